Source: an optimization exercise on an open RTL-to-GDS flow (aim: small area, a short achievable clock period and few clock cycles per item). Production flows keep margins and buffers that such runs may drop. Only simulation tests tie the RTL to the original design; equivalence was not proved. Order is by start time. A run may have started before the one above it ended, and the first run may already hold edits. The series may have gaps, and a smaller design here may also do less where the tests do not look.

## design/flow/run.sh

```bash
#!/bin/bash
# synth_recipe.tcl (not shown) runs the flow's synth.tcl, then flattens the netlist and writes it again
# the make line also repeats each setting of config.mk as NAME=value (left out here)
make -C /OpenROAD-flow-scripts/flow DESIGN_CONFIG=/design/flow/config.mk WORK_HOME=/design/flow/orfs CLKGATE_MAP_FILE= SYNTH_SCRIPT=/design/flow/synth_recipe.tcl finish
```

## design/flow/config.mk

```make
export PLATFORM = sky130hd
export DESIGN_NAME = joint_angle_cosine
export DESIGN_NICKNAME = joint_angle_cosine
export VERILOG_FILES = /design/flow/design.v
export SDC_FILE = /design/flow/constraint.sdc
export NUM_CORES = 4
export LEC_CHECK = 0
export CAP_MARGIN = 20
export CORE_MARGIN = 2
export CORE_UTILIZATION = 40
export SLEW_MARGIN = 20
```

## design/flow/constraint.sdc

```tcl
create_clock -name core_clock -period 7.0 [get_ports {i_clk}]
set_input_delay 1.4000 -clock core_clock [delete_from_list [all_inputs] [get_ports {i_clk}]]
set_output_delay 1.4000 -clock core_clock [all_outputs]
set_load 0.01 [all_outputs]
```

## design/flow/design.v

```verilog
package jac_pkg;
    localparam int COORD_BITS = 16;
    localparam int FRAC_BITS  = 14;
    localparam int COS_BITS   = FRAC_BITS + 2;
    localparam int DIFF_W     = COORD_BITS + 1;
    localparam int SQ_W       = 2 * DIFF_W;
    localparam int DOT_W      = SQ_W + 2;
    localparam int RW         = DIFF_W;
    localparam int REM_W      = RW + 3;
    typedef struct packed {
        logic signed [COORD_BITS-1:0] end1_x;
        logic signed [COORD_BITS-1:0] end1_y;
        logic signed [COORD_BITS-1:0] end1_z;
        logic signed [COORD_BITS-1:0] vertex_x;
        logic signed [COORD_BITS-1:0] vertex_y;
        logic signed [COORD_BITS-1:0] vertex_z;
        logic signed [COORD_BITS-1:0] end2_x;
        logic signed [COORD_BITS-1:0] end2_y;
        logic signed [COORD_BITS-1:0] end2_z;
    } t_in_beat;
    typedef struct packed {
        logic signed [COS_BITS-1:0] cosine_q14;
        logic                       degenerate;
    } t_out_beat;
    typedef struct packed {
        logic            vld;
        logic [SQ_W-1:0] sa;
        logic [SQ_W-1:0] sb;
        logic [SQ_W-1:0] mag;
        logic            neg;
        logic            degen;
    } t_root_in;
    typedef struct packed {
        logic            vld;
        logic [RW-1:0]   la;
        logic [RW-1:0]   lb;
        logic [SQ_W-1:0] mag;
        logic            neg;
        logic            degen;
    } t_root_out;
    typedef struct packed {
        logic            vld;
        logic [SQ_W-1:0] den;
        logic [SQ_W-1:0] mag;
        logic            neg;
        logic            degen;
    } t_div_in;
    typedef struct packed {
        logic                 vld;
        logic [FRAC_BITS-1:0] q;
        logic                 neg;
        logic                 degen;
        logic                 sat;
    } t_div_out;
endpackage
import jac_pkg::*;
module jac_root_pipe (
    input  logic      i_clk,
    input  logic      i_rst_n,
    input  logic      i_adv,
    input  jac_pkg::t_root_in  i_in,
    output jac_pkg::t_root_out o_out
);
    logic [SQ_W-1:0]  r_rad [0:RW-1][0:1];
    logic [REM_W-1:0] r_rem [0:RW-1][0:1];
    logic [RW-1:0]    r_q   [0:RW-1][0:1];
    logic             r_vld [0:RW-1];
    logic [SQ_W-1:0]  r_mag [0:RW-1];
    logic             r_neg [0:RW-1];
    logic             r_dgn [0:RW-1];
    for (genvar k = 0; k < RW; k++) begin : g_stage
        logic [SQ_W-1:0]  c_rad [0:1];
        logic [REM_W-1:0] c_rem [0:1];
        logic [RW-1:0]    c_q   [0:1];
        logic             c_vld;
        logic [SQ_W-1:0]  c_mag;
        logic             c_neg;
        logic             c_dgn;
        if (k == 0) begin : g_head
            always_comb begin
                c_rad[0] = i_in.sa;
                c_rad[1] = i_in.sb;
                c_rem[0] = '0;
                c_rem[1] = '0;
                c_q[0]   = '0;
                c_q[1]   = '0;
                c_vld    = i_in.vld;
                c_mag    = i_in.mag;
                c_neg    = i_in.neg;
                c_dgn    = i_in.degen;
            end
        end else begin : g_body
            always_comb begin
                c_rad[0] = r_rad[k-1][0];
                c_rad[1] = r_rad[k-1][1];
                c_rem[0] = r_rem[k-1][0];
                c_rem[1] = r_rem[k-1][1];
                c_q[0]   = r_q[k-1][0];
                c_q[1]   = r_q[k-1][1];
                c_vld = r_vld[k-1];
                c_mag = r_mag[k-1];
                c_neg = r_neg[k-1];
                c_dgn = r_dgn[k-1];
            end
        end
        for (genvar l = 0; l < 2; l++) begin : g_lane
            logic [REM_W-1:0] n_sh;
            logic [REM_W-1:0] n_trial;
            always_comb begin
                n_sh    = {c_rem[l][REM_W-3:0], c_rad[l][SQ_W-1-2*k -: 2]};
                n_trial = REM_W'({c_q[l], 2'b01});
            end
            always_ff @(posedge i_clk) begin
                if (i_adv) begin
                    r_rad[k][l] <= c_rad[l];
                    if (n_sh >= n_trial) begin
                        r_rem[k][l] <= n_sh - n_trial;
                        r_q[k][l]   <= {c_q[l][RW-2:0], 1'b1};
                    end else begin
                        r_rem[k][l] <= n_sh;
                        r_q[k][l]   <= {c_q[l][RW-2:0], 1'b0};
                    end
                end
            end
        end
        always_ff @(posedge i_clk) begin
            if (!i_rst_n) begin
                r_vld[k] <= 1'b0;
            end else if (i_adv) begin
                r_vld[k] <= c_vld;
            end
        end
        always_ff @(posedge i_clk) begin
            if (i_adv) begin
                r_mag[k] <= c_mag;
                r_neg[k] <= c_neg;
                r_dgn[k] <= c_dgn;
            end
        end
    end
    always_comb begin
        o_out.vld   = r_vld[RW-1];
        o_out.la    = r_q[RW-1][0];
        o_out.lb    = r_q[RW-1][1];
        o_out.mag   = r_mag[RW-1];
        o_out.neg   = r_neg[RW-1];
        o_out.degen = r_dgn[RW-1];
    end
endmodule
import jac_pkg::*;
module jac_div_pipe (
    input  logic     i_clk,
    input  logic     i_rst_n,
    input  logic     i_adv,
    input  jac_pkg::t_div_in  i_in,
    output jac_pkg::t_div_out o_out
);
    logic [SQ_W-1:0]      r_rem [0:FRAC_BITS-1];
    logic [SQ_W-1:0]      r_den [0:FRAC_BITS-1];
    logic [FRAC_BITS-1:0] r_q   [0:FRAC_BITS-1];
    logic                 r_vld [0:FRAC_BITS-1];
    logic                 r_neg [0:FRAC_BITS-1];
    logic                 r_dgn [0:FRAC_BITS-1];
    logic                 r_sat [0:FRAC_BITS-1];
    for (genvar k = 0; k < FRAC_BITS; k++) begin : g_stage
        logic [SQ_W-1:0]      c_rem;
        logic [SQ_W-1:0]      c_den;
        logic [FRAC_BITS-1:0] c_q;
        logic                 c_vld;
        logic                 c_neg;
        logic                 c_dgn;
        logic                 c_sat;
        logic [SQ_W:0]        n_sh;
        logic [SQ_W:0]        n_diff;
        if (k == 0) begin : g_head
            always_comb begin
                c_rem = i_in.mag;
                c_den = i_in.den;
                c_q   = '0;
                c_vld = i_in.vld;
                c_neg = i_in.neg;
                c_dgn = i_in.degen;
                c_sat = (i_in.mag >= i_in.den);
            end
        end else begin : g_body
            always_comb begin
                c_rem = r_rem[k-1];
                c_den = r_den[k-1];
                c_q   = r_q[k-1];
                c_vld = r_vld[k-1];
                c_neg = r_neg[k-1];
                c_dgn = r_dgn[k-1];
                c_sat = r_sat[k-1];
            end
        end
        always_comb begin
            n_sh   = {c_rem, 1'b0};
            n_diff = n_sh - {1'b0, c_den};
        end
        always_ff @(posedge i_clk) begin
            if (!i_rst_n) begin
                r_vld[k] <= 1'b0;
            end else if (i_adv) begin
                r_vld[k] <= c_vld;
            end
        end
        always_ff @(posedge i_clk) begin
            if (i_adv) begin
                r_den[k] <= c_den;
                r_neg[k] <= c_neg;
                r_dgn[k] <= c_dgn;
                r_sat[k] <= c_sat;
                if (n_sh >= {1'b0, c_den}) begin
                    r_rem[k] <= n_diff[SQ_W-1:0];
                    r_q[k]   <= {c_q[FRAC_BITS-2:0], 1'b1};
                end else begin
                    r_rem[k] <= n_sh[SQ_W-1:0];
                    r_q[k]   <= {c_q[FRAC_BITS-2:0], 1'b0};
                end
            end
        end
    end
    always_comb begin
        o_out.vld   = r_vld[FRAC_BITS-1];
        o_out.q     = r_q[FRAC_BITS-1];
        o_out.neg   = r_neg[FRAC_BITS-1];
        o_out.degen = r_dgn[FRAC_BITS-1];
        o_out.sat   = r_sat[FRAC_BITS-1];
    end
endmodule
import jac_pkg::*;
module joint_angle_cosine (
    input  logic                         i_clk,
    input  logic                         i_rst_n,
    input  logic                         i_pt_valid,
    output logic                         o_pt_ready,
    input  logic signed [COORD_BITS-1:0] i_end1_x,
    input  logic signed [COORD_BITS-1:0] i_end1_y,
    input  logic signed [COORD_BITS-1:0] i_end1_z,
    input  logic signed [COORD_BITS-1:0] i_vertex_x,
    input  logic signed [COORD_BITS-1:0] i_vertex_y,
    input  logic signed [COORD_BITS-1:0] i_vertex_z,
    input  logic signed [COORD_BITS-1:0] i_end2_x,
    input  logic signed [COORD_BITS-1:0] i_end2_y,
    input  logic signed [COORD_BITS-1:0] i_end2_z,
    output logic                         o_cos_valid,
    input  logic                         i_cos_ready,
    output logic signed [COS_BITS-1:0]   o_cos_cosine_q14,
    output logic                         o_cos_degenerate
);
    logic                     w_adv;
    logic                     r_s1_vld;
    logic signed [DIFF_W-1:0] r_a [0:2];
    logic signed [DIFF_W-1:0] r_b [0:2];
    logic                     r_s2_vld;
    logic signed [SQ_W-1:0]   r_pd [0:2];
    logic signed [SQ_W-1:0]   r_pa [0:2];
    logic signed [SQ_W-1:0]   r_pb [0:2];
    jac_pkg::t_root_in r_s3;
    jac_pkg::t_root_in n_s3;
    logic signed [DOT_W-1:0]  n_dot;
    jac_pkg::t_root_out w_root;
    jac_pkg::t_div_in r_s4;
    jac_pkg::t_div_out w_div;
    logic                     r_out_vld;
    jac_pkg::t_out_beat r_out;
    logic [FRAC_BITS:0]       n_qf;
    logic [COS_BITS-1:0]      n_qx;
    assign w_adv      = !r_out_vld || i_cos_ready;
    assign o_pt_ready = w_adv;
    always_ff @(posedge i_clk) begin
        if (!i_rst_n) begin
            r_s1_vld  <= 1'b0;
            r_s2_vld  <= 1'b0;
            r_out_vld <= 1'b0;
        end else if (w_adv) begin
            r_s1_vld  <= i_pt_valid;
            r_s2_vld  <= r_s1_vld;
            r_out_vld <= w_div.vld;
        end
    end
    always_ff @(posedge i_clk) begin
        if (w_adv) begin
            r_a[0] <= DIFF_W'(i_end1_x) - DIFF_W'(i_vertex_x);
            r_a[1] <= DIFF_W'(i_end1_y) - DIFF_W'(i_vertex_y);
            r_a[2] <= DIFF_W'(i_end1_z) - DIFF_W'(i_vertex_z);
            r_b[0] <= DIFF_W'(i_end2_x) - DIFF_W'(i_vertex_x);
            r_b[1] <= DIFF_W'(i_end2_y) - DIFF_W'(i_vertex_y);
            r_b[2] <= DIFF_W'(i_end2_z) - DIFF_W'(i_vertex_z);
        end
    end
    for (genvar i = 0; i < 3; i++) begin : g_prod
        always_ff @(posedge i_clk) begin
            if (w_adv) begin
                r_pd[i] <= r_a[i] * r_b[i];
                r_pa[i] <= r_a[i] * r_a[i];
                r_pb[i] <= r_b[i] * r_b[i];
            end
        end
    end
    always_comb begin
        n_dot    = DOT_W'(r_pd[0]) + DOT_W'(r_pd[1]) + DOT_W'(r_pd[2]);
        n_s3.vld = r_s2_vld;
        n_s3.sa  = SQ_W'(unsigned'(r_pa[0])) + SQ_W'(unsigned'(r_pa[1]))
                 + SQ_W'(unsigned'(r_pa[2]));
        n_s3.sb  = SQ_W'(unsigned'(r_pb[0])) + SQ_W'(unsigned'(r_pb[1]))
                 + SQ_W'(unsigned'(r_pb[2]));
        n_s3.neg = n_dot[DOT_W-1];
        n_s3.mag = n_dot[DOT_W-1] ? SQ_W'(-n_dot) : SQ_W'(n_dot);
        n_s3.degen = (n_s3.sa == '0) || (n_s3.sb == '0);
    end
    always_ff @(posedge i_clk) begin
        if (!i_rst_n) begin
            r_s3.vld <= 1'b0;
        end else if (w_adv) begin
            r_s3.vld <= n_s3.vld;
        end
        if (w_adv) begin
            r_s3.sa    <= n_s3.sa;
            r_s3.sb    <= n_s3.sb;
            r_s3.mag   <= n_s3.mag;
            r_s3.neg   <= n_s3.neg;
            r_s3.degen <= n_s3.degen;
        end
    end
    jac_root_pipe u_root (
        .i_clk   (i_clk),
        .i_rst_n (i_rst_n),
        .i_adv   (w_adv),
        .i_in    (r_s3),
        .o_out   (w_root)
    );
    always_ff @(posedge i_clk) begin
        if (!i_rst_n) begin
            r_s4.vld <= 1'b0;
        end else if (w_adv) begin
            r_s4.vld <= w_root.vld;
        end
        if (w_adv) begin
            r_s4.den   <= SQ_W'(w_root.la * w_root.lb);
            r_s4.mag   <= w_root.mag;
            r_s4.neg   <= w_root.neg;
            r_s4.degen <= w_root.degen;
        end
    end
    jac_div_pipe u_div (
        .i_clk   (i_clk),
        .i_rst_n (i_rst_n),
        .i_adv   (w_adv),
        .i_in    (r_s4),
        .o_out   (w_div)
    );
    always_comb begin
        n_qf = w_div.sat ? {1'b1, {FRAC_BITS{1'b0}}} : {1'b0, w_div.q};
        n_qx = w_div.neg ? -{1'b0, n_qf} : {1'b0, n_qf};
    end
    always_ff @(posedge i_clk) begin
        if (w_adv) begin
            r_out.degenerate <= w_div.degen;
            r_out.cosine_q14 <= w_div.degen ? '0 : signed'(n_qx);
        end
    end
    assign o_cos_valid      = r_out_vld;
    assign o_cos_cosine_q14 = r_out.cosine_q14;
    assign o_cos_degenerate = r_out.degenerate;
endmodule
```

==> out/qor.txt, run 1 <==
1st-iter DRT viols: 9989
Die span in x: 828 µm
Commonest cells post-synth: inv_1 (4422), edfxtp_1 (3608), fa_1 (2827)
FF-to-FF Start: r_a[2][4]$_DFFE_PP_
CP most frequent cell: fa_1
Global-route wire length before repair: 983000 µm
Final Max Tran Viols: 0
Yosys warns: 73
Share of the synthesized area in the top cell type: 39.9%
Synth unique cells: 88
Vias per cell: 4.98
CTS Sinks: 3644
Worst setup path startpoint: r_a[2][4]$_DFFE_PP_
Worst path slowest cell: fa_1
Least-Margin Pin Slew: 1190 ps
ANT nets after route: 0
Clock transition at path regs: 60 ps
H-tree levels: 5
Gr usage total: 18.2%
Final Hold Viols: 0
Worst Path Arrival: 7530 ps
Post-synth EDFFs: 3608
Routed wire length: 620000 µm
Ys flop type: edfxtp_1
Vias: 169000
Post-DP HPWL: 490000 µm
Mapped Cells: 23900
Part of the Yosys area used for sequential elements: 40.2%
Final setup violation count: 0
Synth area leader: edfxtp_1
Cts bufs inserted: 404
Final worst slack: 234 ps
Syn avg cell area: 11.3 µm²
# DRC: 0
Max stage delay on crit path: 520 ps
Cell area after synthesis: 271000 µm²
Async S/R FF share, synth: 0%
Cell with the most instances after synthesis: inv_1
Gr ovfl total: 0
Hold crit path type: flip-flop to flip-flop
Row cnt: 302
Status: finished clean
Filler cell count: 62400
Nets@finish: 29500
Share of layout cells above drive strength 1: 6.87%
Final min period: 6770 ps
Worst path buffer plus inverter count: 8
Hold path start: u_root.r_mag[6][23]$_DFFE_PP_
Largest cells by area after synthesis: edfxtp_1 (40%), fa_1 (21%), ha_1 (8.9%)
Layout Cells excl Fill: 34000
Max Root-Sink Buffers: 4
Number of synthesized register bits: 3644
Initial core utilization: 40.1%
Crit path max-delay family: adder cells
Worst EP required: 7760 ps
DP Worst Slack: -84.2 ps
RSZ-0062 raised after global routing: true
Io pins: 167
Final GP Congestion: 0.889
Initial antenna violation count: 29
Crit end category: flip-flop
Slew HR: 21.0%
WHS: 348 ps
Root buf cell: clkbuf_16
Period utilization: 96.7%
Port buffer count: 166
Skew-Pair Late Insertion Delay: 1070 ps
Grt peak-use layer: met2
Critical path class: flip-flop to flip-flop
Largest net degree at the start of global routing: 181
Fin Clk Skew: 93.4 ps
Core footprint: 676000 µm²
Pre-antenna DRT Iters: 8
Final setup TNS: 0 ps
M2 GR Usage: 32.3%
Die Ht: 828 µm
Met1 usage: 22.7%
CTS tree: built
Max Clk Rate: 148 MHz
Vias in the first global route: 176000
Drt wl/cell: 18.3 µm
Max Fanout on Critical Path: 16
Syn-to-layout area delta: 11.2%
Crit start category: flip-flop
Die Area: 685000 µm²
Max cap viols: 0
Post-Place Cells: 33100
GR Layer Usage met3: 1.67%
## through the flow
step | util (%) | cell area (µm²)
4_1_cts | 44.5 | 301000
3_3_place_gp | 42.6 | 288000
5_1_grt | 44.6 | 302000
3_5_place_dp | 42.6 | 288000
6_report | 44.6 | 302000
2_1_floorplan | - | 272000
## worst register-to-register path: cells and delay by family, from the launching register on
kind,cells,cell delay (ps)
adders and majority gates,7,3320
and+or+nand+nor,3,380
buffers and inverters,8,790
DFF,1,460
xor gates and xnor gates,1,120
AOI/OAI and AO/OA,7,1440
## path summary, 6_finish.rpt
kind                                                      end  cells after the start  slack [ps]
worst min register to register  u_root.r_mag[7][23]$_DFFE_PP_                      0         350
worst max-delay path                    r_pa[2][33]$_DFFE_PP_                     26         230
worst min-delay path            u_root.r_mag[7][23]$_DFFE_PP_                      0         350
worst max register to register          r_pa[2][33]$_DFFE_PP_                     26         230
## sequential cells by signal, summed over array words and instances, names as in the netlist, 102 cells and up
register and flops:
u_root.r_rad 544, u_root.r_mag 578, r_pd 102, u_div.r_rem 442
u_root.r_q 306, r_s3 105, u_div.r_den 442, u_root.r_rem 522
u_div.r_q 105
## cells by family (layout without fill, tap and decap cells)
logic type | count (synthesis) | in the layout | share of synthesized area [%]
DFF | 3644 | 3644 | 40.2
and+or+nand+nor | 5597 | 5597 | 10.0
xor gates and xnor gates | 1245 | 1245 | 4.02
AOI/OAI and AO/OA | 3433 | 3433 | 8.08
muxes | 252 | 252 | 1.03
other | 1 | 45 | 0.00138
buffers and inverters | 5015 | 6015 | 6.94
adders and majority gates | 4760 | 4760 | 29.8
## layer usage
layer  wire length, µm  up-vias  part of all wire [%]
met5                27        -                0.0044
met4             30300        4                   4.9
met3             21600      936                   3.5
met2            312000     3021                    50
met1            256000    84200                    41
li1                  -    81000                     -
## cell usage in the layout, fill, tap and decap left out, types with 207 or more instances in the layout
master | Yosys | routed
inv_1 | 4422 | 4420
edfxtp_1 | 3608 | 3608
buf_4 | 0 | 581
and2_1 | 901 | 899
o21ai_0 | 751 | 742
mux2_2 | 222 | 222
nand3_1 | 247 | 247
nor2_1 | 1175 | 1166
fa_1 | 2827 | 2824
a21oi_1 | 994 | 985
xnor2_1 | 838 | 837
xor2_1 | 407 | 407
ha_1 | 1933 | 1932
nor3_1 | 324 | 320
clkbuf_16 | 0 | 413
nand2_1 | 1838 | 1836
o21a_1 | 213 | 213
nor2b_1 | 208 | 207
a21o_1 | 435 | 435
## repair_timing
action,CTS,global route
hold buffers,0,0
setup endpoints to repair,1,51
cloned,0,4
pin swaps,0,22
gates resized for setup,1,79
endpoints found under the hold margin,0,0
setup buffers,0,36
## area by class of cell
type / instances / area [µm²] / share of cell area (%)
tap: 8968 / 11200 / 3.72
sequential: 3644 / 109000 / 36.1
inverter: 4437 / 16700 / 5.53
clock buffer: 477 / 10500 / 3.48
antenna: 37 / 92.6 / 0.0307
timing repair buffer: 837 / 7690 / 2.55
clock inverter: 264 / 2630 / 0.872
multi-input combinational: 15300 / 144000 / 47.7
Testbench counts, summed over its fixed seeds: cycles 4,144, items 4,000.
Power of run 1 is left out: the tool's default activity adds up to more than one toggle a clock period on the data nets, which glitch-free logic cannot reach.
## Run 2: large edit since run 1, in outline
design/flow/design.v: 366 -> 7578 lines; modules unchanged: 0
  joint_angle_cosine: edited, 135 -> 7572 lines, shown in part
  removed: jac_root_pipe, jac_div_pipe
  code outside the modules changed too, not shown
==> module joint_angle_cosine, changes in run 2, first 49 of 7657 lines <==
@@ -17,119 +17,7556 @@
     output logic signed [COS_BITS-1:0]   o_cos_cosine_q14,
     output logic                         o_cos_degenerate
 );
-    logic                     w_adv;
-    logic                     r_s1_vld;
-    logic signed [DIFF_W-1:0] r_a [0:2];
-    logic signed [DIFF_W-1:0] r_b [0:2];
-    logic                     r_s2_vld;
-    logic signed [SQ_W-1:0]   r_pd [0:2];
-    logic signed [SQ_W-1:0]   r_pa [0:2];
-    logic signed [SQ_W-1:0]   r_pb [0:2];
-    jac_pkg::t_root_in r_s3;
-    jac_pkg::t_root_in n_s3;
-    logic signed [DOT_W-1:0]  n_dot;
-    jac_pkg::t_root_out w_root;
-    jac_pkg::t_div_in r_s4;
-    jac_pkg::t_div_out w_div;
-    logic                     r_out_vld;
-    jac_pkg::t_out_beat r_out;
-    logic [FRAC_BITS:0]       n_qf;
-    logic [COS_BITS-1:0]      n_qx;
-    assign w_adv      = !r_out_vld || i_cos_ready;
-    assign o_pt_ready = w_adv;
+    localparam int LAT = 26;
+    localparam int CAP = 28;
+    localparam int FD  = 27;
+    logic            w_acc, w_take, w_ofree;
+    logic [LAT-1:0]  r_vld;
+    logic [4:0]       r_cnt;
+    logic            r_rdy;
+    logic            r_ov;
+    logic [16:0]     r_od;
+    logic [16:0]     r_mem [0:FD-1];
+    logic [4:0]       r_wp, r_rp;
+    logic [5:0]       r_fn;
+    logic            w_pv;
+    logic [16:0]     w_pd;
+    logic            w_fne, w_push, w_pop;
+    assign o_pt_ready = r_rdy;
+    assign w_acc   = i_pt_valid & r_rdy;
+    assign w_take  = r_ov & i_cos_ready;
+    assign w_ofree = ~r_ov | i_cos_ready;
+    assign w_pv    = r_vld[LAT-1];
+    assign w_fne   = (r_fn != '0);
+    assign w_pop   = w_ofree & w_fne;
+    assign w_push  = w_pv & (w_fne | ~w_ofree);
     always_ff @(posedge i_clk) begin
         if (!i_rst_n) begin
==> run 2 against run 1 <==
Compared with the run above: via count down 33%; clock skew down 31 ps; worst hold slack worse by 64 ps; design area down 36%; sequential share of layout area down 3.5 points; critical path type unchanged; synthesized cell count down 31%; global-route usage up 1.4 points; critical path depth down 3; register-to-register slack better by 1000 ps; clock-buffer cell count down 71; first-iteration DRC count down 37%; synthesized area down 36%.
==> out/qor.txt, run 2 <==
Crit end category: flip-flop (unchanged)
Die span in x: 664 µm (was 828 µm)
RSZ-0062 raised after global routing: false (was true)
Drt wl/cell: 19.0 µm (was 18.3 µm)
CTS Sinks: 2913 (was 3644)
# DRC: 0 (unchanged)
Max Root-Sink Buffers: 4 (unchanged)
1st-iter DRT viols: 6268 (was 9989)
Post-CTS Setup Bufs: 0 (unchanged)
Fin Clk Skew: 62.3 ps (was 93.4 ps)
Max Clk Rate: 174 MHz (was 148 MHz)
Yosys warns: 1 (was 73)
WHS: 285 ps (was 348 ps)
Synth unique cells: 107 (was 88)
Cell area after synthesis: 174000 µm² (was 271000 µm²)
Max cap viols: 0 (unchanged)
Core footprint: 434000 µm² (was 676000 µm²)
Ys flop type: dfxtp_1 (was edfxtp_1)
Gr usage total: 19.5% (was 18.2%)
Initial antenna violation count: 19 (was 29)
H-tree levels: 5 (unchanged)
Worst EP required: 7800 ps (was 7760 ps)
Post-DP HPWL: 332000 µm (was 490000 µm)
Io pins: 167 (unchanged)
Status: finished clean (unchanged)
Post-Place Cells: 22200 (was 33100)
Vias in the first global route: 117000 (was 176000)
Commonest cells post-synth: dfxtp_1 (2437), inv_1 (2147), fa_1 (1474) (was inv_1 (4422), edfxtp_1 (3608), fa_1 (2827))
Largest Register: r_mem (was u_root.r_mag)
Part of the Yosys area used for sequential elements: 36.2% (was 40.2%)
Syn avg cell area: 10.5 µm² (was 11.3 µm²)
Row cnt: 242 (was 302)
Final Max Tran Viols: 0 (unchanged)
Vias: 113000 (was 169000)
Cell Chain, Critical Path: xnor2_1 > ha_1 > o21a_1 > o21a_1 > o21ai_1 > nand2b_1 > a41o_1 > o41a_1 > a211oi_2 > a21oi_2 > xnor2_4 > xor2_1 > ha_1 > nor3b_1 > o21ai_1 > nand2b_1 > a21oi_1 > o311ai_1 > o211a_1 > o31ai_1 > xnor2_1 > xnor2_1 > xor2_1
Routed wire length: 433000 µm (was 620000 µm)
Final GP Congestion: 0.931 (was 0.889)
Hold crit path type: flip-flop to flip-flop (unchanged)
Nets@finish: 19700 (was 29500)
Share of the synthesized area in the top cell type: 28.0% (was 39.9%)
Final setup violation count: 0 (unchanged)
Async S/R FF share, synth: 0% (unchanged)
Die Ht: 664 µm (was 828 µm)
Share of layout cells above drive strength 1: 5.60% (was 6.87%)
Largest net degree at the start of global routing: 71 (was 181)
Commonest non-fill, non-tap cell in the layout: dfxtp_1 (was inv_1)
Final setup TNS: 0 ps (unchanged)
CP most frequent cell: xnor2_1 (was fa_1)
Syn-to-layout area delta: 11.0% (was 11.2%)
Synth area leader: dfxtp_1 (was edfxtp_1)
Skew-Pair Late Insertion Delay: 930 ps (was 1070 ps)
Worst path buffer plus inverter count: 0 (was 8)
Root buf cell: clkbuf_16 (unchanged)
Worst Path Arrival: 6550 ps (was 7530 ps)
Cell with the most instances after synthesis: dfxtp_1 (was inv_1)
Final min period: 5750 ps (was 6770 ps)
Vias per cell: 4.96 (was 4.98)
Design Area, Final: 194000 µm² (was 302000 µm²)
Initial core utilization: 40.2% (was 40.1%)
Critical path class: flip-flop to flip-flop (unchanged)
Slew HR: 22.2% (was 21.0%)
ANT nets after route: 0 (unchanged)
Post-CTS Resized: 0 (was 1)
Number of synthesized register bits: 2913 (was 3644)
Clock transition at path regs: 60 ps (about the same)
Post-synth EDFFs: 476 (was 3608)
Max reg flops: 459 (was 578)
Cts bufs inserted: 316 (was 404)
Max stage delay on crit path: 780 ps (was 520 ps)
CTS tree: built (unchanged)
Crit start category: flip-flop (unchanged)
Commonest cells after routing, fill and taps aside: dfxtp_1 (2418), inv_1 (2147), fa_1 (1474), xnor2_1 (1459), ha_1 (1273) (was inv_1 (4420), edfxtp_1 (3608), fa_1 (2824), ha_1 (1932), nand2_1 (1836))
Gr ovfl total: 0 (unchanged)
Placement Cell Area: 183000 µm² (was 288000 µm²)
Die Area: 441000 µm² (was 685000 µm²)
Final Hold Viols: 0 (unchanged)
Port buffer count: 166 (unchanged)
Least-Margin Pin Slew: 1170 ps (was 1190 ps)
Max Fanout on Critical Path: 14 (was 16)
Period utilization: 82.2% (was 96.7%)
CTS Hold Bufs: 0 (unchanged)
Crit path max-delay family: compound AO/OA/AOI/OAI gates (was adder cells)
Mapped Cells: 16600 (was 23900)
Pre-antenna DRT Iters: 5 (was 8)
Global-route wire length before repair: 677000 µm (was 983000 µm)
Worst path slowest cell: dfxtp_1 (was fa_1)
Largest cells by area after synthesis: dfxtp_1 (28%), fa_1 (17%), ha_1 (9.1%) (was edfxtp_1 (40%), fa_1 (21%), ha_1 (8.9%))
Layout Cells excl Fill: 22800 (was 34000)
[run 2: cell types whose count changed after synthesis, moves of 282 or more]
cell	change
dfxtp_1	+2401
xnor2_1	+623
and2_1	+334
edfxtp_1	-3132
nand2_1	-1080
inv_1	-2275
a21oi_1	-289
fa_1	-1353
ha_1	-660
o21ai_0	-282
nor2_1	-462
[run 2: kinds of logic (layout without fill, tap and decap cells)]
group,Yosys count,after routing,share of synthesized area (%)
multiplexers,210,210,2.06
buffers and inverters,2561,3036,5.58
flip-flops,2913,2913,36.2
adder cells (fa/ha/maj),2747,2747,26.1
other,0,28,0
AND/OR/NAND/NOR,3786,3786,11.3
AO/OA/AOI/OAI,2467,2467,9.13
XOR/XNOR,1905,1905,9.69
[run 2: stage by stage]
step / setup slack (ps) / utilization, %
finish: 1250 / 44.6
global route: 695 / 44.6
CTS: 1180 / 44.6
detailed placement: 1230 / 42.1
global placement: 1230 / 42.1
floorplan: 1540 / -
[run 2: routing by layer]
layer | global-route usage (%) | vias up | part of all wire, % | routed length, µm
li1 | - | 54600 | - | -
met1 | 24.8 | 55300 | 43 | 185000
met2 | 33.9 | 2641 | 48 | 208000
met3 | 2.42 | 772 | 4.8 | 21000
met4 | 7.50 | 10 | 4.4 | 19000
met5 | 0 | - | 0.016 | 69
[run 2: layout make-up]
class	count	area, µm²
Multi-Input combinational cell	11100	102000
Clock buffer	406	8750
Antenna cell	28	70.1
Clock inverter	167	2020
Tap cell	5734	7170
Sequential cell	2913	63100
Fill cell	41100	241000
Timing Repair Buffer	312	2770
Inverter	2151	8070
[run 2: worst paths after layout]
path                        start                   end  slack (ps)  cells past startpoint
max reg2reg   r_Rb_s8[14]$_DFF_P_   r_Rb_s9[16]$_DFF_P_        1250                     23
min reg2reg  r_mag_s6[31]$_DFF_P_  r_mag_s7[31]$_DFF_P_         280                      0
min          r_mag_s6[31]$_DFF_P_  r_mag_s7[31]$_DFF_P_         280                      0
max           r_Rb_s8[14]$_DFF_P_   r_Rb_s9[16]$_DFF_P_        1250                     23
Testbench counts for the RTL of run 2, summed over its fixed seeds: cycles 4,108, items 4,000.
Power of run 2 is left out for the same reason.
## Run 3: large edit since run 2, in outline
design/flow/design.v: 7578 -> 7724 lines; modules unchanged: 0
  joint_angle_cosine: edited, 7572 -> 7718 lines, shown in part
==> module joint_angle_cosine, changes in run 3, first 41 of 9148 lines <==
@@ -17,12 +17,12 @@
     output logic signed [COS_BITS-1:0]   o_cos_cosine_q14,
     output logic                         o_cos_degenerate
 );
-    localparam int LAT = 26;
-    localparam int CAP = 28;
-    localparam int FD  = 27;
+    localparam int LAT = 31;
+    localparam int CAP = 33;
+    localparam int FD  = 32;
     logic            w_acc, w_take, w_ofree;
     logic [LAT-1:0]  r_vld;
-    logic [4:0]       r_cnt;
+    logic [5:0]       r_cnt;
     logic            r_rdy;
     logic            r_ov;
     logic [16:0]     r_od;
@@ -51,8 +51,8 @@
             r_fn  <= '0;
         end else begin
             r_vld <= {r_vld[LAT-2:0], w_acc};
-            r_cnt <= r_cnt + {4'd0, w_acc} - {4'd0, w_take};
-            r_rdy <= (r_cnt + {4'd0, w_acc} - {4'd0, w_take}) < CAP;
+            r_cnt <= r_cnt + {5'd0, w_acc} - {5'd0, w_take};
+            r_rdy <= (r_cnt + {5'd0, w_acc} - {5'd0, w_take}) < CAP;
             if (w_ofree) r_ov <= w_fne | w_pv;
             if (w_push) r_wp <= (r_wp == FD - 1) ? '0 : r_wp + 1'b1;
             if (w_pop)  r_rp <= (r_rp == FD - 1) ? '0 : r_rp + 1'b1;
@@ -1730,5843 +1730,5989 @@
     assign b_812 = b_633 ^ b_749;
     logic b_813;
     assign b_813 = b_633 & b_749;
-    logic b_814;
-    assign b_814 = r_xa0_s1[0] ^ b_634;
-    logic b_815;
-    assign b_815 = r_xa0_s1[0] & b_634;
-    logic b_816;
-    assign b_816 = b_635 ^ b_752 ^ b_751;
+    logic [33:0] w_qa0_s1_814;
+    assign w_qa0_s1_814 = {1'b0, b_813, b_811, b_809, b_807, b_805, b_803, b_801, b_799, b_797, b_795, b_793, b_791, b_789, b_787, b_785, b_783, b_781, b_779, b_777, b_775, b_773, b_771, b_769, b_767, b_765, b_763, b_761, b_759, b_757, b_755, b_753, b_751, b_750};
+    logic [33:0] w_qa1_s1_815;
--- a/design/flow/config.mk
+++ b/design/flow/config.mk
@@ -7,5 +7,6 @@
 export LEC_CHECK = 0
 export CAP_MARGIN = 20
 export CORE_MARGIN = 2
-export CORE_UTILIZATION = 40
+export CORE_UTILIZATION = 55
+export SETUP_SLACK_MARGIN = 2.9
 export SLEW_MARGIN = 20
==> run 3 against run 2 <==
Compared with the run above: still clean on timing, DRC and antenna; worst hold slack better by 22 ps; synthesized cell count is 1.4% higher; fmax is 42% higher.
==> out/qor.txt, run 3 <==
Routed wire length: 450000 µm (was 433000 µm)
Crit start category: flip-flop (unchanged)
RSZ-0062 raised after global routing: true (was false)
Initial core utilization: 55.3% (was 40.2%)
Async S/R FF share, synth: 0% (unchanged)
Vias in the first global route: 119000 (was 117000)
Largest cells by area after synthesis: dfxtp_1 (33%), fa_1 (16%), ha_1 (8.9%) (was dfxtp_1 (28%), fa_1 (17%), ha_1 (9.1%))
Filler cell count: 28000 (was 41100)
Max Fanout on Critical Path: 3 (was 14)
Die span in x: 589 µm (was 664 µm)
Synth area leader: dfxtp_1 (unchanged)
Syn avg cell area: 11.2 µm² (was 10.5 µm²)
Yosys warns: 1 (unchanged)
Commonest non-fill, non-tap cell in the layout: dfxtp_1 (unchanged)
Row cnt: 214 (was 242)
Io pins: 167 (unchanged)
Cts bufs inserted: 382 (was 316)
Crit end category: flip-flop (unchanged)
Final Max Tran Viols: 0 (unchanged)
Share of the synthesized area in the top cell type: 33.0% (was 28.0%)
Slew HR: 8.28% (was 22.2%)
Period utilization: 57.8% (was 82.2%)
Worst EP required: 7830 ps (was 7800 ps)
Worst reg2reg path depth: 9 (was 23)
1st-iter DRT viols: 6162 (was 6268)
Post-synth EDFFs: 561 (was 476)
Part of the Yosys area used for sequential elements: 42.0% (was 36.2%)
Final min period: 4040 ps (was 5750 ps)
Port buffer count: 166 (unchanged)
Share of layout cells above drive strength 1: 8.08% (was 5.60%)
Worst setup path startpoint: r_sb0_s1$_DFF_P_ (was r_Rb_s8[14]$_DFF_P_)
Critical path class: flip-flop to flip-flop (unchanged)
Die Area: 347000 µm² (was 441000 µm²)
Commonest cells after routing, fill and taps aside: dfxtp_1 (2967), inv_1 (1918), xnor2_1 (1579), fa_1 (1494), ha_1 (1342) (was dfxtp_1 (2418), inv_1 (2147), fa_1 (1474), xnor2_1 (1459), ha_1 (1273))
Hold path start: r_sqb_s3[17]$_DFF_P_ (was r_mag_s6[31]$_DFF_P_)
Core footprint: 340000 µm² (was 434000 µm²)
Post-DP HPWL: 342000 µm (was 332000 µm)
Vias per cell: 5.22 (was 4.96)
WHS: 307 ps (was 285 ps)
Final Hold Viols: 0 (unchanged)
Largest net degree at the start of global routing: 137 (was 71)
Post-Place Cells: 21300 (was 22200)
Post-layout util: 62.0% (was 44.6%)
Commonest cells post-synth: dfxtp_1 (3107), inv_1 (1925), xnor2_1 (1584) (was dfxtp_1 (2437), inv_1 (2147), fa_1 (1474))
ANT nets after route: 0 (unchanged)
Final setup TNS: 0 ps (unchanged)
Synth unique cells: 109 (was 107)
Nets@finish: 20200 (was 19700)
CTS tree: built (unchanged)
Final GP Congestion: 0.938 (was 0.931)
Gr usage total: 25.9% (was 19.5%)
Max Clk Rate: 247 MHz (was 174 MHz)
Max Root-Sink Buffers: 4 (unchanged)
Root buf cell: clkbuf_16 (unchanged)
Global-route wire length before repair: 691000 µm (was 677000 µm)
Ys flop type: dfxtp_1 (unchanged)
CTS Hold Bufs: 0 (unchanged)
Layout Cells excl Fill: 22100 (was 22800)
Least-Margin Pin Slew: 1370 ps (was 1170 ps)
CTS Sinks: 3668 (was 2913)
Syn-to-layout area delta: 12.1% (was 11.0%)
Status: finished clean (unchanged)
Number of synthesized register bits: 3668 (was 2913)
Max reg flops: 544 (was 459)
Clock transition at path regs: 60 ps (about the same)
Largest Register: r_mem (unchanged)
Largest registers: r_mem: 544 flops, r_dr0_s3: 36 flops
Gr ovfl total: 0 (unchanged)
Vias: 115000 (was 113000)
Initial antenna violation count: 13 (was 19)
FF-to-FF Start: r_sb0_s1$_DFF_P_ (was r_Rb_s8[14]$_DFF_P_)
Hold path cells: 0 (unchanged)
Cell area after synthesis: 188000 µm² (was 174000 µm²)
Final setup violation count: 0 (unchanged)
# DRC: 0 (unchanged)
Cell with the most instances after synthesis: dfxtp_1 (unchanged)
H-tree levels: 5 (unchanged)
Worst Path Arrival: 4870 ps (was 6550 ps)
Die Ht: 589 µm (was 664 µm)
Pre-antenna DRT Iters: 6 (was 5)
Hold crit path type: flip-flop to flip-flop (unchanged)
Fin Clk Skew: 51.2 ps (was 62.3 ps)
Mapped Cells: 16800 (was 16600)
Max cap viols: 0 (unchanged)
Skew-Pair Late Insertion Delay: 940 ps (was 930 ps)
Drt wl/cell: 20.4 µm (was 19.0 µm)
run 3: cell types whose count changed after synthesis, moves of 51 or more:
cell	before	now
nand2_1	758	1157
a21o_1	301	386
edfxtp_1	476	561
inv_1	2147	1925
xnor2_1	1461	1584
o21ai_0	469	366
nor2_1	713	601
and2_1	1235	786
ha_1	1273	1347
mux2i_1	85	25
dfxtp_1	2437	3107
mux4_2	119	170
run 3: worst paths after layout:
| check | to | slack, ps |
|---|---|---|
| worst min-delay path | r_radb_s4[17]$_DFF_P_ | 310 |
| worst max register to register | r_qb1_s2[16]$_DFF_P_ | 2960 |
| worst min register to register | r_radb_s4[17]$_DFF_P_ | 310 |
| worst max-delay path | r_qb1_s2[16]$_DFF_P_ | 2960 |
run 3: cell families (layout without fill, tap and decap cells):
logic type                 count (synthesis)  in the layout  share of synthesized area, %
muxes                                    202            204                          2.21
adders and majority gates               2853           2853                          25.0
other                                      0             26                             0
and+or+nand+nor                         3473           3473                          9.10
DFF                                     3668           3668                          42.0
buffers and inverters                   2327           3055                          4.66
xor gates and xnor gates                1969           1969                          9.16
AOI/OAI and AO/OA                       2321           2321                          7.95
run 3: metal layers:
layer | routed length, µm | GRT usage [%] | vias to the layer above
met5 | 13 | 0 | -
met2 | 218000 | 44.7 | 2706
met4 | 30100 | 14.7 | 2
li1 | - | - | 55700
met1 | 180000 | 31.2 | 56100
met3 | 21900 | 3.66 | 817
run 3: worst max-delay path: stages (launching register included):
cell and delay [ps]:
dfxtp_1 670, and2_1 280, fa_1 430, inv_1 90, fa_1 430, fa_1 510, fa_1 520, fa_1 530
inv_1 60, fa_1 440
run 3: final cells by class:
class	instances	area [µm²]	area share, %
clock buffers	500	10700	5.08
flip-flops and latches	3668	79500	37.7
well taps	4536	5680	2.69
inverters	1926	7250	3.44
clock inverters	210	2640	1.25
diodes	26	65.1	0.0308
multi-input cells	10800	101000	48.0
repair buffers	419	3900	1.85
run 3: metrics by stage:
| stage | instance area (µm²) | setup WS [ps] |
|---|---|---|
| 3_5_place_dp | 196000 | 1810 |
| 5_1_grt | 211000 | 2800 |
| 6_report | 211000 | 2960 |
| 4_1_cts | 209000 | 2900 |
| 2_1_floorplan | 189000 | 2700 |
| 3_3_place_gp | 196000 | 1880 |
run 3: what timing repair did:
item                                   CTS  global route
endpoints found under the hold margin    0             0
cloned                                   0             3
resized for setup                      190           201
setup endpoints to repair              144           205
pin swaps                                8            24
setup buffers                            9            91
Testbench counts for the RTL of run 3, summed over its fixed seeds: cycles 4,128, items 4,000.
Power of run 3 is left out for the same reason.
--- run 4: outline of the changes from run 3 ---
design/flow/design.v: 7724 -> 8094 lines; modules unchanged: 0
  joint_angle_cosine: edited, 7718 -> 8088 lines, shown in part
==> module joint_angle_cosine, changes in run 4, first 47 of 12160 lines <==
@@ -17,9 +17,9 @@
     output logic signed [COS_BITS-1:0]   o_cos_cosine_q14,
     output logic                         o_cos_degenerate
 );
-    localparam int LAT = 31;
-    localparam int CAP = 33;
-    localparam int FD  = 32;
+    localparam int LAT = 32;
+    localparam int CAP = 34;
+    localparam int FD  = 33;
     logic            w_acc, w_take, w_ofree;
     logic [LAT-1:0]  r_vld;
     logic [5:0]       r_cnt;
@@ -27,8 +27,8 @@
     logic            r_ov;
     logic [16:0]     r_od;
     logic [16:0]     r_mem [0:FD-1];
-    logic [4:0]       r_wp, r_rp;
-    logic [5:0]       r_fn;
+    logic [5:0]       r_wp, r_rp;
+    logic [6:0]       r_fn;
     logic            w_pv;
     logic [16:0]     w_pd;
     logic            w_fne, w_push, w_pop;
@@ -56,7 +56,7 @@
             if (w_ofree) r_ov <= w_fne | w_pv;
             if (w_push) r_wp <= (r_wp == FD - 1) ? '0 : r_wp + 1'b1;
             if (w_pop)  r_rp <= (r_rp == FD - 1) ? '0 : r_rp + 1'b1;
-            r_fn <= r_fn + {5'd0, w_push} - {5'd0, w_pop};
+            r_fn <= r_fn + {6'd0, w_push} - {6'd0, w_pop};
         end
     end
     always_ff @(posedge i_clk) begin
@@ -66,7653 +66,8023 @@
     assign o_cos_valid      = r_ov;
     assign o_cos_degenerate = r_od[16];
     assign o_cos_cosine_q14 = r_od[15:0];
-    logic [16:0] w_da0_s0_1;
-    assign w_da0_s0_1 = {i_end1_x[15], i_end1_x} - {i_vertex_x[15], i_vertex_x};
-    logic [15:0] w_xa0_s0_2;
-    assign w_xa0_s0_2 = w_da0_s0_1[15:0] ^ {16{w_da0_s0_1[16]}};
-    logic [0:0] w_sa0_s0_3;
-    assign w_sa0_s0_3 = w_da0_s0_1[16];
-    logic [16:0] w_da1_s0_4;
-    assign w_da1_s0_4 = {i_end1_y[15], i_end1_y} - {i_vertex_y[15], i_vertex_y};
-    logic [15:0] w_xa1_s0_5;
-    assign w_xa1_s0_5 = w_da1_s0_4[15:0] ^ {16{w_da1_s0_4[16]}};
--- a/design/flow/config.mk
+++ b/design/flow/config.mk
@@ -8,5 +8,5 @@
 export CAP_MARGIN = 20
 export CORE_MARGIN = 2
 export CORE_UTILIZATION = 55
-export SETUP_SLACK_MARGIN = 2.9
+export SETUP_SLACK_MARGIN = 3.2
 export SLEW_MARGIN = 20
==> run 4 against run 3 <==
Compared with the run above: global-route usage rose by 0.95 points; wire length up 8.0%; worst setup slack lost 200 ps; first-iteration DRC count is 20% higher; clock skew rose by 18 ps; register-to-register slack got worse by 200 ps; worst hold slack got worse by 32 ps; utilization grew 0.76 points; synthesized area grew 4.7%; synthesized cell count up 3.8%; fmax decreased by 4.8%; design area grew 6.0%; critical endpoint is now r_sqb_s4[32]$_DFF_P_.
==> out/qor.txt, run 4 <==
Final setup TNS: 0 ps (unchanged)
Clock transition at path regs: 60 ps (about the same)
M2 GR Usage: 45.5% (was 44.7%)
1st-iter DRT viols: 7419 (was 6162)
Worst EP required: 7890 ps (was 7830 ps)
Root buf cell: clkbuf_16 (unchanged)
Yosys warns: 1 (unchanged)
Max reg flops: 561 (was 544)
Worst path buffer plus inverter count: 2 (unchanged)
Final Max Tran Viols: 0 (unchanged)
Largest net degree at the start of global routing: 76 (was 137)
Part of the Yosys area used for sequential elements: 43.1% (was 42.0%)
Slew HR: 20.0% (was 8.28%)
Crit path max-delay family: compound AO/OA/AOI/OAI gates (was adder cells)
Hold crit path type: flip-flop to flip-flop (unchanged)
Final Hold Viols: 0 (unchanged)
Io pins: 167 (unchanged)
Final min period: 4250 ps (was 4040 ps)
Worst path slowest cell: fa_1 (was dfxtp_1)
Status: finished clean (unchanged)
RSZ-0062 raised after global routing: true (unchanged)
Cell with the most instances after synthesis: dfxtp_1 (unchanged)
Initial core utilization: 55.4% (was 55.3%)
Core footprint: 356000 µm² (was 340000 µm²)
Worst Path Arrival: 5140 ps (was 4870 ps)
Critical path class: flip-flop to flip-flop (unchanged)
Row cnt: 219 (was 214)
CTS Sinks: 3953 (was 3668)
Commonest non-fill, non-tap cell in the layout: dfxtp_1 (unchanged)
Largest cells by area after synthesis: dfxtp_1 (34%), fa_1 (16%), edfxtp_1 (8.8%) (was dfxtp_1 (33%), fa_1 (16%), ha_1 (8.9%))
Pre-antenna DRT Iters: 6 (unchanged)
Global-route wire length before repair: 749000 µm (was 691000 µm)
Max cap viols: 0 (unchanged)
CTS Hold Bufs: 0 (unchanged)
Vias in the first global route: 127000 (was 119000)
Crit end category: flip-flop (unchanged)
Gr ovfl total: 0 (unchanged)
Nets@finish: 21100 (was 20200)
Largest registers: r_mem: 561 flops, r_dr0_s4: 36 flops (was r_mem: 544 flops, r_dr0_s3: 36 flops)
Async S/R FF share, synth: 0% (unchanged)
Synth unique cells: 98 (was 109)
Period utilization: 60.6% (was 57.8%)
Syn-to-layout area delta: 13.4% (was 12.1%)
CP most frequent cell: fa_1 (unchanged)
Met1 usage: 34.4% (was 31.2%)
Fin Clk Skew: 69.6 ps (was 51.2 ps)
Ys flop type: dfxtp_1 (unchanged)
Vias per cell: 5.27 (was 5.22)
Max stage delay on crit path: 530 ps (was 670 ps)
Post-synth EDFFs: 578 (was 561)
Least-Margin Pin Slew: 1200 ps (was 1370 ps)
Vias: 122000 (was 115000)
Die Ht: 603 µm (was 589 µm)
Max Root-Sink Buffers: 4 (unchanged)
Design Area, Final: 224000 µm² (was 211000 µm²)
Final setup violation count: 0 (unchanged)
Port buffer count: 166 (unchanged)
Share of the synthesized area in the top cell type: 34.3% (was 33.0%)
Initial antenna violation count: 42 (was 13)
Mapped Cells: 17500 (was 16800)
Commonest cells post-synth: dfxtp_1 (3375), inv_1 (1945), xnor2_1 (1538) (was dfxtp_1 (3107), inv_1 (1925), xnor2_1 (1584))
Final GP Congestion: 0.893 (was 0.938)
Number of synthesized register bits: 3953 (was 3668)
Gr usage total: 26.9% (was 25.9%)
H-tree levels: 5 (unchanged)
GR Layer Usage met3: 4.00% (was 3.66%)
Crit start category: flip-flop (unchanged)
Drt wl/cell: 21.0 µm (was 20.4 µm)
Syn avg cell area: 11.3 µm² (was 11.2 µm²)
Share of layout cells above drive strength 1: 9.91% (was 8.08%)
Routed wire length: 486000 µm (was 450000 µm)
Post-DP HPWL: 359000 µm (was 342000 µm)
Max Clk Rate: 236 MHz (was 247 MHz)
Grt peak-use layer: met2 (unchanged)
Largest Register: r_mem (unchanged)
Max Fanout on Critical Path: 4 (was 3)
Cell area after synthesis: 197000 µm² (was 188000 µm²)
Cts bufs inserted: 406 (was 382)
CTS tree: built (unchanged)
Die span in x: 603 µm (was 589 µm)
Cell Chain, Critical Path: fa_1 > inv_1 > fa_1 > inv_2 > fa_2 > a211oi_2 > o21bai_2 > and4_1 > a221o_1 > a221o_2 > a221oi_4 > o211ai_1 > a31o_1 > a21oi_2 > xnor2_1 (was and2_1 > fa_1 > inv_1 > fa_1 > fa_1 > fa_1 > fa_1 > inv_1 > fa_1)
Skew-Pair Late Insertion Delay: 980 ps (was 940 ps)
Commonest cells after routing, fill and taps aside: dfxtp_1 (3249), inv_1 (1932), xnor2_1 (1509), fa_1 (1500), ha_1 (1257) (was dfxtp_1 (2967), inv_1 (1918), xnor2_1 (1579), fa_1 (1494), ha_1 (1342))
ANT nets after route: 0 (unchanged)
Placement Cell Area: 205000 µm² (was 196000 µm²)
Die Area: 363000 µm² (was 347000 µm²)
Synth area leader: dfxtp_1 (unchanged)
# DRC: 0 (unchanged)
[run 4: per-layer routing]
layer	vias up	part of all wire, %
met4	18	5.0
met2	2963	47
li1	58500	-
met1	59700	42
met5	-	0.021
met3	999	5.2
[run 4: timing repair]
action	CTS	global route
pin swaps	124	160
setup buffers	92	127
gates resized for setup	299	284
endpoints found under the setup margin	265	203
gates cloned	0	4
[run 4: stage by stage]
| step | util (%) | setup WS (ps) | cells | hold slack (ps) |
|---|---|---|---|---|
| floorplan | - | 2970 | 17500 | 310 |
| detailed placement | 57.6 | 2340 | 22200 | 312 |
| CTS | 62.1 | 2810 | 23000 | 241 |
| global placement | 57.6 | 2240 | 22200 | 310 |
| finish | 62.8 | 2750 | 23200 | 274 |
| global route | 62.8 | 2670 | 23200 | 252 |
[run 4: path summary, 6_finish.rpt]
| kind | start | cells after the start | to | slack, ps |
|---|---|---|---|---|
| setup / recovery | r_qb1_s3[1]$_DFF_P_ | 15 | r_sqb_s4[32]$_DFF_P_ | 2750 |
| hold / removal | r_mag_s7[0]$_DFF_P_ | 0 | r_mag_s8[0]$_DFF_P_ | 270 |
| setup reg to reg | r_qb1_s3[1]$_DFF_P_ | 15 | r_sqb_s4[32]$_DFF_P_ | 2750 |
| hold reg to reg | r_mag_s7[0]$_DFF_P_ | 0 | r_mag_s8[0]$_DFF_P_ | 270 |
[run 4: cell type report]
cell class / count / area, µm²
Clock inverter: 205 / 2680
Clock buffer: 536 / 11500
Tap cell: 4751 / 5940
Fill cell: 29000 / 133000
Sequential cell: 3953 / 85200
Inverter: 1945 / 7310
Multi-Input combinational cell: 11200 / 106000
Antenna cell: 36 / 90.1
Timing Repair Buffer: 590 / 5200
[run 4: kinds of logic (layout without fill, tap and decap cells)]
kind of cell	after synthesis	after routing	synth area share (%)
adders and majority gates	2850	2850	23.9
and+or+nand+nor	3764	3764	9.93
other	0	36	0
muxes	219	219	2.20
DFF	3953	3953	43.1
buffers and inverters	2344	3276	4.48
AOI/OAI and AO/OA	2447	2447	8.03
xor gates and xnor gates	1883	1883	8.36
Testbench counts for the RTL of run 4, summed over its fixed seeds: cycles 4,132, items 4,000.
Power of run 4 is left out for the same reason.
## Run 5: large edit since run 4, in outline
design/flow/design.v: 8094 -> 8302 lines; modules unchanged: 0
  joint_angle_cosine: edited, 8088 -> 8296 lines, shown in part
==> module joint_angle_cosine, changes in run 5, first 36 of 4766 lines <==
@@ -17,9 +17,9 @@
     output logic signed [COS_BITS-1:0]   o_cos_cosine_q14,
     output logic                         o_cos_degenerate
 );
-    localparam int LAT = 32;
-    localparam int CAP = 34;
-    localparam int FD  = 33;
+    localparam int LAT = 30;
+    localparam int CAP = 32;
+    localparam int FD  = 31;
     logic            w_acc, w_take, w_ofree;
     logic [LAT-1:0]  r_vld;
     logic [5:0]       r_cnt;
@@ -27,8 +27,8 @@
     logic            r_ov;
     logic [16:0]     r_od;
     logic [16:0]     r_mem [0:FD-1];
-    logic [5:0]       r_wp, r_rp;
-    logic [6:0]       r_fn;
+    logic [4:0]       r_wp, r_rp;
+    logic [5:0]       r_fn;
     logic            w_pv;
     logic [16:0]     w_pd;
     logic            w_fne, w_push, w_pop;
@@ -56,7 +56,7 @@
             if (w_ofree) r_ov <= w_fne | w_pv;
             if (w_push) r_wp <= (r_wp == FD - 1) ? '0 : r_wp + 1'b1;
             if (w_pop)  r_rp <= (r_rp == FD - 1) ? '0 : r_rp + 1'b1;
-            r_fn <= r_fn + {6'd0, w_push} - {6'd0, w_pop};
+            r_fn <= r_fn + {5'd0, w_push} - {5'd0, w_pop};
         end
     end
     always_ff @(posedge i_clk) begin
@@ -5406,2683 +5406,2891 @@
     assign w_qc0_s3_2627 = {b_2624, b_2622, b_2620, b_2618, b_2616, b_2614, b_2612, b_2610, b_2608, b_2606, b_2604, b_2602, b_2600, b_2598, b_2596, b_2594, b_2592, b_2590, b_2588, b_2586, b_2584, b_2582, b_2580, b_2578, b_2576, b_2574, b_2572, b_2570, b_2568, b_2566, b_2564, b_2562, b_2560, b_2559};
     logic [33:0] w_qc1_s3_2628;
--- a/design/flow/config.mk
+++ b/design/flow/config.mk
@@ -8,5 +8,5 @@
 export CAP_MARGIN = 20
 export CORE_MARGIN = 2
 export CORE_UTILIZATION = 55
-export SETUP_SLACK_MARGIN = 3.2
+export SETUP_SLACK_MARGIN = 3.3
 export SLEW_MARGIN = 20
==> run 5 against run 4 <==
Compared with the run above: still clean on timing, DRC and antenna; clock skew grew 16 ps; first-iteration DRC count shrank 7.4%; utilization shrank 0.91 points; global-route usage shrank 0.72 points; fmax grew 17%; register-to-register slack gained 620 ps; synthesized cell count grew 5.6%; final cell count grew 3.6%.
==> out/qor.txt, run 5 <==
CP most frequent cell: fa_1 (unchanged)
Max stage delay on crit path: 710 ps (was 530 ps)
CTS Hold Bufs: 0 (unchanged)
Post-DP HPWL: 354000 µm (was 359000 µm)
Adder-Cell Fraction of Synth Area: 25.7% (was 23.9%)
Worst Path Arrival: 4420 ps (was 5140 ps)
Global-route wire length before repair: 744000 µm (was 749000 µm)
Synth area leader: dfxtp_1 (unchanged)
Mux cell area share after synthesis: 2.18% (was 2.20%)
FF-to-FF Start: r_xa1_s2[5]$_DFF_P_ (was r_qb1_s3[1]$_DFF_P_)
Final setup violation count: 0 (unchanged)
Die span in x: 606 µm (was 603 µm)
Yosys warns: 1 (unchanged)
Share of the synthesized area in the top cell type: 31.9% (was 34.3%)
Clock transition at path regs: 60 ps (about the same)
Critical path class: flip-flop to flip-flop (unchanged)
Cell Chain, Critical Path: nand2_1 > fa_1 > inv_1 > fa_1 > fa_1 > inv_1 > fa_1 > inv_1 > fa_1 (was fa_1 > inv_1 > fa_1 > inv_2 > fa_2 > a211oi_2 > o21bai_2 > and4_1 > a221o_1 > a221o_2 > a221oi_4 > o211ai_1 > a31o_1 > a21oi_2 > xnor2_1)
CTS Sinks: 3722 (was 3953)
Vias: 125000 (was 122000)
Largest net degree at the start of global routing: 107 (was 76)
Largest Register: r_mem (unchanged)
Vias per cell: 5.22 (was 5.27)
Crit path max-delay family: adder cells (was compound AO/OA/AOI/OAI gates)
Routed wire length: 475000 µm (was 486000 µm)
Vias in the first global route: 131000 (was 127000)
Largest cells by area after synthesis: dfxtp_1 (32%), fa_1 (17%), ha_1 (8.8%) (was dfxtp_1 (34%), fa_1 (16%), edfxtp_1 (8.8%))
Final Hold Viols: 0 (unchanged)
Syn-to-layout area delta: 12.1% (was 13.4%)
Final min period: 3630 ps (was 4250 ps)
Ys flop type: dfxtp_1 (unchanged)
Simple-gate share of the synthesized area: 9.51% (was 9.93%)
Worst path slowest cell: dfxtp_2 (was fa_1)
Commonest cells after routing, fill and taps aside: dfxtp_1 (3053), inv_1 (2802), fa_1 (1672), xnor2_1 (1454), ha_1 (1391) (was dfxtp_1 (3249), inv_1 (1932), xnor2_1 (1509), fa_1 (1500), ha_1 (1257))
Slew HR: 18.8% (was 20.0%)
Share of layout cells above drive strength 1: 7.97% (was 9.91%)
Die Area: 368000 µm² (was 363000 µm²)
Main combinational cell family by area after synthesis: adder cells (unchanged)
Period utilization: 51.8% (was 60.6%)
Max Clk Rate: 276 MHz (was 236 MHz)
Commonest cells post-synth: dfxtp_1 (3178), inv_1 (2804), fa_1 (1679) (was dfxtp_1 (3375), inv_1 (1945), xnor2_1 (1538))
Initial core utilization: 55.2% (was 55.4%)
RSZ-0062 raised after global routing: true (unchanged)
Io pins: 167 (unchanged)
Max reg flops: 527 (was 561)
Hold crit path type: flip-flop to flip-flop (unchanged)
Post-layout util: 61.9% (was 62.8%)
Filler cell count: 30000 (was 29000)
Status: finished clean (unchanged)
Post-Place Cells: 23100 (was 22200)
R2R Setup Slk: 3370 ps (was 2750 ps)
Layout Cells excl Fill: 24000 (was 23200)
Cell with the most instances after synthesis: dfxtp_1 (unchanged)
Final setup TNS: 0 ps (unchanged)
Max Root-Sink Buffers: 4 (unchanged)
Final Max Tran Viols: 0 (unchanged)
Async S/R FF share, synth: 0% (unchanged)
Core footprint: 362000 µm² (was 356000 µm²)
XOR/XNOR Fraction of Synth Area: 8.10% (was 8.36%)
Number of synthesized register bits: 3722 (was 3953)
Largest registers: r_mem: 527 flops, r_dr0_s4: 36 flops (was r_mem: 561 flops, r_dr0_s4: 36 flops)
Cts bufs inserted: 390 (was 406)
Least-Margin Pin Slew: 1220 ps (was 1200 ps)
Crit end category: flip-flop (unchanged)
Design Area, Final: 224000 µm² (about the same)
Mapped Cells: 18400 (was 17500)
Hold path start: r_mag_s6[20]$_DFF_P_ (was r_mag_s7[0]$_DFF_P_)
Fin Clk Skew: 85.7 ps (was 69.6 ps)
Port buffer count: 166 (unchanged)
Root buf cell: clkbuf_16 (unchanged)
Syn avg cell area: 10.8 µm² (was 11.3 µm²)
Cell area after synthesis: 200000 µm² (was 197000 µm²)
Gr ovfl total: 0 (unchanged)
Drt wl/cell: 19.8 µm (was 21.0 µm)
Crit start category: flip-flop (unchanged)
1st-iter DRT viols: 6871 (was 7419)
Row cnt: 221 (was 219)
H-tree levels: 5 (unchanged)
Worst path buffer plus inverter count: 3 (was 2)
Placement Cell Area: 207000 µm² (was 205000 µm²)
Part of the Yosys area used for sequential elements: 40.1% (was 43.1%)
Pre-antenna DRT Iters: 7 (was 6)
Max cap viols: 0 (unchanged)
Synth unique cells: 101 (was 98)
Gr usage total: 26.2% (was 26.9%)
Die Ht: 606 µm (was 603 µm)
# DRC: 0 (unchanged)
Post-synthesis compound-gate area fraction: 8.41% (was 8.03%)
Initial antenna violation count: 10 (was 42)
Nets@finish: 22100 (was 21100)
CTS tree: built (unchanged)
ANT nets after route: 0 (unchanged)
Commonest non-fill, non-tap cell in the layout: dfxtp_1 (unchanged)
Worst EP required: 7790 ps (was 7890 ps)
Final GP Congestion: 0.883 (was 0.893)
Max Fanout on Critical Path: 18 (was 4)
Worst setup path startpoint: r_xa1_s2[5]$_DFF_P_ (was r_qb1_s3[1]$_DFF_P_)
Skew-Pair Late Insertion Delay: 980 ps (about the same)
Post-synth EDFFs: 544 (was 578)
## run 5: logic make-up (layout without fill, tap and decap cells)
logic type               after synthesis  in the layout
XOR/XNOR                            1847           1847
AND/OR/NAND/NOR                     3678           3678
buffers and inverters               3224           3995
adder cells (fa/ha/maj)             3085           3085
flip-flops                          3722           3722
AO/OA/AOI/OAI                       2632           2633
other                                  0             11
multiplexers                         243            243
## run 5: what timing repair did
item / in CTS / in global routing
gates resized for setup: 185 / 277
endpoints found under the setup margin: 331 / 359
cloned: 1 / 4
setup buffers: 27 / 105
pin swaps: 13 / 40
## run 5: final timing paths
path | cells after the start | endpoint
max | 9 | r_qa2_s3[18]$_DFF_P_
min | 0 | r_mag_s7[20]$_DFF_P_
max reg2reg | 9 | r_qa2_s3[18]$_DFF_P_
min reg2reg | 0 | r_mag_s7[20]$_DFF_P_
## run 5: final cells by class
class / count / area (µm²) / area share, %
diodes: 11 / 27.5 / 0.0123
clock buffers: 541 / 11200 / 4.99
clock inverters: 186 / 2710 / 1.21
inverters: 2804 / 10500 / 4.70
multi-input cells: 11500 / 109000 / 48.6
flip-flops and latches: 3722 / 80300 / 35.9
well taps: 4794 / 6000 / 2.68
repair buffers: 464 / 4230 / 1.89
## run 5: per-layer routing
metal  GRT usage [%]  up-vias  part of all wire [%]
met1            33.7    61300                    43
met4            11.6        0                   5.1
li1                -    60300                     -
met3            2.92      930                   4.5
met2            44.6     2828                    48
met5               0        -                     0
## run 5: through the flow
| stage | setup WS (ps) | hold WS, ps |
|---|---|---|
| after floorplan | 3160 | 310 |
| after global placement | 2350 | 310 |
| after detailed placement | 2320 | 312 |
| after CTS | 3190 | 259 |
| after global routing | 3240 | 260 |
| final | 3370 | 283 |
Testbench counts for the RTL of run 5, summed over its fixed seeds: cycles 4,124, items 4,000.
Power of run 5 is left out for the same reason.
## Run 6: large edit since run 5, in outline
design/flow/design.v: 8302 -> 8750 lines; modules unchanged: 0
  joint_angle_cosine: edited, 8296 -> 8744 lines, shown in part
==> module joint_angle_cosine, changes in run 6, first 17 of 754 lines <==
@@ -8040,10 +8040,42 @@
         r_R_s16 <= w_R_s15_3846;
         r_sat_s16 <= w_sat_s15_3847;
     end
-    logic [34:0] w_R_s16_3848;
-    assign w_R_s16_3848 = {r_R_s16[33:0], ~r_R_s16[34]} + {~r_R_s16[34], r_den_s16 ^ {34{~r_R_s16[34]}}};
-    logic [0:0] w_q_s16_3849;
-    assign w_q_s16_3849 = ~w_R_s16_3848[34];
+    logic [34:0] w_Da_s16_3848;
+    assign w_Da_s16_3848 = {r_R_s16[33:0], ~r_R_s16[34]};
+    logic [34:0] w_Db_s16_3849;
+    assign w_Db_s16_3849 = {~r_R_s16[34], r_den_s16 ^ {34{~r_R_s16[34]}}};
+    logic [34:0] w_dk1_g0_s16_3850;
+    assign w_dk1_g0_s16_3850 = w_Da_s16_3848 & w_Db_s16_3849;
+    logic [34:0] w_dk1_p0_s16_3851;
+    assign w_dk1_p0_s16_3851 = w_Da_s16_3848 ^ w_Db_s16_3849;
+    logic [34:0] w_dk1_g1_s16_3852;
==> run 6 against run 5 <==
Compared with the run above: wire length decreased by 1.6%; sequential cell count unchanged; register-to-register slack got worse by 170 ps; via count decreased by 2.2%.
==> out/qor.txt, run 6 <==
Status: finished clean (unchanged)
Global-route wire length before repair: 729000 µm (was 744000 µm)
Cell with the most instances after synthesis: dfxtp_1 (unchanged)
Io pins: 167 (unchanged)
Max Fanout on Critical Path: 3 (was 18)
Mapped Cells: 18100 (was 18400)
Synth unique cells: 90 (was 101)
Die span in x: 604 µm (was 606 µm)
Number of synthesized register bits: 3722 (unchanged)
Core footprint: 358000 µm² (was 362000 µm²)
Largest cells by area after synthesis: dfxtp_1 (32%), fa_1 (17%), ha_1 (8.9%) (was dfxtp_1 (32%), fa_1 (17%), ha_1 (8.8%))
Syn-to-layout area delta: 12.7% (was 12.1%)
Commonest cells after routing, fill and taps aside: dfxtp_1 (3076), inv_1 (2767), fa_1 (1667), xnor2_1 (1477), ha_1 (1380) (was dfxtp_1 (3053), inv_1 (2802), fa_1 (1672), xnor2_1 (1454), ha_1 (1391))
Max reg flops: 527 (unchanged)
Commonest non-fill, non-tap cell in the layout: dfxtp_1 (unchanged)
Pre-antenna DRT Iters: 7 (unchanged)
Initial core utilization: 55.2% (about the same)
Final Max Tran Viols: 0 (unchanged)
Commonest cells post-synth: dfxtp_1 (3178), inv_1 (2771), fa_1 (1679) (was dfxtp_1 (3178), inv_1 (2804), fa_1 (1679))
CTS Sinks: 3722 (unchanged)
Max Root-Sink Buffers: 4 (unchanged)
RSZ-0062 raised after global routing: true (unchanged)
Drt wl/cell: 19.7 µm (was 19.8 µm)
Max cap viols: 0 (unchanged)
Fin Clk Skew: 67.3 ps (was 85.7 ps)
Largest Register: r_mem (unchanged)
ANT nets after route: 0 (unchanged)
H-tree levels: 5 (unchanged)
Final Hold Viols: 0 (unchanged)
Largest net degree at the start of global routing: 150 (was 107)
Gr usage total: 25.8% (was 26.2%)
Post-layout util: 62.2% (was 61.9%)
Initial antenna violation count: 8 (was 10)
Footprint of the multi-input gates: 108000 µm² (was 109000 µm²)
Cts bufs inserted: 390 (unchanged)
Share of the synthesized area in the top cell type: 32.2% (was 31.9%)
Final setup TNS: 0 ps (unchanged)
Clock transition at path regs: 60 ps (about the same)
# DRC: 0 (unchanged)
Post-synth EDFFs: 544 (unchanged)
CTS tree: built (unchanged)
Vias per cell: 5.16 (was 5.22)
Skew-Pair Late Insertion Delay: 960 ps (was 980 ps)
Part of the Yosys area used for sequential elements: 40.4% (was 40.1%)
Filler cell count: 29600 (was 30000)
Crit end category: flip-flop (unchanged)
Syn avg cell area: 10.9 µm² (was 10.8 µm²)
Crit start category: flip-flop (unchanged)
Port buffer count: 166 (unchanged)
Share of layout cells above drive strength 1: 8.64% (was 7.97%)
Period utilization: 54.2% (was 51.8%)
Register Area: 80200 µm² (was 80300 µm²)
Post-DP HPWL: 349000 µm (was 354000 µm)
Final setup violation count: 0 (unchanged)
Worst Path Arrival: 4660 ps (was 4420 ps)
Yosys warns: 1 (unchanged)
Nets@finish: 21900 (was 22100)
Synth area leader: dfxtp_1 (unchanged)
Ys flop type: dfxtp_1 (unchanged)
Async S/R FF share, synth: 0% (unchanged)
Routed wire length: 468000 µm (was 475000 µm)
Die Area: 364000 µm² (was 368000 µm²)
1st-iter DRT viols: 6679 (was 6871)
Root buf cell: clkbuf_16 (unchanged)
Vias: 123000 (was 125000)
Row cnt: 220 (was 221)
Cell area after synthesis: 198000 µm² (was 200000 µm²)
Gr ovfl total: 0 (unchanged)
Max Clk Rate: 263 MHz (was 276 MHz)
Worst EP required: 7860 ps (was 7790 ps)
Slew HR: 21.9% (was 18.8%)
Vias in the first global route: 127000 (was 131000)
Hold crit path type: flip-flop to flip-flop (unchanged)
Final min period: 3800 ps (was 3630 ps)
Die Ht: 604 µm (was 606 µm)
Final GP Congestion: 0.902 (was 0.883)
Critical path class: flip-flop to flip-flop (unchanged)
Largest registers: r_mem: 527 flops, r_dr0_s4: 36 flops (unchanged)
Least-Margin Pin Slew: 1170 ps (was 1220 ps)
## run 6: path summary, 6_finish.rpt
kind,slack [ps],start,endpoint,depth (start not counted)
worst max-delay path,3200,r_m0_s14[3]$_DFF_P_,r_den_s15[33]$_DFF_P_,13
worst min register to register,280,r_mag_s9[26]$_DFF_P_,r_mag_s10[26]$_DFF_P_,0
worst max register to register,3200,r_m0_s14[3]$_DFF_P_,r_den_s15[33]$_DFF_P_,13
worst min-delay path,280,r_mag_s9[26]$_DFF_P_,r_mag_s10[26]$_DFF_P_,0
## run 6: layout make-up
type,instances,area share (%)
inverters,2786,4.70
repair buffers,555,2.22
clock buffers,523,5.00
diodes,9,0.0101
multi-input cells,11200,48.3
well taps,4773,2.68
flip-flops and latches,3722,36.0
clock inverters,199,1.10
## run 6: cell families after synthesis
family,count (synthesis),synth area share (%)
flops,3722,40.4
fa+ha+maj,3085,25.9
mux,244,2.21
buf+inv,3178,6.04
xor+xnor,1867,8.27
simple gates,3479,9.06
compound gates,2543,8.07
## run 6: metrics by stage
stage          hold slack (ps)  worst slack (ps)  instances  instance area [µm²]
4_1_cts                    271              3160      23700               221000
2_1_floorplan              310              3300      18100               198000
5_1_grt                    276              3080      23800               223000
3_5_place_dp               312              2410      22900               206000
6_report                   276              3200      23800               223000
3_3_place_gp               310              2360      22900               206000
## run 6: critical path, cell delays in order, from the launching register on
cell and delay [ps]:
dfxtp_2 320, fa_2 600, ha_4 220, a211oi_4 220, nor2_2 60, o31a_1 270
and4_1 220, or4_4 510, o211ai_1 200, nand2b_1 130, a31o_4 290, a311oi_4 340
o221ai_1 150, a21o_1 170
## run 6: what timing repair did
action	4_1_cts	5_1_grt
cloned	1	5
setup endpoints to repair	270	207
resized for setup	221	251
hold buffers	0	0
pin swaps	65	132
setup buffers	65	120
## run 6: per-layer routing
layer  global-route usage (%)  share of wire [%]  vias up
li1                         -                  -    59300
met1                     32.9                 43    59800
met2                     44.9                 48     2657
met3                     3.20                4.6      872
met4                     9.96                4.4        4
met5                        0             0.0047        -
Testbench counts for the RTL of run 6, summed over its fixed seeds: cycles 4,124, items 4,000.
Power of run 6 is left out for the same reason.
==> run 7: changes to the inputs <==
--- a/design/flow/config.mk
+++ b/design/flow/config.mk
@@ -8,5 +8,7 @@
 export CAP_MARGIN = 20
 export CORE_MARGIN = 2
 export CORE_UTILIZATION = 55
+export CTS_BUF_LIST = sky130_fd_sc_hd__clkbuf_8
+export CTS_CLUSTER_SIZE = 30
 export SETUP_SLACK_MARGIN = 3.3
 export SLEW_MARGIN = 20
==> run 7 against run 6 <==
Compared with the run above: register-to-register slack about the same; wire length up 0.57%; worst hold slack worse by 41 ps; synthesized cell count unchanged; first-iteration DRC count down 2.3%; via count up 0.88%; final cell count up 1.6%; sequential share of layout area up 0.056 points; worst setup slack better by 12 ps; design area down 0.12%; synthesized area unchanged; highest routed layer unchanged.
==> out/qor.txt, run 7 <==
Status: finished clean (unchanged)
Core footprint: 358000 µm² (unchanged)
Worst Path Arrival: 4890 ps (was 4660 ps)
Vias per cell: 5.12 (was 5.16)
Vias: 124000 (was 123000)
Filler cell count: 29900 (was 29600)
RSZ-0062 raised after global routing: true (unchanged)
Max reg flops: 527 (unchanged)
Max Root-Sink Buffers: 4 (unchanged)
Footprint of the multi-input gates: 108000 µm² (about the same)
Root buf cell: clkbuf_8 (was clkbuf_16)
Fin Clk Skew: 107 ps (was 67.3 ps)
Initial core utilization: 55.2% (unchanged)
Die span in x: 604 µm (unchanged)
Cell area after synthesis: 198000 µm² (unchanged)
Yosys warns: 1 (unchanged)
Skew-Pair Late Insertion Delay: 1210 ps (was 960 ps)
Register Area: 80200 µm² (about the same)
Final Hold Viols: 0 (unchanged)
CTS Sinks: 3722 (unchanged)
Port buffer count: 166 (unchanged)
H-tree levels: 6 (was 5)
Max Clk Rate: 264 MHz (was 263 MHz)
Critical path class: flip-flop to flip-flop (unchanged)
Final GP Congestion: 0.902 (unchanged)
Synth unique cells: 90 (unchanged)
R2R Setup Slk: 3210 ps (was 3200 ps)
Mapped Cells: 18100 (unchanged)
# DRC: 0 (unchanged)
Initial antenna violation count: 8 (unchanged)
Vias in the first global route: 129000 (was 127000)
Async S/R FF share, synth: 0% (unchanged)
Commonest non-fill, non-tap cell in the layout: dfxtp_1 (unchanged)
Worst EP required: 8110 ps (was 7860 ps)
Post-synth EDFFs: 544 (unchanged)
Largest net degree at the start of global routing: 150 (unchanged)
Syn-to-layout area delta: 12.5% (was 12.7%)
Commonest cells post-synth: dfxtp_1 (3178), inv_1 (2771), fa_1 (1679) (unchanged)
Largest Register: r_mem (unchanged)
Period utilization: 54.1% (was 54.2%)
Global-route wire length before repair: 733000 µm (was 729000 µm)
Die Ht: 604 µm (unchanged)
Final Max Tran Viols: 0 (unchanged)
Final setup TNS: 0 ps (unchanged)
Slew HR: 20.0% (was 21.9%)
Hold crit path type: flip-flop to flip-flop (unchanged)
Cell with the most instances after synthesis: dfxtp_1 (unchanged)
Share of the synthesized area in the top cell type: 32.2% (unchanged)
Routed wire length: 470000 µm (was 468000 µm)
Max cap viols: 0 (unchanged)
Cts bufs inserted: 615 (was 390)
CTS tree: built (unchanged)
Part of the Yosys area used for sequential elements: 40.4% (unchanged)
Nets@finish: 22100 (was 21900)
Drt wl/cell: 19.5 µm (was 19.7 µm)
Ys flop type: dfxtp_1 (unchanged)
Syn avg cell area: 10.9 µm² (unchanged)
Share of layout cells above drive strength 1: 9.88% (was 8.64%)
Io pins: 167 (unchanged)
Number of synthesized register bits: 3722 (unchanged)
Largest cells by area after synthesis: dfxtp_1 (32%), fa_1 (17%), ha_1 (8.9%) (unchanged)
Clock transition at path regs: 60 ps (about the same)
Crit start category: flip-flop (unchanged)
1st-iter DRT viols: 6525 (was 6679)
Least-Margin Pin Slew: 1200 ps (was 1170 ps)
Gr ovfl total: 0 (unchanged)
Final setup violation count: 0 (unchanged)
CTS Hold Bufs: 0 (unchanged)
Die Area: 364000 µm² (unchanged)
Max Fanout on Critical Path: 3 (unchanged)
Gr usage total: 26.0% (was 25.8%)
ANT nets after route: 0 (unchanged)
Commonest cells after routing, fill and taps aside: dfxtp_1 (3073), inv_1 (2928), fa_1 (1665), xnor2_1 (1477), ha_1 (1384) (was dfxtp_1 (3076), inv_1 (2767), fa_1 (1667), xnor2_1 (1477), ha_1 (1380))
Row cnt: 220 (unchanged)
Post-DP HPWL: 349000 µm (unchanged)
Largest registers: r_mem: 527 flops, r_dr0_s4: 36 flops (unchanged)
Crit end category: flip-flop (unchanged)
Synth area leader: dfxtp_1 (unchanged)
Pre-antenna DRT Iters: 6 (was 7)
Final min period: 3790 ps (was 3800 ps)
==> run 7: cell counts after synthesis <==
No cell type changed its count.
==> run 7: cell type report <==
| class | count | area share, % |
|---|---|---|
| diodes | 7 | 0.00787 |
| clock buffers | 743 | 4.60 |
| clock inverters | 354 | 1.29 |
| inverters | 2786 | 4.70 |
| multi-input cells | 11200 | 48.4 |
| flip-flops and latches | 3722 | 36.1 |
| well taps | 4773 | 2.68 |
| repair buffers | 571 | 2.29 |
==> run 7: kinds of logic (layout without fill, tap and decap cells) <==
family	count (synthesis)	in the layout	share of synthesized area, %
XOR/XNOR	1867	1867	8.27
other	0	7	0
AND/OR/NAND/NOR	3479	3479	9.06
multiplexers	244	244	2.21
buffers and inverters	3178	4454	6.04
AO/OA/AOI/OAI	2543	2543	8.07
flip-flops	3722	3722	40.4
adder cells (fa/ha/maj)	3085	3085	25.9
==> run 7: timing repair <==
item	in CTS	in global routing
gates resized for setup	215	287
pin swaps	63	142
setup endpoints to repair	267	201
setup buffers	81	119
cloned	1	5
==> run 7: path summary, 6_finish.rpt <==
path,start,endpoint,cells after the start
setup / recovery,r_m0_s14[3]$_DFF_P_,r_den_s15[33]$_DFF_P_,13
hold / removal,r_mag_s9[1]$_DFF_P_,r_mag_s10[1]$_DFF_P_,0
setup reg to reg,r_m0_s14[3]$_DFF_P_,r_den_s15[33]$_DFF_P_,13
hold reg to reg,r_mag_s9[1]$_DFF_P_,r_mag_s10[1]$_DFF_P_,0
==> run 7: per-stage QoR <==
stage	setup slack, ps	area [µm²]	cells	hold WS (ps)	util, %
floorplan	3300	198000	18100	310	-
global placement	2360	206000	22900	310	57.4
detailed placement	2410	206000	22900	312	57.4
CTS	3120	220000	24000	231	61.4
global route	3070	222000	24200	240	62.1
finish	3210	222000	24200	236	62.1
==> run 7: per-layer routing <==
layer / part of all wire [%] / vias to the layer above / GRT usage [%]
li1: - / 59900 / -
met1: 43 / 60100 / 32.7
met2: 48 / 2820 / 44.8
met3: 4.8 / 919 / 3.73
met4: 4.4 / 4 / 10.6
met5: 0.0047 / - / 0
==> run 7: critical path, cell delays in order, from the launching register on <==
cell and delay [ps]:
dfxtp_2 320, fa_2 600, ha_4 220, a211oi_4 200, nor2_2 60, o31a_1 270
and4_1 210, or4_4 530, o211ai_1 190, nand2b_1 130, a31o_4 290, a311oi_4 340
o221ai_1 150, a21o_1 170
Power of run 7 is left out for the same reason.
==> run 8: changes to the inputs <==
==> design/flow/design.v: back to that of run 5 <==
--- a/design/flow/config.mk
+++ b/design/flow/config.mk
@@ -7,8 +7,7 @@
 export LEC_CHECK = 0
 export CAP_MARGIN = 20
 export CORE_MARGIN = 2
-export CORE_UTILIZATION = 55
+export CORE_UTILIZATION = 60
 export CTS_BUF_LIST = sky130_fd_sc_hd__clkbuf_8
-export CTS_CLUSTER_SIZE = 30
-export SETUP_SLACK_MARGIN = 3.3
+export SETUP_SLACK_MARGIN = 3.5
 export SLEW_MARGIN = 20
==> run 8 against run 7 <==
Compared with the run above: register-to-register slack improved by 260 ps; utilization rose by 6.9 points; critical path depth down 6; non-clock buffer count increased by 202; worst setup slack better by 260 ps; highest routed layer is now met4.
==> out/qor.txt, run 8 <==
Post-synth EDFFs: 544 (unchanged)
Hold path start: r_mag_s12[12]$_DFF_P_ (was r_mag_s9[1]$_DFF_P_)
Adder-Cell Fraction of Synth Area: 25.7% (was 25.9%)
Final setup violation count: 0 (unchanged)
Post-synthesis compound-gate area fraction: 8.41% (was 8.07%)
Commonest cells post-synth: dfxtp_1 (3178), inv_1 (2804), fa_1 (1679) (was dfxtp_1 (3178), inv_1 (2771), fa_1 (1679))
Die Ht: 581 µm (was 604 µm)
Final min period: 3520 ps (was 3790 ps)
Initial antenna violation count: 17 (was 8)
Crit end category: flip-flop (unchanged)
Final Hold Viols: 0 (unchanged)
Fin Clk Skew: 102 ps (was 107 ps)
Worst path slowest cell: fa_1 (was fa_2)
R2R Setup Slk: 3480 ps (was 3210 ps)
Cell area after synthesis: 200000 µm² (was 198000 µm²)
Vias per cell: 5.29 (was 5.12)
Cell with the most instances after synthesis: dfxtp_1 (unchanged)
ANT nets after route: 0 (unchanged)
R2r endpoint: r_dr1_s4[27]$_DFF_P_ (was r_den_s15[33]$_DFF_P_)
Routed wire length: 486000 µm (was 470000 µm)
Post-DP HPWL: 353000 µm (was 349000 µm)
Least-Margin Pin Slew: 1000 ps (was 1200 ps)
CTS tree: built (unchanged)
Clock transition at path regs: 60 ps (about the same)
Vias in the first global route: 133000 (was 129000)
RSZ-0062 raised after global routing: true (unchanged)
Main combinational cell family by area after synthesis: adder cells (unchanged)
Max stage delay on crit path: 900 ps (was 600 ps)
Cell Chain, Critical Path: fa_1 > inv_1 > fa_1 > fa_1 > fa_1 > inv_1 > fa_1 (was fa_2 > ha_4 > a211oi_4 > nor2_2 > o31a_1 > and4_1 > or4_4 > o211ai_1 > nand2b_1 > a31o_4 > a311oi_4 > o221ai_1 > a21o_1)
Synth area leader: dfxtp_1 (unchanged)
1st-iter DRT viols: 7621 (was 6525)
Largest net degree at the start of global routing: 123 (was 150)
FF-to-FF Start: r_qb1_s3[27]$_DFF_P_ (was r_m0_s14[3]$_DFF_P_)
Io pins: 167 (unchanged)
Mux cell area share after synthesis: 2.18% (was 2.21%)
Crit path max-delay family: adder cells (was compound AO/OA/AOI/OAI gates)
Root buf cell: clkbuf_8 (unchanged)
Mapped Cells: 18400 (was 18100)
Commonest non-fill, non-tap cell in the layout: dfxtp_1 (unchanged)
Filler cell count: 25400 (was 29900)
DP Worst Slack: 2500 ps (was 2410 ps)
Ys flop type: dfxtp_1 (unchanged)
XOR/XNOR Fraction of Synth Area: 8.10% (was 8.27%)
CTS Sinks: 3722 (unchanged)
CP most frequent cell: fa_1
Part of the Yosys area used for sequential elements: 40.1% (was 40.4%)
Crit start category: flip-flop (unchanged)
Worst Path Arrival: 4540 ps (was 4890 ps)
Row cnt: 211 (was 220)
Largest cells by area after synthesis: dfxtp_1 (32%), fa_1 (17%), ha_1 (8.8%) (was dfxtp_1 (32%), fa_1 (17%), ha_1 (8.9%))
Drt wl/cell: 20.0 µm (was 19.5 µm)
Max Root-Sink Buffers: 4 (unchanged)
Skew-Pair Late Insertion Delay: 1240 ps (was 1210 ps)
Worst Hold Path EP: r_mag_s13[12]$_DFF_P_ (was r_mag_s10[1]$_DFF_P_)
Core footprint: 331000 µm² (was 358000 µm²)
Async S/R FF share, synth: 0% (unchanged)
# DRC: 0 (unchanged)
Simple-gate share of the synthesized area: 9.51% (was 9.06%)
H-tree levels: 6 (unchanged)
Slew HR: 32.8% (was 20.0%)
Final worst slack: 3480 ps (was 3210 ps)
Gr ovfl total: 0 (unchanged)
Pre-antenna DRT Iters: 6 (unchanged)
Largest Register: r_mem (unchanged)
Die span in x: 581 µm (was 604 µm)
Max Fanout on Critical Path: 2 (was 3)
Port buffer count: 166 (unchanged)
Nets@finish: 22600 (was 22100)
Final GP Congestion: 0.894 (was 0.902)
Max cap viols: 0 (unchanged)
Syn-to-layout area delta: 14.2% (was 12.5%)
Global-route wire length before repair: 750000 µm (was 733000 µm)
Gr usage total: 28.6% (was 26.0%)
Syn avg cell area: 10.8 µm² (was 10.9 µm²)
Period utilization: 50.3% (was 54.1%)
Vias: 129000 (was 124000)
Yosys warns: 1 (unchanged)
Critical path class: flip-flop to flip-flop (unchanged)
Worst reg2reg path depth: 7 (was 13)
Max reg flops: 527 (unchanged)
Hold crit path type: flip-flop to flip-flop (unchanged)
Number of synthesized register bits: 3722 (unchanged)
Final setup TNS: 0 ps (unchanged)
Synth unique cells: 101 (was 90)
Final Max Tran Viols: 0 (unchanged)
Largest registers: r_mem: 527 flops, r_dr0_s4: 36 flops (unchanged)
Max Clk Rate: 284 MHz (was 264 MHz)
Initial core utilization: 60.3% (was 55.2%)
Status: finished clean (unchanged)
Die Area: 337000 µm² (was 364000 µm²)
Share of the synthesized area in the top cell type: 31.9% (was 32.2%)
Share of layout cells above drive strength 1: 12.2% (was 9.88%)
Worst EP required: 8020 ps (was 8110 ps)
Hold path cells: 0 (unchanged)
Cts bufs inserted: 605 (was 615)
Commonest cells after routing, fill and taps aside: dfxtp_1 (3015), inv_1 (2934), fa_1 (1642), xnor2_1 (1426), ha_1 (1356) (was dfxtp_1 (3073), inv_1 (2928), fa_1 (1665), xnor2_1 (1477), ha_1 (1384))
Worst path buffer plus inverter count: 2 (was 0)
==> run 8: changes by cell type after synthesis, sizes merged, moves of 34 or more <==
cell	before	now
a21oi	970	912
xnor2	1512	1478
nor2	566	636
o21ai	410	449
==> run 8: layer usage <==
layer / part of all wire, % / routed length [µm] / global-route usage [%] / vias up
met2: 47 / 229000 / 47.7 / 3320
li1: - / - / - / 61500
met3: 5.3 / 25600 / 3.72 / 898
met4: 5.4 / 26400 / 14.5 / 0
met5: 0 / 0 / 0 / -
met1: 42 / 205000 / 36.8 / 62700
==> run 8: cells by family (layout without fill, tap and decap cells) <==
| kind of cell | count (synthesis) | after routing |
|---|---|---|
| flops | 3722 | 3722 |
| simple gates | 3678 | 3678 |
| buf+inv | 3224 | 4674 |
| fa+ha+maj | 3085 | 3085 |
| compound gates | 2632 | 2632 |
| xor+xnor | 1847 | 1847 |
| mux | 243 | 243 |
| other cells | 0 | 26 |
==> run 8: how the worst max path moves through the flow <==
stage | startpoint | cells after the start | to | slack [ps]
after floorplan | r_sat_s30$_DFF_P_ | 7 | r_mem[0][6]$_DFFE_PP_ | 3160
after global placement | i_cos_ready | 8 | r_mem[7][16]$_DFFE_PP_ | 2590
after detailed placement | i_cos_ready | 8 | r_mem[7][8]$_DFFE_PP_ | 2500
after CTS | r_xb2_s2[14]$_DFF_P_ | 10 | r_qb2_s3[21]$_DFF_P_ | 3440
after global routing | r_Rb_s10[13]$_DFF_P_ | 13 | r_Rb_s11[14]$_DFF_P_ | 3400
final | r_qb1_s3[27]$_DFF_P_ | 7 | r_dr1_s4[27]$_DFF_P_ | 3480
==> run 8: through the flow <==
step                      area, µm²  hold WS (ps)  cells  utilization, %
after global placement       207000           310  22700            62.4
after global routing         228000           287  24300            68.9
after CTS                    223000           282  24000            67.4
final                        228000           267  24300            68.9
after detailed placement     207000           312  22700            62.4
after floorplan              200000           310  18400               -
==> run 8: area by class of cell <==
cell class	instances	area, µm²	share of cell area [%]
Sequential cell	3722	80400	35.3
Antenna cell	26	65.1	0.0285
Inverter	2804	10500	4.62
Timing Repair Buffer	773	7680	3.37
Clock buffer	752	10300	4.54
Multi-Input combinational cell	11500	110000	48.4
Tap cell	4366	5460	2.40
Clock inverter	345	3020	1.32
==> run 8: repair_timing <==
action | 4_1_cts | 5_1_grt
cloned | 3 | 15
setup endpoints to repair | 580 | 456
hold buffers | 0 | 0
pin swaps | 58 | 238
endpoints found under the hold margin | 0 | 0
setup buffers | 142 | 279
resized for setup | 472 | 586
Testbench counts for the RTL of run 8, summed over its fixed seeds: cycles 4,124, items 4,000.
Power of run 8 is left out for the same reason.
==> run 9: changes to the inputs <==
--- a/design/flow/config.mk
+++ b/design/flow/config.mk
@@ -7,7 +7,7 @@
 export LEC_CHECK = 0
 export CAP_MARGIN = 20
 export CORE_MARGIN = 2
-export CORE_UTILIZATION = 60
+export CORE_UTILIZATION = 65
 export CTS_BUF_LIST = sky130_fd_sc_hd__clkbuf_8
-export SETUP_SLACK_MARGIN = 3.5
+export SETUP_SLACK_MARGIN = 3.3
 export SLEW_MARGIN = 20
==> run 9 against run 8 <==
Compared with the run above: non-clock buffer count down 301; critical path type unchanged; register-to-register slack lost 120 ps; final cell count decreased by 2.4%; wire length fell by 4.3%.
==> out/qor.txt, run 9 <==
Status: finished clean (unchanged)
Commonest cells post-synth: dfxtp_1 (3178), inv_1 (2804), fa_1 (1679) (unchanged)
Post-DP HPWL: 348000 µm (was 353000 µm)
Max cap viols: 0 (unchanged)
Worst EP required: 8040 ps (was 8020 ps)
Least-Margin Pin Slew: 1130 ps (was 1000 ps)
Synth area leader: dfxtp_1 (unchanged)
Post-synth EDFFs: 544 (unchanged)
Syn avg cell area: 10.8 µm² (unchanged)
Cell with the most instances after synthesis: dfxtp_1 (unchanged)
Filler cell count: 22600 (was 25400)
ANT nets after route: 0 (unchanged)
Hold crit path type: flip-flop to flip-flop (unchanged)
Largest cells by area after synthesis: dfxtp_1 (32%), fa_1 (17%), ha_1 (8.8%) (unchanged)
Synth unique cells: 101 (unchanged)
Drt wl/cell: 19.6 µm (was 20.0 µm)
Vias: 128000 (was 129000)
Share of the synthesized area in the top cell type: 31.9% (unchanged)
Max reg flops: 527 (unchanged)
CTS Hold Bufs: 0 (unchanged)
Critical path class: flip-flop to flip-flop (unchanged)
Vias per cell: 5.38 (was 5.29)
Pre-antenna DRT Iters: 7 (was 6)
Syn-to-layout area delta: 11.2% (was 14.2%)
Mux cell area share after synthesis: 2.18% (unchanged)
Main combinational cell family by area after synthesis: adder cells (unchanged)
Gr usage total: 30.3% (was 28.6%)
Async S/R FF share, synth: 0% (unchanged)
Adder-Cell Fraction of Synth Area: 25.7% (unchanged)
Max stage delay on crit path: 430 ps (was 900 ps)
Initial antenna violation count: 23 (was 17)
Port buffer count: 166 (unchanged)
Commonest cells after routing, fill and taps aside: dfxtp_1 (3051), inv_1 (2949), fa_1 (1678), xnor2_1 (1467), ha_1 (1405) (was dfxtp_1 (3015), inv_1 (2934), fa_1 (1642), xnor2_1 (1426), ha_1 (1356))
CTS Sinks: 3722 (unchanged)
Final Max Tran Viols: 0 (unchanged)
Fin Clk Skew: 89.3 ps (was 102 ps)
Global-route wire length before repair: 730000 µm (was 750000 µm)
Max Fanout on Critical Path: 4 (was 2)
Vias in the first global route: 132000 (was 133000)
Cell Chain, Critical Path: ha_1 > a21o_1 > a21oi_1 > o21ai_1 > a21oi_2 > o31ai_4 > a2111oi_2 > buf_4 > o31ai_1 > buf_4 > a31oi_1 > a21oi_1 > a31o_2 (was fa_1 > inv_1 > fa_1 > fa_1 > fa_1 > inv_1 > fa_1)
Gr ovfl total: 0 (unchanged)
Cts bufs inserted: 598 (was 605)
Die span in x: 558 µm (was 581 µm)
Final min period: 3640 ps (was 3520 ps)
Largest Register: r_mem (unchanged)
Die Area: 312000 µm² (was 337000 µm²)
Row cnt: 203 (was 211)
Worst path slowest cell: a2111oi_2 (was fa_1)
Largest registers: r_mem: 527 flops, r_dr0_s4: 36 flops (unchanged)
CTS tree: built (unchanged)
Simple-gate share of the synthesized area: 9.51% (unchanged)
Yosys warns: 1 (unchanged)
Post-layout util: 72.6% (was 68.9%)
Part of the Yosys area used for sequential elements: 40.1% (unchanged)
Commonest non-fill, non-tap cell in the layout: dfxtp_1 (unchanged)
Period utilization: 52.1% (was 50.3%)
Number of synthesized register bits: 3722 (unchanged)
Final GP Congestion: 0.913 (was 0.894)
Cell area after synthesis: 200000 µm² (unchanged)
Root buf cell: clkbuf_8 (unchanged)
H-tree levels: 6 (unchanged)
Ys flop type: dfxtp_1 (unchanged)
Clock transition at path regs: 60 ps (about the same)
Io pins: 167 (unchanged)
XOR/XNOR Fraction of Synth Area: 8.10% (unchanged)
Final Hold Viols: 0 (unchanged)
# DRC: 0 (unchanged)
Crit start category: flip-flop (unchanged)
Largest net degree at the start of global routing: 56 (was 123)
Worst Path Arrival: 4680 ps (was 4540 ps)
Max Root-Sink Buffers: 4 (unchanged)
Crit end category: flip-flop (unchanged)
RSZ-0062 raised after global routing: true (unchanged)
Mapped Cells: 18400 (unchanged)
Slew HR: 24.3% (was 32.8%)
Core footprint: 306000 µm² (was 331000 µm²)
Max Clk Rate: 274 MHz (was 284 MHz)
Initial core utilization: 65.3% (was 60.3%)
Post-synthesis compound-gate area fraction: 8.41% (unchanged)
Final setup TNS: 0 ps (unchanged)
1st-iter DRT viols: 7714 (was 7621)
Routed wire length: 465000 µm (was 486000 µm)
Nets@finish: 22300 (was 22600)
Die Ht: 558 µm (was 581 µm)
Share of layout cells above drive strength 1: 9.03% (was 12.2%)
Skew-Pair Late Insertion Delay: 1190 ps (was 1240 ps)
Final setup violation count: 0 (unchanged)
[run 9: area by class of cell]
cell class	instances	area, µm²	area share, %
Multi-Input combinational cell	11500	109000	48.9
Sequential cell	3722	80300	36.2
Inverter	2804	10500	4.74
Clock buffer	728	10000	4.52
Tap cell	4100	5130	2.31
Timing Repair Buffer	472	4250	1.92
Clock inverter	343	3030	1.37
Antenna cell	40	100	0.0451
[run 9: what timing repair did]
| action | CTS | global route |
|---|---|---|
| setup buffers | 17 | 127 |
| gates cloned | 2 | 2 |
| resized for setup | 181 | 223 |
| pin swaps | 11 | 29 |
| endpoints found under the hold margin | 0 | 0 |
| endpoints found under the setup margin | 315 | 298 |
[run 9: final timing paths]
kind | startpoint | end | slack (ps) | cells past startpoint
hold / removal | r_mag_s13[17]$_DFF_P_ | r_mag_s14[17]$_DFF_P_ | 270 | 0
setup reg to reg | r_qb0_s4[1]$_DFF_P_ | r_sqb_s5[33]$_DFF_P_ | 3360 | 13
setup / recovery | r_qb0_s4[1]$_DFF_P_ | r_sqb_s5[33]$_DFF_P_ | 3360 | 13
hold reg to reg | r_mag_s13[17]$_DFF_P_ | r_mag_s14[17]$_DFF_P_ | 270 | 0
[run 9: metal layers]
| metal | wire (µm) | track usage [%] | part of all wire [%] | up-vias |
|---|---|---|---|---|
| met5 | 302 | 0 | 0.065 | - |
| met1 | 195000 | 38.9 | 42 | 62100 |
| li1 | - | - | - | 60900 |
| met2 | 216000 | 49.5 | 46 | 3534 |
| met3 | 26100 | 4.53 | 5.6 | 1042 |
| met4 | 28100 | 16.4 | 6.0 | 6 |
[run 9: critical path: cells and delay by family, from the launching register on]
| kind | cells | cell delay [ps] |
|---|---|---|
| fa+ha+maj | 1 | 290 |
| compound gates | 10 | 2480 |
| flops | 1 | 320 |
| buf+inv | 2 | 410 |
[run 9: through the flow]
step                      cell area, µm²  hold WS [ps]  worst slack, ps  cells
after global routing              222000           272             3200  23700
after global placement            206000           310             2380  22400
after CTS                         220000           257             3110  23500
final                             222000           269             3360  23700
after detailed placement          206000           312             2350  22400
after floorplan                   200000           310             3160  18400
[run 9: logic make-up after synthesis]
| group | count (synthesis) |
|---|---|
| flops | 3722 |
| compound gates | 2632 |
| buf+inv | 3224 |
| mux | 243 |
| xor+xnor | 1847 |
| fa+ha+maj | 3085 |
| simple gates | 3678 |
Power of run 9 is left out for the same reason.
--- run 10: outline of the changes from run 9 ---
design/flow/design.v: 8302 -> 5264 lines; modules unchanged: 0
  jac_fa: new, 10 lines
  joint_angle_cosine: edited, 8296 -> 5248 lines, shown in part
==> module jac_fa as of run 10 <==
module jac_fa (
    input  logic i_a,
    input  logic i_b,
    input  logic i_c,
    output logic o_s,
    output logic o_c
);
    assign o_s = i_a ^ i_b ^ i_c;
    assign o_c = (i_a & i_b) | (i_a & i_c) | (i_b & i_c);
endmodule
==> module joint_angle_cosine, changes in run 10, first 26 of 9616 lines <==
@@ -196,890 +196,490 @@
         r_xc2_s2 <= w_xc2_s1_35;
         r_sc2_s2 <= w_sc2_s1_36;
     end
-    logic b_37;
-    assign b_37 = (r_sa2_s2 & r_xa2_s2[15]) ^ r_xa2_s2[8] ^ (r_xa2_s2[7] & r_xa2_s2[8]);
-    logic b_38;
-    assign b_38 = ((r_sa2_s2 & r_xa2_s2[15]) & r_xa2_s2[8]) | ((r_sa2_s2 & r_xa2_s2[15]) & (r_xa2_s2[7] & r_xa2_s2[8])) | (r_xa2_s2[8] & (r_xa2_s2[7] & r_xa2_s2[8]));
-    logic b_39;
-    assign b_39 = (r_sa2_s2 & r_xa2_s2[9]) ^ r_xa2_s2[5] ^ (r_xa2_s2[4] & r_xa2_s2[5]);
-    logic b_40;
-    assign b_40 = ((r_sa2_s2 & r_xa2_s2[9]) & r_xa2_s2[5]) | ((r_sa2_s2 & r_xa2_s2[9]) & (r_xa2_s2[4] & r_xa2_s2[5])) | (r_xa2_s2[5] & (r_xa2_s2[4] & r_xa2_s2[5]));
-    logic b_41;
-    assign b_41 = (r_sa2_s2 & r_xa2_s2[11]) ^ r_xa2_s2[6] ^ (r_xa2_s2[5] & r_xa2_s2[6]);
-    logic b_42;
-    assign b_42 = ((r_sa2_s2 & r_xa2_s2[11]) & r_xa2_s2[6]) | ((r_sa2_s2 & r_xa2_s2[11]) & (r_xa2_s2[5] & r_xa2_s2[6])) | (r_xa2_s2[6] & (r_xa2_s2[5] & r_xa2_s2[6]));
-    logic b_43;
-    assign b_43 = (r_xa2_s2[4] & r_xa2_s2[7]) ^ (r_xa2_s2[3] & r_xa2_s2[8]) ^ (r_xa2_s2[2] & r_xa2_s2[9]);
-    logic b_44;
-    assign b_44 = ((r_xa2_s2[4] & r_xa2_s2[7]) & (r_xa2_s2[3] & r_xa2_s2[8])) | ((r_xa2_s2[4] & r_xa2_s2[7]) & (r_xa2_s2[2] & r_xa2_s2[9])) | ((r_xa2_s2[3] & r_xa2_s2[8]) & (r_xa2_s2[2] & r_xa2_s2[9]));
+    logic b_37, b_38;
+    jac_fa u_b_37 (.i_a((r_sa2_s2 & r_xa2_s2[15])), .i_b(r_xa2_s2[8]), .i_c((r_xa2_s2[7] & r_xa2_s2[8])), .o_s(b_37), .o_c(b_38));
+    logic b_39, b_40;
+    jac_fa u_b_39 (.i_a((r_sa2_s2 & r_xa2_s2[9])), .i_b(r_xa2_s2[5]), .i_c((r_xa2_s2[4] & r_xa2_s2[5])), .o_s(b_39), .o_c(b_40));
+    logic b_41, b_42;
+    jac_fa u_b_41 (.i_a((r_sa2_s2 & r_xa2_s2[11])), .i_b(r_xa2_s2[6]), .i_c((r_xa2_s2[5] & r_xa2_s2[6])), .o_s(b_41), .o_c(b_42));
--- a/design/flow/config.mk
+++ b/design/flow/config.mk
@@ -7,7 +7,7 @@
 export LEC_CHECK = 0
 export CAP_MARGIN = 20
 export CORE_MARGIN = 2
-export CORE_UTILIZATION = 65
-export CTS_BUF_LIST = sky130_fd_sc_hd__clkbuf_8
+export CORE_UTILIZATION = 55
 export SETUP_SLACK_MARGIN = 3.3
 export SLEW_MARGIN = 20
+export SYNTH_HIERARCHICAL = 1
==> run 10 against run 9 <==
Compared with the run above: register-to-register slack lost 60 ps; still clean; critical path depth did not move; highest routed layer unchanged; first-iteration DRC count decreased by 8.7%; worst setup slack got worse by 57 ps.
==> out/qor.txt, run 10 <==
Share of the synthesized area in the top cell type: 32.6% (was 31.9%)
Period utilization: 52.9% (was 52.1%)
Pre-antenna DRT Iters: 6 (was 7)
Filler cell count: 28800 (was 22600)
Share of layout cells above drive strength 1: 8.32% (was 9.03%)
Nets@finish: 20500 (was 22300)
Final Hold Viols: 0 (unchanged)
CTS tree: built (unchanged)
Least-Margin Pin Slew: 1090 ps (was 1130 ps)
Io pins: 167 (unchanged)
Commonest non-fill, non-tap cell in the layout: dfxtp_1 (unchanged)
Top Metal Used: met5 (unchanged)
Skew-Pair Late Insertion Delay: 970 ps (was 1190 ps)
Largest cells by area after synthesis: dfxtp_1 (33%), fa_1 (18%), ha_1 (8.7%) (was dfxtp_1 (32%), fa_1 (17%), ha_1 (8.8%))
Part of the Yosys area used for sequential elements: 41.0% (was 40.1%)
FF-to-FF Start: r_iend10_s1[0]$_DFF_P_ (was r_qb0_s4[1]$_DFF_P_)
R2R Setup Slk: 3300 ps (was 3360 ps)
Cell with the most instances after synthesis: dfxtp_1 (unchanged)
Worst Hold Path EP: r_mag_s13[2]$_DFF_P_ (was r_mag_s14[17]$_DFF_P_)
Largest registers: r_mem: 527 flops, r_dr0_s4: 36 flops, r_dr1_s4: 36 flops (was r_mem: 527 flops, r_dr0_s4: 36 flops)
Crit end category: flip-flop (unchanged)
Worst Path Arrival: 4480 ps (was 4680 ps)
R2r endpoint: r_xc0_s2[4]$_DFF_P_ (was r_sqb_s5[33]$_DFF_P_)
Initial antenna violation count: 20 (was 23)
Final setup violation count: 0 (unchanged)
H-tree levels: 5 (was 6)
Final setup TNS: 0 ps (unchanged)
Status: finished clean (unchanged)
Root buf cell: clkbuf_16 (was clkbuf_8)
# DRC: 0 (unchanged)
Final min period: 3700 ps (was 3640 ps)
Post-Place Cells: 21400 (was 22400)
Worst EP required: 7770 ps (was 8040 ps)
Final GP Congestion: 0.896 (was 0.913)
Syn-to-layout area delta: 11.9% (was 11.2%)
Vias per cell: 5.34 (was 5.38)
Syn avg cell area: 11.7 µm² (was 10.8 µm²)
Routed wire length: 466000 µm (was 465000 µm)
Number of synthesized register bits: 3727 (was 3722)
Port buffer count: 166 (unchanged)
M1 WL: 203000 µm (was 195000 µm)
Crit start category: flip-flop (unchanged)
Mapped Cells: 16700 (was 18400)
Hold crit path type: flip-flop to flip-flop (unchanged)
Max cap viols: 0 (unchanged)
Synth unique cells: 97 (was 101)
Global-route wire length before repair: 724000 µm (was 730000 µm)
Met3 Wirelength: 22700 µm (was 26100 µm)
Async S/R FF share, synth: 0% (unchanged)
Commonest cells post-synth: dfxtp_1 (3183), fa_1 (1787), and2_1 (1584) (was dfxtp_1 (3178), inv_1 (2804), fa_1 (1679))
Die Area: 360000 µm² (was 312000 µm²)
Initial core utilization: 55.3% (was 65.3%)
Vias: 119000 (was 128000)
Clock transition at path regs: 60 ps (about the same)
Slew HR: 27.4% (was 24.3%)
Core footprint: 353000 µm² (was 306000 µm²)
Hold path cells: 0 (unchanged)
RSZ-0062 raised after global routing: true (unchanged)
Final Max Tran Viols: 0 (unchanged)
Cell area after synthesis: 195000 µm² (was 200000 µm²)
ANT nets after route: 0 (unchanged)
Cts bufs inserted: 393 (was 598)
Ys flop type: dfxtp_1 (unchanged)
Gr usage total: 26.1% (was 30.3%)
Max Clk Rate: 270 MHz (was 274 MHz)
Max reg flops: 527 (unchanged)
Gr ovfl total: 0 (unchanged)
Post-synth EDFFs: 544 (unchanged)
Commonest cells after routing, fill and taps aside: dfxtp_1 (3056), fa_1 (1784), and2_1 (1583), ha_1 (1353), xnor2_1 (1351) (was dfxtp_1 (3051), inv_1 (2949), fa_1 (1678), xnor2_1 (1467), ha_1 (1405))
Synth area leader: dfxtp_1 (unchanged)
Vias in the first global route: 124000 (was 132000)
Max Root-Sink Buffers: 4 (unchanged)
Largest net degree at the start of global routing: 76 (was 56)
Post-DP HPWL: 350000 µm (was 348000 µm)
CTS Sinks: 3727 (was 3722)
Die Ht: 600 µm (was 558 µm)
Worst reg2reg path depth: 13 (unchanged)
Fin Clk Skew: 44.6 ps (was 89.3 ps)
Largest Register: r_mem (unchanged)
1st-iter DRT viols: 7041 (was 7714)
Critical path class: flip-flop to flip-flop (unchanged)
Row cnt: 218 (was 203)
Hold path start: r_mag_s12[2]$_DFF_P_ (was r_mag_s13[17]$_DFF_P_)
Layout Cells excl Fill: 22300 (was 23700)
Yosys warns: 7 (was 1)
Max Fanout on Critical Path: 16 (was 4)
Drt wl/cell: 20.9 µm (was 19.6 µm)
Die span in x: 600 µm (was 558 µm)
Met2 wire length: 220000 µm (was 216000 µm)
-- run 10: cell count changes in the layout (fill, tap and decap cells not counted), moves of 43 or more --
cell / change
nand2b_1: -111
a21oi_1: -101
clkbuf_1: +66
inv_1: -1686
ha_1: -52
clkbuf_8: -662
and2_1: +503
fa_1: +106
clkbuf_16: +399
nor2b_1: -43
xnor2_1: -116
nand2_1: -478
-- run 10: repair_timing --
action                     in CTS  in global routing
pin swaps                       7                 43
resized for setup             185                175
setup endpoints to repair     242                199
setup buffers                  24                 83
hold buffers                    0                  0
gates cloned                    0                  2
-- run 10: area by class of cell --
type,count,area [µm²],share of cell area (%)
clock inverters,180,2370,1.09
diodes,31,77.6,0.0355
well taps,4730,5920,2.71
repair buffers,422,3780,1.73
multi-input cells,11400,110000,50.5
inverters,1265,4750,2.17
flip-flops and latches,3727,80300,36.7
clock buffers,532,11100,5.10
-- run 10: stage by stage --
| stage | utilization, % | area (µm²) | setup slack (ps) | hold WS, ps |
|---|---|---|---|---|
| after global placement | 57.4 | 203000 | 2150 | 309 |
| after detailed placement | 57.4 | 203000 | 2270 | 312 |
| after CTS | 61.5 | 217000 | 3300 | 272 |
| after global routing | 61.9 | 219000 | 3190 | 283 |
| after floorplan | - | 196000 | 3220 | 310 |
| final | 61.9 | 219000 | 3300 | 281 |
-- run 10: worst max-delay path by stage --
stage / startpoint / to / depth (start not counted) / slack, ps
floorplan: r_R_s28[34]$_DFF_P_ / r_q_s29[0]$_DFF_P_ / 15 / 3220
global placement: i_cos_ready / r_mem[24][13]$_DFFE_PP_ / 8 / 2150
detailed placement: i_cos_ready / r_fn[4]$_SDFF_PN0_ / 16 / 2270
CTS: r_R_s28[34]$_DFF_P_ / r_q_s29[0]$_DFF_P_ / 12 / 3300
global route: r_iend10_s1[0]$_DFF_P_ / r_xc0_s2[4]$_DFF_P_ / 13 / 3190
finish: r_iend10_s1[0]$_DFF_P_ / r_xc0_s2[4]$_DFF_P_ / 13 / 3300
-- run 10: per-layer routing --
metal | vias up | global-route usage [%]
li1 | 57000 | -
met1 | 58500 | 34.2
met2 | 2692 | 43.8
met3 | 777 | 3.36
met4 | 4 | 10.6
met5 | - | 0
-- run 10: critical path, stage by stage (launching register included) --
cell	delay [ps]
dfxtp_1	300
inv_1	70
ha_1	230
inv_1	70
fa_1	190
a21o_1	120
a21oi_1	90
o21ba_2	220
o31ai_1	390
a211oi_1	170
o31ai_1	440
a211oi_1	130
mux2_4	440
xnor2_1	670
-- run 10: logic make-up after synthesis --
kind of cell,count (synthesis),synth area share (%)
compound gates,2607,8.69
xor+xnor,1731,7.77
fa+ha+maj,3145,27.0
buf+inv,1656,3.20
flops,3727,41.0
mux,251,2.27
other cells,2,0.00384
simple gates,3627,10.1
-- run 10: modules after synthesis, one instance, submodules excluded --
module,copies in the design,flip-flops and latches
jac_fa,1524,0
joint_angle_cosine,1,3727
Testbench counts for the RTL of run 10, summed over its fixed seeds: cycles 4,124, items 4,000.
Power of run 10 is left out for the same reason.
==> run 11: changes to the inputs <==
--- a/design/flow/config.mk
+++ b/design/flow/config.mk
@@ -8,6 +8,9 @@
 export CAP_MARGIN = 20
 export CORE_MARGIN = 2
 export CORE_UTILIZATION = 55
+export CTS_BUF_LIST = sky130_fd_sc_hd__clkbuf_16
+export CTS_CLUSTER_DIAMETER = 100
+export CTS_CLUSTER_SIZE = 20
 export SETUP_SLACK_MARGIN = 3.3
 export SLEW_MARGIN = 20
 export SYNTH_HIERARCHICAL = 1
==> run 11 against run 10 <==
Compared with the run above: clock skew rose by 58 ps; worst hold slack got worse by 19 ps; first-iteration DRC count hardly changed; final cell count fell by 1.9%; die area unchanged; fmax shrank 1.9%; design area decreased by 3.5%.
==> out/qor.txt, run 11 <==
CTS Sinks: 3727 (unchanged)
Hold crit path type: flip-flop to flip-flop (unchanged)
Gr usage total: 25.8% (was 26.1%)
Cell Chain, Critical Path: inv_1 > ha_1 > inv_1 > fa_1 > a21o_1 > a21oi_1 > o21ba_2 > o31ai_1 > a211oi_1 > o31ai_1 > a211oi_1 > mux2_4 > xnor2_1 (unchanged)
Vias: 118000 (was 119000)
M2 GR Usage: 43.7% (was 43.8%)
Max stage delay on crit path: 680 ps (was 670 ps)
Synth unique cells: 97 (unchanged)
Routed wire length: 462000 µm (was 466000 µm)
Met1 usage: 34.2% (about the same)
Cell with the most instances after synthesis: dfxtp_1 (unchanged)
Die span in x: 600 µm (unchanged)
Max cap viols: 0 (unchanged)
Worst reg2reg path depth: 13 (unchanged)
Final GP Congestion: 0.896 (unchanged)
Share of the synthesized area in the top cell type: 32.6% (unchanged)
H-tree levels: 4 (was 5)
Initial core utilization: 55.3% (unchanged)
Max Root-Sink Buffers: 4 (unchanged)
Filler cell count: 29600 (was 28800)
Largest Register: r_mem (unchanged)
CTS tree: built (unchanged)
Final setup violation count: 0 (unchanged)
Max Fanout on Critical Path: 16 (unchanged)
Cell area after synthesis: 195000 µm² (unchanged)
Share of layout cells above drive strength 1: 6.17% (was 8.32%)
CTS Hold Bufs: 0 (unchanged)
Syn-to-layout area delta: 8.01% (was 11.9%)
RSZ-0062 raised after global routing: true (unchanged)
Final setup TNS: 0 ps (unchanged)
Commonest non-fill, non-tap cell in the layout: dfxtp_1 (unchanged)
Async S/R FF share, synth: 0% (unchanged)
Ys flop type: dfxtp_1 (unchanged)
Mapped Cells: 16700 (unchanged)
# DRC: 0 (unchanged)
Nets@finish: 20300 (was 20500)
Crit end category: flip-flop (unchanged)
Commonest cells post-synth: dfxtp_1 (3183), fa_1 (1787), and2_1 (1584) (unchanged)
Grt peak-use layer: met2 (unchanged)
Pre-antenna DRT Iters: 6 (unchanged)
GR Layer Usage met3: 3.29% (was 3.36%)
Largest cells by area after synthesis: dfxtp_1 (33%), fa_1 (18%), ha_1 (8.7%) (unchanged)
Yosys warns: 7 (unchanged)
Port buffer count: 166 (unchanged)
Post-synth EDFFs: 544 (unchanged)
Status: finished clean (unchanged)
Worst Path Arrival: 4520 ps (was 4480 ps)
Initial antenna violation count: 21 (was 20)
Io pins: 167 (unchanged)
Crit start category: flip-flop (unchanged)
Commonest cells after routing, fill and taps aside: dfxtp_1 (3062), fa_1 (1783), and2_1 (1583), ha_1 (1354), xnor2_1 (1352) (was dfxtp_1 (3056), fa_1 (1784), and2_1 (1583), ha_1 (1353), xnor2_1 (1351))
Syn avg cell area: 11.7 µm² (unchanged)
Vias in the first global route: 122000 (was 124000)
Final Max Tran Viols: 0 (unchanged)
Least-Margin Pin Slew: 1090 ps (about the same)
Final min period: 3770 ps (was 3700 ps)
Die Area: 360000 µm² (unchanged)
Critical path class: flip-flop to flip-flop (unchanged)
Number of synthesized register bits: 3727 (unchanged)
Slew HR: 27.4% (about the same)
Max Clk Rate: 265 MHz (was 270 MHz)
Cts bufs inserted: 212 (was 393)
Fin Clk Skew: 103 ps (was 44.6 ps)
Max reg flops: 527 (unchanged)
Final Hold Viols: 0 (unchanged)
Hold path cells: 0 (unchanged)
Skew-Pair Late Insertion Delay: 980 ps (was 970 ps)
Clock transition at path regs: 80 ps (was 60 ps)
Worst EP required: 7750 ps (was 7770 ps)
Largest registers: r_mem: 527 flops, r_dr0_s4: 36 flops, r_dr1_s4: 36 flops (unchanged)
Period utilization: 53.9% (was 52.9%)
ANT nets after route: 0 (unchanged)
Global-route wire length before repair: 716000 µm (was 724000 µm)
1st-iter DRT viols: 7048 (was 7041)
Post-DP HPWL: 350000 µm (unchanged)
Die Ht: 600 µm (unchanged)
Worst path slowest cell: xnor2_1 (unchanged)
Largest net degree at the start of global routing: 76 (unchanged)
Vias per cell: 5.38 (was 5.34)
Synth area leader: dfxtp_1 (unchanged)
Part of the Yosys area used for sequential elements: 41.0% (unchanged)
Root buf cell: clkbuf_16 (unchanged)
Row cnt: 218 (unchanged)
Core footprint: 353000 µm² (unchanged)
Drt wl/cell: 21.1 µm (was 20.9 µm)
Gr ovfl total: 0 (unchanged)
==> run 11: cell counts after synthesis <==
Identical to the previous run, type by type.
==> run 11: kinds of logic after synthesis <==
logic type                 count (synthesis)  synth area share [%]
DFF                                     3727                  41.0
and+or+nand+nor                         3627                  10.1
adders and majority gates               3145                  27.0
AOI/OAI and AO/OA                       2607                  8.69
xor gates and xnor gates                1731                  7.77
buffers and inverters                   1656                  3.20
muxes                                    251                  2.27
other                                      2               0.00384
==> run 11: routing by layer <==
metal | wire length, µm | part of all wire (%)
met1 | 203000 | 44
met2 | 218000 | 47
met3 | 21600 | 4.7
met4 | 19300 | 4.2
met5 | 29 | 0.0063
==> run 11: timing repair <==
item	CTS	global route
gates resized for setup	181	175
endpoints found under the setup margin	245	205
pin swaps	7	50
gates cloned	0	2
setup buffers	29	84
==> run 11: path summary, 6_finish.rpt <==
path                                        startpoint                    end  slack [ps]
worst max-delay path            r_iend10_s1[0]$_DFF_P_    r_xc0_s2[4]$_DFF_P_        3230
worst min-delay path              r_mag_s9[27]$_DFF_P_  r_mag_s10[27]$_DFF_P_         260
worst max register to register  r_iend10_s1[0]$_DFF_P_    r_xc0_s2[4]$_DFF_P_        3230
worst min register to register    r_mag_s9[27]$_DFF_P_  r_mag_s10[27]$_DFF_P_         260
==> run 11: final cells by class <==
type                       instances  area (µm²)  area share (%)
clock inverter                    63         489           0.232
multi-input combinational      11400      110000            52.3
tap                             4730        5920            2.80
timing repair buffer             428        3810            1.80
antenna                           31        77.6          0.0368
inverter                        1265        4750            2.25
clock buffer                     215        5380            2.55
sequential                      3727       80300            38.0
==> run 11: per-module statistics from Yosys (local to each module, per instance) <==
module,flip-flops and latches,cells inside
joint_angle_cosine,3727,15200
jac_fa,0,1
==> run 11: through the flow <==
stage                     std cells  worst slack (ps)  utilization, %  cell area (µm²)  hold WS [ps]
after global routing          21800              3160            59.7           211000           254
after detailed placement      21400              2270            57.4           203000           312
final                         21900              3230            59.8           211000           262
after global placement        21400              2150            57.4           203000           309
after CTS                     21700              3300            59.3           210000           257
after floorplan               16800              3220               -           196000           310
==> run 11: critical path: cells and delay by family (launching register included) <==
kind | cells | cell delay, ps
xor+xnor | 1 | 680
flops | 1 | 310
fa+ha+maj | 2 | 420
buf+inv | 2 | 140
compound gates | 7 | 1580
mux | 1 | 440
Power of run 11 is left out for the same reason.
==> run 12: changes to the inputs <==
--- a/design/flow/config.mk
+++ b/design/flow/config.mk
@@ -11,6 +11,6 @@
 export CTS_BUF_LIST = sky130_fd_sc_hd__clkbuf_16
 export CTS_CLUSTER_DIAMETER = 100
 export CTS_CLUSTER_SIZE = 20
-export SETUP_SLACK_MARGIN = 3.3
+export SETUP_SLACK_MARGIN = 3.5
 export SLEW_MARGIN = 20
 export SYNTH_HIERARCHICAL = 1
==> run 12 against run 11 <==
Compared with the run above: clock skew down 29 ps; fmax up 3.9%; clock-buffer cell count up 2; worst setup slack better by 140 ps; critical path type unchanged; critical endpoint is now r_q_s29[0]$_DFF_P_.
==> out/qor.txt, run 12 <==
Cell area after synthesis: 195000 µm² (unchanged)
Final Hold Viols: 0 (unchanged)
Main combinational cell family by area after synthesis: adder cells (unchanged)
Synth area leader: dfxtp_1 (unchanged)
Number of synthesized register bits: 3727 (unchanged)
Max Root-Sink Buffers: 4 (unchanged)
Commonest cells after routing, fill and taps aside: dfxtp_1 (3022), fa_1 (1757), and2_1 (1582), xnor2_1 (1327), ha_1 (1312) (was dfxtp_1 (3062), fa_1 (1783), and2_1 (1583), ha_1 (1354), xnor2_1 (1352))
RSZ-0062 raised after global routing: true (unchanged)
Initial core utilization: 55.3% (unchanged)
Share of the synthesized area in the top cell type: 32.6% (unchanged)
Largest cells by area after synthesis: dfxtp_1 (33%), fa_1 (18%), ha_1 (8.7%) (unchanged)
M2 GR Usage: 44.1% (was 43.7%)
Async S/R FF share, synth: 0% (unchanged)
Hold crit path type: flip-flop to flip-flop (unchanged)
Period utilization: 51.9% (was 53.9%)
Port buffer count: 166 (unchanged)
Drt wl/cell: 21.2 µm (was 21.1 µm)
Worst EP required: 7830 ps (was 7750 ps)
Io pins: 167 (unchanged)
WHS: 300 ps (was 262 ps)
Max cap viols: 0 (unchanged)
Met1 usage: 33.5% (was 34.2%)
CTS Sinks: 3727 (unchanged)
Gr ovfl total: 0 (unchanged)
Post-DP HPWL: 351000 µm (was 350000 µm)
Status: finished clean (unchanged)
Final min period: 3630 ps (was 3770 ps)
Vias in the first global route: 123000 (was 122000)
Critical path class: flip-flop to flip-flop (unchanged)
Global-route wire length before repair: 716000 µm (about the same)
Final worst slack: 3370 ps (was 3230 ps)
Worst Path Arrival: 4460 ps (was 4520 ps)
Fin Clk Skew: 73.5 ps (was 103 ps)
Cts bufs inserted: 214 (was 212)
Root buf cell: clkbuf_16 (unchanged)
Share of layout cells above drive strength 1: 8.58% (was 6.17%)
Routed wire length: 465000 µm (was 462000 µm)
Worst path slowest cell: dfxtp_4 (was xnor2_1)
Die Area: 360000 µm² (unchanged)
Final GP Congestion: 0.897 (was 0.896)
Final Max Tran Viols: 0 (unchanged)
Largest Register: r_mem (unchanged)
Mapped Cells: 16700 (unchanged)
CTS Hold Bufs: 0 (unchanged)
Max Clk Rate: 275 MHz (was 265 MHz)
Max Fanout on Critical Path: 6 (was 16)
Commonest cells post-synth: dfxtp_1 (3183), fa_1 (1787), and2_1 (1584) (unchanged)
Core footprint: 353000 µm² (unchanged)
Die span in x: 600 µm (unchanged)
Post-synthesis compound-gate area fraction: 8.69% (unchanged)
Filler cell count: 29200 (was 29600)
Nets@finish: 20500 (was 20300)
# DRC: 0 (unchanged)
Post-synth EDFFs: 544 (unchanged)
Initial antenna violation count: 18 (was 21)
Clock transition at path regs: 80 ps (about the same)
Vias: 118000 (about the same)
Commonest non-fill, non-tap cell in the layout: dfxtp_1 (unchanged)
Yosys warns: 7 (unchanged)
Cell with the most instances after synthesis: dfxtp_1 (unchanged)
Vias per cell: 5.37 (was 5.38)
Mux cell area share after synthesis: 2.27% (unchanged)
ANT nets after route: 0 (unchanged)
Gr usage total: 25.9% (was 25.8%)
Die Ht: 600 µm (unchanged)
Ys flop type: dfxtp_1 (unchanged)
Crit end category: flip-flop (unchanged)
Largest registers: r_mem: 527 flops, r_dr0_s4: 36 flops, r_dr1_s4: 36 flops (unchanged)
Least-Margin Pin Slew: 1110 ps (was 1090 ps)
Row cnt: 218 (unchanged)
Skew-Pair Late Insertion Delay: 950 ps (was 980 ps)
Final setup violation count: 0 (unchanged)
Syn avg cell area: 11.7 µm² (unchanged)
Adder-Cell Fraction of Synth Area: 27.0% (unchanged)
Final setup TNS: 0 ps (unchanged)
CTS tree: built (unchanged)
Grt peak-use layer: met2 (unchanged)
Largest net degree at the start of global routing: 83 (was 76)
Max reg flops: 527 (unchanged)
Slew HR: 26.2% (was 27.4%)
Part of the Yosys area used for sequential elements: 41.0% (unchanged)
Simple-gate share of the synthesized area: 10.1% (unchanged)
DP Worst Slack: 2490 ps (was 2270 ps)
Max stage delay on crit path: 470 ps (was 680 ps)
Crit start category: flip-flop (unchanged)
1st-iter DRT viols: 6651 (was 7048)
H-tree levels: 4 (unchanged)
Syn-to-layout area delta: 9.79% (was 8.01%)
XOR/XNOR Fraction of Synth Area: 7.77% (unchanged)
Synth unique cells: 97 (unchanged)
GR Layer Usage met3: 3.67% (was 3.29%)
Cell Chain, Critical Path: inv_2 > ha_4 > fa_2 > a211oi_4 > o21ai_2 > a31o_1 > o31a_1 > o211a_1 > a21oi_2 > nor3_2 > a2111oi_4 > mux2_4 > and2_4 (was inv_1 > ha_1 > inv_1 > fa_1 > a21o_1 > a21oi_1 > o21ba_2 > o31ai_1 > a211oi_1 > o31ai_1 > a211oi_1 > mux2_4 > xnor2_1)
Pre-antenna DRT Iters: 6 (unchanged)
==> run 12: cell count changes in the layout (fill, tap and decap cells not counted), moves of 38 or more <==
cell / previous run / this run
dfxtp_1: 3062 / 3022
a21oi_1: 775 / 737
ha_1: 1354 / 1312
dfxtp_4: 24 / 114
dfxtp_2: 97 / 47
buf_4: 241 / 313
==> run 12: metal layers <==
metal	part of all wire [%]	up-vias
li1	-	56600
met1	43	58200
met2	48	2542
met3	4.9	692
met4	4.3	0
met5	0	-
==> run 12: area by class of cell <==
| cell class | count | area, µm² | share of cell area (%) |
|---|---|---|---|
| Sequential cell | 3727 | 80500 | 37.5 |
| Tap cell | 4730 | 5920 | 2.76 |
| Antenna cell | 18 | 45.0 | 0.0210 |
| Multi-Input combinational cell | 11400 | 112000 | 52.2 |
| Inverter | 1265 | 4750 | 2.21 |
| Clock inverter | 65 | 558 | 0.260 |
| Timing Repair Buffer | 564 | 5380 | 2.51 |
| Clock buffer | 217 | 5430 | 2.53 |
==> run 12: what timing repair did <==
item | 4_1_cts | 5_1_grt
cloned | 2 | 8
gates resized for setup | 389 | 475
setup buffers | 83 | 163
pin swaps | 58 | 202
endpoints found under the setup margin | 388 | 295
==> run 12: worst max-delay path, delay by kind of cell, from the launching register on <==
kind	cells	cell delay (ps)
AO/OA/AOI/OAI	7	1870
adder cells (fa/ha/maj)	2	560
buffers and inverters	1	70
AND/OR/NAND/NOR	2	210
flip-flops	1	470
multiplexers	1	350
==> run 12: modules after synthesis (local to each module, per instance) <==
module	area, µm²	copies in the design
jac_fa	20.0	1524
joint_angle_cosine	165000	1
==> run 12: path summary, 6_finish.rpt <==
path,endpoint,cells past startpoint,startpoint,slack [ps]
max reg2reg,r_q_s29[0]$_DFF_P_,13,r_R_s28[34]$_DFF_P_,3370
max,r_q_s29[0]$_DFF_P_,13,r_R_s28[34]$_DFF_P_,3370
min reg2reg,r_mag_s14[24]$_DFF_P_,0,r_mag_s13[24]$_DFF_P_,300
min,r_mag_s14[24]$_DFF_P_,0,r_mag_s13[24]$_DFF_P_,300
==> run 12: cells by family (layout without fill, tap and decap cells) <==
family	Yosys count	count (layout)
and+or+nand+nor	3627	3627
muxes	251	251
other	2	48
buffers and inverters	1656	2111
xor gates and xnor gates	1731	1731
DFF	3727	3727
adders and majority gates	3145	3145
AOI/OAI and AO/OA	2607	2607
==> run 12: per-stage QoR <==
step | instances | area [µm²] | utilization (%)
after global routing | 22000 | 215000 | 60.7
after CTS | 21800 | 211000 | 59.7
after global placement | 21400 | 203000 | 57.4
final | 22000 | 215000 | 60.7
after detailed placement | 21400 | 203000 | 57.5
after floorplan | 16800 | 196000 | -
Power of run 12 is left out for the same reason.
==> run 13: changes to the inputs <==
--- a/design/flow/config.mk
+++ b/design/flow/config.mk
@@ -9,8 +9,8 @@
 export CORE_MARGIN = 2
 export CORE_UTILIZATION = 55
 export CTS_BUF_LIST = sky130_fd_sc_hd__clkbuf_16
-export CTS_CLUSTER_DIAMETER = 100
-export CTS_CLUSTER_SIZE = 20
-export SETUP_SLACK_MARGIN = 3.5
+export CTS_CLUSTER_DIAMETER = 110
+export CTS_CLUSTER_SIZE = 22
+export SETUP_SLACK_MARGIN = 3.6
 export SLEW_MARGIN = 20
 export SYNTH_HIERARCHICAL = 1
==> run 13 against run 12 <==
Compared with the run above: sequential share of layout area fell by 0.48 points; global-route usage rose by 0.30 points; largest cell class unchanged; final cell count rose by 0.95%; critical endpoint is now r_R_s29[8]$_DFF_P_; first-iteration DRC count rose by 9.1%; sequential cell count did not move.
==> out/qor.txt, run 13 <==
Status: finished clean (unchanged)
RSZ-0062 raised after global routing: true (unchanged)
Final Hold Viols: 0 (unchanged)
Commonest cells after routing, fill and taps aside: dfxtp_1 (2982), fa_1 (1727), and2_1 (1578), xnor2_1 (1283), ha_1 (1267) (was dfxtp_1 (3022), fa_1 (1757), and2_1 (1582), xnor2_1 (1327), ha_1 (1312))
Die Ht: 600 µm (unchanged)
Period utilization: 51.0% (was 51.9%)
Core footprint: 353000 µm² (unchanged)
Max cap viols: 0 (unchanged)
Async S/R FF share, synth: 0% (unchanged)
Share of the synthesized area in the top cell type: 32.6% (unchanged)
Root buf cell: clkbuf_16 (unchanged)
1st-iter DRT viols: 7257 (was 6651)
Skew-Pair Late Insertion Delay: 960 ps (was 950 ps)
Final Max Tran Viols: 0 (unchanged)
Routed wire length: 475000 µm (was 465000 µm)
Worst EP required: 7860 ps (was 7830 ps)
H-tree levels: 4 (unchanged)
Crit end category: flip-flop (unchanged)
Gr ovfl total: 0 (unchanged)
Row cnt: 218 (unchanged)
Final GP Congestion: 0.916 (was 0.897)
Initial antenna violation count: 33 (was 18)
Vias: 120000 (was 118000)
Syn-to-layout area delta: 11.4% (was 9.79%)
Nets@finish: 20700 (was 20500)
ANT nets after route: 0 (unchanged)
Largest cells by area after synthesis: dfxtp_1 (33%), fa_1 (18%), ha_1 (8.7%) (unchanged)
Mapped Cells: 16700 (unchanged)
Ys flop type: dfxtp_1 (unchanged)
Synth area leader: dfxtp_1 (unchanged)
Vias per cell: 5.39 (was 5.37)
Critical path class: flip-flop to flip-flop (unchanged)
Largest net degree at the start of global routing: 53 (was 83)
Commonest cells post-synth: dfxtp_1 (3183), fa_1 (1787), and2_1 (1584) (unchanged)
Pre-antenna DRT Iters: 5 (was 6)
Final setup TNS: 0 ps (unchanged)
FF-to-FF Start: r_R_s28[34]$_DFF_P_ (unchanged)
Largest Register: r_mem (unchanged)
Die span in x: 600 µm (unchanged)
Worst setup path startpoint: r_R_s28[34]$_DFF_P_ (unchanged)
Cell area after synthesis: 195000 µm² (unchanged)
Fin Clk Skew: 82.3 ps (was 73.5 ps)
Port buffer count: 166 (unchanged)
Slew HR: 30.1% (was 26.2%)
Worst reg2reg path depth: 21 (was 13)
Cell with the most instances after synthesis: dfxtp_1 (unchanged)
Cts bufs inserted: 196 (was 214)
Max Fanout on Critical Path: 7 (was 6)
Gr usage total: 26.2% (was 25.9%)
Commonest non-fill, non-tap cell in the layout: dfxtp_1 (unchanged)
Global-route wire length before repair: 722000 µm (was 716000 µm)
Post-synth EDFFs: 544 (unchanged)
Max reg flops: 527 (unchanged)
Least-Margin Pin Slew: 1040 ps (was 1110 ps)
Max Clk Rate: 280 MHz (was 275 MHz)
# DRC: 0 (unchanged)
Post-layout util: 61.6% (was 60.7%)
Share of layout cells above drive strength 1: 11.2% (was 8.58%)
Syn avg cell area: 11.7 µm² (unchanged)
Part of the Yosys area used for sequential elements: 41.0% (unchanged)
Final setup violation count: 0 (unchanged)
Number of synthesized register bits: 3727 (unchanged)
Hold path cells: 0 (unchanged)
Hold path start: r_mag_s10[13]$_DFF_P_ (was r_mag_s13[24]$_DFF_P_)
Crit start category: flip-flop (unchanged)
Worst Path Arrival: 4430 ps (was 4460 ps)
Max Root-Sink Buffers: 4 (unchanged)
Largest registers: r_mem: 527 flops, r_dr0_s4: 36 flops, r_dr1_s4: 36 flops (unchanged)
Yosys warns: 7 (unchanged)
Initial core utilization: 55.3% (unchanged)
Synth unique cells: 97 (unchanged)
Io pins: 167 (unchanged)
Final min period: 3570 ps (was 3630 ps)
Drt wl/cell: 21.4 µm (was 21.2 µm)
Hold crit path type: flip-flop to flip-flop (unchanged)
DP Worst Slack: 2670 ps (was 2490 ps)
CTS Sinks: 3727 (unchanged)
Final worst slack: 3430 ps (was 3370 ps)
CTS tree: built (unchanged)
Vias in the first global route: 123000 (about the same)
Die Area: 360000 µm² (unchanged)
Post-DP HPWL: 355000 µm (was 351000 µm)
Clock transition at path regs: 90 ps (was 80 ps)
CTS Hold Bufs: 0 (unchanged)
[run 13: cell counts after synthesis]
No cell type changed its count.
[run 13: routing by layer]
| metal | global-route usage (%) | share of wire [%] |
|---|---|---|
| met5 | 0 | 0.0059 |
| met1 | 33.8 | 43 |
| met3 | 3.26 | 4.6 |
| met4 | 8.52 | 3.9 |
| met2 | 45.5 | 49 |
[run 13: worst max-delay path, stage by stage, from the launching register on]
cell and delay [ps]:
dfxtp_4 470, inv_2 70, ha_4 160, fa_2 390, a211oi_4 260, o21ai_2 100, buf_4 150, buf_4 120
buf_4 120, buf_4 120, buf_4 120, buf_4 120, buf_4 120, buf_4 120, buf_4 120, buf_4 120
buf_4 120, buf_4 120, buf_4 120, buf_4 120, buf_4 130, a32oi_1 190
[run 13: cell type report]
class / count / area [µm²]
Inverter: 1265 / 4760
Tap cell: 4730 / 5920
Fill cell: 28900 / 136000
Sequential cell: 3727 / 80700
Timing Repair Buffer: 785 / 7240
Antenna cell: 26 / 65.1
Clock inverter: 63 / 479
Multi-Input combinational cell: 11400 / 114000
Clock buffer: 198 / 4950
[run 13: worst paths after layout]
check	end	slack, ps
setup / recovery	r_R_s29[8]$_DFF_P_	3430
setup reg to reg	r_R_s29[8]$_DFF_P_	3430
hold reg to reg	r_mag_s11[13]$_DFF_P_	270
hold / removal	r_mag_s11[13]$_DFF_P_	270
[run 13: logic make-up (layout without fill, tap and decap cells)]
| group | Yosys count | count (layout) | share of synthesized area [%] |
|---|---|---|---|
| other | 2 | 56 | 0.00384 |
| multiplexers | 251 | 252 | 2.27 |
| adder cells (fa/ha/maj) | 3145 | 3145 | 27.0 |
| XOR/XNOR | 1731 | 1731 | 7.77 |
| AO/OA/AOI/OAI | 2607 | 2607 | 8.69 |
| AND/OR/NAND/NOR | 3627 | 3627 | 10.1 |
| buffers and inverters | 1656 | 2311 | 3.20 |
| flip-flops | 3727 | 3727 | 41.0 |
[run 13: per-stage QoR]
step / cell area, µm² / hold slack [ps] / cells
floorplan: 196000 / 310 / 16800
global placement: 203000 / 309 / 21400
detailed placement: 203000 / 312 / 21400
CTS: 212000 / 245 / 21800
global route: 218000 / 264 / 22200
finish: 218000 / 269 / 22200
[run 13: repair_timing]
item	CTS	global route
cloned	1	7
resized for setup	696	565
setup buffers	150	332
pin swaps	158	370
setup endpoints to repair	537	364
[run 13: Yosys stat by module, one instance, submodules excluded]
module | cell area (µm²) | cells inside
joint_angle_cosine | 165000 | 15200
jac_fa | 20.0 | 1
Power of run 13 is left out for the same reason.
==> run 14: changes to the inputs <==
--- a/design/flow/config.mk
+++ b/design/flow/config.mk
@@ -9,8 +9,8 @@
 export CORE_MARGIN = 2
 export CORE_UTILIZATION = 55
 export CTS_BUF_LIST = sky130_fd_sc_hd__clkbuf_16
-export CTS_CLUSTER_DIAMETER = 110
-export CTS_CLUSTER_SIZE = 22
+export CTS_CLUSTER_DIAMETER = 130
+export CTS_CLUSTER_SIZE = 26
 export SETUP_SLACK_MARGIN = 3.6
 export SLEW_MARGIN = 20
 export SYNTH_HIERARCHICAL = 1
==> run 14 against run 13 <==
Compared with the run above: die area stayed put; synthesized area unchanged; wire length increased by 0.20%; synthesized cell count did not move; final cell count is 0.23% lower; still clean on timing, DRC and antenna; worst hold slack better by 17 ps; critical path depth fell by 8.
==> out/qor.txt, run 14 <==
Post-DP HPWL: 355000 µm (unchanged)
Slew HR: 22.9% (was 30.1%)
Crit end category: flip-flop (unchanged)
Share of the synthesized area in the top cell type: 32.6% (unchanged)
Main combinational cell family by area after synthesis: adder cells (unchanged)
Post-synth EDFFs: 544 (unchanged)
Crit path max-delay family: compound AO/OA/AOI/OAI gates (was buffers and inverters)
Simple-gate share of the synthesized area: 10.1% (unchanged)
Adder-Cell Fraction of Synth Area: 27.0% (unchanged)
CTS tree: built (unchanged)
Final GP Congestion: 0.916 (unchanged)
Worst path buffer plus inverter count: 1 (was 16)
Part of the Yosys area used for sequential elements: 41.0% (unchanged)
Async S/R FF share, synth: 0% (unchanged)
Largest registers: r_mem: 527 flops, r_dr0_s4: 36 flops, r_dr1_s4: 36 flops (unchanged)
Clock transition at path regs: 100 ps (was 90 ps)
Initial antenna violation count: 31 (was 33)
Final Max Tran Viols: 0 (unchanged)
Post-synthesis compound-gate area fraction: 8.69% (unchanged)
Initial core utilization: 55.3% (unchanged)
Mapped Cells: 16700 (unchanged)
Largest Register: r_mem (unchanged)
Die Area: 360000 µm² (unchanged)
Skew-Pair Late Insertion Delay: 940 ps (was 960 ps)
Mux cell area share after synthesis: 2.27% (unchanged)
Gr ovfl total: 0 (unchanged)
Die span in x: 600 µm (unchanged)
Nets@finish: 20600 (was 20700)
Critical path class: flip-flop to flip-flop (unchanged)
Syn-to-layout area delta: 11.1% (was 11.4%)
Pre-antenna DRT Iters: 5 (unchanged)
Placement Cell Area: 203000 µm² (unchanged)
Global-route wire length before repair: 721000 µm (was 722000 µm)
Cell with the most instances after synthesis: dfxtp_1 (unchanged)
Period utilization: 50.4% (was 51.0%)
Crit start category: flip-flop (unchanged)
Max cap viols: 0 (unchanged)
Worst path slowest cell: dfxtp_4 (unchanged)
Cell Chain, Critical Path: buf_6 > xnor2_1 > fa_2 > a21o_1 > a21oi_2 > o21ai_2 > a221o_1 > a211o_1 > a311o_1 > a311oi_2 > or3_4 > o21ai_4 > xnor2_4 (was inv_2 > ha_4 > fa_2 > a211oi_4 > o21ai_2 > buf_4 > buf_4 > buf_4 > buf_4 > buf_4 > buf_4 > buf_4 > buf_4 > buf_4 > buf_4 > buf_4 > buf_4 > buf_4 > buf_4 > buf_4 > a32oi_1)
Yosys warns: 7 (unchanged)
Gr usage total: 26.1% (was 26.2%)
H-tree levels: 4 (unchanged)
Commonest cells after routing, fill and taps aside: dfxtp_1 (2975), fa_1 (1734), and2_1 (1574), xnor2_1 (1283), ha_1 (1259) (was dfxtp_1 (2982), fa_1 (1727), and2_1 (1578), xnor2_1 (1283), ha_1 (1267))
Met1 usage: 33.8% (about the same)
Drt wl/cell: 21.5 µm (was 21.4 µm)
Worst EP required: 7810 ps (was 7860 ps)
Least-Margin Pin Slew: 1150 ps (was 1040 ps)
Largest net degree at the start of global routing: 53 (unchanged)
Final setup violation count: 0 (unchanged)
Commonest non-fill, non-tap cell in the layout: dfxtp_1 (unchanged)
Design Area, Final: 217000 µm² (was 218000 µm²)
Cell area after synthesis: 195000 µm² (unchanged)
# DRC: 0 (unchanged)
Number of synthesized register bits: 3727 (unchanged)
Synth area leader: dfxtp_1 (unchanged)
Commonest cells post-synth: dfxtp_1 (3183), fa_1 (1787), and2_1 (1584) (unchanged)
Max Clk Rate: 283 MHz (was 280 MHz)
Vias in the first global route: 123000 (about the same)
Syn avg cell area: 11.7 µm² (unchanged)
Synth unique cells: 97 (unchanged)
Vias per cell: 5.39 (about the same)
Io pins: 167 (unchanged)
Final setup TNS: 0 ps (unchanged)
Cts bufs inserted: 169 (was 196)
ANT nets after route: 0 (unchanged)
Max Fanout on Critical Path: 6 (was 7)
CTS Hold Bufs: 0 (unchanged)
Die Ht: 600 µm (unchanged)
Max Root-Sink Buffers: 4 (unchanged)
Share of layout cells above drive strength 1: 11.1% (was 11.2%)
Status: finished clean (unchanged)
XOR/XNOR Fraction of Synth Area: 7.77% (unchanged)
Largest cells by area after synthesis: dfxtp_1 (33%), fa_1 (18%), ha_1 (8.7%) (unchanged)
Final Hold Viols: 0 (unchanged)
Core footprint: 353000 µm² (unchanged)
Ys flop type: dfxtp_1 (unchanged)
Hold crit path type: flip-flop to flip-flop (unchanged)
Final min period: 3530 ps (was 3570 ps)
Worst Path Arrival: 4340 ps (was 4430 ps)
Root buf cell: clkbuf_16 (unchanged)
Max reg flops: 527 (unchanged)
Row cnt: 218 (unchanged)
GR Layer Usage met3: 3.53% (was 3.26%)
RSZ-0062 raised after global routing: true (unchanged)
1st-iter DRT viols: 7131 (was 7257)
M2 GR Usage: 45.2% (was 45.5%)
CTS Sinks: 3727 (unchanged)
Vias: 119000 (was 120000)
Grt peak-use layer: met2 (unchanged)
Max stage delay on crit path: 420 ps (was 470 ps)
Port buffer count: 166 (unchanged)
Routed wire length: 476000 µm (was 475000 µm)
WHS: 286 ps (was 269 ps)
Fin Clk Skew: 81.9 ps (was 82.3 ps)
## run 14: cells by family (layout without fill, tap and decap cells)
| kind of cell | after synthesis | in the layout |
|---|---|---|
| AOI/OAI and AO/OA | 2607 | 2607 |
| DFF | 3727 | 3727 |
| adders and majority gates | 3145 | 3145 |
| xor gates and xnor gates | 1731 | 1731 |
| other | 2 | 64 |
| and+or+nand+nor | 3627 | 3627 |
| muxes | 251 | 254 |
| buffers and inverters | 1656 | 2251 |
## run 14: final cells by class
class                           instances  area (µm²)
Clock buffer                          173        4330
Sequential cell                      3727       80700
Multi-Input combinational cell      11400      114000
Clock inverter                         51         389
Fill cell                           28900      136000
Antenna cell                           34        85.1
Tap cell                             4730        5920
Timing Repair Buffer                  762        7240
Inverter                             1265        4760
## run 14: worst paths after layout
kind	start	endpoint	slack, ps	cells after the start
max	r_R_s23[34]$_DFF_P_	r_R_s24[34]$_DFF_P_	3470	13
min	r_mag_s10[13]$_DFF_P_	r_mag_s11[13]$_DFF_P_	290	0
max reg2reg	r_R_s23[34]$_DFF_P_	r_R_s24[34]$_DFF_P_	3470	13
min reg2reg	r_mag_s10[13]$_DFF_P_	r_mag_s11[13]$_DFF_P_	290	0
## run 14: per-stage QoR
| stage | cells | worst slack (ps) | utilization (%) |
|---|---|---|---|
| 5_1_grt | 22100 | 3290 | 61.4 |
| 6_report | 22100 | 3470 | 61.5 |
| 4_1_cts | 21800 | 3330 | 59.8 |
| 3_3_place_gp | 21400 | 2700 | 57.4 |
| 2_1_floorplan | 16800 | 3230 | - |
| 3_5_place_dp | 21400 | 2670 | 57.4 |
## run 14: repair_timing
| item | 4_1_cts | 5_1_grt |
|---|---|---|
| setup endpoints to repair | 537 | 382 |
| setup buffers | 139 | 317 |
| resized for setup | 676 | 641 |
| pin swaps | 164 | 413 |
| hold endpoints to repair | 0 | 0 |
| gates cloned | 3 | 10 |
## run 14: Yosys stat by module, one instance, submodules excluded
module	cells	area, µm²	times used
joint_angle_cosine	15200	165000	1
jac_fa	1	20.0	1524
## run 14: metal layers
metal / share of wire, % / vias up
li1: - / 56900
met1: 43 / 59100
met2: 49 / 2660
met3: 4.8 / 673
met4: 3.8 / 8
met5: 0.012 / -
Power of run 14 is left out for the same reason.
==> run 15: changes to the inputs <==
--- a/design/flow/config.mk
+++ b/design/flow/config.mk
@@ -9,8 +9,8 @@
 export CORE_MARGIN = 2
 export CORE_UTILIZATION = 55
 export CTS_BUF_LIST = sky130_fd_sc_hd__clkbuf_16
-export CTS_CLUSTER_DIAMETER = 130
-export CTS_CLUSTER_SIZE = 26
-export SETUP_SLACK_MARGIN = 3.6
+export CTS_CLUSTER_DIAMETER = 110
+export CTS_CLUSTER_SIZE = 22
+export SETUP_SLACK_MARGIN = 3.8
 export SLEW_MARGIN = 20
 export SYNTH_HIERARCHICAL = 1
==> run 15 against run 14 <==
Compared with the run above: clock skew down 16 ps; worst hold slack better by 7.3 ps; critical path depth up 1; still clean on timing, DRC and antenna; design area up 3.9%; critical endpoint is now r_Ra_s10[13]$_DFF_P_; clock-buffer cell count up 27; wire length up 4.4%; worst setup slack better by 12 ps; highest routed layer unchanged; via count up 2.3%; non-clock buffer count up 394; sequential share of layout area down 1.3 points.
==> out/qor.txt, run 15 <==
Status: finished clean (unchanged)
Worst path slowest cell: fa_1 (was dfxtp_4)
Async S/R FF share, synth: 0% (unchanged)
Global-route wire length before repair: 752000 µm (was 721000 µm)
Gr usage total: 27.4% (was 26.1%)
Share of layout cells above drive strength 1: 17.0% (was 11.1%)
Placement Cell Area: 203000 µm² (about the same)
Final min period: 3520 ps (was 3530 ps)
# DRC: 0 (unchanged)
Crit end category: flip-flop (unchanged)
Initial core utilization: 55.3% (unchanged)
Vias per cell: 5.41 (was 5.39)
Worst EP required: 7840 ps (was 7810 ps)
Post-DP HPWL: 357000 µm (was 355000 µm)
Critical path class: flip-flop to flip-flop (unchanged)
Fin Clk Skew: 65.6 ps (was 81.9 ps)
Final Max Tran Viols: 0 (unchanged)
CTS Sinks: 3727 (unchanged)
Design Area, Final: 226000 µm² (was 217000 µm²)
1st-iter DRT viols: 7076 (was 7131)
CTS tree: built (unchanged)
Cell area after synthesis: 195000 µm² (unchanged)
Hold crit path type: flip-flop to flip-flop (unchanged)
Syn avg cell area: 11.7 µm² (unchanged)
Filler cell count: 28100 (was 28900)
Syn-to-layout area delta: 15.4% (was 11.1%)
Commonest non-fill, non-tap cell in the layout: dfxtp_1 (unchanged)
RSZ-0062 raised after global routing: true (unchanged)
Vias in the first global route: 126000 (was 123000)
Worst path buffer plus inverter count: 2 (was 1)
Max reg flops: 527 (unchanged)
Largest net degree at the start of global routing: 72 (was 53)
Nets@finish: 21000 (was 20600)
Port buffer count: 166 (unchanged)
Largest Register: r_mem (unchanged)
Mapped Cells: 16700 (unchanged)
H-tree levels: 4 (unchanged)
Part of the Yosys area used for sequential elements: 41.0% (unchanged)
Io pins: 167 (unchanged)
Synth unique cells: 97 (unchanged)
CP most frequent cell: inv_2
Clock transition at path regs: 90 ps (was 100 ps)
Final Hold Viols: 0 (unchanged)
Vias: 122000 (was 119000)
Die Area: 360000 µm² (unchanged)
Crit start category: flip-flop (unchanged)
Cell with the most instances after synthesis: dfxtp_1 (unchanged)
Final GP Congestion: 0.885 (was 0.916)
Routed wire length: 497000 µm (was 476000 µm)
Pre-antenna DRT Iters: 6 (was 5)
Critical path depth: 14 (was 13)
Number of synthesized register bits: 3727 (unchanged)
Crit path max-delay family: compound AO/OA/AOI/OAI gates (unchanged)
Cts bufs inserted: 195 (was 169)
Synth area leader: dfxtp_1 (unchanged)
Slew HR: 28.4% (was 22.9%)
Layout Cells excl Fill: 22600 (was 22100)
Share of the synthesized area in the top cell type: 32.6% (unchanged)
Root buf cell: clkbuf_16 (unchanged)
Critical path destination: r_Ra_s10[13]$_DFF_P_ (was r_R_s24[34]$_DFF_P_)
Largest cells by area after synthesis: dfxtp_1 (33%), fa_1 (18%), ha_1 (8.7%) (unchanged)
Post-Place Cells: 21400 (about the same)
Yosys warns: 7 (unchanged)
ANT nets after route: 0 (unchanged)
Die span in x: 600 µm (unchanged)
Commonest cells after routing, fill and taps aside: dfxtp_1 (2920), fa_1 (1510), and2_1 (1504), xnor2_1 (1247), inv_1 (1217) (was dfxtp_1 (2975), fa_1 (1734), and2_1 (1574), xnor2_1 (1283), ha_1 (1259))
Max cap viols: 0 (unchanged)
Commonest cells post-synth: dfxtp_1 (3183), fa_1 (1787), and2_1 (1584) (unchanged)
Ys flop type: dfxtp_1 (unchanged)
Final setup TNS: 0 ps (unchanged)
Worst Path Arrival: 4350 ps (was 4340 ps)
Die Ht: 600 µm (unchanged)
Gr ovfl total: 0 (unchanged)
Worst reg2reg path depth: 14 (was 13)
Final setup violation count: 0 (unchanged)
Max Clk Rate: 284 MHz (was 283 MHz)
Row cnt: 218 (unchanged)
Max Fanout on Critical Path: 3 (was 6)
Max Root-Sink Buffers: 4 (unchanged)
FF-to-FF Start: r_Ra_s9[11]$_DFF_P_ (was r_R_s23[34]$_DFF_P_)
Drt wl/cell: 22.0 µm (was 21.5 µm)
R2r endpoint: r_Ra_s10[13]$_DFF_P_ (was r_R_s24[34]$_DFF_P_)
Period utilization: 50.3% (was 50.4%)
Post-synth EDFFs: 544 (unchanged)
Max stage delay on crit path: 540 ps (was 420 ps)
Worst setup path startpoint: r_Ra_s9[11]$_DFF_P_ (was r_R_s23[34]$_DFF_P_)
Initial antenna violation count: 18 (was 31)
R2R Setup Slk: 3480 ps (was 3470 ps)
Skew-Pair Late Insertion Delay: 950 ps (was 940 ps)
Largest registers: r_mem: 527 flops, r_dr0_s4: 36 flops, r_dr1_s4: 36 flops (unchanged)
Cell Chain, Critical Path: xnor2_4 > inv_2 > fa_1 > inv_2 > ha_4 > a21oi_4 > nor2b_1 > o21a_1 > o22a_1 > a221o_1 > o41ai_2 > xor2_1 > mux2i_1 > xnor2_1 (was buf_6 > xnor2_1 > fa_2 > a21o_1 > a21oi_2 > o21ai_2 > a221o_1 > a211o_1 > a311o_1 > a311oi_2 > or3_4 > o21ai_4 > xnor2_4)
Core footprint: 353000 µm² (unchanged)
CTS Hold Bufs: 0 (unchanged)
Least-Margin Pin Slew: 1070 ps (was 1150 ps)
run 15: final cells by class:
class	instances	area, µm²	area share [%]
clock inverter	53	335	0.149
tap	4730	5920	2.62
multi-input combinational	11400	117000	52.0
antenna	26	65.1	0.0288
clock buffer	200	5000	2.22
timing repair buffer	1156	11300	4.99
inverter	1265	4780	2.12
sequential	3727	80800	35.8
run 15: cell families (layout without fill, tap and decap cells):
| family | Yosys count | after routing | share of synthesized area [%] |
|---|---|---|---|
| adder cells (fa/ha/maj) | 3145 | 3145 | 27.0 |
| AND/OR/NAND/NOR | 3627 | 3632 | 10.1 |
| other | 2 | 56 | 0.00384 |
| AO/OA/AOI/OAI | 2607 | 2607 | 8.69 |
| XOR/XNOR | 1731 | 1732 | 7.77 |
| multiplexers | 251 | 255 | 2.27 |
| flip-flops | 3727 | 3727 | 41.0 |
| buffers and inverters | 1656 | 2674 | 3.20 |
run 15: through the flow:
stage	hold slack (ps)	utilization [%]	worst slack, ps
2_1_floorplan	310	-	3230
3_3_place_gp	309	57.5	2510
3_5_place_dp	312	57.5	2440
4_1_cts	273	61.9	3380
5_1_grt	292	63.9	3310
6_report	294	63.9	3480
run 15: routing by layer:
metal  GRT usage (%)  share of wire [%]  vias up
met4            11.6                4.9       10
met1            34.8                 42    60600
met5               0              0.014        -
met3            3.80                5.0      842
li1                -                  -    57800
met2            46.8                 48     2847
run 15: worst min-delay path by stage:
stage,from,endpoint,slack (ps),cells after the start
2_1_floorplan,r_m0_s14[0]$_DFF_P_,r_den_s15[0]$_DFF_P_,310,0
3_3_place_gp,r_dgn_s27$_DFF_P_,r_dgn_s28$_DFF_P_,310,0
3_5_place_dp,r_radb_s6[12]$_DFF_P_,r_radb_s7[12]$_DFF_P_,310,0
4_1_cts,r_mag_s8[18]$_DFF_P_,r_mag_s9[18]$_DFF_P_,270,0
5_1_grt,r_mag_s12[21]$_DFF_P_,r_mag_s13[21]$_DFF_P_,290,0
6_report,r_mag_s13[23]$_DFF_P_,r_mag_s14[23]$_DFF_P_,290,0
run 15: worst reg2reg max path, delay by kind of cell, from the launching register on:
family	cells	cell delay (ps)
compound gates	5	1320
xor+xnor	3	640
fa+ha+maj	2	760
buf+inv	2	110
flops	1	400
mux	1	130
simple gates	1	70
run 15: repair_timing:
item,CTS,global route
cloned,16,11
pin swaps,703,721
setup buffers,577,314
resized for setup,1330,826
endpoints found under the setup margin,1465,938
run 15: modules after synthesis, one instance, submodules excluded:
module	copies in the design	cell area [µm²]	flops+latches	cells
joint_angle_cosine	1	165000	3727	15200
jac_fa	1524	20.0	0	1
Power of run 15 is left out for the same reason.
==> run 16: changes to the inputs <==
--- a/design/flow/config.mk
+++ b/design/flow/config.mk
@@ -7,10 +7,10 @@
 export LEC_CHECK = 0
 export CAP_MARGIN = 20
 export CORE_MARGIN = 2
-export CORE_UTILIZATION = 55
+export CORE_UTILIZATION = 45
 export CTS_BUF_LIST = sky130_fd_sc_hd__clkbuf_16
-export CTS_CLUSTER_DIAMETER = 110
-export CTS_CLUSTER_SIZE = 22
-export SETUP_SLACK_MARGIN = 3.8
+export CTS_CLUSTER_DIAMETER = 130
+export CTS_CLUSTER_SIZE = 26
+export SETUP_SLACK_MARGIN = 3.6
 export SLEW_MARGIN = 20
 export SYNTH_HIERARCHICAL = 1
==> run 16 against run 15 <==
Compared with the run above: still clean on timing, DRC and antenna; sequential share of layout area grew 1.4 points; register-to-register slack is essentially flat; final cell count grew 2.3%; die area grew 22%; non-clock buffer count shrank 453; synthesized cell count is the same; fmax is essentially flat; first-iteration DRC count shrank 3.5%; largest cell class unchanged.
==> out/qor.txt, run 16 <==
Status: finished clean (unchanged)
Final setup violation count: 0 (unchanged)
Ys flop type: dfxtp_1 (unchanged)
ANT nets after route: 0 (unchanged)
Nets@finish: 20600 (was 21000)
Skew-Pair Late Insertion Delay: 940 ps (was 950 ps)
FF-to-FF Start: r_R_s23[34]$_DFF_P_ (was r_Ra_s9[11]$_DFF_P_)
Async S/R FF share, synth: 0% (unchanged)
Critical path destination: r_R_s24[34]$_DFF_P_ (was r_Ra_s10[13]$_DFF_P_)
Largest cells by area after synthesis: dfxtp_1 (33%), fa_1 (18%), ha_1 (8.7%) (unchanged)
Part of the Yosys area used for sequential elements: 41.0% (unchanged)
Worst reg2reg path depth: 12 (was 14)
Cell Chain, Critical Path: buf_8 > xnor2_1 > ha_1 > nor4_1 > o21ai_2 > a221o_1 > a211o_1 > a311o_1 > a311oi_2 > or3_4 > o21ai_4 > xnor2_2 (was xnor2_4 > inv_2 > fa_1 > inv_2 > ha_4 > a21oi_4 > nor2b_1 > o21a_1 > o22a_1 > a221o_1 > o41ai_2 > xor2_1 > mux2i_1 > xnor2_1)
Initial core utilization: 45.1% (was 55.3%)
Final min period: 3520 ps (about the same)
Cell area after synthesis: 195000 µm² (unchanged)
Final Hold Viols: 0 (unchanged)
Fin Clk Skew: 63.8 ps (was 65.6 ps)
Largest Register: r_mem (unchanged)
Initial antenna violation count: 14 (was 18)
Max reg flops: 527 (unchanged)
Final Max Tran Viols: 0 (unchanged)
Hold crit path type: flip-flop to flip-flop (unchanged)
Met3 Wirelength: 21800 µm (was 24800 µm)
Cts bufs inserted: 171 (was 195)
Die span in x: 663 µm (was 600 µm)
Worst setup path startpoint: r_R_s23[34]$_DFF_P_ (was r_Ra_s9[11]$_DFF_P_)
Worst Path Arrival: 4330 ps (was 4350 ps)
Port buffer count: 166 (unchanged)
Max cap viols: 0 (unchanged)
Max Fanout on Critical Path: 16 (was 3)
Cell with the most instances after synthesis: dfxtp_1 (unchanged)
Syn avg cell area: 11.7 µm² (unchanged)
Share of layout cells above drive strength 1: 9.93% (was 17.0%)
M1 WL: 203000 µm (was 208000 µm)
Commonest cells post-synth: dfxtp_1 (3183), fa_1 (1787), and2_1 (1584) (unchanged)
Largest registers: r_mem: 527 flops, r_dr0_s4: 36 flops, r_dr1_s4: 36 flops (unchanged)
Slew HR: 31.0% (was 28.4%)
Commonest cells after routing, fill and taps aside: dfxtp_1 (2989), fa_1 (1750), and2_1 (1582), xnor2_1 (1314), ha_1 (1290) (was dfxtp_1 (2920), fa_1 (1510), and2_1 (1504), xnor2_1 (1247), inv_1 (1217))
H-tree levels: 4 (unchanged)
Worst EP required: 7810 ps (was 7840 ps)
Io pins: 167 (unchanged)
Syn-to-layout area delta: 10.9% (was 15.4%)
R2R Setup Slk: 3480 ps (about the same)
Top Metal Used: met5 (unchanged)
Met2 wire length: 222000 µm (was 240000 µm)
Global-route wire length before repair: 713000 µm (was 752000 µm)
Routed wire length: 464000 µm (was 497000 µm)
Commonest non-fill, non-tap cell in the layout: dfxtp_1 (unchanged)
Clock transition at path regs: 90 ps (about the same)
Critical path class: flip-flop to flip-flop (unchanged)
Synth area leader: dfxtp_1 (unchanged)
Max Clk Rate: 284 MHz (about the same)
Crit start category: flip-flop (unchanged)
Number of synthesized register bits: 3727 (unchanged)
Worst path buffer plus inverter count: 1 (was 2)
Period utilization: 50.2% (was 50.3%)
Drt wl/cell: 20.1 µm (was 22.0 µm)
Vias in the first global route: 123000 (was 126000)
# DRC: 0 (unchanged)
Gr ovfl total: 0 (unchanged)
Row cnt: 242 (was 218)
Final setup TNS: 0 ps (unchanged)
Worst path slowest cell: dfxtp_4 (was fa_1)
Die Area: 440000 µm² (was 360000 µm²)
Yosys warns: 7 (unchanged)
Least-Margin Pin Slew: 1030 ps (was 1070 ps)
Post-layout util: 50.0% (was 63.9%)
Final GP Congestion: 0.883 (was 0.885)
Pre-antenna DRT Iters: 5 (was 6)
Critical path depth: 12 (was 14)
Die Ht: 663 µm (was 600 µm)
Mapped Cells: 16700 (unchanged)
Root buf cell: clkbuf_16 (unchanged)
Crit end category: flip-flop (unchanged)
Gr usage total: 20.7% (was 27.4%)
Vias: 118000 (was 122000)
Max Root-Sink Buffers: 4 (unchanged)
RSZ-0062 raised after global routing: true (unchanged)
Synth unique cells: 97 (unchanged)
CTS tree: built (unchanged)
Share of the synthesized area in the top cell type: 32.6% (unchanged)
Post-synth EDFFs: 544 (unchanged)
CTS Sinks: 3727 (unchanged)
Max stage delay on crit path: 470 ps (was 540 ps)
Crit path max-delay family: compound AO/OA/AOI/OAI gates (unchanged)
Vias per cell: 5.13 (was 5.41)
Core footprint: 433000 µm² (was 353000 µm²)
R2r endpoint: r_R_s24[34]$_DFF_P_ (was r_Ra_s10[13]$_DFF_P_)
1st-iter DRT viols: 6826 (was 7076)
Largest net degree at the start of global routing: 142 (was 72)
Post-DP HPWL: 345000 µm (was 357000 µm)
-- run 16: cell counts after synthesis --
No cell type changed its count.
-- run 16: cells by family (layout without fill, tap and decap cells) --
kind of cell | after synthesis | count (layout) | share of synthesized area (%)
buffers and inverters | 1656 | 2194 | 3.20
adders and majority gates | 3145 | 3145 | 27.0
other | 2 | 66 | 0.00384
and+or+nand+nor | 3627 | 3628 | 10.1
DFF | 3727 | 3727 | 41.0
xor gates and xnor gates | 1731 | 1731 | 7.77
muxes | 251 | 251 | 2.27
AOI/OAI and AO/OA | 2607 | 2607 | 8.69
-- run 16: worst min path at each step --
stage          slack, ps             startpoint               endpoint  cells past startpoint
6_report             270  r_rada_s10[2]$_DFF_P_  r_rada_s11[2]$_DFF_P_                      0
5_1_grt              270   r_rada_s8[0]$_DFF_P_   r_rada_s9[0]$_DFF_P_                      0
4_1_cts              270   r_mag_s8[14]$_DFF_P_   r_mag_s9[14]$_DFF_P_                      0
3_5_place_dp         310      r_dgn_s14$_DFF_P_      r_dgn_s15$_DFF_P_                      0
3_3_place_gp         310   r_rada_s8[1]$_DFF_P_   r_rada_s9[1]$_DFF_P_                      0
2_1_floorplan        310    r_m0_s14[0]$_DFF_P_   r_den_s15[0]$_DFF_P_                      0
-- run 16: worst register-to-register path: cells and delay by family, from the launching register on --
family	cells	cell delay (ps)
and+or+nand+nor	2	670
AOI/OAI and AO/OA	6	1570
xor gates and xnor gates	2	240
buffers and inverters	1	230
adders and majority gates	1	210
DFF	1	470
-- run 16: routing by layer --
metal,up-vias,track usage [%]
li1,56800,-
met4,4,6.37
met3,601,2.77
met5,-,0
met2,2379,35.5
met1,58700,27.1
-- run 16: Yosys stat by module (local to each module, per instance) --
module / times used / cells
joint_angle_cosine: 1 / 15200
jac_fa: 1524 / 1
-- run 16: metrics by stage --
| step | hold WS, ps | cell area (µm²) | std cells | worst slack (ps) |
|---|---|---|---|---|
| 2_1_floorplan | 310 | 196000 | 16800 | 3230 |
| 3_3_place_gp | 310 | 204000 | 22400 | 2740 |
| 3_5_place_dp | 312 | 204000 | 22400 | 2710 |
| 4_1_cts | 272 | 212000 | 22700 | 3490 |
| 5_1_grt | 269 | 217000 | 23100 | 3350 |
| 6_report | 272 | 217000 | 23100 | 3480 |
-- run 16: final cells by class --
class                   count  area, µm²
well taps                5734       7170
clock inverters            53        495
flip-flops and latches   3727      80700
inverters                1265       4760
fillers                 38600     217000
diodes                     36       90.1
repair buffers            703       6450
multi-input cells       11400     113000
clock buffers             173       4330
-- run 16: what timing repair did --
action                     CTS  global route
hold buffers                 0             0
setup buffers               98           320
cloned                       3             4
pin swaps                   91           306
setup endpoints to repair  460           395
gates resized for setup    591           503
Power of run 16 is left out for the same reason.
==> run 17: changes to the inputs <==
--- a/design/flow/config.mk
+++ b/design/flow/config.mk
@@ -7,7 +7,7 @@
 export LEC_CHECK = 0
 export CAP_MARGIN = 20
 export CORE_MARGIN = 2
-export CORE_UTILIZATION = 45
+export CORE_UTILIZATION = 38
 export CTS_BUF_LIST = sky130_fd_sc_hd__clkbuf_16
 export CTS_CLUSTER_DIAMETER = 130
 export CTS_CLUSTER_SIZE = 26
==> run 17 against run 16 <==
Compared with the run above: worst setup slack better by 97 ps; sequential share of layout area down 0.28 points; clock-buffer cell count down 2; wire length about the same; design area up 0.78%; clock skew up 31 ps; final cell count up 4.6%; highest routed layer unchanged; critical path depth up 2; die area up 18%; critical path type unchanged; largest cell class unchanged; synthesized area unchanged; fmax up 2.8%; non-clock buffer count up 42.
==> out/qor.txt, run 17 <==
Status: finished clean (unchanged)
Post-synth EDFFs: 544 (unchanged)
Gr ovfl total: 0 (unchanged)
Final min period: 3420 ps (was 3520 ps)
R2R Setup Slk: 3580 ps (was 3480 ps)
Skew-Pair Late Insertion Delay: 940 ps (about the same)
Post-DP HPWL: 345000 µm (about the same)
H-tree levels: 4 (unchanged)
Final worst slack: 3580 ps (was 3480 ps)
Core footprint: 513000 µm² (was 433000 µm²)
Synth unique cells: 97 (unchanged)
Period utilization: 48.9% (was 50.2%)
Global-route wire length before repair: 713000 µm (about the same)
Clock transition at path regs: 100 ps (was 90 ps)
Mapped Cells: 16700 (unchanged)
Design Area, Final: 218000 µm² (was 217000 µm²)
Commonest non-fill, non-tap cell in the layout: dfxtp_1 (unchanged)
Register Area: 80700 µm² (about the same)
DP Worst Slack: 2550 ps (was 2710 ps)
Vias in the first global route: 123000 (about the same)
Synth area leader: dfxtp_1 (unchanged)
Commonest cells post-synth: dfxtp_1 (3183), fa_1 (1787), and2_1 (1584) (unchanged)
Least-Margin Pin Slew: 1010 ps (was 1030 ps)
Part of the Yosys area used for sequential elements: 41.0% (unchanged)
Syn-to-layout area delta: 11.8% (was 10.9%)
Gr usage total: 17.4% (was 20.7%)
Crit start category: flip-flop (unchanged)
Cell area after synthesis: 195000 µm² (unchanged)
Drt wl/cell: 19.2 µm (was 20.1 µm)
R2r endpoint: r_ra_s11[0]$_DFF_P_ (was r_R_s24[34]$_DFF_P_)
Initial antenna violation count: 17 (was 14)
Die Area: 520000 µm² (was 440000 µm²)
Max Fanout on Critical Path: 5 (was 16)
Critical path destination: r_ra_s11[0]$_DFF_P_ (was r_R_s24[34]$_DFF_P_)
Die Ht: 721 µm (was 663 µm)
CTS tree: built (unchanged)
Largest registers: r_mem: 527 flops, r_dr0_s4: 36 flops, r_dr1_s4: 36 flops (unchanged)
Max Clk Rate: 292 MHz (was 284 MHz)
M2 GR Usage: 30.0% (was 35.5%)
Number of synthesized register bits: 3727 (unchanged)
Worst setup path startpoint: r_Ra_s10[13]$_DFF_P_ (was r_R_s23[34]$_DFF_P_)
Largest cells by area after synthesis: dfxtp_1 (33%), fa_1 (18%), ha_1 (8.7%) (unchanged)
Cts bufs inserted: 171 (unchanged)
Routed wire length: 464000 µm (about the same)
ANT nets after route: 0 (unchanged)
Syn avg cell area: 11.7 µm² (unchanged)
Fin Clk Skew: 94.9 ps (was 63.8 ps)
Largest Register: r_mem (unchanged)
Share of layout cells above drive strength 1: 10.1% (was 9.93%)
Async S/R FF share, synth: 0% (unchanged)
Row cnt: 263 (was 242)
Io pins: 167 (unchanged)
Die span in x: 721 µm (was 663 µm)
Vias per cell: 4.92 (was 5.13)
Pre-antenna DRT Iters: 6 (was 5)
Vias: 119000 (was 118000)
Worst reg2reg path depth: 14 (was 12)
Met1 usage: 22.5% (was 27.1%)
Worst EP required: 7850 ps (was 7810 ps)
GR Layer Usage met3: 2.26% (was 2.77%)
Max Root-Sink Buffers: 4 (unchanged)
Max reg flops: 527 (unchanged)
Final GP Congestion: 0.889 (was 0.883)
Final Hold Viols: 0 (unchanged)
CTS Sinks: 3727 (unchanged)
Critical path class: flip-flop to flip-flop (unchanged)
Nets@finish: 20600 (about the same)
Final Max Tran Viols: 0 (unchanged)
Footprint of the multi-input gates: 113000 µm² (about the same)
# DRC: 0 (unchanged)
Placement Cell Area: 205000 µm² (was 204000 µm²)
RSZ-0062 raised after global routing: true (unchanged)
Crit end category: flip-flop (unchanged)
Commonest cells after routing, fill and taps aside: dfxtp_1 (2987), fa_1 (1746), and2_1 (1581), xnor2_1 (1304), ha_1 (1292) (was dfxtp_1 (2989), fa_1 (1750), and2_1 (1582), xnor2_1 (1314), ha_1 (1290))
Worst Path Arrival: 4270 ps (was 4330 ps)
Grt peak-use layer: met2 (unchanged)
Root buf cell: clkbuf_16 (unchanged)
Ys flop type: dfxtp_1 (unchanged)
Slew HR: 32.5% (was 31.0%)
FF-to-FF Start: r_Ra_s10[13]$_DFF_P_ (was r_R_s23[34]$_DFF_P_)
Port buffer count: 166 (unchanged)
Max cap viols: 0 (unchanged)
Cell with the most instances after synthesis: dfxtp_1 (unchanged)
Filler cell count: 47900 (was 38600)
Final setup violation count: 0 (unchanged)
Share of the synthesized area in the top cell type: 32.6% (unchanged)
Yosys warns: 7 (unchanged)
Hold crit path type: flip-flop to flip-flop (unchanged)
Largest net degree at the start of global routing: 103 (was 142)
Initial core utilization: 38.1% (was 45.1%)
Final setup TNS: 0 ps (unchanged)
1st-iter DRT viols: 7452 (was 6826)
-- run 17: cell counts after synthesis --
Identical to the previous run, type by type.
-- run 17: critical path, stage by stage, from the launching register on --
cell	delay [ps]
dfxtp_4	450
xnor2_4	140
inv_2	70
fa_1	470
buf_4	160
ha_4	220
a21oi_4	180
o21bai_4	80
a31o_4	230
a41oi_4	290
a2111oi_4	110
o21a_1	220
or3_4	340
a31oi_4	180
xor2_1	170
-- run 17: logic make-up after synthesis --
kind of cell / after synthesis / synth area share (%)
AO/OA/AOI/OAI: 2607 / 8.69
XOR/XNOR: 1731 / 7.77
adder cells (fa/ha/maj): 3145 / 27.0
buffers and inverters: 1656 / 3.20
flip-flops: 3727 / 41.0
multiplexers: 251 / 2.27
other: 2 / 0.00384
AND/OR/NAND/NOR: 3627 / 10.1
-- run 17: metal layers --
layer	vias up	part of all wire (%)
met2	2644	48
met3	663	4.8
li1	56800	-
met5	-	0.0028
met1	58800	43
met4	2	3.8
-- run 17: what timing repair did --
| item | CTS | global route |
|---|---|---|
| gates cloned | 7 | 3 |
| resized for setup | 588 | 502 |
| endpoints found under the setup margin | 474 | 394 |
| setup buffers | 146 | 305 |
| pin swaps | 95 | 318 |
| hold buffers | 0 | 0 |
-- run 17: how the worst min path moves through the flow --
| stage | start | end | slack (ps) | cells past startpoint |
|---|---|---|---|---|
| 3_5_place_dp | r_radb_s6[21]$_DFF_P_ | r_radb_s7[21]$_DFF_P_ | 310 | 0 |
| 3_3_place_gp | r_rada_s8[1]$_DFF_P_ | r_rada_s9[1]$_DFF_P_ | 310 | 0 |
| 5_1_grt | r_mag_s8[20]$_DFF_P_ | r_mag_s9[20]$_DFF_P_ | 260 | 0 |
| 6_report | r_mag_s9[19]$_DFF_P_ | r_mag_s10[19]$_DFF_P_ | 240 | 0 |
| 4_1_cts | r_mag_s9[19]$_DFF_P_ | r_mag_s10[19]$_DFF_P_ | 240 | 0 |
| 2_1_floorplan | r_m0_s14[0]$_DFF_P_ | r_den_s15[0]$_DFF_P_ | 310 | 0 |
-- run 17: layout make-up --
type,instances,share of cell area (%)
multi-input combinational,11400,51.6
sequential,3727,36.9
tap,6757,3.87
timing repair buffer,745,3.14
inverter,1265,2.18
clock buffer,171,1.96
clock inverter,60,0.273
antenna,31,0.0355
-- run 17: modules after synthesis (local to each module, per instance) --
module              flops+latches  area [µm²]
jac_fa                          0        20.0
joint_angle_cosine           3727      165000
-- run 17: stage by stage --
step | util [%] | hold WS, ps | cells
final | 42.6 | 242 | 24100
after global routing | 42.6 | 262 | 24100
after CTS | 41.7 | 243 | 23800
after detailed placement | 40.0 | 312 | 23400
after global placement | 40.0 | 310 | 23400
after floorplan | - | 310 | 16800
Power of run 17 is left out for the same reason.

port drivers added, routing unchanged:
In the flow no input, the clock included, has a driving cell. The finished layouts below were timed again as built, in two steps. Step 1, drivers: a clkbuf_16 drives i_clk and a buf_2 each remaining input, both assumed. Step 2 also shifts input and output timing later by t, the mid clock arrival at the registers, as if the neighbouring blocks saw the same clock. Three values: ideal ports, drivers, drivers and shift; two values: the first two.
run	t (ns)	setup WS [ns]	hold WS [ns]	latest minus earliest clock arrival (ns)	pins driven straight from the clock port
run 1	1.137	0.234 / 0.234 / 0.234	0.348 / 0.348 / 0.348	0.109 / 0.109	1
run 2	0.990	1.245 / 1.245 / 1.245	0.285 / 0.285 / 0.285	0.081 / 0.081	1
run 3	1.035	2.956 / 2.956 / 2.046	0.307 / 0.307 / 0.307	0.075 / 0.075	1
run 4	1.051	2.755 / 2.755 / 2.472	0.274 / 0.274 / 0.274	0.072 / 0.072	1
run 5	1.047	3.372 / 3.372 / 2.607	0.283 / 0.283 / 0.283	0.096 / 0.096	1
run 6	1.055	3.203 / 3.203 / 2.585	0.276 / 0.276 / 0.276	0.101 / 0.102	1
run 7	1.264	3.215 / 3.215 / 2.433	0.236 / 0.236 / 0.236	0.113 / 0.113	1
run 8	1.286	3.478 / 3.478 / 2.551	0.267 / 0.267 / 0.267	0.117 / 0.116	1
run 9	1.252	3.355 / 3.347 / 2.389	0.269 / 0.269 / 0.269	0.104 / 0.104	1
run 10	1.050	3.298 / 3.298 / 2.624	0.281 / 0.281 / 0.281	0.057 / 0.056	1
run 11	1.036	3.228 / 3.228 / 2.648	0.262 / 0.262 / 0.262	0.111 / 0.111	1
run 12	1.023	3.368 / 3.368 / 2.726	0.300 / 0.300 / 0.300	0.075 / 0.076	1
run 13	1.031	3.429 / 3.429 / 2.969	0.269 / 0.269 / 0.269	0.090 / 0.090	1
run 14	1.020	3.470 / 3.470 / 2.981	0.286 / 0.286 / 0.286	0.104 / 0.104	1
run 15	1.034	3.482 / 3.482 / 3.140	0.294 / 0.294 / 0.294	0.083 / 0.083	1
run 16	1.034	3.483 / 3.483 / 2.776	0.272 / 0.272 / 0.272	0.100 / 0.100	1
run 17	1.034	3.579 / 3.579 / 2.987	0.242 / 0.242 / 0.242	0.148 / 0.147	1
After both steps setup and hold are still met in every run listed. For run 9, which loses most, drivers alone change the setup slack by -0.008 ns; drivers and shift together by -0.966 ns.
